Source: an optimization exercise on an open RTL-to-GDS flow (aim: small area, a short achievable clock period and few clock cycles per item). Production flows keep margins and buffers that such runs may drop. At most, simulation tests tie the RTL to the original design; equivalence was not proved. Order is by start time. A run may have started before the one above it ended, and the first run may already hold edits. Some runs may be left out. An edit can pass the tests and still lose a function that they never use. The RTL of runs 9, 10 and 16 was laid out without a check of its function.

<file path="flow/design.v">
package up_sampler_pkg;
    typedef enum logic {
        FILL   = 1'b0,
        REPLAY = 1'b1
    } state_t;
    localparam int unsigned DW_DEF = 8;
    function automatic integer cnt_w(input integer rng);
        cnt_w = $clog2(rng) + 1;
    endfunction
endpackage
module up_line_buf #(
    parameter int unsigned DEPTH = 400,
    parameter int unsigned DW    = 8,
    parameter int unsigned AW    = 9
) (
    input  logic          clk,
    input  logic          we,
    input  logic [AW-1:0] waddr,
    input  logic [DW-1:0] wdata,
    input  logic          re,
    input  logic [AW-1:0] raddr,
    output logic [DW-1:0] rdata
);
    logic [DW-1:0] mem [DEPTH];
    always_ff @(posedge clk) begin
        if (we) mem[waddr] <= wdata;
        if (re) rdata <= mem[raddr];
    end
endmodule
module up_sampler #(
    parameter int unsigned IN_W = 400,
    parameter int unsigned IN_H = 300,
    parameter int unsigned DW   = up_sampler_pkg::DW_DEF
) (
    input  logic          clk,
    input  logic          rst,
    output logic          rd_en,
    input  logic          din_valid,
    input  logic [DW-1:0] din,
    output logic          dout_valid,
    input  logic          dout_ready,
    output logic [DW-1:0] dout,
    output logic          sof,
    output logic          eol,
    output logic          frame_done
);
    localparam int unsigned BEATS = 2 * IN_W;
    localparam int unsigned ICW   = up_sampler_pkg::cnt_w(IN_W);
    localparam int unsigned OCW   = up_sampler_pkg::cnt_w(BEATS);
    localparam int unsigned LCW   = up_sampler_pkg::cnt_w(IN_H);
    localparam int unsigned AW    = (IN_W > 1) ? $clog2(IN_W) : 1;
    up_sampler_pkg::state_t         state_q, state_d;
    logic [ICW-1:0] in_col;
    logic [OCW-1:0] out_col;
    logic [OCW-1:0] rep_col;
    logic [LCW-1:0] line;
    logic           inflight;
    logic           hold_v;
    logic           hold_ph;
    logic           src_buf;
    logic [DW-1:0]  hold_px;
    logic [DW-1:0]  buf_q;
    logic           fd_q;
    logic accept_c, last_beat_c, load_c, rd_en_c, issue_c;
    assign accept_c    = hold_v & dout_ready;
    assign last_beat_c = accept_c & (out_col == OCW'(BEATS - 1));
    assign load_c      = (state_q == up_sampler_pkg::FILL) & inflight & din_valid;
    always_ff @(posedge clk) begin
        if (rst) state_q <= up_sampler_pkg::FILL;
        else     state_q <= state_d;
    end
    always_comb begin
        state_d = state_q;
        rd_en_c = 1'b0;
        issue_c = 1'b0;
        case (state_q)
            up_sampler_pkg::FILL: begin
                rd_en_c = !rst & (in_col < ICW'(IN_W)) & !inflight
                        & (!hold_v | (hold_ph & dout_ready));
                if (last_beat_c) state_d = up_sampler_pkg::REPLAY;
            end
            up_sampler_pkg::REPLAY: begin
                issue_c = (rep_col < OCW'(BEATS)) & (!hold_v | dout_ready);
                if (last_beat_c) state_d = up_sampler_pkg::FILL;
            end
            default: state_d = up_sampler_pkg::FILL;
        endcase
    end
    always_ff @(posedge clk) begin
        if (rst) begin
            in_col   <= '0;
            out_col  <= '0;
            rep_col  <= '0;
            line     <= '0;
            inflight <= 1'b0;
            hold_v   <= 1'b0;
            hold_ph  <= 1'b0;
            src_buf  <= 1'b0;
            hold_px  <= '0;
            fd_q     <= 1'b0;
        end else begin
            inflight <= rd_en_c;
            fd_q     <= 1'b0;
            if (load_c) begin
                hold_px <= din;
                hold_v  <= 1'b1;
                hold_ph <= 1'b0;
                src_buf <= 1'b0;
                in_col  <= in_col + ICW'(1);
            end else if (issue_c) begin
                hold_v  <= 1'b1;
                hold_ph <= rep_col[0];
                src_buf <= 1'b1;
                rep_col <= rep_col + OCW'(1);
            end else if (accept_c) begin
                if (state_q == up_sampler_pkg::FILL && !hold_ph) hold_ph <= 1'b1;
                else                             hold_v  <= 1'b0;
            end
            if (accept_c) out_col <= last_beat_c ? '0 : out_col + OCW'(1);
            if (last_beat_c && state_q == up_sampler_pkg::FILL) in_col <= '0;
            if (last_beat_c && state_q == up_sampler_pkg::REPLAY) begin
                rep_col <= '0;
                if (line == LCW'(IN_H - 1)) begin
                    line <= '0;
                    fd_q <= 1'b1;
                end else begin
                    line <= line + LCW'(1);
                end
            end
        end
    end
    up_line_buf #(
        .DEPTH(IN_W),
        .DW   (DW),
        .AW   (AW)
    ) u_line_buf (
        .clk  (clk),
        .we   (load_c),
        .waddr(AW'(in_col)),
        .wdata(din),
        .re   (issue_c),
        .raddr(AW'(rep_col[OCW-1:1])),
        .rdata(buf_q)
    );
    logic sof_q, eol_q;
    always_ff @(posedge clk) begin
        if (rst) begin
            sof_q <= 1'b0;
            eol_q <= 1'b0;
        end else if (load_c) begin
            sof_q <= (line == '0) && (out_col == '0);
            eol_q <= 1'b0;
        end else if (issue_c) begin
            sof_q <= 1'b0;
            eol_q <= (rep_col == OCW'(BEATS - 1));
        end else if (accept_c && state_q == up_sampler_pkg::FILL && !hold_ph) begin
            sof_q <= 1'b0;
            eol_q <= (out_col == OCW'(BEATS - 2));
        end
    end
    assign sof = sof_q;
    assign eol = eol_q;
    assign rd_en      = rd_en_c;
    assign dout_valid = hold_v;
    assign dout       = src_buf ? buf_q : hold_px;
    assign frame_done = fd_q;
endmodule
</file>
<file path="flow/run.sh">
#!/bin/bash
# synth_recipe.tcl (not shown) runs the flow's synth.tcl, then flattens the netlist and writes it again
# the make line also repeats each setting of config.mk as NAME=value (left out here)
make -C /OpenROAD-flow-scripts/flow DESIGN_CONFIG=/design/flow/config.mk WORK_HOME=/design/flow/orfs CLKGATE_MAP_FILE= SYNTH_SCRIPT=/design/flow/synth_recipe.tcl finish
</file>
<file path="flow/config.mk">
export PLATFORM = sky130hd
export DESIGN_NAME = up_sampler
export DESIGN_NICKNAME = up_sampler
export VERILOG_FILES = /design/flow/design.v
export SDC_FILE = /design/flow/constraint.sdc
export NUM_CORES = 4
export LEC_CHECK = 0
export CAP_MARGIN = 20
export CORE_MARGIN = 2
export CORE_UTILIZATION = 40
export SLEW_MARGIN = 20
</file>
<file path="flow/constraint.sdc">
create_clock -name core_clock -period 5.0 [get_ports {clk}]
set_input_delay 1.0000 -clock core_clock [delete_from_list [all_inputs] [get_ports {clk}]]
set_output_delay 1.0000 -clock core_clock [all_outputs]
set_load 0.01 [all_outputs]
</file>
==> flow_metrics.env, run 1 <==
export IMPL_status="complete, no violations"
export IMPL_cp_end_kind="register"
export IMPL_initial_core_util=0.401
export IMPL_period_minus_slack_ps=4170
export IMPL_cp_arrival_ps=4810
export IMPL_r2r_end="u_line_buf.rdata[6]$_DFFE_PP_"
export IMPL_final_util=0.456
export IMPL_dr_pass1_iters=5
export IMPL_synthAdderAreaFrac=0.00118
export IMPL_grt_pass1_wl_um=481000
export IMPL_synthTopCellsByArea="edfxtp_1 76%, mux4_2 14%, mux2i_1 2.2%, nor2_1 1.5%, dfxtp_1 0.91%"
export IMPL_grt_overflow_total=0
export IMPL_synth_edf_count=3208
export IMPL_drive_gt1_frac=0.255
export IMPL_min_path_cells=2
export IMPL_syn_inst=6017
export IMPL_synth_area_leader_cell="edfxtp_1"
export IMPL_fmax_mhz=240
export IMPL_min_path_type="reg2reg"
export IMPL_yosysMostFrequentCell="edfxtp_1"
export IMPL_synth_comb_area_leader="multiplexers"
export IMPL_cts_made_buffers=332
export IMPL_yosys_area_share_simple=0.0277
export IMPL_drtIter0Drc=8076
export IMPL_synth_compound_area_frac=0.0208
export IMPL_max_cap_violations=0
export IMPL_ys_seq_area_frac=0.766
export IMPL_crit_path_max_fanout=63
export IMPL_post_synth_mux_area_share=0.166
export IMPL_die_area_um2=323000
export IMPL_rsz0062_at_grt="false"
export IMPL_synth_warnings=2
export IMPL_ant_nets=0
export IMPL_hold_viol_final=0
export IMPL_path_clk_slew_ps=60
export IMPL_r2r_slack_ps=830
export IMPL_cts_htree_levels=5
export IMPL_rr_worst_depth=8
export IMPL_gp_congestion=0.872
export IMPL_clock_path_buffers=4
export IMPL_final_period_utilization=0.834
export IMPL_worstHoldEndpoint="hold_px[3]$_SDFFE_PP0P_"
export IMPL_worstReg2RegStart="rep_col[2]$_SDFFE_PP0P_"
export IMPL_wl_per_cell_um=31.4
export IMPL_slew_headroom=0.197
export IMPL_worst_setup_path_start_kind="register"
export IMPL_syn_nets=6041
export IMPL_die_w_um=568
export IMPL_grt_pass1_vias=63000
export IMPL_async_flop_share=0
export IMPL_synth_main_ff_cell="edfxtp_1"
export IMPL_fin_tns_setup_ps=0
export IMPL_vias=63100
export IMPL_routed_via_density=5.85
export IMPL_die_h_um=568
export IMPL_root_buffer="clkbuf_16"
export IMPL_cts_resized_gates=0
export IMPL_synth_avg_cell_area_um2=21.2
export IMPL_worst_pin_slew_ps=1210
export IMPL_drt_drc_violations_left=0
export IMPL_required_ps=5640
export IMPL_dp_hpwl_um=207000
export IMPL_synth_seq_cells=3266
export IMPL_antenna_found_initial=18
export IMPL_setup_viol=0
export IMPL_yosysUniqueCellTypes=71
export IMPL_grt_use_total=0.207
export IMPL_synthesis_area_um2=127000
export IMPL_syn_to_final_growth_pct=13.7
export IMPL_fin_nets=6358
export IMPL_fp_coreArea_um2=317000
export IMPL_drv_slew=0
export IMPL_grt_max_degree=117
export IMPL_io_pin_count=25
export IMPL_cts_sinks=3266
export IMPL_nFillCells=26100
export IMPL_worstHoldStart="hold_px[3]$_SDFFE_PP0P_"
export IMPL_synthTopCellsByCount="3208 x edfxtp_1, 792 x mux4_2, 499 x nor2_1"
export IMPL_synth_xor_area_frac=0.00213
export IMPL_setup_worst_path_class="reg2reg"
export IMPL_netlist_area_leader_share=0.756
export IMPL_row_count=207
export IMPL_insertion_delay_ps=890
export IMPL_cts_hold_buf=0
export IMPL_numPortBuffers=24
export IMPL_totalWireLength_um=339000
export IMPL_cts_setup_buffers=0
export IMPL_skew_ps=58.2
export IMPL_cts_tree="done"
worst max-delay path by stage:
| stage | end | start | cells after the start | slack, ps |
|---|---|---|---|---|
| after floorplan | u_line_buf.mem[316][0]$_DFFE_PP_ | din_valid | 7 | 2050 |
| after global placement | u_line_buf.mem[337][3]$_DFFE_PP_ | din_valid | 7 | 320 |
| after detailed placement | u_line_buf.mem[337][1]$_DFFE_PP_ | din_valid | 7 | 350 |
| after CTS | u_line_buf.rdata[6]$_DFFE_PP_ | rep_col[1]$_SDFFE_PP0P_ | 9 | 790 |
| after global routing | u_line_buf.rdata[6]$_DFFE_PP_ | rep_col[1]$_SDFFE_PP0P_ | 9 | 770 |
| final | u_line_buf.rdata[6]$_DFFE_PP_ | rep_col[2]$_SDFFE_PP0P_ | 8 | 830 |
layout by cell type (no fill, tap or decap), types with 51 or more instances in the layout:
| master | Yosys | layout |
|---|---|---|
| dfxtp_1 | 58 | 51 |
| buf_4 | 48 | 264 |
| clkbuf_1 | 146 | 65 |
| edfxtp_1 | 3208 | 3208 |
| a21oi_1 | 63 | 63 |
| clkinv_1 | 1 | 61 |
| mux4_2 | 792 | 792 |
| clkbuf_16 | 0 | 341 |
| mux2i_1 | 282 | 282 |
| clkinv_2 | 0 | 62 |
| o22ai_1 | 57 | 57 |
| nand2_1 | 150 | 133 |
| nor2_1 | 499 | 493 |
| buf_12 | 3 | 57 |
critical path, stage by stage, from the launching register on:
cell and delay (ps):
dfxtp_4 700, buf_12 380, mux4_2 370, mux2i_1 400, o22ai_1 180, or4b_2 770, a21oi_1 540, o311ai_1 200
a32o_1 260
sequential cells by signal, indices dropped and copies added (netlist names):
name              cells
u_line_buf.mem     3200
out_col              11
rep_col              11
in_col               10
line                 10
hold_px               8
u_line_buf.rdata      8
eol_q                 1
fd_q                  1
hold_ph               1
hold_v                1
inflight              1
sof_q                 1
src_buf               1
state_q               1
through the flow:
stage                     setup WS [ps]  hold slack (ps)  cells  area, um^2
after floorplan                    2050              434   6017      127000
after global placement              316              441  10200      134000
after detailed placement            353              446  10200      134000
after CTS                           794              455  10800      145000
after global routing                767              479  10800      145000
final                               828              454  10800      145000
cell type report:
class | instances | area [um^2] | share of cell area
Antenna cell | 1 | 2.50 | 0.0000173
Clock buffer | 408 | 8800 | 0.0608
Clock inverter | 190 | 1950 | 0.0135
Inverter | 14 | 57.6 | 0.000397
Multi-Input combinational cell | 2375 | 27900 | 0.192
Sequential cell | 3266 | 97500 | 0.673
Tap cell | 4180 | 5230 | 0.0361
Timing Repair Buffer | 345 | 3400 | 0.0235
cells by family (layout without fill, tap and decap cells):
| logic type | count (synthesis) | count (layout) |
|---|---|---|
| flip-flops | 3266 | 3266 |
| multiplexers | 1117 | 1117 |
| AND/OR/NAND/NOR | 829 | 829 |
| AO/OA/AOI/OAI | 386 | 386 |
| buffers and inverters | 376 | 957 |
| XOR/XNOR | 31 | 31 |
| adder cells (fa/ha/maj) | 12 | 12 |
| other | 0 | 1 |
metal layers:
layer  vias up  wire length (um)  global-route usage
met2      3061            159000               0.323
met5         -                79                   0
met4        10             10700              0.0623
met3       534             30500              0.0425
li1      25600                 -                   -
met1     33900            138000               0.295
Testbench counts, summed over its fixed seeds: cycles 2,402,400, items 1,920,000.
Power of run 1 is not shown: the default activity estimate is doubtful for this run.
==> run 2, diff against run 1 <==
==> flow/design.v (replaced) <==
package up_sampler_pkg;
    localparam int unsigned DW_DEF = 8;
    localparam int unsigned TAP_D  = 25;
    localparam int unsigned STRIDE = TAP_D + 2;
endpackage
module up_line_buf #(
    parameter int unsigned N  = 400,
    parameter int unsigned D  = 25,
    parameter int unsigned DW = 8,
    parameter int unsigned K  = N / D,
    parameter int unsigned TW = (K > 1) ? $clog2(K) : 1
) (
    input  logic          clk,
    input  logic          we,
    input  logic [TW-1:0] wtap,
    input  logic [DW-1:0] wdata,
    input  logic [TW-1:0] rtap,
    output logic [DW-1:0] rdata
);
    logic [N-1:0][DW-1:0] r;
    logic [K-1:0][DW-1:0] tap_q;
    for (genvar i = 0; i < N; i++) begin : g_st
        if (i % D == 0) begin : g_tap
            always_ff @(posedge clk)
                r[i] <= (we && wtap == TW'(i / D)) ? wdata : r[(i + N - 1) % N];
        end else begin : g_pass
            always_ff @(posedge clk)
                r[i] <= r[i - 1];
        end
    end
    for (genvar j = 0; j < K; j++) begin : g_rt
        assign tap_q[j] = r[(j * D + N - 1) % N];
    end
    assign rdata = tap_q[rtap];
endmodule
module up_sampler #(
    parameter int unsigned IN_W = 400,
    parameter int unsigned IN_H = 300,
    parameter int unsigned DW   = up_sampler_pkg::DW_DEF
) (
    input  logic          clk,
    input  logic          rst,
    output logic          rd_en,
    input  logic          din_valid,
    input  logic [DW-1:0] din,
    output logic          dout_valid,
    input  logic          dout_ready,
    output logic [DW-1:0] dout,
    output logic          sof,
    output logic          eol,
    output logic          frame_done
);
    localparam int unsigned D   = up_sampler_pkg::TAP_D;
    localparam int unsigned K   = IN_W / D;
    localparam int unsigned TW  = $clog2(K);
    localparam int unsigned OW  = $clog2(D);
    localparam int unsigned CW  = $clog2(IN_W + 1);
    localparam int unsigned LW  = $clog2(IN_H);
    localparam int unsigned IQ  = 3;      
    localparam int unsigned PQ  = 2;      
    localparam int unsigned PW  = DW + 3;  
    logic [TW-1:0] rj, wj;
    logic [OW-1:0] ro, wo;
    logic [CW-1:0] rc;         
    logic          rcopy;      
    logic [LW-1:0] rline;
    logic [CW-1:0] wc;         
    logic rd_go, wr_go;
    logic [DW-1:0] ring_q;
    logic [PQ-1:0][PW-1:0] pq;
    logic [$clog2(PQ+1)-1:0] pcnt;
    logic [IQ-1:0][DW-1:0] iq;
    logic [$clog2(IQ+1)-1:0] icnt;
    logic rd_en_q;
    logic          hv, hph, heol, hlast;
    logic [DW-1:0] hd;
    logic          sof_q, eol_q, fd_q;
    logic rlast_px, pop, take, adv;
    assign rlast_px = (rc == CW'(IN_W - 1));
    assign rd_go = (ro == '0) && (pcnt < PQ) && (rcopy || (wc > rc));
    assign wr_go = (wo == '0) && (icnt != '0) && (rcopy ? (wc < rc) : (wc < CW'(IN_W)));
    up_line_buf #(
        .N (IN_W),
        .D (D),
        .DW(DW),
        .K (K),
        .TW(TW)
    ) u_line_buf (
        .clk  (clk),
        .we   (wr_go),
        .wtap (wj),
        .wdata(iq[0]),
        .rtap (rj),
        .rdata(ring_q)
    );
    assign adv  = hv & dout_ready & ~hph;
    assign take = ~hv | (dout_ready & hph);
    assign pop  = take & (pcnt != '0);
    always_ff @(posedge clk) begin
        if (rst) begin
            rj <= '0; ro <= '0; wj <= '0; wo <= '0;
            rc <= '0; rcopy <= 1'b0; rline <= '0; wc <= '0;
            pcnt <= '0; icnt <= '0; rd_en_q <= 1'b0;
            hv <= 1'b0; hph <= 1'b0; heol <= 1'b0; hlast <= 1'b0;
            sof_q <= 1'b0; eol_q <= 1'b0; fd_q <= 1'b0;
        end else begin
            if (rd_go) begin
                rj <= rj - TW'(2);
                ro <= OW'(D - 1);
            end else if (ro == OW'(D - 1)) begin
                rj <= rj + TW'(1);
                ro <= '0;
            end else begin
                ro <= ro + OW'(1);
            end
            if (rd_go) begin
                rc <= rlast_px ? '0 : rc + CW'(1);
                if (rlast_px) begin
                    rcopy <= ~rcopy;
                    if (rcopy) rline <= (rline == LW'(IN_H - 1)) ? '0 : rline + LW'(1);
                end
            end
            if (rd_go && rlast_px && !rcopy) begin
                wc <= '0;
                wj <= rj - TW'(2);
                wo <= OW'(D - 1);
            end else begin
                if (wr_go) begin
                    wc <= wc + CW'(1);
                    wj <= wj - TW'(2);
                    wo <= OW'(D - 1);
                end else if (wo == OW'(D - 1)) begin
                    wj <= wj + TW'(1);
                    wo <= '0;
                end else begin
                    wo <= wo + OW'(1);
                end
            end
            pcnt <= pcnt + (rd_go ? 1'b1 : 1'b0) - (pop ? 1'b1 : 1'b0);
            icnt <= icnt + (din_valid ? 1'b1 : 1'b0) - (wr_go ? 1'b1 : 1'b0);
            rd_en_q <= (icnt + (din_valid ? 1'b1 : 1'b0) - (wr_go ? 1'b1 : 1'b0)
                        + (rd_en_q ? 1'b1 : 1'b0)) < IQ;
            fd_q <= hv & dout_ready & hph & hlast;
            if (adv) begin
                hph   <= 1'b1;
                sof_q <= 1'b0;
                eol_q <= heol;
            end else if (take) begin
                hv  <= pcnt != '0;
                hph <= 1'b0;
                eol_q <= 1'b0;
                sof_q <= pq[0][DW+2];
                heol  <= pq[0][DW+1];
                hlast <= pq[0][DW];
            end
        end
    end
    logic [PW-1:0] pnew;
    assign pnew = {(rline == '0) && !rcopy && (rc == '0), rlast_px,
                   rcopy && rlast_px && (rline == LW'(IN_H - 1)), ring_q};
    always_ff @(posedge clk) begin
        if (take && !adv && pcnt != '0) hd <= pq[0][DW-1:0];
        for (int i = 0; i < PQ; i++) begin
            if (pop) begin
                if (rd_go && (pcnt - 1'b1) == i) pq[i] <= pnew;
                else if (i + 1 < PQ) pq[i] <= pq[(i + 1) % PQ];
            end else if (rd_go && pcnt == i) begin
                pq[i] <= pnew;
            end
        end
        for (int i = 0; i < IQ; i++) begin
            if (wr_go) begin
                if (din_valid && (icnt - 1'b1) == i) iq[i] <= din;
                else if (i + 1 < IQ) iq[i] <= iq[(i + 1) % IQ];
            end else if (din_valid && icnt == i) begin
                iq[i] <= din;
            end
        end
    end
    assign rd_en      = rd_en_q;
    assign dout_valid = hv;
    assign dout       = hd;
    assign sof        = sof_q;
    assign eol        = eol_q;
    assign frame_done = fd_q;
endmodule
==> run 2 against run 1 <==
- still clean on timing, DRC and antenna
- global-route usage shrank 11 points
- count of clock-buffer cells in the layout grew 20
- area after synthesis shrank 43%
- fmax grew 6.1%
- utilization grew 1.7 points
- final cell count shrank 37%
- die area shrank 43%
- clock skew shrank 9.8 ps
- sequential cell count grew 46
- synthesized cell count shrank 35%
- first-iteration DRC count shrank 85%
- via count shrank 58%
- critical endpoint is now rd_en_q$_SDFF_PP0_
- highest routed layer is now met4
==> flow_metrics.env, run 2 <==
export IMPL_status="complete, no violations"
export IMPL_ys_seq_area_frac=0.920
export IMPL_synth_avg_cell_area_um2=18.6
export IMPL_synth_seq_cells=3312
export IMPL_synth_edf_count=54
export IMPL_cp_end_kind="register"
export IMPL_fmax_mhz=254
export IMPL_largest_register_ff_count=3200
export IMPL_stdcell_count=6786
export IMPL_final_period_utilization=0.787
export IMPL_rsz0062_at_grt="false"
export IMPL_period_minus_slack_ps=3930
export IMPL_yosysMostFrequentCell="dfxtp_1"
export IMPL_root_buffer="clkbuf_16"
export IMPL_hold_viol_final=0
export IMPL_synthTopCellsByArea="dfxtp_1 90%, edfxtp_1 2.2%, mux2_4 1.5%, mux2_2 0.96%, mux4_2 0.68%"
export IMPL_antenna_found_initial=6
export IMPL_numPortBuffers=24
export IMPL_synthesis_area_um2=72600
export IMPL_syn_to_final_growth_pct=17.6
export IMPL_row_count=156
export IMPL_cts_hold_buf=0
export IMPL_post_place_cells=6267
export IMPL_io_pin_count=25
export IMPL_die_w_um=430
export IMPL_fp_coreArea_um2=181000
export IMPL_path_clk_slew_ps=60
export IMPL_die_h_um=430
export IMPL_syn_nets=3956
export IMPL_synth_main_ff_cell="dfxtp_1"
export IMPL_grt_pass1_wl_um=145000
export IMPL_synth_warnings=2
export IMPL_initial_core_util=0.402
export IMPL_drv_slew=0
export IMPL_dp_hpwl_um=53600
export IMPL_largest_register="u_line_buf.r"
export IMPL_cts_sinks=3312
export IMPL_cts_htree_levels=5
export IMPL_grt_pass1_vias=26300
export IMPL_drtIter0Drc=1231
export IMPL_wl_per_cell_um=13.8
export IMPL_skew_ps=48.3
export IMPL_worst_pin_slew_ps=1170
export IMPL_fin_nets=4250
export IMPL_cts_tree="done"
export IMPL_min_path_type="reg2reg"
export IMPL_gp_congestion=0.721
export IMPL_grt_overflow_total=0
export IMPL_die_area_um2=185000
export IMPL_max_cap_violations=0
export IMPL_layout_commonest_cell="dfxtp_1"
export IMPL_netlist_area_leader_share=0.898
export IMPL_grt_max_degree=38
export IMPL_async_flop_share=0
export IMPL_crit_path_max_fanout=25
export IMPL_cts_made_buffers=303
export IMPL_layout_common_cells="3257 x dfxtp_1, 314 x clkbuf_16, 72 x mux2_4, 66 x clkbuf_1, 62 x mux2_2"
export IMPL_drive_gt1_frac=0.145
export IMPL_reg_top3="u_line_buf.r x3200, iq x24, pq x22"
export IMPL_cts_resized_gates=0
export IMPL_clock_path_buffers=4
export IMPL_setup_worst_path_class="reg2reg"
export IMPL_nFillCells=14900
export IMPL_yosysUniqueCellTypes=69
export IMPL_routed_via_density=3.89
export IMPL_worst_setup_path_start_kind="register"
export IMPL_synthTopCellsByCount="3258 x dfxtp_1, 72 x mux2_4, 62 x mux2_2"
export IMPL_fin_tns_setup_ps=0
export IMPL_cp_arrival_ps=4720
export IMPL_required_ps=5790
export IMPL_setup_viol=0
export IMPL_grt_use_total=0.102
export IMPL_cts_setup_buffers=0
export IMPL_vias=26400
export IMPL_dr_pass1_iters=5
export IMPL_drt_drc_violations_left=0
export IMPL_synth_area_leader_cell="dfxtp_1"
export IMPL_syn_inst=3908
export IMPL_insertion_delay_ps=890
export IMPL_slew_headroom=0.220
export IMPL_ant_nets=0
export IMPL_totalWireLength_um=93500
## run 2: kinds of logic after synthesis
family                   count (synthesis)  synth area share
AND/OR/NAND/NOR                        182            0.0156
multiplexers                           202            0.0421
AO/OA/AOI/OAI                           71           0.00672
flip-flops                            3312             0.920
adder cells (fa/ha/maj)                 36           0.00631
XOR/XNOR                                28           0.00338
buffers and inverters                   77           0.00551
## run 2: metal layers
metal	vias up	GRT usage	part of all wire
met5	-	0	0
met4	0	0.0472	0.032
met3	254	0.0265	0.040
met2	432	0.145	0.41
met1	12600	0.144	0.52
li1	13100	-	-
## run 2: path summary, 6_finish.rpt
path	startpoint	to	slack [ps]	cells after the start
worst max-delay path	rc[6]$_SDFFE_PP0P_	rd_en_q$_SDFF_PP0_	1070	16
worst max register to register	rc[6]$_SDFFE_PP0P_	rd_en_q$_SDFF_PP0_	1070	16
worst min register to register	u_line_buf.r[237]$_DFF_P_	u_line_buf.r[245]$_DFF_P_	280	0
worst min-delay path	u_line_buf.r[237]$_DFF_P_	u_line_buf.r[245]$_DFF_P_	280	0
## run 2: layout make-up
| type | count | area (um^2) | share of cell area |
|---|---|---|---|
| sequential | 3312 | 66800 | 0.783 |
| clock buffer | 428 | 8770 | 0.103 |
| multi-input combinational | 519 | 5390 | 0.0630 |
| clock inverter | 83 | 1010 | 0.0118 |
| antenna | 8 | 20.0 | 0.000234 |
| inverter | 37 | 139 | 0.00163 |
| tap | 2370 | 2970 | 0.0347 |
| timing repair buffer | 29 | 278 | 0.00325 |
## run 2: through the flow
step	setup slack, ps	util	hold WS [ps]	area (um^2)
after floorplan	1790	-	310	72600
after global placement	1150	0.419	310	75600
after detailed placement	1120	0.419	312	75600
after CTS	1100	0.473	281	85400
after global routing	779	0.473	293	85400
final	1070	0.473	281	85400
## run 2: worst max-delay path, stage by stage (launching register included)
cell	delay (ps)
dfxtp_1	410
inv_1	90
ha_1	340
a211oi_2	200
o21bai_1	110
o21a_2	310
nor2_8	520
ha_1	350
inv_1	60
ha_1	170
inv_1	60
fa_1	530
inv_1	60
ha_1	200
nor3_1	180
a31oi_1	60
a211oi_1	200
Testbench counts for the RTL of run 2, summed over its fixed seeds: cycles 1,920,208, items 1,920,000.
Power of run 2 is not shown: the default activity estimate is doubtful for this run.
==> run 3, diff against run 2 <==
==> flow/design.v (replaced) <==
package up_sampler_pkg;
    localparam int unsigned DW_DEF = 8;
    localparam int unsigned TAP_D  = 25;
    localparam int unsigned STRIDE = TAP_D + 2;
endpackage
module up_line_buf #(
    parameter int unsigned N  = 400,
    parameter int unsigned D  = 25,
    parameter int unsigned DW = 8,
    parameter int unsigned K  = N / D,
    parameter int unsigned TW = (K > 1) ? $clog2(K) : 1
) (
    input  logic          clk,
    input  logic          we,
    input  logic [TW-1:0] wtap,
    input  logic [DW-1:0] wdata,
    input  logic [TW-1:0] rtap,
    output logic [DW-1:0] rdata
);
    logic [N-1:0][DW-1:0] r;
    logic [K-1:0][DW-1:0] tap_q;
    for (genvar i = 0; i < N; i++) begin : g_st
        if (i % D == 0) begin : g_tap
            always_ff @(posedge clk)
                r[i] <= (we && wtap == TW'(i / D)) ? wdata : r[(i + N - 1) % N];
        end else begin : g_pass
            always_ff @(posedge clk)
                r[i] <= r[i - 1];
        end
    end
    for (genvar j = 0; j < K; j++) begin : g_rt
        assign tap_q[j] = r[(j * D + N - 1) % N];
    end
    assign rdata = tap_q[rtap];
endmodule
module up_sampler #(
    parameter int unsigned IN_W = 400,
    parameter int unsigned IN_H = 300,
    parameter int unsigned DW   = up_sampler_pkg::DW_DEF
) (
    input  logic          clk,
    input  logic          rst,
    output logic          rd_en,
    input  logic          din_valid,
    input  logic [DW-1:0] din,
    output logic          dout_valid,
    input  logic          dout_ready,
    output logic [DW-1:0] dout,
    output logic          sof,
    output logic          eol,
    output logic          frame_done
);
    localparam int unsigned D   = up_sampler_pkg::TAP_D;
    localparam int unsigned K   = IN_W / D;
    localparam int unsigned TW  = $clog2(K);
    localparam int unsigned OW  = $clog2(D);
    localparam int unsigned CW  = $clog2(IN_W + 1);
    localparam int unsigned LW  = $clog2(IN_H);
    localparam int unsigned IQ  = 2;       
    localparam int unsigned PQ  = 1;       
    localparam int unsigned IPW = (IQ > 1) ? $clog2(IQ) : 1;
    localparam int unsigned PPW = (PQ > 1) ? $clog2(PQ) : 1;
    localparam int unsigned PW  = DW + 3;  
    logic [TW-1:0] rj, wj;
    logic [OW-1:0] ro, wo;
    logic          ralign, walign;      
    logic [CW-1:0] rc;                  
    logic          rlast;               
    logic          rcopy;               
    logic [LW-1:0] rline;
    logic          rline_last;          
    logic [CW-1:0] wc;                  
    logic          wc_open;             
    logic [CW:0]   wr_lead;                
    logic rd_go, wr_go, t01, t10;
    logic [DW-1:0] ring_q;
    logic [PW-1:0]  pq [PQ];
    logic [PPW-1:0] pq_rp, pq_wp;
    logic [PPW:0]   pcnt;
    logic [DW-1:0]  iq [IQ];
    logic [IPW-1:0] iq_rp, iq_wp;
    logic [IPW:0]   icnt;
    logic [DW-1:0]  din_q;
    logic           dv_q;
    logic           rd_en_q, req1, req2;
    logic          hv, hph, heol, hlast;
    logic [DW-1:0] hd;
    logic          sof_q, eol_q, fd_q;
    logic pop, take, adv;
    assign rd_go = ralign && (pcnt != PQ) && (rcopy || (!wr_lead[CW] && wr_lead != '0));
    assign wr_go = walign && (icnt != '0) && (rcopy ? wr_lead[CW] : wc_open);
    assign t01   = rd_go && rlast && !rcopy;
    assign t10   = rd_go && rlast && rcopy;
    up_line_buf #(
        .N (IN_W),
        .D (D),
        .DW(DW),
        .K (K),
        .TW(TW)
    ) u_line_buf (
        .clk  (clk),
        .we   (wr_go),
        .wtap (wj),
        .wdata(iq[iq_rp]),
        .rtap (rj),
        .rdata(ring_q)
    );
    assign adv  = hv & dout_ready & ~hph;
    assign take = ~hv | (dout_ready & hph);
    assign pop  = take & (pcnt != '0);
    logic [PW-1:0] pq_head;
    assign pq_head = pq[pq_rp];
    always_ff @(posedge clk) begin
        if (rst) begin
            rj <= '0; ro <= '0; ralign <= 1'b1;
            wj <= '0; wo <= '0; walign <= 1'b1;
            rc <= '0; rlast <= 1'b0; rcopy <= 1'b0;
            rline <= '0; rline_last <= 1'b0;
            wc <= '0; wc_open <= 1'b1; wr_lead <= '0;
            pq_rp <= '0; pq_wp <= '0; pcnt <= '0;
            iq_rp <= '0; iq_wp <= '0; icnt <= '0;
            dv_q <= 1'b0; rd_en_q <= 1'b0; req1 <= 1'b0; req2 <= 1'b0;
            hv <= 1'b0; hph <= 1'b0; heol <= 1'b0; hlast <= 1'b0;
            sof_q <= 1'b0; eol_q <= 1'b0; fd_q <= 1'b0;
        end else begin
            if (rd_go) begin
                rj <= rj - TW'(2);
                ro <= OW'(D - 1);
                ralign <= 1'b0;
            end else begin
                ralign <= (ro == OW'(D - 1));
                if (ro == OW'(D - 1)) begin
                    rj <= rj + TW'(1);
                    ro <= '0;
                end else begin
                    ro <= ro + OW'(1);
                end
            end
            if (rd_go) begin
                rc    <= rlast ? '0 : rc + CW'(1);
                rlast <= !rlast && (rc == CW'(IN_W - 2));
                if (rlast) begin
                    rcopy <= ~rcopy;
                    if (rcopy) begin
                        rline      <= rline_last ? '0 : rline + LW'(1);
                        rline_last <= !rline_last && (rline == LW'(IN_H - 2));
                    end
                end
            end
            if (t01) begin
                wc <= '0;
                wc_open <= 1'b1;
                wj <= rj - TW'(2);
                wo <= OW'(D - 1);
                walign <= 1'b0;
            end else if (wr_go) begin
                wc <= wc + CW'(1);
                wc_open <= (wc != CW'(IN_W - 1));
                wj <= wj - TW'(2);
                wo <= OW'(D - 1);
                walign <= 1'b0;
            end else begin
                walign <= (wo == OW'(D - 1));
                if (wo == OW'(D - 1)) begin
                    wj <= wj + TW'(1);
                    wo <= '0;
                end else begin
                    wo <= wo + OW'(1);
                end
            end
            if (t01)      wr_lead <= '0;
            else if (t10) wr_lead <= {1'b0, wc} + (wr_go ? 1'b1 : 1'b0);
            else if (wr_go && !rd_go) wr_lead <= wr_lead + 1'b1;
            else if (rd_go && !wr_go) wr_lead <= wr_lead - 1'b1;
            if (rd_go) pq_wp <= (pq_wp == PPW'(PQ - 1)) ? '0 : pq_wp + 1'b1;
            if (pop)   pq_rp <= (pq_rp == PPW'(PQ - 1)) ? '0 : pq_rp + 1'b1;
            pcnt <= pcnt + (rd_go ? 1'b1 : 1'b0) - (pop ? 1'b1 : 1'b0);
            dv_q <= din_valid;
            if (dv_q)  iq_wp <= (iq_wp == IPW'(IQ - 1)) ? '0 : iq_wp + 1'b1;
            if (wr_go) iq_rp <= (iq_rp == IPW'(IQ - 1)) ? '0 : iq_rp + 1'b1;
            icnt <= icnt + (dv_q ? 1'b1 : 1'b0) - (wr_go ? 1'b1 : 1'b0);
            req1 <= rd_en_q;
            req2 <= req1;
            rd_en_q <= ({1'b0, icnt} + (req2 ? 1'b1 : 1'b0) + (req1 ? 1'b1 : 1'b0)
                        + (rd_en_q ? 1'b1 : 1'b0) - (wr_go ? 1'b1 : 1'b0)) < IQ;
            fd_q <= hv & dout_ready & hph & hlast;
            if (adv) begin
                hph   <= 1'b1;
                sof_q <= 1'b0;
                eol_q <= heol;
            end else if (take) begin
                hv    <= pcnt != '0;
                hph   <= 1'b0;
                eol_q <= 1'b0;
                sof_q <= pq_head[DW+2];
                heol  <= pq_head[DW+1];
                hlast <= pq_head[DW];
            end
        end
    end
    always_ff @(posedge clk) begin
        din_q <= din;
        if (take && pcnt != '0) hd <= pq_head[DW-1:0];
        if (rd_go)
            pq[pq_wp] <= {(rline == '0) && !rcopy && (rc == '0), rlast,
                          rcopy && rlast && rline_last, ring_q};
        if (dv_q) iq[iq_wp] <= din_q;
    end
    assign rd_en      = rd_en_q;
    assign dout_valid = hv;
    assign dout       = hd;
    assign sof        = sof_q;
    assign eol        = eol_q;
    assign frame_done = fd_q;
endmodule
==> run 3 against run 2 <==
- worst hold slack improved by 20 ps
- synthesized cell count rose by 5.5%
- via count rose by 3.7%
- largest cell class unchanged
- clock skew fell by 6.4 ps
- setup slack improved by 36 ps
- final cell count rose by 2.6%
==> flow_metrics.env, run 3 <==
export IMPL_largest_register="u_line_buf.r"
export IMPL_max_cap_violations=0
export IMPL_initial_core_util=0.403
export IMPL_status="complete, no violations"
export IMPL_multi_input_area_um2=4970
export IMPL_grt_max_degree=37
export IMPL_cts_sinks=3322
export IMPL_cts_resized_gates=0
export IMPL_vias=27400
export IMPL_synthesis_area_um2=72100
export IMPL_synth_xor_area_frac=0.00668
export IMPL_drv_slew=0
export IMPL_crit_path_max_fanout=14
export IMPL_root_buffer="clkbuf_16"
export IMPL_fp_coreArea_um2=179000
export IMPL_drtIter0Drc=1400
export IMPL_synth_avg_cell_area_um2=17.5
export IMPL_gp_congestion=0.771
export IMPL_drt_drc_violations_left=0
export IMPL_met2WireLength_um=38800
export IMPL_top_layer="met5"
export IMPL_skew_ps=42.0
export IMPL_synth_edf_count=35
export IMPL_crit_chain="mux2i_1 > or2_1 > inv_2 > nand2_1 > ha_1 > a2111oi_0 > o21ai_0 > a31o_2 > a21oi_1 > xor2_1 > a31oi_1"
export IMPL_ant_nets=0
export IMPL_cts_tree="done"
export IMPL_synthTopCellsByCount="3287 x dfxtp_1, 169 x nor2_1, 130 x a21oi_1"
export IMPL_routed_via_density=3.93
export IMPL_clock_path_buffers=4
export IMPL_grt_use_total=0.106
export IMPL_worstHoldStart="u_line_buf.r[2787]$_DFF_P_"
export IMPL_synth_main_ff_cell="dfxtp_1"
export IMPL_wl_per_cell_um=13.9
export IMPL_worst_setup_path_start_kind="register"
export IMPL_cp_end_kind="register"
export IMPL_largest_register_ff_count=3200
export IMPL_die_w_um=429
export IMPL_period_minus_slack_ps=3900
export IMPL_die_h_um=429
export IMPL_yosysUniqueCellTypes=60
export IMPL_dp_hpwl_um=55700
export IMPL_netlist_area_leader_share=0.913
export IMPL_io_pin_count=25
export IMPL_r2r_end="wr_lead[9]$_SDFFE_PP0P_"
export IMPL_cts_htree_levels=5
export IMPL_syn_to_final_growth_pct=17.4
export IMPL_fmax_mhz=257
export IMPL_cp_arrival_ps=4590
export IMPL_synth_seq_cells=3322
export IMPL_synth_comb_area_leader="simple AND/OR/NAND/NOR gates"
export IMPL_numPortBuffers=24
export IMPL_fin_tns_setup_ps=0
export IMPL_wl_met1_um=49200
export IMPL_cp_slowest_stage_delay_ps=600
export IMPL_min_path_type="reg2reg"
export IMPL_synth_compound_area_frac=0.0173
export IMPL_cts_made_buffers=291
export IMPL_grt_pass1_wl_um=150000
export IMPL_reg_top3="u_line_buf.r x3200, iq x16, pq x11"
export IMPL_dr_wl_met3_um=4580
export IMPL_grt_pass1_vias=26900
export IMPL_r2r_slack_ps=1100
export IMPL_yosysMostFrequentCell="dfxtp_1"
export IMPL_min_path_cells=0
export IMPL_layout_commonest_cell="dfxtp_1"
export IMPL_synthTopCellsByArea="dfxtp_1 91%, edfxtp_1 1.5%, mux4_2 1.2%, a21oi_1 0.90%, nor2_1 0.88%"
export IMPL_syn_nets=4178
export IMPL_insertion_delay_ps=890
export IMPL_row_count=155
export IMPL_layout_common_cells="3285 x dfxtp_1, 300 x clkbuf_16, 162 x nor2_1, 130 x a21oi_1, 74 x nand2_1"
export IMPL_rsz0062_at_grt="false"
export IMPL_post_synth_mux_area_share=0.0139
export IMPL_fin_nets=4453
export IMPL_cts_hold_buf=0
export IMPL_synth_warnings=2
export IMPL_yosys_area_share_simple=0.0216
export IMPL_worst_pin_slew_ps=1120
export IMPL_die_area_um2=184000
export IMPL_slew_headroom=0.235
export IMPL_worstReg2RegStart="rcopy$_SDFFE_PP0P_"
export IMPL_setup_worst_path_class="reg2reg"
export IMPL_syn_inst=4123
export IMPL_dr_pass1_iters=4
export IMPL_ys_seq_area_frac=0.927
export IMPL_cts_setup_buffers=0
export IMPL_totalWireLength_um=96900
export IMPL_worstHoldEndpoint="u_line_buf.r[2795]$_DFF_P_"
export IMPL_synth_area_leader_cell="dfxtp_1"
export IMPL_cp_slowest_cell="dfxtp_1"
export IMPL_async_flop_share=0
export IMPL_hold_viol_final=0
export IMPL_final_period_utilization=0.779
export IMPL_drive_gt1_frac=0.114
export IMPL_rr_worst_depth=11
export IMPL_antenna_found_initial=9
export IMPL_required_ps=5690
export IMPL_path_clk_slew_ps=70
export IMPL_synthAdderAreaFrac=0.00778
export IMPL_seqCellArea_um2=66900
export IMPL_setup_viol=0
export IMPL_grt_overflow_total=0
export IMPL_nFillCells=14900
==> run 3: how the worst max path moves through the flow <==
stage	from	endpoint	slack [ps]	cells after the start
3_5_place_dp	rcopy$_SDFFE_PP0P_	wr_lead[9]$_SDFFE_PP0P_	1200	11
6_report	rcopy$_SDFFE_PP0P_	wr_lead[9]$_SDFFE_PP0P_	1100	11
5_1_grt	rcopy$_SDFFE_PP0P_	wr_lead[9]$_SDFFE_PP0P_	690	11
2_1_floorplan	wr_lead[9]$_SDFFE_PP0P_	rd_en_q$_SDFF_PP0_	1910	12
3_3_place_gp	rcopy$_SDFFE_PP0P_	wr_lead[9]$_SDFFE_PP0P_	1410	11
4_1_cts	rcopy$_SDFFE_PP0P_	wr_lead[9]$_SDFFE_PP0P_	1170	11
==> run 3: metal layers <==
metal | GRT usage | vias to the layer above
met5 | 0 | -
met4 | 0.0583 | 4
met3 | 0.0285 | 271
met2 | 0.147 | 468
met1 | 0.149 | 12900
li1 | - | 13700
==> run 3: kinds of logic after synthesis <==
logic type               count (synthesis)
flip-flops                            3322
AND/OR/NAND/NOR                        344
XOR/XNOR                                52
AO/OA/AOI/OAI                          222
buffers and inverters                   90
multiplexers                            50
adder cells (fa/ha/maj)                 43
==> run 3: per-stage QoR <==
step / setup slack [ps] / utilization / instance area, um^2 / std cells / hold WS, ps
after floorplan: 1910 / - / 72100 / 4123 / 310
after global placement: 1410 / 0.421 / 75200 / 6457 / 310
after detailed placement: 1200 / 0.421 / 75300 / 6460 / 312
after CTS: 1170 / 0.473 / 84600 / 6958 / 301
after global routing: 685 / 0.473 / 84600 / 6958 / 308
final: 1100 / 0.473 / 84600 / 6961 / 301
==> run 3: worst max-delay path: cells and delay by family (launching register included) <==
family / cells / cell delay (ps)
compound gates: 5 / 1280
simple gates: 2 / 740
flops: 1 / 600
fa+ha+maj: 1 / 450
buf+inv: 1 / 330
mux: 1 / 170
xor+xnor: 1 / 160
==> run 3: cell type report <==
class	count	area share
repair buffers	35	0.00432
clock buffers	421	0.101
clock inverters	77	0.00914
multi-input cells	711	0.0587
diodes	3	0.0000887
well taps	2355	0.0348
inverters	37	0.00167
flip-flops and latches	3322	0.790
Testbench counts for the RTL of run 3, summed over its fixed seeds: cycles 1,920,208, items 1,920,000.
Power of run 3 is not shown: the default activity estimate is doubtful for this run.
==> run 4, diff against run 3 <==
--- a/flow/config.mk
+++ b/flow/config.mk
@@ -8,4 +8,6 @@
 export CAP_MARGIN = 20
 export CORE_MARGIN = 2
 export CORE_UTILIZATION = 40
+export CTS_CLUSTER_DIAMETER = 100
+export CTS_CLUSTER_SIZE = 30
 export SLEW_MARGIN = 20
==> run 4 against run 3 <==
- first-iteration DRC count increased by 4.5%
- die area is the same
- clock skew is 1.1 ps lower
- synthesized cell count did not move
- area after synthesis did not move
- fmax up 0.49%
- count of clock-buffer cells in the layout down 291
- critical path type unchanged
- critical endpoint unchanged
- highest routed layer is now met4
==> flow_metrics.env, run 4 <==
export IMPL_status="complete, no violations"
export IMPL_worstReg2RegStart="rcopy$_SDFFE_PP0P_"
export IMPL_fin_tns_setup_ps=0
export IMPL_initial_core_util=0.403
export IMPL_die_w_um=429
export IMPL_die_h_um=429
export IMPL_synth_area_leader_cell="dfxtp_1"
export IMPL_totalWireLength_um=92100
export IMPL_rr_worst_depth=11
export IMPL_synthTopCellsByArea="dfxtp_1 91%, edfxtp_1 1.5%, mux4_2 1.2%, a21oi_1 0.90%, nor2_1 0.88%"
export IMPL_syn_nets=4178
export IMPL_fin_nets=4282
export IMPL_row_count=155
export IMPL_synth_seq_cells=3322
export IMPL_synth_avg_cell_area_um2=17.5
export IMPL_drive_gt1_frac=0.0502
export IMPL_grt_max_degree=37
export IMPL_async_flop_share=0
export IMPL_hold_viol_final=0
export IMPL_skew_ps=40.9
export IMPL_path_clk_slew_ps=120
export IMPL_period_minus_slack_ps=3880
export IMPL_max_cap_violations=0
export IMPL_min_path_cells=0
export IMPL_root_buffer="clkbuf_16"
export IMPL_nFillCells=15500
export IMPL_insertion_delay_ps=780
export IMPL_grt_use_total=0.0991
export IMPL_worst_setup_path_start_kind="register"
export IMPL_io_pin_count=25
export IMPL_yosysUniqueCellTypes=60
export IMPL_cts_made_buffers=120
export IMPL_post_place_cells=6460
export IMPL_numPortBuffers=24
export IMPL_required_ps=5640
export IMPL_drv_slew=0
export IMPL_worst_pin_slew_ps=1110
export IMPL_largest_register="u_line_buf.r"
export IMPL_min_path_type="reg2reg"
export IMPL_stdcell_count=6602
export IMPL_synthTopCellsByCount="3287 x dfxtp_1, 169 x nor2_1, 130 x a21oi_1"
export IMPL_cts_htree_levels=3
export IMPL_cts_setup_buffers=0
export IMPL_yosysMostFrequentCell="dfxtp_1"
export IMPL_fp_coreArea_um2=179000
export IMPL_reg_top3="u_line_buf.r x3200, iq x16, pq x11"
export IMPL_r2r_slack_ps=1120
export IMPL_antenna_found_initial=8
export IMPL_grt_pass1_vias=24600
export IMPL_dp_hpwl_um=55700
export IMPL_synth_warnings=2
export IMPL_drtIter0Drc=1463
export IMPL_dr_pass1_iters=5
export IMPL_wl_per_cell_um=14.0
export IMPL_gp_congestion=0.771
export IMPL_seqCellArea_um2=66900
export IMPL_syn_inst=4123
export IMPL_cts_resized_gates=0
export IMPL_netlist_area_leader_share=0.913
export IMPL_synth_main_ff_cell="dfxtp_1"
export IMPL_die_area_um2=184000
export IMPL_grt_overflow_total=0
export IMPL_rsz0062_at_grt="false"
export IMPL_worstHoldStart="u_line_buf.r[1782]$_DFF_P_"
export IMPL_fmax_mhz=258
export IMPL_layout_common_cells="3285 x dfxtp_1, 162 x nor2_1, 130 x a21oi_1, 121 x clkbuf_16, 74 x nand2_1"
export IMPL_crit_path_max_fanout=14
export IMPL_setup_viol=0
export IMPL_synthesis_area_um2=72100
export IMPL_clock_path_buffers=3
export IMPL_syn_to_final_growth_pct=8.83
export IMPL_ys_seq_area_frac=0.927
export IMPL_routed_via_density=3.93
export IMPL_synth_edf_count=35
export IMPL_drt_drc_violations_left=0
export IMPL_cts_tree="done"
export IMPL_largest_register_ff_count=3200
export IMPL_final_util=0.439
export IMPL_slew_headroom=0.241
export IMPL_setup_worst_path_class="reg2reg"
export IMPL_multi_input_area_um2=4970
export IMPL_cp_end_kind="register"
export IMPL_grt_pass1_wl_um=141000
export IMPL_critPathLaunch="rcopy$_SDFFE_PP0P_"
export IMPL_cts_sinks=3322
export IMPL_layout_commonest_cell="dfxtp_1"
export IMPL_final_period_utilization=0.776
export IMPL_cp_arrival_ps=4520
export IMPL_vias=25900
export IMPL_ant_nets=0
export IMPL_cts_hold_buf=0
[run 4: cell counts after synthesis]
No cell type changed its count.
[run 4: logic make-up after synthesis]
logic type / synth area share
mux: 0.0139
compound gates: 0.0173
fa+ha+maj: 0.00778
buf+inv: 0.00526
xor+xnor: 0.00668
simple gates: 0.0216
flops: 0.927
[run 4: final cells by class]
type,count,area share
multi-input cells,711,0.0633
flip-flops and latches,3322,0.852
clock inverters,6,0.00118
diodes,6,0.000191
clock buffers,130,0.0390
repair buffers,35,0.00466
inverters,37,0.00180
well taps,2355,0.0376
[run 4: metrics by stage]
| stage | setup WS [ps] | instance area (um^2) | hold WS (ps) |
|---|---|---|---|
| 6_report | 1120 | 78400 | 309 |
| 5_1_grt | 717 | 78400 | 324 |
| 4_1_cts | 1170 | 78400 | 315 |
| 3_5_place_dp | 1200 | 75300 | 312 |
| 3_3_place_gp | 1410 | 75200 | 310 |
| 2_1_floorplan | 1910 | 72100 | 310 |
[run 4: path summary, 6_finish.rpt]
kind                                     end
setup / recovery     wr_lead[9]$_SDFFE_PP0P_
hold / removal    u_line_buf.r[1790]$_DFF_P_
setup reg to reg     wr_lead[9]$_SDFFE_PP0P_
hold reg to reg   u_line_buf.r[1790]$_DFF_P_
[run 4: layer usage]
metal,global-route usage,vias up,wire length (um)
li1,-,13200,-
met4,0.0342,0,2840
met2,0.142,290,37100
met3,0.0214,157,3460
met1,0.148,12300,48800
met5,0,-,0
[run 4: worst max-delay path: stages, from the launching register on]
cell and delay, ps:
dfxtp_1 620, mux2i_1 170, or2_1 410, inv_2 330, nand2_1 330, ha_1 450, a2111oi_0 450, o21ai_0 270
a31o_2 280, a21oi_1 180, xor2_1 160, a31oi_1 90
Power of run 4 is not shown: the default activity estimate is doubtful for this run.
==> run 5, diff against run 4 <==
--- a/flow/config.mk
+++ b/flow/config.mk
@@ -5,9 +5,11 @@
 export SDC_FILE = /design/flow/constraint.sdc
 export NUM_CORES = 4
 export LEC_CHECK = 0
+export ABC_CLOCK_PERIOD_IN_PS = 2000
 export CAP_MARGIN = 20
 export CORE_MARGIN = 2
-export CORE_UTILIZATION = 40
+export CORE_UTILIZATION = 55
 export CTS_CLUSTER_DIAMETER = 100
-export CTS_CLUSTER_SIZE = 30
+export CTS_CLUSTER_SIZE = 25
+export SETUP_SLACK_MARGIN = 3.0
 export SLEW_MARGIN = 20
==> run 5 against run 4 <==
- critical endpoint unchanged
- highest routed layer unchanged
- cell area is 1.8% higher
- die area is 27% lower
- register-to-register slack improved by 1100 ps
- non-clock buffer count grew 68
- largest cell class unchanged
- utilization is 18 points higher
==> flow_metrics.env, run 5 <==
export IMPL_die_h_um=366
export IMPL_drive_gt1_frac=0.0925
export IMPL_gp_congestion=0.733
export IMPL_fin_ws_ps=2220
export IMPL_worstHoldStart="u_line_buf.r[1944]$_DFF_P_"
export IMPL_cp_end_kind="register"
export IMPL_cts_tree="done"
export IMPL_cts_hold_buf=0
export IMPL_root_buffer="clkbuf_16"
export IMPL_layout_commonest_cell="dfxtp_1"
export IMPL_syn_nets=4178
export IMPL_grt_pass1_wl_um=141000
export IMPL_die_w_um=366
export IMPL_worst_setup_path_start_kind="register"
export IMPL_wl_per_cell_um=15.3
export IMPL_fmax_mhz=359
export IMPL_grt_overflow_total=0
export IMPL_cp_arrival_ps=3430
export IMPL_io_pin_count=25
export IMPL_synth_area_leader_cell="dfxtp_1"
export IMPL_yosysUniqueCellTypes=60
export IMPL_max_cap_violations=0
export IMPL_grt_use_total=0.137
export IMPL_initial_core_util=0.555
export IMPL_netlist_area_leader_share=0.913
export IMPL_clock_path_buffers=3
export IMPL_period_minus_slack_ps=2780
export IMPL_layout_common_cells="3272 x dfxtp_1, 158 x nor2_1, 155 x clkbuf_16, 123 x a21oi_1, 66 x nand2_1"
export IMPL_insertion_delay_ps=780
export IMPL_row_count=132
export IMPL_synth_seq_cells=3322
export IMPL_grt_max_degree=42
export IMPL_setup_worst_path_class="reg2reg"
export IMPL_cts_made_buffers=151
export IMPL_crit_family="compound AO/OA/AOI/OAI gates"
export IMPL_setup_viol=0
export IMPL_r2r_slack_ps=2220
export IMPL_crit_path_max_fanout=4
export IMPL_drt_drc_violations_left=0
export IMPL_synthTopCellsByCount="3287 x dfxtp_1, 169 x nor2_1, 130 x a21oi_1"
export IMPL_post_place_cells=5854
export IMPL_cts_sinks=3322
export IMPL_vias=26500
export IMPL_stdcell_count=6106
export IMPL_dp_hpwl_um=53300
export IMPL_min_path_type="reg2reg"
export IMPL_cts_htree_levels=4
export IMPL_fin_nets=4384
export IMPL_grt_pass1_vias=25100
export IMPL_synthTopCellsByArea="dfxtp_1 91%, edfxtp_1 1.5%, mux4_2 1.2%, a21oi_1 0.90%, nor2_1 0.88%"
export IMPL_synth_avg_cell_area_um2=17.5
export IMPL_synth_warnings=2
export IMPL_die_area_um2=134000
export IMPL_ys_seq_area_frac=0.927
export IMPL_drtIter0Drc=1446
export IMPL_skew_ps=27.5
export IMPL_crit_chain="nor4_4 > a31oi_4 > o21ai_4 > nand2_4 > buf_12 > ha_4 > a211oi_4 > o21ai_2 > a31o_2 > a21oi_2 > xor2_1 > a31oi_1"
export IMPL_pre_cts_slack_ps=1430
export IMPL_numPortBuffers=24
export IMPL_dr_pass1_iters=5
export IMPL_final_period_utilization=0.556
export IMPL_totalWireLength_um=93400
export IMPL_cp_slowest_cell="nor4_4"
export IMPL_hold_slack_ps=313
export IMPL_routed_via_density=4.34
export IMPL_syn_to_final_growth_pct=10.8
export IMPL_crit_buf_inv=1
export IMPL_cp_slowest_stage_delay_ps=380
export IMPL_async_flop_share=0
export IMPL_antenna_found_initial=11
export IMPL_ant_nets=0
export IMPL_largest_register_ff_count=3200
export IMPL_synth_edf_count=35
export IMPL_rsz0062_at_grt="true"
export IMPL_fp_coreArea_um2=130000
export IMPL_syn_inst=4123
export IMPL_worst_pin_slew_ps=914
export IMPL_yosysMostFrequentCell="dfxtp_1"
export IMPL_synth_main_ff_cell="dfxtp_1"
export IMPL_required_ps=5650
export IMPL_status="complete, no violations"
export IMPL_slew_headroom=0.378
export IMPL_fin_tns_setup_ps=0
export IMPL_critPathLaunch="wr_lead[6]$_SDFFE_PP0P_"
export IMPL_synthesis_area_um2=72100
export IMPL_reg_top3="u_line_buf.r x3200, iq x16, pq x11"
export IMPL_worstReg2RegStart="wr_lead[6]$_SDFFE_PP0P_"
export IMPL_largest_register="u_line_buf.r"
export IMPL_drv_slew=0
export IMPL_path_clk_slew_ps=100
export IMPL_hold_viol_final=0
==> run 5: cell counts after synthesis <==
Identical to the previous run, type by type.
==> run 5: kinds of logic (layout without fill, tap and decap cells) <==
kind of cell	count (synthesis)	after routing	synth area share
DFF	3322	3322	0.927
muxes	50	50	0.0139
buffers and inverters	90	321	0.00526
adders and majority gates	43	43	0.00778
AOI/OAI and AO/OA	222	222	0.0173
other	0	9	0
xor gates and xnor gates	52	52	0.00668
and+or+nand+nor	344	345	0.0216
==> run 5: cell type report <==
cell class,instances,area (um^2)
Inverter,37,178
Sequential cell,3322,66900
Antenna cell,9,22.5
Tap cell,1742,2180
Clock inverter,10,143
Multi-Input combinational cell,712,5380
Fill cell,9476,49900
Timing Repair Buffer,103,1140
Timing Repair inverter,2,20.0
Clock buffer,169,3930
==> run 5: layer usage <==
layer | GRT usage | share of wire | vias up
met5 | 0 | 0 | -
met4 | 0.0461 | 0.026 | 0
met3 | 0.0289 | 0.038 | 167
met2 | 0.189 | 0.40 | 363
met1 | 0.215 | 0.54 | 12600
li1 | - | - | 13400
==> run 5: worst paths after layout <==
kind                                     end  cells past startpoint
setup / recovery     wr_lead[9]$_SDFFE_PP0P_                     12
hold / removal    u_line_buf.r[1952]$_DFF_P_                      0
setup reg to reg     wr_lead[9]$_SDFFE_PP0P_                     12
hold reg to reg   u_line_buf.r[1952]$_DFF_P_                      0
==> run 5: stage by stage <==
| step | cell area, um^2 | utilization |
|---|---|---|
| after floorplan | 72200 | - |
| after global routing | 79900 | 0.615 |
| final | 79900 | 0.615 |
| after detailed placement | 74600 | 0.574 |
| after CTS | 79200 | 0.610 |
| after global placement | 74600 | 0.574 |
==> run 5: timing repair <==
| item | in CTS | in global routing |
|---|---|---|
| pin swaps | 16 | 37 |
| setup buffers | 25 | 31 |
| gates resized for setup | 123 | 73 |
| gates cloned | 2 | 6 |
| endpoints found under the setup margin | 202 | 104 |
Power of run 5 is not shown: the default activity estimate is doubtful for this run.
==> run 6, diff against run 5 <==
==> flow/design.v (replaced) <==
package up_sampler_pkg;
    localparam int unsigned DW_DEF = 8;
    localparam int unsigned TAP_D  = 25;
    localparam int unsigned STRIDE = TAP_D + 2;
endpackage
module up_line_buf #(
    parameter int unsigned N  = 400,
    parameter int unsigned D  = 25,
    parameter int unsigned DW = 8,
    parameter int unsigned K  = N / D,
    parameter int unsigned TW = (K > 1) ? $clog2(K) : 1
) (
    input  logic          clk,
    input  logic          we,
    input  logic [TW-1:0] wtap,
    input  logic [DW-1:0] wdata,
    input  logic [TW-1:0] rtap,
    output logic [DW-1:0] rdata
);
    logic [N-1:0][DW-1:0] r;
    logic [K-1:0][DW-1:0] tap_q;
    for (genvar i = 0; i < N; i++) begin : g_st
        if (i % D == 0) begin : g_tap
            always_ff @(posedge clk)
                r[i] <= (we && wtap == TW'(i / D)) ? wdata : r[(i + N - 1) % N];
        end else begin : g_pass
            always_ff @(posedge clk)
                r[i] <= r[i - 1];
        end
    end
    for (genvar j = 0; j < K; j++) begin : g_rt
        assign tap_q[j] = r[(j * D + N - 1) % N];
    end
    assign rdata = tap_q[rtap];
endmodule
module up_sampler #(
    parameter int unsigned IN_W = 400,
    parameter int unsigned IN_H = 300,
    parameter int unsigned DW   = up_sampler_pkg::DW_DEF
) (
    input  logic          clk,
    input  logic          rst,
    output logic          rd_en,
    input  logic          din_valid,
    input  logic [DW-1:0] din,
    output logic          dout_valid,
    input  logic          dout_ready,
    output logic [DW-1:0] dout,
    output logic          sof,
    output logic          eol,
    output logic          frame_done
);
    localparam int unsigned D   = up_sampler_pkg::TAP_D;
    localparam int unsigned K   = IN_W / D;
    localparam int unsigned TW  = $clog2(K);
    localparam int unsigned OW  = $clog2(D);
    localparam int unsigned CW  = $clog2(IN_W + 1);
    localparam int unsigned LW  = $clog2(IN_H);
    logic [TW-1:0] rj, wj;
    logic [OW-1:0] ro, wo;
    logic          ralign, walign;      
    logic [CW-1:0] rc;                  
    logic          rlast;               
    logic          rcopy;               
    logic [LW-1:0] rline;
    logic          rline_last;          
    logic          rsof;                
    logic [CW-1:0] wc;                  
    logic          wc_open;             
    logic [CW:0]   lead;                
    logic          lead_pos, lead_neg;  
    logic          rd_ok, wr_ok;        
    logic rd_go, wr_go, t01, t10;
    logic [DW-1:0] ring_q;
    logic [DW+2:0] pq;
    logic          pv;
    logic [DW-1:0] din_q, iq0, iq1;
    logic          dv_q;
    logic [1:0]    icnt;
    logic          rd_en_q, req1, req2;
    logic          hv, hph, heol, hlast;
    logic [DW-1:0] hd;
    logic          sof_q, eol_q, fd_q;
    logic take, adv;
    assign rd_go = ralign & ~pv & rd_ok;
    assign wr_go = walign & (icnt != 2'd0) & wr_ok;
    assign t01   = rd_go & rlast & ~rcopy;
    assign t10   = rd_go & rlast & rcopy;
    up_line_buf #(
        .N (IN_W),
        .D (D),
        .DW(DW),
        .K (K),
        .TW(TW)
    ) u_line_buf (
        .clk  (clk),
        .we   (wr_go),
        .wtap (wj),
        .wdata(iq0),
        .rtap (rj),
        .rdata(ring_q)
    );
    assign adv  = hv & dout_ready & ~hph;
    assign take = ~hv | (dout_ready & hph);
    logic lead_ge2, lead_lem2, pos_n, neg_n, rcopy_n, wc_open_n;
    assign lead_ge2  = ~lead[CW] & (|lead[CW-1:1]);
    assign lead_lem2 = lead[CW] & ~(&lead[CW-1:0]);
    always_comb begin
        if (t01) begin
            pos_n = 1'b0;
            neg_n = 1'b0;
        end else if (t10) begin
            pos_n = (wc != '0) | wr_go;
            neg_n = 1'b0;
        end else if (wr_go == rd_go) begin
            pos_n = lead_pos;
            neg_n = lead_neg;
        end else if (wr_go) begin
            pos_n = ~lead_neg;
            neg_n = lead_lem2;
        end else begin
            pos_n = lead_ge2;
            neg_n = ~lead_pos;
        end
        rcopy_n   = (rd_go & rlast) ? ~rcopy : rcopy;
        wc_open_n = t01 | (wr_go ? (wc != CW'(IN_W - 1)) : wc_open);
    end
    always_ff @(posedge clk) begin
        if (rst) begin
            rj <= '0; ro <= '0; ralign <= 1'b1;
            wj <= '0; wo <= '0; walign <= 1'b1;
            rc <= '0; rlast <= 1'b0; rcopy <= 1'b0;
            rline <= '0; rline_last <= 1'b0; rsof <= 1'b1;
            wc <= '0; wc_open <= 1'b1; lead <= '0;
            lead_pos <= 1'b0; lead_neg <= 1'b0;
            rd_ok <= 1'b0; wr_ok <= 1'b1;
            pv <= 1'b0; icnt <= '0;
            dv_q <= 1'b0; rd_en_q <= 1'b0; req1 <= 1'b0; req2 <= 1'b0;
            hv <= 1'b0; hph <= 1'b0; heol <= 1'b0; hlast <= 1'b0;
            sof_q <= 1'b0; eol_q <= 1'b0; fd_q <= 1'b0;
        end else begin
            if (rd_go) begin
                rj <= rj - TW'(2);
                ro <= OW'(D - 1);
                ralign <= 1'b0;
            end else begin
                ralign <= (ro == OW'(D - 1));
                if (ro == OW'(D - 1)) begin
                    rj <= rj + TW'(1);
                    ro <= '0;
                end else begin
                    ro <= ro + OW'(1);
                end
            end
            if (rd_go) begin
                rc    <= rlast ? '0 : rc + CW'(1);
                rlast <= ~rlast & (rc == CW'(IN_W - 2));
                rsof  <= t10 & rline_last;
                if (t10) begin
                    rline      <= rline_last ? '0 : rline + LW'(1);
                    rline_last <= ~rline_last & (rline == LW'(IN_H - 2));
                end
            end
            rcopy <= rcopy_n;
            if (t01) begin
                wc <= '0;
                wj <= rj - TW'(2);
                wo <= OW'(D - 1);
                walign <= 1'b0;
            end else if (wr_go) begin
                wc <= wc + CW'(1);
                wj <= wj - TW'(2);
                wo <= OW'(D - 1);
                walign <= 1'b0;
            end else begin
                walign <= (wo == OW'(D - 1));
                if (wo == OW'(D - 1)) begin
                    wj <= wj + TW'(1);
                    wo <= '0;
                end else begin
                    wo <= wo + OW'(1);
                end
            end
            wc_open <= wc_open_n;
            if (t01)      lead <= '0;
            else if (t10) lead <= {1'b0, wc} + (wr_go ? 1'b1 : 1'b0);
            else if (wr_go && !rd_go) lead <= lead + 1'b1;
            else if (rd_go && !wr_go) lead <= lead - 1'b1;
            lead_pos <= pos_n;
            lead_neg <= neg_n;
            rd_ok <= rcopy_n | pos_n;
            wr_ok <= rcopy_n ? neg_n : wc_open_n;
            pv <= rd_go | (pv & ~take);
            dv_q <= din_valid;
            icnt <= icnt + (dv_q ? 2'd1 : 2'd0) - (wr_go ? 2'd1 : 2'd0);
            req1 <= rd_en_q;
            req2 <= req1;
            rd_en_q <= ({1'b0, icnt} + (req2 ? 3'd1 : 3'd0) + (req1 ? 3'd1 : 3'd0)
                        + (rd_en_q ? 3'd1 : 3'd0) - (wr_go ? 3'd1 : 3'd0)) < 3'd2;
            fd_q <= hv & dout_ready & hph & hlast;
            if (adv) begin
                hph   <= 1'b1;
                sof_q <= 1'b0;
                eol_q <= heol;
            end else if (take) begin
                hv    <= pv;
                hph   <= 1'b0;
                eol_q <= 1'b0;
                sof_q <= pq[DW+2];
                heol  <= pq[DW+1];
                hlast <= pq[DW];
            end
        end
    end
    always_ff @(posedge clk) begin
        din_q <= din;
        if (take) hd <= pq[DW-1:0];
        if (rd_go) pq <= {rsof, rlast, rcopy & rlast & rline_last, ring_q};
        if (wr_go) begin
            iq0 <= (icnt == 2'd2) ? iq1 : din_q;
            if (icnt == 2'd2) iq1 <= din_q;
        end else if (icnt == 2'd0) begin
            iq0 <= din_q;
        end else if (icnt == 2'd1) begin
            iq1 <= din_q;
        end
    end
    assign rd_en      = rd_en_q;
    assign dout_valid = hv;
    assign dout       = hd;
    assign sof        = sof_q;
    assign eol        = eol_q;
    assign frame_done = fd_q;
endmodule
==> run 6 against run 5 <==
- now fails the layout checks on antenna violations
- clock skew increased by 0.55 ps
- via count decreased by 2.0%
- sequential cell count increased by 1
- worst hold slack got worse by 2.2 ps
- non-clock buffer count decreased by 9
- wire length increased by 0.91%
- setup slack improved by 210 ps
- die area increased by 0.37%
- utilization decreased by 0.58 points
==> flow_metrics.env, run 6 <==
export IMPL_status="failed layout checks"
export IMPL_violations="antenna violations"
export IMPL_slew_headroom=0.419
export IMPL_drtIter0Drc=1438
export IMPL_seqCellArea_um2=66900
export IMPL_cp_end_kind="output port"
export IMPL_cts_htree_levels=4
export IMPL_dr_pass1_iters=5
export IMPL_syn_inst=3969
export IMPL_io_pin_count=25
export IMPL_largest_register="u_line_buf.r"
export IMPL_totalWireLength_um=94300
export IMPL_ys_seq_area_frac=0.924
export IMPL_yosysUniqueCellTypes=60
export IMPL_required_ps=4000
export IMPL_row_count=133
export IMPL_initial_core_util=0.552
export IMPL_syn_nets=4021
export IMPL_syn_to_final_growth_pct=10.3
export IMPL_drv_slew=0
export IMPL_crit_path_max_fanout=1
export IMPL_hold_viol_final=0
export IMPL_numPortBuffers=24
export IMPL_cp_slowest_cell="edfxtp_1"
export IMPL_nFillCells=9551
export IMPL_async_flop_share=0
export IMPL_grt_use_total=0.141
export IMPL_fin_tns_setup_ps=0
export IMPL_period_minus_slack_ps=2570
export IMPL_dp_hpwl_um=55400
export IMPL_grt_pass1_vias=24900
export IMPL_synth_seq_cells=3323
export IMPL_worst_pin_slew_ps=872
export IMPL_multi_input_area_um2=5490
export IMPL_crit_buf_inv=1
export IMPL_routed_via_density=4.35
export IMPL_ant_nets=1
export IMPL_gp_congestion=0.752
export IMPL_grt_pass1_wl_um=143000
export IMPL_layout_common_cells="3276 x dfxtp_1, 154 x clkbuf_16, 136 x mux2_2, 61 x nor2_1, 47 x buf_4"
export IMPL_synth_area_leader_cell="dfxtp_1"
export IMPL_cts_hold_buf=0
export IMPL_drt_drc_violations_left=0
export IMPL_fin_nets=4229
export IMPL_crit_chain="buf_2"
export IMPL_largest_register_ff_count=3200
export IMPL_vias=26000
export IMPL_synth_warnings=2
export IMPL_grt_max_degree=34
export IMPL_synth_main_ff_cell="dfxtp_1"
export IMPL_root_buffer="clkbuf_16"
export IMPL_cts_sinks=3323
export IMPL_antenna_found_initial=17
export IMPL_cts_tree="done"
export IMPL_cp_slowest_stage_delay_ps=560
export IMPL_synth_edf_count=35
export IMPL_min_path_type="reg2reg"
export IMPL_die_area_um2=134000
export IMPL_die_w_um=367
export IMPL_path_clk_slew_ps=90
export IMPL_cts_made_buffers=150
export IMPL_netlist_area_leader_share=0.910
export IMPL_final_period_utilization=0.514
export IMPL_wl_per_cell_um=15.8
export IMPL_rsz0062_at_grt="true"
export IMPL_fmax_mhz=389
export IMPL_fp_coreArea_um2=131000
export IMPL_setup_viol=0
export IMPL_yosysMostFrequentCell="dfxtp_1"
export IMPL_clock_path_buffers=3
export IMPL_insertion_delay_ps=800
export IMPL_cp_arrival_ps=1570
export IMPL_setup_worst_path_class="reg2out"
export IMPL_crit_family="flip-flops"
export IMPL_layout_commonest_cell="dfxtp_1"
export IMPL_drive_gt1_frac=0.117
export IMPL_synthesis_area_um2=72400
export IMPL_reg_top3="u_line_buf.r x3200, pq x11, lead x10"
export IMPL_die_h_um=367
export IMPL_skew_ps=28.1
export IMPL_worst_setup_path_start_kind="register"
export IMPL_max_cap_violations=0
export IMPL_synthTopCellsByCount="3288 x dfxtp_1, 136 x mux2_2, 66 x nor2_1"
export IMPL_synthTopCellsByArea="dfxtp_1 91%, mux2_2 2.1%, edfxtp_1 1.5%, mux4_1 0.69%, ha_1 0.64%"
export IMPL_grt_overflow_total=0
export IMPL_synth_avg_cell_area_um2=18.2
[run 6: changes by cell type in the layout (fill, tap and decap cells not counted), moves of 7 or more]
cell and change:
mux4_1 +16, mux2_2 +136, a21oi_1 -92, buf_12 -7
o21ai_0 -34, buf_4 +9, buf_6 -8, nor2_1 -97
nand2_1 -24, mux4_2 -17
[run 6: logic make-up after synthesis]
logic type               share of synthesized area
buffers and inverters                      0.00495
adder cells (fa/ha/maj)                    0.00723
AO/OA/AOI/OAI                              0.00813
XOR/XNOR                                   0.00533
multiplexers                                0.0346
flip-flops                                   0.924
AND/OR/NAND/NOR                             0.0155
[run 6: cell type report]
| cell class | count | area share |
|---|---|---|
| well taps | 1755 | 0.0275 |
| inverters | 34 | 0.00190 |
| flip-flops and latches | 3323 | 0.838 |
| clock buffers | 171 | 0.0489 |
| clock inverters | 12 | 0.00254 |
| repair buffers | 94 | 0.0119 |
| diodes | 11 | 0.000345 |
| multi-input cells | 573 | 0.0688 |
| repair inverters | 1 | 0.0000470 |
[run 6: layer usage]
| layer | track usage | routed length (um) |
|---|---|---|
| met1 | 0.217 | 50100 |
| met2 | 0.197 | 37600 |
| met3 | 0.0278 | 3460 |
| met4 | 0.0539 | 3060 |
| met5 | 0 | 0 |
[run 6: final timing paths]
check / startpoint / end / slack (ps) / cells after the start
setup / recovery: hd[1]$_DFFE_PP_ / dout[1] / 2430 / 1
hold reg to reg: u_line_buf.r[137]$_DFF_P_ / u_line_buf.r[145]$_DFF_P_ / 310 / 0
hold / removal: u_line_buf.r[137]$_DFF_P_ / u_line_buf.r[145]$_DFF_P_ / 310 / 0
setup reg to reg: icnt[0]$_SDFF_PP0_ / lead[8]$_SDFFE_PP0P_ / 2680 / 11
[run 6: repair_timing]
item,CTS,global route
endpoints found under the setup margin,186,111
gates resized for setup,119,42
hold endpoints to repair,0,0
cloned,3,2
setup buffers,32,19
pin swaps,32,19
[run 6: per-stage QoR]
stage | hold WS (ps) | std cells | setup slack [ps] | instance area (um^2) | utilization
after global routing | 319 | 5963 | 2390 | 79800 | 0.609
after global placement | 310 | 5724 | 2110 | 74800 | 0.571
after detailed placement | 312 | 5724 | 2020 | 74800 | 0.571
final | 311 | 5974 | 2430 | 79800 | 0.610
after floorplan | 310 | 3969 | 2690 | 72400 | -
after CTS | 310 | 5942 | 2400 | 79500 | 0.607
Testbench counts for the RTL of run 6, summed over its fixed seeds: cycles 1,920,208, items 1,920,000.
Power of run 6 is not shown: the default activity estimate is doubtful for this run.
==> run 7, diff against run 6 <==
--- a/flow/config.mk
+++ b/flow/config.mk
@@ -8,7 +8,7 @@
 export ABC_CLOCK_PERIOD_IN_PS = 2000
 export CAP_MARGIN = 20
 export CORE_MARGIN = 2
-export CORE_UTILIZATION = 55
+export CORE_UTILIZATION = 70
 export CTS_CLUSTER_DIAMETER = 100
 export CTS_CLUSTER_SIZE = 25
 export SETUP_SLACK_MARGIN = 3.0
==> run 7 against run 6 <==
- first-iteration DRC count rose by 12%
- critical path type unchanged
- now clean on timing, DRC and antenna
- fmax rose by 4.5%
- global-route usage rose by 4.8 points
- non-clock buffer count fell by 6
- die area fell by 21%
- setup slack improved by 110 ps
- highest routed layer unchanged
- worst hold slack improved by 3.8 ps
- final cell count fell by 6.8%
- synthesized cell count did not move
==> flow_metrics.env, run 7 <==
export IMPL_hold_viol_final=0
export IMPL_final_util=0.775
export IMPL_hold_slack_ps=315
export IMPL_ant_nets=0
export IMPL_numPortBuffers=24
export IMPL_synthTopCellsByArea="dfxtp_1 91%, mux2_2 2.1%, edfxtp_1 1.5%, mux4_1 0.69%, ha_1 0.64%"
export IMPL_crit_path_max_fanout=1
export IMPL_worst_setup_path_start_kind="register"
export IMPL_yosysMostFrequentCell="dfxtp_1"
export IMPL_synth_seq_cells=3323
export IMPL_dp_hpwl_um=56800
export IMPL_fp_coreArea_um2=102000
export IMPL_initial_core_util=0.708
export IMPL_vias=26300
export IMPL_async_flop_share=0
export IMPL_setup_worst_path_class="reg2out"
export IMPL_synth_area_leader_cell="dfxtp_1"
export IMPL_skew_ps=24.9
export IMPL_totalWireLength_um=99100
export IMPL_die_area_um2=106000
export IMPL_syn_inst=3969
export IMPL_dpl_instance_area_um2=74200
export IMPL_drtIter0Drc=1607
export IMPL_status="complete, no violations"
export IMPL_fin_nets=4225
export IMPL_synthesis_area_um2=72400
export IMPL_grt_use_total=0.190
export IMPL_fin_tns_setup_ps=0
export IMPL_insertion_delay_ps=760
export IMPL_ys_seq_area_frac=0.924
export IMPL_antenna_found_initial=12
export IMPL_cp_slowest_cell="edfxtp_1"
export IMPL_largest_register="u_line_buf.r"
export IMPL_io_pin_count=25
export IMPL_cts_sinks=3323
export IMPL_crit_chain="buf_2"
export IMPL_clock_path_buffers=3
export IMPL_drt_drc_violations_left=0
export IMPL_netlist_area_leader_share=0.910
export IMPL_grt_max_degree=34
export IMPL_wl_per_cell_um=17.8
export IMPL_cp_arrival_ps=1460
export IMPL_synthTopCellsByCount="3288 x dfxtp_1, 136 x mux2_2, 66 x nor2_1"
export IMPL_worst_pin_slew_ps=839
export IMPL_cp_slowest_stage_delay_ps=510
export IMPL_period_minus_slack_ps=2460
export IMPL_die_w_um=326
export IMPL_syn_to_final_growth_pct=9.47
export IMPL_crit_buf_inv=1
export IMPL_row_count=117
export IMPL_cts_tree="done"
export IMPL_grt_pass1_vias=26900
export IMPL_yosysUniqueCellTypes=60
export IMPL_grt_overflow_total=0
export IMPL_setup_viol=0
export IMPL_cts_htree_levels=4
export IMPL_cp_end_kind="output port"
export IMPL_slew_headroom=0.441
export IMPL_dr_pass1_iters=5
export IMPL_synth_main_ff_cell="dfxtp_1"
export IMPL_nFillCells=5563
export IMPL_gp_congestion=0.810
export IMPL_max_cap_violations=0
export IMPL_cts_hold_buf=0
export IMPL_largest_register_ff_count=3200
export IMPL_drive_gt1_frac=0.119
export IMPL_final_period_utilization=0.492
export IMPL_synth_edf_count=35
export IMPL_synth_avg_cell_area_um2=18.2
export IMPL_syn_nets=4021
export IMPL_routed_via_density=4.73
export IMPL_path_clk_slew_ps=100
export IMPL_reg_top3="u_line_buf.r x3200, pq x11, lead x10"
export IMPL_rsz0062_at_grt="true"
export IMPL_seqCellArea_um2=66900
export IMPL_synth_warnings=2
export IMPL_fmax_mhz=407
export IMPL_crit_family="flip-flops"
export IMPL_layout_commonest_cell="dfxtp_1"
export IMPL_drv_slew=0
export IMPL_fin_area_um2=79200
export IMPL_multi_input_area_um2=5530
export IMPL_root_buffer="clkbuf_16"
export IMPL_die_h_um=326
export IMPL_cts_made_buffers=150
export IMPL_grt_pass1_wl_um=152000
export IMPL_layout_common_cells="3276 x dfxtp_1, 153 x clkbuf_16, 136 x mux2_2, 62 x nor2_1, 38 x buf_4"
export IMPL_min_path_type="reg2reg"
export IMPL_required_ps=4000
## run 7: stage by stage
| stage | setup WS [ps] | cells |
|---|---|---|
| final | 2540 | 5566 |
| after global routing | 2490 | 5562 |
| after CTS | 2460 | 5542 |
| after detailed placement | 1580 | 5326 |
| after global placement | 1780 | 5326 |
| after floorplan | 2690 | 3969 |
## run 7: cell type report
type / instances / share of cell area
antenna: 4 / 0.000126
timing repair inverter: 2 / 0.000174
sequential: 3323 / 0.845
clock buffer: 170 / 0.0493
multi-input combinational: 574 / 0.0699
clock inverter: 3 / 0.000521
timing repair buffer: 88 / 0.0117
inverter: 34 / 0.00216
tap: 1368 / 0.0216
## run 7: worst paths after layout
| path | startpoint | endpoint | slack (ps) | cells past startpoint |
|---|---|---|---|---|
| setup reg to reg | icnt[1]$_SDFF_PP0_ | lead[8]$_SDFFE_PP0P_ | 2560 | 11 |
| hold / removal | u_line_buf.r[532]$_DFF_P_ | u_line_buf.r[540]$_DFF_P_ | 310 | 0 |
| hold reg to reg | u_line_buf.r[532]$_DFF_P_ | u_line_buf.r[540]$_DFF_P_ | 310 | 0 |
| setup / recovery | hd[1]$_DFFE_PP_ | dout[1] | 2540 | 1 |
## run 7: what timing repair did
action / CTS / global route
resized for setup: 142 / 46
pin swaps: 32 / 19
gates cloned: 5 / 0
setup endpoints to repair: 208 / 140
setup buffers: 38 / 20
## run 7: logic make-up after synthesis
family / count (synthesis) / synth area share
compound gates: 93 / 0.00813
xor+xnor: 44 / 0.00533
fa+ha+maj: 40 / 0.00723
buf+inv: 74 / 0.00495
flops: 3323 / 0.924
mux: 176 / 0.0346
simple gates: 219 / 0.0155
## run 7: worst register-to-register path, cell delays in order, from the launching register on
cell and delay [ps]:
dfxtp_4 360, o211ai_4 240, clkinv_4 120, ha_4 210
clkinv_8 90, ha_4 220, nor2b_4 130, o21ai_2 140
nand2b_1 110, a311oi_2 340, xnor2_1 120, o31a_1 250
## run 7: metal layers
metal	global-route usage	vias to the layer above	wire, um
li1	-	12900	-
met1	0.282	12700	49400
met2	0.280	513	42500
met3	0.0395	195	4480
met4	0.0659	0	2750
met5	0	-	0
Power of run 7 is not shown: the default activity estimate is doubtful for this run.
==> run 8, diff against run 7 <==
--- a/flow/config.mk
+++ b/flow/config.mk
@@ -8,8 +8,9 @@
 export ABC_CLOCK_PERIOD_IN_PS = 2000
 export CAP_MARGIN = 20
 export CORE_MARGIN = 2
-export CORE_UTILIZATION = 70
+export CORE_UTILIZATION = 60
 export CTS_CLUSTER_DIAMETER = 100
-export CTS_CLUSTER_SIZE = 25
+export CTS_CLUSTER_SIZE = 20
+export PLACE_DENSITY = 0.75
 export SETUP_SLACK_MARGIN = 3.0
 export SLEW_MARGIN = 20
==> run 8 against run 7 <==
- final cell count up 5.4%
- largest cell class unchanged
- area after synthesis did not move
- die area up 16%
- still clean on timing, DRC and antenna
- setup slack better by 120 ps
==> flow_metrics.env, run 8 <==
export IMPL_numPortBuffers=24
export IMPL_grt_overflow_total=0
export IMPL_largest_register_ff_count=3200
export IMPL_die_w_um=351
export IMPL_dp_hpwl_um=55700
export IMPL_vias=26600
export IMPL_ant_nets=0
export IMPL_crit_buf_inv=1
export IMPL_drt_drc_violations_left=0
export IMPL_synthTopCellsByArea="dfxtp_1 91%, mux2_2 2.1%, edfxtp_1 1.5%, mux4_1 0.69%, ha_1 0.64%"
export IMPL_reg_top3="u_line_buf.r x3200, pq x11, lead x10"
export IMPL_cts_htree_levels=4
export IMPL_hold_viol_final=0
export IMPL_drv_slew=0
export IMPL_totalWireLength_um=107000
export IMPL_worst_setup_path_start_kind="register"
export IMPL_synthesis_area_um2=72400
export IMPL_crit_family="flip-flops"
export IMPL_yosysMostFrequentCell="dfxtp_1"
export IMPL_grt_max_degree=34
export IMPL_grt_use_total=0.177
export IMPL_synth_main_ff_cell="dfxtp_1"
export IMPL_die_h_um=351
export IMPL_synth_avg_cell_area_um2=18.2
export IMPL_io_pin_count=25
export IMPL_cp_end_kind="output port"
export IMPL_grt_pass1_vias=27900
export IMPL_clock_path_buffers=3
export IMPL_hold_slack_ps=306
export IMPL_setup_viol=0
export IMPL_worst_pin_slew_ps=817
export IMPL_nFillCells=7396
export IMPL_slew_headroom=0.455
export IMPL_cp_slowest_stage_delay_ps=380
export IMPL_fin_tns_setup_ps=0
export IMPL_root_buffer="clkbuf_16"
export IMPL_cts_made_buffers=186
export IMPL_routed_via_density=4.53
export IMPL_status="complete, no violations"
export IMPL_cts_tree="done"
export IMPL_grt_pass1_wl_um=161000
export IMPL_dr_pass1_iters=5
export IMPL_drtIter0Drc=1713
export IMPL_synth_area_leader_cell="dfxtp_1"
export IMPL_ys_seq_area_frac=0.924
export IMPL_setup_worst_path_class="reg2out"
export IMPL_final_period_utilization=0.467
export IMPL_insertion_delay_ps=800
export IMPL_async_flop_share=0
export IMPL_max_cap_violations=0
export IMPL_seqCellArea_um2=66900
export IMPL_synth_warnings=2
export IMPL_crit_path_max_fanout=1
export IMPL_synthTopCellsByCount="3288 x dfxtp_1, 136 x mux2_2, 66 x nor2_1"
export IMPL_cts_hold_buf=0
export IMPL_required_ps=4000
export IMPL_cts_sinks=3323
export IMPL_row_count=127
export IMPL_layout_common_cells="3277 x dfxtp_1, 190 x clkbuf_16, 136 x mux2_2, 61 x nor2_1, 39 x nand2_1"
export IMPL_path_clk_slew_ps=80
export IMPL_wl_per_cell_um=18.2
export IMPL_initial_core_util=0.604
export IMPL_die_area_um2=123000
export IMPL_syn_inst=3969
export IMPL_syn_to_final_growth_pct=11.5
export IMPL_fmax_mhz=428
export IMPL_synth_edf_count=35
export IMPL_antenna_found_initial=16
export IMPL_fp_coreArea_um2=120000
export IMPL_cp_slowest_cell="edfxtp_1"
export IMPL_skew_ps=23.6
export IMPL_multi_input_area_um2=5420
export IMPL_layout_commonest_cell="dfxtp_1"
export IMPL_cp_arrival_ps=1340
export IMPL_drive_gt1_frac=0.128
export IMPL_rsz0062_at_grt="true"
export IMPL_yosysUniqueCellTypes=60
export IMPL_synth_seq_cells=3323
export IMPL_min_path_type="reg2reg"
export IMPL_period_minus_slack_ps=2340
export IMPL_netlist_area_leader_share=0.910
export IMPL_crit_chain="buf_2"
export IMPL_syn_nets=4021
export IMPL_fin_nets=4266
export IMPL_largest_register="u_line_buf.r"
export IMPL_gp_congestion=0.755
==> run 8: path summary, 6_finish.rpt <==
kind | cells after the start | end | slack, ps | from
worst max-delay path | 1 | dout[5] | 2660 | hd[5]$_DFFE_PP_
worst min-delay path | 0 | u_line_buf.r[432]$_DFF_P_ | 310 | u_line_buf.r[424]$_DFF_P_
worst max register to register | 11 | lead[8]$_SDFFE_PP0P_ | 2680 | icnt[0]$_SDFF_PP0_
worst min register to register | 0 | u_line_buf.r[432]$_DFF_P_ | 310 | u_line_buf.r[424]$_DFF_P_
==> run 8: final cells by class <==
| type | count | share of cell area |
|---|---|---|
| Clock buffer | 207 | 0.0597 |
| Antenna cell | 6 | 0.000186 |
| Inverter | 34 | 0.00206 |
| Timing Repair inverter | 2 | 0.000171 |
| Sequential cell | 3323 | 0.829 |
| Multi-Input combinational cell | 573 | 0.0672 |
| Timing Repair Buffer | 94 | 0.0135 |
| Tap cell | 1612 | 0.0250 |
| Clock inverter | 17 | 0.00335 |
==> run 8: cells by family after synthesis <==
family / synth area share
buffers and inverters: 0.00495
flip-flops: 0.924
adder cells (fa/ha/maj): 0.00723
AO/OA/AOI/OAI: 0.00813
multiplexers: 0.0346
AND/OR/NAND/NOR: 0.0155
XOR/XNOR: 0.00533
==> run 8: what timing repair did <==
action	4_1_cts	5_1_grt
gates cloned	6	0
pin swaps	37	20
gates resized for setup	153	28
endpoints found under the setup margin	201	143
setup buffers	46	14
==> run 8: layer usage <==
metal	vias up	share of wire	global-route usage
met3	191	0.045	0.0359
li1	13000	-	-
met5	-	0.00025	0
met2	487	0.46	0.281
met4	4	0.030	0.0669
met1	12800	0.47	0.241
==> run 8: metrics by stage <==
step	cells	setup slack (ps)	utilization	instance area [um^2]
final	5868	2660	0.674	80700
after global routing	5862	2570	0.674	80700
after CTS	5848	2590	0.672	80500
after detailed placement	5572	1960	0.622	74500
after global placement	5572	2050	0.622	74500
after floorplan	3969	2690	-	72400
Power of run 8 is not shown: the default activity estimate is doubtful for this run.
==> run 9, diff against run 8 <==
--- a/flow/design.v
+++ b/flow/design.v
@@ -74,10 +74,9 @@
     logic [DW-1:0] ring_q;
     logic [DW+2:0] pq;
     logic          pv;
-    logic [DW-1:0] din_q, iq0, iq1;
-    logic          dv_q;
+    logic [DW-1:0] iq0, iq1;
     logic [1:0]    icnt;
-    logic          rd_en_q, req1, req2;
+    logic          rd_en_q, req1;
     logic          hv, hph, heol, hlast;
     logic [DW-1:0] hd;
     logic          sof_q, eol_q, fd_q;
@@ -135,7 +134,7 @@
             lead_pos <= 1'b0; lead_neg <= 1'b0;
             rd_ok <= 1'b0; wr_ok <= 1'b1;
             pv <= 1'b0; icnt <= '0;
-            dv_q <= 1'b0; rd_en_q <= 1'b0; req1 <= 1'b0; req2 <= 1'b0;
+            rd_en_q <= 1'b0; req1 <= 1'b0; hd <= '0;
             hv <= 1'b0; hph <= 1'b0; heol <= 1'b0; hlast <= 1'b0;
             sof_q <= 1'b0; eol_q <= 1'b0; fd_q <= 1'b0;
         end else begin
@@ -191,13 +190,12 @@
             rd_ok <= rcopy_n | pos_n;
             wr_ok <= rcopy_n ? neg_n : wc_open_n;
             pv <= rd_go | (pv & ~take);
-            dv_q <= din_valid;
-            icnt <= icnt + (dv_q ? 2'd1 : 2'd0) - (wr_go ? 2'd1 : 2'd0);
+            icnt <= icnt + (din_valid ? 2'd1 : 2'd0) - (wr_go ? 2'd1 : 2'd0);
             req1 <= rd_en_q;
-            req2 <= req1;
-            rd_en_q <= ({1'b0, icnt} + (req2 ? 3'd1 : 3'd0) + (req1 ? 3'd1 : 3'd0)
+            rd_en_q <= ({1'b0, icnt} + (req1 ? 3'd1 : 3'd0)
                         + (rd_en_q ? 3'd1 : 3'd0) - (wr_go ? 3'd1 : 3'd0)) < 3'd2;
             fd_q <= hv & dout_ready & hph & hlast;
+            if (take) hd <= pq[DW-1:0];
             if (adv) begin
                 hph   <= 1'b1;
                 sof_q <= 1'b0;
@@ -213,16 +211,14 @@
         end
     end
     always_ff @(posedge clk) begin
-        din_q <= din;
-        if (take) hd <= pq[DW-1:0];
         if (rd_go) pq <= {rsof, rlast, rcopy & rlast & rline_last, ring_q};
         if (wr_go) begin
-            iq0 <= (icnt == 2'd2) ? iq1 : din_q;
-            if (icnt == 2'd2) iq1 <= din_q;
+            iq0 <= (icnt == 2'd2) ? iq1 : din;
+            if (icnt == 2'd2) iq1 <= din;
         end else if (icnt == 2'd0) begin
-            iq0 <= din_q;
+            iq0 <= din;
         end else if (icnt == 2'd1) begin
-            iq1 <= din_q;
+            iq1 <= din;
         end
     end
     assign rd_en      = rd_en_q;
==> run 9 against run 8 <==
- global-route usage fell by 0.36 points
- first-iteration DRC count fell by 10%
- critical path depth rose by 9
- clock skew rose by 10 ps
- die area fell by 0.13%
- final cell count rose by 0.22%
- register-to-register slack got worse by 30 ps
- still clean on timing, DRC and antenna
- count of clock-buffer cells in the layout fell by 1
- fmax fell by 0.77%
- worst hold slack got worse by 7.0 ps
- critical path type is now reg2reg
- highest routed layer is now met4
- sequential share of layout area fell by 0.13 points
==> flow_metrics.env, run 9 <==
export IMPL_totalWireLength_um=107000
export IMPL_largest_register="u_line_buf.r"
export IMPL_worst_setup_path_start_kind="register"
export IMPL_synth_compound_area_frac=0.00883
export IMPL_drtIter0Drc=1541
export IMPL_yosysMostFrequentCell="dfxtp_1"
export IMPL_initial_core_util=0.604
export IMPL_crit_chain="o211ai_4 > inv_8 > ha_4 > buf_6 > fa_2 > nand2b_4 > a211oi_4 > o21ai_1 > mux2_2 > o21a_1"
export IMPL_fin_tns_setup_ps=0
export IMPL_worstHoldStart="u_line_buf.r[314]$_DFF_P_"
export IMPL_synth_warnings=2
export IMPL_routed_via_density=4.53
export IMPL_seqCellArea_um2=66600
export IMPL_fin_nets=4279
export IMPL_final_util=0.673
export IMPL_cp_slowest_cell="dfxtp_4"
export IMPL_grt_pass1_wl_um=159000
export IMPL_async_flop_share=0
export IMPL_synth_seq_cells=3313
export IMPL_die_area_um2=123000
export IMPL_syn_to_final_growth_pct=11.4
export IMPL_hold_viol_final=0
export IMPL_synthAdderAreaFrac=0.00696
export IMPL_synthesis_area_um2=72300
export IMPL_skew_ps=33.9
export IMPL_syn_nets=4048
export IMPL_root_buffer="clkbuf_16"
export IMPL_ant_nets=0
export IMPL_fmax_mhz=425
export IMPL_fin_area_um2=80500
export IMPL_nFillCells=7343
export IMPL_max_cap_violations=0
export IMPL_required_ps=5700
export IMPL_wl_per_cell_um=18.1
export IMPL_gp_congestion=0.738
export IMPL_crit_path_max_fanout=3
export IMPL_yosysUniqueCellTypes=63
export IMPL_critPathLaunch="icnt[1]$_SDFF_PP0_"
export IMPL_dr_pass1_iters=5
export IMPL_endpoint="lead[6]$_SDFFE_PP0P_"
export IMPL_synth_avg_cell_area_um2=18.1
export IMPL_dpl_instance_area_um2=74400
export IMPL_row_count=127
export IMPL_io_pin_count=25
export IMPL_vias=26700
export IMPL_cts_sinks=3313
export IMPL_cts_hold_buf=0
export IMPL_syn_inst=3997
export IMPL_insertion_delay_ps=800
export IMPL_synth_edf_count=27
export IMPL_drv_slew=0
export IMPL_grt_pass1_vias=27500
export IMPL_status="complete, no violations"
export IMPL_dp_hpwl_um=55900
export IMPL_fin_ws_ps=2650
export IMPL_grt_use_total=0.173
export IMPL_cts_made_buffers=183
export IMPL_layout_common_cells="3268 x dfxtp_1, 191 x clkbuf_16, 137 x mux2_2, 67 x nor2_1, 65 x nand2_1"
export IMPL_pre_cts_slack_ps=1750
export IMPL_numPortBuffers=24
export IMPL_antenna_found_initial=10
export IMPL_worst_pin_slew_ps=1030
export IMPL_die_h_um=351
export IMPL_r2r_end="lead[6]$_SDFFE_PP0P_"
export IMPL_final_period_utilization=0.471
export IMPL_post_synth_mux_area_share=0.0355
export IMPL_largest_register_ff_count=3200
export IMPL_period_minus_slack_ps=2350
export IMPL_drt_drc_violations_left=0
export IMPL_yosys_area_share_simple=0.0167
export IMPL_netlist_area_leader_share=0.910
export IMPL_grt_max_degree=24
export IMPL_cts_tree="done"
export IMPL_synth_main_ff_cell="dfxtp_1"
export IMPL_cts_htree_levels=4
export IMPL_cp_slowest_stage_delay_ps=360
export IMPL_fp_coreArea_um2=120000
export IMPL_synth_xor_area_frac=0.00521
export IMPL_synthTopCellsByCount="3286 x dfxtp_1, 137 x mux2_2, 71 x nor2_1"
export IMPL_reg_top3="u_line_buf.r x3200, pq x11, lead x10"
export IMPL_setup_worst_path_class="reg2reg"
export IMPL_die_w_um=351
export IMPL_clock_path_buffers=3
export IMPL_worstReg2RegStart="icnt[1]$_SDFF_PP0_"
export IMPL_synthTopCellsByArea="dfxtp_1 91%, mux2_2 2.1%, edfxtp_1 1.1%, mux4_1 0.76%, ha_1 0.64%"
export IMPL_cp_end_kind="register"
export IMPL_synth_comb_area_leader="multiplexers"
export IMPL_rsz0062_at_grt="true"
export IMPL_synth_area_leader_cell="dfxtp_1"
export IMPL_drive_gt1_frac=0.126
export IMPL_cp_arrival_ps=3050
export IMPL_path_clk_slew_ps=80
export IMPL_r2r_slack_ps=2650
export IMPL_min_path_type="reg2reg"
export IMPL_multi_input_area_um2=5650
export IMPL_ys_seq_area_frac=0.922
export IMPL_layout_commonest_cell="dfxtp_1"
export IMPL_slew_headroom=0.314
export IMPL_rr_worst_depth=10
export IMPL_setup_viol=0
export IMPL_grt_overflow_total=0
-- run 9: metrics by stage --
stage               hold WS (ps)  instances
floorplan                    310       3997
global placement             309       5595
detailed placement           312       5595
CTS                          293       5853
global route                 294       5871
finish                       299       5881
-- run 9: logic make-up (layout without fill, tap and decap cells) --
kind of cell / count (synthesis) / count (layout)
flops: 3313 / 3313
simple gates: 240 / 240
mux: 181 / 181
other cells: 0 / 10
fa+ha+maj: 39 / 39
xor+xnor: 43 / 43
buf+inv: 78 / 340
compound gates: 103 / 103
-- run 9: worst min-delay path by stage --
| stage | cells past startpoint | to | slack [ps] |
|---|---|---|---|
| floorplan | 0 | u_line_buf.r[1008]$_DFF_P_ | 310 |
| global placement | 0 | u_line_buf.r[2758]$_DFF_P_ | 310 |
| detailed placement | 0 | u_line_buf.r[1590]$_DFF_P_ | 310 |
| CTS | 0 | u_line_buf.r[322]$_DFF_P_ | 290 |
| global route | 0 | u_line_buf.r[322]$_DFF_P_ | 290 |
| finish | 0 | u_line_buf.r[322]$_DFF_P_ | 300 |
-- run 9: what timing repair did --
item                       4_1_cts  5_1_grt
cloned                           3        2
pin swaps                       23       23
setup endpoints to repair      206      100
resized for setup              132       42
setup buffers                   39       16
-- run 9: layout make-up --
type,count,share of cell area
flip-flops and latches,3313,0.828
multi-input cells,606,0.0702
clock buffers,206,0.0598
well taps,1612,0.0251
repair buffers,86,0.0125
clock inverters,10,0.00230
inverters,36,0.00211
diodes,10,0.000311
repair inverters,2,0.000186
-- run 9: metal layers --
layer	wire length [um]	track usage
met3	3780	0.0337
met1	51400	0.244
met5	0	0
met2	48900	0.274
met4	2480	0.0526
-- run 9: worst max-delay path, delay by kind of cell (launching register included) --
| family | cells | cell delay, ps |
|---|---|---|
| AO/OA/AOI/OAI | 4 | 770 |
| adder cells (fa/ha/maj) | 2 | 530 |
| flip-flops | 1 | 360 |
| multiplexers | 1 | 270 |
| buffers and inverters | 2 | 180 |
| AND/OR/NAND/NOR | 1 | 170 |
Power of run 9 is not shown: the default activity estimate is doubtful for this run.
==> run 10, diff against run 9 <==
--- a/flow/config.mk
+++ b/flow/config.mk
@@ -12,5 +12,5 @@
 export CTS_CLUSTER_DIAMETER = 100
 export CTS_CLUSTER_SIZE = 20
 export PLACE_DENSITY = 0.75
-export SETUP_SLACK_MARGIN = 3.0
+export SETUP_SLACK_MARGIN = 2.7
 export SLEW_MARGIN = 20
==> run 10 against run 9 <==
- area after synthesis unchanged
- wire length down 2.8%
- cell area down 0.86%
- die area unchanged
- sequential cell count unchanged
- register-to-register slack about the same
- global-route usage down 0.23 points
- non-clock buffer count down 27
- setup slack better by 5.2 ps
- via count down 1.2%
- count of clock-buffer cells in the layout down 8
- synthesized cell count unchanged
- critical path type unchanged
- critical endpoint unchanged
- largest cell class unchanged
==> flow_metrics.env, run 10 <==
export IMPL_synthTopCellsByCount="3286 x dfxtp_1, 137 x mux2_2, 71 x nor2_1"
export IMPL_cp_slowest_stage_delay_ps=370
export IMPL_skew_ps=43.4
export IMPL_drive_gt1_frac=0.113
export IMPL_synth_warnings=2
export IMPL_required_ps=5670
export IMPL_drt_drc_violations_left=0
export IMPL_crit_buf_inv=1
export IMPL_yosysUniqueCellTypes=63
export IMPL_slew_headroom=0.388
export IMPL_cp_arrival_ps=3020
export IMPL_drv_slew=0
export IMPL_initial_core_util=0.604
export IMPL_ant_nets=0
export IMPL_synth_avg_cell_area_um2=18.1
export IMPL_synth_main_ff_cell="dfxtp_1"
export IMPL_crit_path_max_fanout=4
export IMPL_setup_viol=0
export IMPL_largest_register="u_line_buf.r"
export IMPL_yosysMostFrequentCell="dfxtp_1"
export IMPL_drtIter0Drc=1467
export IMPL_ys_seq_area_frac=0.922
export IMPL_antenna_found_initial=20
export IMPL_hold_viol_final=0
export IMPL_root_buffer="clkbuf_16"
export IMPL_die_area_um2=123000
export IMPL_fin_tns_setup_ps=0
export IMPL_grt_overflow_total=0
export IMPL_cts_tree="done"
export IMPL_grt_max_degree=39
export IMPL_cts_sinks=3313
export IMPL_fin_nets=4252
export IMPL_hold_slack_ps=304
export IMPL_netlist_area_leader_share=0.910
export IMPL_layout_common_cells="3271 x dfxtp_1, 186 x clkbuf_16, 137 x mux2_2, 67 x nor2_1, 67 x nand2_1"
export IMPL_synth_edf_count=27
export IMPL_synth_seq_cells=3313
export IMPL_grt_pass1_wl_um=157000
export IMPL_seqCellArea_um2=66600
export IMPL_vias=26300
export IMPL_routed_via_density=4.50
export IMPL_largest_register_ff_count=3200
export IMPL_layout_commonest_cell="dfxtp_1"
export IMPL_min_path_type="reg2reg"
export IMPL_period_minus_slack_ps=2350
export IMPL_cp_end_kind="register"
export IMPL_syn_to_final_growth_pct=10.4
export IMPL_synthesis_area_um2=72300
export IMPL_dr_pass1_iters=4
export IMPL_fp_coreArea_um2=120000
export IMPL_insertion_delay_ps=810
export IMPL_fmax_mhz=426
export IMPL_totalWireLength_um=103000
export IMPL_dp_hpwl_um=57400
export IMPL_cts_htree_levels=4
export IMPL_reg_top3="u_line_buf.r x3200, pq x11, lead x10"
export IMPL_crit_family="compound AO/OA/AOI/OAI gates"
export IMPL_synth_area_leader_cell="dfxtp_1"
export IMPL_nFillCells=7397
export IMPL_grt_use_total=0.171
export IMPL_io_pin_count=25
export IMPL_worst_pin_slew_ps=917
export IMPL_status="complete, no violations"
export IMPL_setup_worst_path_class="reg2reg"
export IMPL_clock_path_buffers=3
export IMPL_syn_inst=3997
export IMPL_path_clk_slew_ps=80
export IMPL_die_w_um=351
export IMPL_max_cap_violations=0
export IMPL_numPortBuffers=24
export IMPL_crit_chain="o211ai_4 > inv_8 > ha_4 > fa_2 > nand2b_4 > a211oi_4 > o21ai_1 > mux2_2 > o21a_1"
export IMPL_async_flop_share=0
export IMPL_rsz0062_at_grt="true"
export IMPL_syn_nets=4048
export IMPL_multi_input_area_um2=5510
export IMPL_die_h_um=351
export IMPL_grt_pass1_vias=27300
export IMPL_row_count=127
export IMPL_cp_slowest_cell="dfxtp_4"
export IMPL_cts_made_buffers=184
export IMPL_cts_hold_buf=0
export IMPL_gp_congestion=0.759
export IMPL_synthTopCellsByArea="dfxtp_1 91%, mux2_2 2.1%, edfxtp_1 1.1%, mux4_1 0.76%, ha_1 0.64%"
export IMPL_wl_per_cell_um=17.7
export IMPL_final_period_utilization=0.470
export IMPL_worst_setup_path_start_kind="register"
==> run 10: cell types whose count changed in the layout (fill, tap and decap cells not counted), sizes merged <==
cell           change
clkdlybuf4s50      +1
dlygate4sd2        -1
inv                +1
clkinv             +2
clkinvlp           +1
clkbuf            -10
buf               -25
==> run 10: cell type report <==
cell class / count / share of cell area
Antenna cell: 10 / 0.000314
Sequential cell: 3313 / 0.835
Multi-Input combinational cell: 606 / 0.0690
Clock inverter: 15 / 0.00292
Clock buffer: 198 / 0.0589
Inverter: 36 / 0.00199
Timing Repair Buffer: 59 / 0.00679
Timing Repair inverter: 1 / 0.0000784
Tap cell: 1612 / 0.0253
==> run 10: cell families (layout without fill, tap and decap cells) <==
kind of cell               Yosys count  in the layout  synth area share
DFF                               3313           3313             0.922
other                                0             10                 0
xor gates and xnor gates            43             43           0.00521
AOI/OAI and AO/OA                  103            103           0.00883
adders and majority gates           39             39           0.00696
and+or+nand+nor                    240            240            0.0167
muxes                              181            181            0.0355
buffers and inverters               78            309           0.00521
==> run 10: path summary, 6_finish.rpt <==
| check | start | end | slack [ps] | depth (start not counted) |
|---|---|---|---|---|
| max | icnt[1]$_SDFF_PP0_ | lead[6]$_SDFFE_PP0P_ | 2650 | 9 |
| min reg2reg | u_line_buf.r[672]$_DFF_P_ | u_line_buf.r[680]$_DFF_P_ | 300 | 0 |
| min | u_line_buf.r[672]$_DFF_P_ | u_line_buf.r[680]$_DFF_P_ | 300 | 0 |
| max reg2reg | icnt[1]$_SDFF_PP0_ | lead[6]$_SDFFE_PP0P_ | 2650 | 9 |
==> run 10: metal layers <==
layer	share of wire	GRT usage	wire (um)
met3	0.037	0.0336	3830
met4	0.025	0.0582	2550
met2	0.45	0.267	46600
met5	0.00013	0	13
met1	0.49	0.240	50500
==> run 10: timing repair <==
action | 4_1_cts | 5_1_grt
setup endpoints to repair | 140 | 30
setup buffers | 19 | 9
hold endpoints to repair | 0 | 0
pin swaps | 6 | 10
cloned | 1 | 0
resized for setup | 93 | 30
==> run 10: metrics by stage <==
| stage | setup WS, ps | instances | util | cell area, um^2 |
|---|---|---|---|---|
| floorplan | 2590 | 3997 | - | 72300 |
| global placement | 2070 | 5597 | 0.622 | 74400 |
| detailed placement | 2080 | 5598 | 0.622 | 74400 |
| CTS | 2630 | 5831 | 0.665 | 79600 |
| global route | 2570 | 5840 | 0.667 | 79800 |
| finish | 2650 | 5850 | 0.667 | 79800 |
Power of run 10 is not shown: the default activity estimate is doubtful for this run.
==> run 11, diff against run 10 <==
--- a/flow/design.v
+++ b/flow/design.v
@@ -67,7 +67,6 @@
     logic          rsof;                
     logic [CW-1:0] wc;                  
     logic          wc_open;             
-    logic [CW:0]   lead;                
     logic          lead_pos, lead_neg;  
     logic          rd_ok, wr_ok;        
     logic rd_go, wr_go, t01, t10;
@@ -102,8 +101,8 @@
     assign adv  = hv & dout_ready & ~hph;
     assign take = ~hv | (dout_ready & hph);
     logic lead_ge2, lead_lem2, pos_n, neg_n, rcopy_n, wc_open_n;
-    assign lead_ge2  = ~lead[CW] & (|lead[CW-1:1]);
-    assign lead_lem2 = lead[CW] & ~(&lead[CW-1:0]);
+    assign lead_ge2  = {1'b0, wc} >= {1'b0, rc} + (CW+1)'(2);
+    assign lead_lem2 = {1'b0, rc} >= {1'b0, wc} + (CW+1)'(2);
     always_comb begin
         if (t01) begin
             pos_n = 1'b0;
@@ -130,7 +129,7 @@
             wj <= '0; wo <= '0; walign <= 1'b1;
             rc <= '0; rlast <= 1'b0; rcopy <= 1'b0;
             rline <= '0; rline_last <= 1'b0; rsof <= 1'b1;
-            wc <= '0; wc_open <= 1'b1; lead <= '0;
+            wc <= '0; wc_open <= 1'b1;
             lead_pos <= 1'b0; lead_neg <= 1'b0;
             rd_ok <= 1'b0; wr_ok <= 1'b1;
             pv <= 1'b0; icnt <= '0;
@@ -181,10 +180,6 @@
                 end
             end
             wc_open <= wc_open_n;
-            if (t01)      lead <= '0;
-            else if (t10) lead <= {1'b0, wc} + (wr_go ? 1'b1 : 1'b0);
-            else if (wr_go && !rd_go) lead <= lead + 1'b1;
-            else if (rd_go && !wr_go) lead <= lead - 1'b1;
             lead_pos <= pos_n;
             lead_neg <= neg_n;
             rd_ok <= rcopy_n | pos_n;
==> run 11 against run 10 <==
- via count fell by 0.51%
- cell area fell by 0.94%
- setup slack better by 12 ps
- die area is 0.61% lower
- synthesized cell count decreased by 1.3%
- non-clock buffer count down 21
- highest routed layer unchanged
==> flow_metrics.env, run 11 <==
export IMPL_status="complete, no violations"
export IMPL_root_buffer="clkbuf_16"
export IMPL_yosysUniqueCellTypes=59
export IMPL_cts_tree="done"
export IMPL_synthTopCellsByCount="3276 x dfxtp_1, 136 x mux2_2, 58 x nand2_1"
export IMPL_synth_warnings=2
export IMPL_grt_overflow_total=0
export IMPL_dr_pass1_iters=5
export IMPL_antenna_found_initial=16
export IMPL_cp_arrival_ps=1340
export IMPL_fin_nets=4185
export IMPL_async_flop_share=0
export IMPL_min_path_type="reg2reg"
export IMPL_synth_avg_cell_area_um2=18.2
export IMPL_cts_htree_levels=4
export IMPL_syn_inst=3945
export IMPL_reg_top3="u_line_buf.r x3200, pq x11"
export IMPL_cp_end_kind="output port"
export IMPL_row_count=126
export IMPL_required_ps=4000
export IMPL_setup_viol=0
export IMPL_path_depth=1
export IMPL_worst_setup_path_start_kind="register"
export IMPL_totalWireLength_um=102000
export IMPL_syn_nets=4002
export IMPL_cts_made_buffers=183
export IMPL_grt_use_total=0.171
export IMPL_slew_headroom=0.370
export IMPL_max_cap_violations=0
export IMPL_io_pin_count=25
export IMPL_cts_sinks=3303
export IMPL_cp_slowest_cell="dfxtp_4"
export IMPL_crit_path_max_fanout=2
export IMPL_synth_edf_count=27
export IMPL_dp_hpwl_um=56400
export IMPL_fmax_mhz=428
export IMPL_skew_ps=36.0
export IMPL_synthTopCellsByArea="dfxtp_1 91%, mux2_2 2.1%, edfxtp_1 1.1%, ha_1 0.77%, mux4_1 0.70%"
export IMPL_netlist_area_leader_share=0.913
export IMPL_crit_chain="buf_6"
export IMPL_crit_family="flip-flops"
export IMPL_yosysMostFrequentCell="dfxtp_1"
export IMPL_grt_pass1_vias=27100
export IMPL_routed_via_density=4.55
export IMPL_clock_path_buffers=3
export IMPL_dpl_instance_area_um2=73800
export IMPL_initial_core_util=0.607
export IMPL_drtIter0Drc=1473
export IMPL_min_path_cells=0
export IMPL_cp_slowest_stage_delay_ps=430
export IMPL_largest_register="u_line_buf.r"
export IMPL_grt_pass1_wl_um=156000
export IMPL_synth_seq_cells=3303
export IMPL_period_minus_slack_ps=2340
export IMPL_ys_seq_area_frac=0.925
export IMPL_syn_to_final_growth_pct=10.1
export IMPL_path_clk_slew_ps=90
export IMPL_wl_per_cell_um=17.8
export IMPL_drive_gt1_frac=0.108
export IMPL_largest_register_ff_count=3200
export IMPL_setup_worst_path_class="reg2out"
export IMPL_numPortBuffers=24
export IMPL_crit_buf_inv=1
export IMPL_vias=26200
export IMPL_insertion_delay_ps=780
export IMPL_layout_commonest_cell="dfxtp_1"
export IMPL_drv_slew=0
export IMPL_synthesis_area_um2=71800
export IMPL_die_w_um=350
export IMPL_synth_area_leader_cell="dfxtp_1"
export IMPL_fp_coreArea_um2=118000
export IMPL_rr_worst_depth=9
export IMPL_hold_viol_final=0
export IMPL_ant_nets=0
export IMPL_fin_tns_setup_ps=0
export IMPL_die_area_um2=122000
export IMPL_gp_congestion=0.815
export IMPL_worst_pin_slew_ps=944
export IMPL_die_h_um=350
export IMPL_rsz0062_at_grt="true"
export IMPL_fin_area_um2=79100
export IMPL_drt_drc_violations_left=0
export IMPL_synth_main_ff_cell="dfxtp_1"
export IMPL_final_period_utilization=0.468
export IMPL_layout_common_cells="3250 x dfxtp_1, 184 x clkbuf_16, 136 x mux2_2, 58 x nand2_1, 51 x nor2_1"
export IMPL_grt_max_degree=38
## run 11: cell count changes after synthesis, moves of 7 or more
cell     previous run  this run
nand2_1            68        58
inv_1              34        25
nand3_1            18        26
nor2_1             71        53
ha_1               37        44
dfxtp_1          3286      3276
## run 11: what timing repair did
item	4_1_cts	5_1_grt
resized for setup	111	19
endpoints found under the setup margin	171	18
hold endpoints to repair	0	0
gates cloned	2	1
setup buffers	7	4
pin swaps	2	1
hold buffers	0	0
## run 11: routing by layer
layer	routed length, um	GRT usage	up-vias
li1	-	-	12800
met1	49600	0.243	12700
met2	46300	0.268	471
met3	4340	0.0312	162
met4	2160	0.0522	2
met5	18	0	-
## run 11: kinds of logic after synthesis
group                    after synthesis  share of synthesized area
AO/OA/AOI/OAI                         96                    0.00810
XOR/XNOR                              36                    0.00439
adder cells (fa/ha/maj)               45                    0.00794
buffers and inverters                 71                    0.00495
flip-flops                          3303                      0.925
multiplexers                         178                     0.0352
AND/OR/NAND/NOR                      216                     0.0149
## run 11: layout make-up
cell class | instances | area (um^2)
fillers | 7385 | 39300
flip-flops and latches | 3303 | 66500
well taps | 1600 | 2000
clock buffers | 195 | 4650
clock inverters | 16 | 315
repair inverters | 2 | 13.8
inverters | 28 | 123
multi-input cells | 572 | 5130
diodes | 4 | 10.0
repair buffers | 38 | 358
## run 11: worst reg2reg max path: stages (launching register included)
cell and delay [ps]:
dfxtp_2 370, o211ai_4 270, clkinv_4 100, ha_1 290, inv_1 40, ha_1 260, a21o_1 190, fa_1 370
xnor2_1 170, nor3_1 60
## run 11: worst paths after layout
path	start	end	slack [ps]
max	hd[5]$_SDFFE_PP0P_	dout[5]	2660
min	u_line_buf.r[1372]$_DFF_P_	u_line_buf.r[1380]$_DFF_P_	310
max reg2reg	icnt[0]$_SDFF_PP0_	rd_en_q$_SDFF_PP0_	2750
min reg2reg	u_line_buf.r[1372]$_DFF_P_	u_line_buf.r[1380]$_DFF_P_	310
## run 11: per-stage QoR
stage	hold slack [ps]	util	instances	worst slack (ps)
global route	311	0.668	5754	2620
global placement	310	0.624	5529	2220
floorplan	310	-	3945	2750
CTS	307	0.667	5749	2600
detailed placement	312	0.624	5529	2190
finish	308	0.668	5758	2660
Testbench counts for the RTL of run 11, summed over its fixed seeds: cycles 1,920,208, items 1,920,000.
Power of run 11 is not shown: the default activity estimate is doubtful for this run.
==> run 12, diff against run 11 <==
--- a/flow/config.mk
+++ b/flow/config.mk
@@ -9,6 +9,7 @@
 export CAP_MARGIN = 20
 export CORE_MARGIN = 2
 export CORE_UTILIZATION = 60
+export CTS_BUF_LIST = sky130_fd_sc_hd__clkbuf_8
 export CTS_CLUSTER_DIAMETER = 100
 export CTS_CLUSTER_SIZE = 20
 export PLACE_DENSITY = 0.75
==> run 12 against run 11 <==
- setup slack lost 130 ps
- cell area shrank 2.8%
- global-route usage shrank 2.0 points
- wire length shrank 11%
- critical path depth is the same
- die area is the same
==> flow_metrics.env, run 12 <==
export IMPL_grt_pass1_vias=25200
export IMPL_hold_viol_final=0
export IMPL_fin_tns_setup_ps=0
export IMPL_grt_util_met1=0.226
export IMPL_crit_family="flip-flops"
export IMPL_dpl_instance_area_um2=73800
export IMPL_grt_overflow_total=0
export IMPL_die_w_um=350
export IMPL_cp_end_kind="output port"
export IMPL_drtIter0Drc=1401
export IMPL_synth_area_leader_cell="dfxtp_1"
export IMPL_final_period_utilization=0.493
export IMPL_initial_core_util=0.607
export IMPL_vias=25600
export IMPL_crit_buf_inv=1
export IMPL_r2r_end="rd_en_q$_SDFF_PP0_"
export IMPL_drt_drc_violations_left=0
export IMPL_reg_top3="u_line_buf.r x3200, pq x11"
export IMPL_row_count=126
export IMPL_async_flop_share=0
export IMPL_root_buffer="clkbuf_8"
export IMPL_nFillCells=7744
export IMPL_cts_made_buffers=183
export IMPL_synthesis_area_um2=71800
export IMPL_dr_pass1_iters=5
export IMPL_r2r_slack_ps=2780
export IMPL_rsz0062_at_grt="true"
export IMPL_skew_ps=43.1
export IMPL_die_area_um2=122000
export IMPL_multi_input_area_um2=5130
export IMPL_seqCellArea_um2=66500
export IMPL_period_minus_slack_ps=2470
export IMPL_required_ps=4000
export IMPL_syn_to_final_growth_pct=7.02
export IMPL_grt_use_total=0.151
export IMPL_path_clk_slew_ps=120
export IMPL_crit_chain="buf_6"
export IMPL_syn_nets=4002
export IMPL_met2_usage=0.217
export IMPL_largest_register_ff_count=3200
export IMPL_setup_worst_path_class="reg2out"
export IMPL_antenna_found_initial=15
export IMPL_synthTopCellsByCount="3276 x dfxtp_1, 136 x mux2_2, 58 x nand2_1"
export IMPL_drv_slew=0
export IMPL_grt_max_degree=38
export IMPL_wl_per_cell_um=15.8
export IMPL_dp_hpwl_um=56400
export IMPL_drive_gt1_frac=0.108
export IMPL_busiest_layer="met1"
export IMPL_min_path_type="reg2reg"
export IMPL_clock_path_buffers=3
export IMPL_synth_main_ff_cell="dfxtp_1"
export IMPL_cts_htree_levels=4
export IMPL_fmax_mhz=406
export IMPL_layout_common_cells="3249 x dfxtp_1, 184 x clkbuf_8, 136 x mux2_2, 58 x nand2_1, 51 x nor2_1"
export IMPL_status="complete, no violations"
export IMPL_ys_seq_area_frac=0.925
export IMPL_cts_tree="done"
export IMPL_synth_seq_cells=3303
export IMPL_pre_cts_slack_ps=2190
export IMPL_gr_usage_met3=0.0332
export IMPL_largest_register="u_line_buf.r"
export IMPL_synth_edf_count=27
export IMPL_worst_pin_slew_ps=952
export IMPL_slew_headroom=0.366
export IMPL_synth_avg_cell_area_um2=18.2
export IMPL_synthTopCellsByArea="dfxtp_1 91%, mux2_2 2.1%, edfxtp_1 1.1%, ha_1 0.77%, mux4_1 0.70%"
export IMPL_cp_slowest_stage_delay_ps=440
export IMPL_io_pin_count=25
export IMPL_fin_area_um2=76900
export IMPL_fp_coreArea_um2=118000
export IMPL_worst_setup_path_start_kind="register"
export IMPL_yosysMostFrequentCell="dfxtp_1"
export IMPL_synth_warnings=2
export IMPL_gp_congestion=0.815
export IMPL_cts_sinks=3303
export IMPL_min_path_cells=0
export IMPL_setup_viol=0
export IMPL_grt_pass1_wl_um=139000
export IMPL_rr_worst_depth=9
export IMPL_insertion_delay_ps=910
export IMPL_yosysUniqueCellTypes=59
export IMPL_layout_commonest_cell="dfxtp_1"
export IMPL_die_h_um=350
export IMPL_fin_nets=4185
export IMPL_totalWireLength_um=91300
export IMPL_numPortBuffers=24
export IMPL_syn_inst=3945
export IMPL_cp_slowest_cell="dfxtp_4"
export IMPL_cp_arrival_ps=1470
export IMPL_fin_ws_ps=2530
export IMPL_routed_via_density=4.45
export IMPL_netlist_area_leader_share=0.913
export IMPL_worstHoldEndpoint="u_line_buf.r[3139]$_DFF_P_"
export IMPL_crit_path_max_fanout=2
export IMPL_cts_hold_buf=0
export IMPL_worstReg2RegStart="icnt[0]$_SDFF_PP0_"
export IMPL_ant_nets=0
export IMPL_max_cap_violations=0
export IMPL_worstHoldStart="u_line_buf.r[3131]$_DFF_P_"
==> run 12: cell counts after synthesis <==
Identical to the previous run, type by type.
==> run 12: area by class of cell <==
class	count	area share
antenna	6	0.000195
clock buffer	184	0.0329
clock inverter	27	0.00295
inverter	28	0.00160
multi-input combinational	572	0.0667
sequential	3303	0.865
tap	1600	0.0260
timing repair buffer	38	0.00466
timing repair inverter	2	0.000179
==> run 12: how the worst max path moves through the flow <==
stage,startpoint,endpoint,slack [ps],depth (start not counted)
floorplan,pv$_SDFF_PP0_,rd_ok$_SDFF_PP0_,2750,11
global placement,icnt[0]$_SDFF_PP0_,rd_en_q$_SDFF_PP0_,2220,9
detailed placement,pv$_SDFF_PP0_,rline[7]$_SDFFE_PP0P_,2190,8
CTS,hd[6]$_SDFFE_PP0P_,dout[6],2450,1
global route,hd[6]$_SDFFE_PP0P_,dout[6],2460,1
finish,hd[5]$_SDFFE_PP0P_,dout[5],2530,1
==> run 12: metal layers <==
layer / wire [um] / part of all wire
met1: 47300 / 0.52
met4: 2230 / 0.024
met3: 4000 / 0.044
met5: 27 / 0.00030
met2: 37700 / 0.41
==> run 12: cell families (layout without fill, tap and decap cells) <==
logic type      Yosys count  in the layout  share of synthesized area
xor+xnor                 36             36                    0.00439
simple gates            216            217                     0.0149
buf+inv                  71            279                    0.00495
compound gates           96             96                    0.00810
other cells               0              6                          0
flops                  3303           3303                      0.925
fa+ha+maj                45             45                    0.00794
mux                     178            178                     0.0352
==> run 12: timing repair <==
| item | CTS | global route |
|---|---|---|
| cloned | 2 | 1 |
| setup buffers | 7 | 4 |
| pin swaps | 2 | 1 |
| endpoints found under the hold margin | 0 | 0 |
| setup endpoints to repair | 171 | 27 |
| resized for setup | 112 | 18 |
==> run 12: through the flow <==
step                      cells  utilization  hold WS (ps)
after floorplan            3945            -           310
after global placement     5529        0.624           310
after detailed placement   5529        0.624           312
after CTS                  5749        0.648           300
after global routing       5755        0.649           313
final                      5760        0.649           309
Power of run 12 is not shown: the default activity estimate is doubtful for this run.
==> run 13, diff against run 12 <==
--- a/flow/config.mk
+++ b/flow/config.mk
@@ -9,9 +9,8 @@
 export CAP_MARGIN = 20
 export CORE_MARGIN = 2
 export CORE_UTILIZATION = 60
-export CTS_BUF_LIST = sky130_fd_sc_hd__clkbuf_8
 export CTS_CLUSTER_DIAMETER = 100
-export CTS_CLUSTER_SIZE = 20
+export CTS_CLUSTER_SIZE = 25
 export PLACE_DENSITY = 0.75
 export SETUP_SLACK_MARGIN = 2.7
 export SLEW_MARGIN = 20
==> run 13 against run 12 <==
- now fails the layout checks on antenna violations
- area after synthesis did not move
- sequential cell count did not move
- register-to-register slack about the same
- global-route usage up 1.5 points
- wire length grew 9.9%
==> flow_metrics.env, run 13 <==
export IMPL_status="failed layout checks"
export IMPL_violations="antenna violations"
export IMPL_drive_gt1_frac=0.102
export IMPL_fin_tns_setup_ps=0
export IMPL_max_cap_violations=0
export IMPL_initial_core_util=0.607
export IMPL_fp_coreArea_um2=118000
export IMPL_yosysUniqueCellTypes=59
export IMPL_hold_viol_final=0
export IMPL_synth_comb_area_leader="multiplexers"
export IMPL_skew_ps=25.0
export IMPL_drt_drc_violations_left=0
export IMPL_die_h_um=350
export IMPL_synthAdderAreaFrac=0.00794
export IMPL_layout_commonest_cell="dfxtp_1"
export IMPL_yosysMostFrequentCell="dfxtp_1"
export IMPL_crit_family="flip-flops"
export IMPL_fin_nets=4155
export IMPL_synthesis_area_um2=71800
export IMPL_synthTopCellsByArea="dfxtp_1 91%, mux2_2 2.1%, edfxtp_1 1.1%, ha_1 0.77%, mux4_1 0.70%"
export IMPL_grt_max_degree=38
export IMPL_numPortBuffers=24
export IMPL_largest_register="u_line_buf.r"
export IMPL_antenna_found_initial=10
export IMPL_dp_hpwl_um=56400
export IMPL_die_area_um2=122000
export IMPL_cts_htree_levels=4
export IMPL_fmax_mhz=430
export IMPL_vias=26000
export IMPL_path_clk_slew_ps=100
export IMPL_worst_pin_slew_ps=989
export IMPL_drv_slew=0
export IMPL_ys_seq_area_frac=0.925
export IMPL_yosys_area_share_simple=0.0149
export IMPL_syn_nets=4002
export IMPL_gp_congestion=0.815
export IMPL_async_flop_share=0
export IMPL_synth_compound_area_frac=0.00810
export IMPL_final_period_utilization=0.465
export IMPL_cts_made_buffers=150
export IMPL_post_synth_mux_area_share=0.0352
export IMPL_rsz0062_at_grt="true"
export IMPL_wl_per_cell_um=17.5
export IMPL_cp_slowest_cell="dfxtp_4"
export IMPL_largest_register_ff_count=3200
export IMPL_row_count=126
export IMPL_cts_hold_buf=0
export IMPL_syn_inst=3945
export IMPL_ant_nets=1
export IMPL_layout_common_cells="3248 x dfxtp_1, 151 x clkbuf_16, 136 x mux2_2, 58 x nand2_1, 51 x nor2_1"
export IMPL_crit_chain="buf_6"
export IMPL_synth_warnings=2
export IMPL_drtIter0Drc=1552
export IMPL_nFillCells=7529
export IMPL_period_minus_slack_ps=2320
export IMPL_cts_sinks=3303
export IMPL_multi_input_area_um2=5130
export IMPL_reg_top3="u_line_buf.r x3200, pq x11"
export IMPL_synth_main_ff_cell="dfxtp_1"
export IMPL_syn_to_final_growth_pct=8.95
export IMPL_crit_path_max_fanout=2
export IMPL_cp_slowest_stage_delay_ps=420
export IMPL_hold_slack_ps=305
export IMPL_setup_worst_path_class="reg2out"
export IMPL_setup_viol=0
export IMPL_root_buffer="clkbuf_16"
export IMPL_die_w_um=350
export IMPL_synth_xor_area_frac=0.00439
export IMPL_cts_tree="done"
export IMPL_routed_via_density=4.53
export IMPL_cp_end_kind="output port"
export IMPL_grt_pass1_wl_um=152000
export IMPL_seqCellArea_um2=66500
export IMPL_grt_use_total=0.166
export IMPL_required_ps=4000
export IMPL_insertion_delay_ps=770
export IMPL_grt_overflow_total=0
export IMPL_min_path_type="reg2reg"
export IMPL_dr_pass1_iters=5
export IMPL_io_pin_count=25
export IMPL_synthTopCellsByCount="3276 x dfxtp_1, 136 x mux2_2, 58 x nand2_1"
export IMPL_worst_setup_path_start_kind="register"
export IMPL_synth_area_leader_cell="dfxtp_1"
export IMPL_synth_edf_count=27
export IMPL_clock_path_buffers=3
export IMPL_synth_seq_cells=3303
export IMPL_netlist_area_leader_share=0.913
export IMPL_grt_pass1_vias=26500
export IMPL_crit_buf_inv=1
export IMPL_slew_headroom=0.341
export IMPL_totalWireLength_um=100000
export IMPL_cp_arrival_ps=1320
export IMPL_synth_avg_cell_area_um2=18.2
[run 13: area by class of cell]
class	count	area share
Sequential cell	3303	0.849
Multi-Input combinational cell	572	0.0656
Clock buffer	164	0.0489
Tap cell	1600	0.0256
Timing Repair Buffer	41	0.00486
Clock inverter	16	0.00344
Inverter	28	0.00157
Antenna cell	13	0.000416
Timing Repair inverter	2	0.000176
[run 13: path summary, 6_finish.rpt]
check,endpoint,startpoint,slack [ps],cells after the start
worst max-delay path,dout[5],hd[5]$_SDFFE_PP0P_,2680,1
worst min-delay path,u_line_buf.r[1718]$_DFF_P_,u_line_buf.r[1710]$_DFF_P_,310,0
worst max register to register,rd_en_q$_SDFF_PP0_,icnt[0]$_SDFF_PP0_,2780,9
worst min register to register,u_line_buf.r[1718]$_DFF_P_,u_line_buf.r[1710]$_DFF_P_,310,0
[run 13: logic make-up (layout without fill, tap and decap cells)]
family                   after synthesis  in the layout
flip-flops                          3303           3303
AND/OR/NAND/NOR                      216            217
multiplexers                         178            178
AO/OA/AOI/OAI                         96             96
buffers and inverters                 71            251
adder cells (fa/ha/maj)               45             45
XOR/XNOR                              36             36
other                                  0             13
[run 13: per-stage QoR]
| stage | worst slack [ps] | area [um^2] | utilization | cells |
|---|---|---|---|---|
| after CTS | 2610 | 78100 | 0.659 | 5716 |
| after floorplan | 2750 | 71800 | - | 3945 |
| after global routing | 2620 | 78200 | 0.661 | 5726 |
| after global placement | 2220 | 73800 | 0.624 | 5529 |
| after detailed placement | 2190 | 73800 | 0.624 | 5529 |
| final | 2680 | 78200 | 0.661 | 5739 |
[run 13: repair_timing]
item / CTS / global route
pin swaps: 2 / 1
gates cloned: 2 / 1
setup buffers: 5 / 9
resized for setup: 111 / 22
setup endpoints to repair: 171 / 22
hold endpoints to repair: 0 / 0
[run 13: per-layer routing]
metal | track usage | part of all wire | up-vias
met2 | 0.259 | 0.45 | 420
met1 | 0.239 | 0.49 | 12600
met5 | 0 | 0.000070 | -
met3 | 0.0293 | 0.038 | 154
met4 | 0.0477 | 0.020 | 2
li1 | - | - | 12800
Power of run 13 is not shown: the default activity estimate is doubtful for this run.
==> run 14, diff against run 13 <==
--- a/flow/config.mk
+++ b/flow/config.mk
@@ -8,9 +8,9 @@
 export ABC_CLOCK_PERIOD_IN_PS = 2000
 export CAP_MARGIN = 20
 export CORE_MARGIN = 2
-export CORE_UTILIZATION = 60
+export CORE_UTILIZATION = 70
 export CTS_CLUSTER_DIAMETER = 100
-export CTS_CLUSTER_SIZE = 25
-export PLACE_DENSITY = 0.75
+export CTS_CLUSTER_SIZE = 20
+export PLACE_DENSITY = 0.8
 export SETUP_SLACK_MARGIN = 2.7
 export SLEW_MARGIN = 20
==> run 14 against run 13 <==
- the run now finishes clean
- via count rose by 4.2%
- area after synthesis did not move
- worst hold slack got worse by 35 ps
- synthesized cell count did not move
- non-clock buffer count rose by 7
- critical path depth did not move
- wire length rose by 23%
- largest cell class unchanged
- highest routed layer unchanged
==> flow_metrics.env, run 14 <==
export IMPL_rr_worst_depth=9
export IMPL_worstReg2RegStart="icnt[0]$_SDFF_PP0_"
export IMPL_dr_pass1_iters=5
export IMPL_seqCellArea_um2=66500
export IMPL_crit_family="flip-flops"
export IMPL_largest_register="u_line_buf.r"
export IMPL_drtIter0Drc=1832
export IMPL_grt_overflow_total=0
export IMPL_setup_viol=0
export IMPL_antenna_found_initial=31
export IMPL_drt_drc_violations_left=0
export IMPL_async_flop_share=0
export IMPL_largest_register_ff_count=3200
export IMPL_totalWireLength_um=123000
export IMPL_routed_via_density=4.89
export IMPL_fmax_mhz=427
export IMPL_grt_max_degree=49
export IMPL_syn_to_final_growth_pct=9.90
export IMPL_synthesis_area_um2=71800
export IMPL_die_area_um2=105000
export IMPL_synth_main_ff_cell="dfxtp_1"
export IMPL_r2r_end="rd_en_q$_SDFF_PP0_"
export IMPL_synth_warnings=2
export IMPL_fin_tns_setup_ps=0
export IMPL_reg_top3="u_line_buf.r x3200, pq x11"
export IMPL_cp_slowest_stage_delay_ps=420
export IMPL_synth_seq_cells=3303
export IMPL_fp_coreArea_um2=102000
export IMPL_path_clk_slew_ps=110
export IMPL_busiest_layer="met2"
export IMPL_root_buffer="clkbuf_16"
export IMPL_max_cap_violations=0
export IMPL_crit_chain="buf_6"
export IMPL_cts_sinks=3303
export IMPL_path_depth=1
export IMPL_worst_setup_path_start_kind="register"
export IMPL_min_path_type="reg2reg"
export IMPL_synth_area_leader_cell="dfxtp_1"
export IMPL_skew_ps=60.4
export IMPL_final_util=0.776
export IMPL_rsz0062_at_grt="true"
export IMPL_layout_common_cells="3245 x dfxtp_1, 187 x clkbuf_16, 136 x mux2_2, 58 x nand2_1, 51 x nor2_1"
export IMPL_met2_usage=0.406
export IMPL_layout_commonest_cell="dfxtp_1"
export IMPL_grt_util_met1=0.304
export IMPL_final_period_utilization=0.468
export IMPL_synthTopCellsByCount="3276 x dfxtp_1, 136 x mux2_2, 58 x nand2_1"
export IMPL_gp_congestion=0.806
export IMPL_cts_tree="done"
export IMPL_grt_use_total=0.238
export IMPL_synthTopCellsByArea="dfxtp_1 91%, mux2_2 2.1%, edfxtp_1 1.1%, ha_1 0.77%, mux4_1 0.70%"
export IMPL_syn_inst=3945
export IMPL_required_ps=4000
export IMPL_die_w_um=324
export IMPL_setup_worst_path_class="reg2out"
export IMPL_endpoint="dout[5]"
export IMPL_numPortBuffers=24
export IMPL_nFillCells=4888
export IMPL_ys_seq_area_frac=0.925
export IMPL_crit_buf_inv=1
export IMPL_cp_end_kind="output port"
export IMPL_slew_headroom=0.277
export IMPL_period_minus_slack_ps=2340
export IMPL_multi_input_area_um2=5200
export IMPL_drive_gt1_frac=0.114
export IMPL_vias=27100
export IMPL_crit_path_max_fanout=2
export IMPL_initial_core_util=0.706
export IMPL_yosysMostFrequentCell="dfxtp_1"
export IMPL_clock_path_buffers=3
export IMPL_cp_arrival_ps=1340
export IMPL_insertion_delay_ps=840
export IMPL_die_h_um=324
export IMPL_cts_htree_levels=4
export IMPL_wl_per_cell_um=22.2
export IMPL_fin_nets=4195
export IMPL_grt_pass1_wl_um=183000
export IMPL_synth_edf_count=27
export IMPL_ant_nets=0
export IMPL_cts_made_buffers=183
export IMPL_cp_slowest_cell="dfxtp_4"
export IMPL_io_pin_count=25
export IMPL_status="complete, no violations"
export IMPL_dp_hpwl_um=63300
export IMPL_hold_viol_final=0
export IMPL_drv_slew=0
export IMPL_row_count=117
export IMPL_yosysUniqueCellTypes=59
export IMPL_netlist_area_leader_share=0.913
export IMPL_synth_avg_cell_area_um2=18.2
export IMPL_cts_hold_buf=0
export IMPL_gr_usage_met3=0.0440
export IMPL_r2r_slack_ps=2690
export IMPL_critPathLaunch="hd[5]$_SDFFE_PP0P_"
export IMPL_worst_pin_slew_ps=1080
export IMPL_syn_nets=4002
export IMPL_grt_pass1_vias=29700
run 14: layer usage:
| metal | routed length, um | vias up |
|---|---|---|
| met5 | 35 | - |
| met4 | 4040 | 6 |
| met3 | 5600 | 238 |
| met2 | 61500 | 632 |
| met1 | 52000 | 13400 |
| li1 | - | 12900 |
run 14: repair_timing:
item                                    CTS  global route
setup buffers                            13             8
cloned                                    2             1
pin swaps                                 5            15
endpoints found under the setup margin  185            22
gates resized for setup                 124            29
run 14: how the worst min path moves through the flow:
| stage | slack, ps | endpoint | startpoint | cells after the start |
|---|---|---|---|---|
| floorplan | 310 | u_line_buf.r[1008]$_DFF_P_ | u_line_buf.r[1000]$_DFF_P_ | 0 |
| global route | 280 | u_line_buf.r[2740]$_DFF_P_ | u_line_buf.r[2732]$_DFF_P_ | 0 |
| global placement | 310 | u_line_buf.r[1833]$_DFF_P_ | u_line_buf.r[1825]$_DFF_P_ | 0 |
| detailed placement | 310 | u_line_buf.r[1194]$_DFF_P_ | u_line_buf.r[1186]$_DFF_P_ | 0 |
| CTS | 310 | u_line_buf.r[1780]$_DFF_P_ | u_line_buf.r[1772]$_DFF_P_ | 0 |
| finish | 270 | u_line_buf.r[2740]$_DFF_P_ | u_line_buf.r[2732]$_DFF_P_ | 0 |
run 14: cells by family after synthesis:
kind of cell    count (synthesis)  share of synthesized area
flops                        3303                      0.925
buf+inv                        71                    0.00495
xor+xnor                       36                    0.00439
simple gates                  216                     0.0149
mux                           178                     0.0352
fa+ha+maj                      45                    0.00794
compound gates                 96                    0.00810
run 14: cell type report:
type,instances,area share
clock buffer,204,0.0601
clock inverter,13,0.00287
timing repair buffer,48,0.00547
inverter,28,0.00155
timing repair inverter,2,0.000159
sequential,3303,0.842
antenna,3,0.0000951
multi-input combinational,572,0.0658
tap,1368,0.0217
run 14: metrics by stage:
step	setup WS, ps	hold WS (ps)	std cells	area [um^2]
after floorplan	2750	310	3945	71800
after global placement	2160	310	5297	73500
after detailed placement	2080	312	5297	73500
after CTS	2630	306	5529	78700
after global routing	2630	280	5538	78900
final	2660	270	5541	78900
Power of run 14 is not shown: the default activity estimate is doubtful for this run.
==> run 15, diff against run 14 <==
==> flow/config.mk (replaced) <==
export PLATFORM = sky130hd
export DESIGN_NAME = up_sampler
export DESIGN_NICKNAME = up_sampler
export VERILOG_FILES = /design/flow/design.v
export SDC_FILE = /design/flow/constraint.sdc
export NUM_CORES = 4
export LEC_CHECK = 0
export ABC_AREA = 1
export ABC_CLOCK_PERIOD_IN_PS = 2000
export CAP_MARGIN = 20
export CORE_MARGIN = 2
export CORE_UTILIZATION = 60
export CTS_CLUSTER_DIAMETER = 100
export CTS_CLUSTER_SIZE = 25
export PLACE_DENSITY = 0.75
export SETUP_SLACK_MARGIN = 2.7
export SLEW_MARGIN = 20
==> run 15 against run 14 <==
- sequential cell count unchanged
- via count increased by 2.7%
- final cell count rose by 9.9%
- die area grew 17%
- sequential share of layout area grew 0.56 points
- fmax grew 0.35%
- synthesized cell count up 9.2%
- global-route usage decreased by 6.2 points
==> flow_metrics.env, run 15 <==
export IMPL_slew_headroom=0.385
export IMPL_layout_common_cells="3253 x dfxtp_1, 214 x nand2_1, 200 x o21ai_0, 155 x clkbuf_16, 125 x nor2_1"
export IMPL_netlist_area_leader_share=0.912
export IMPL_row_count=126
export IMPL_antenna_found_initial=14
export IMPL_dr_pass1_iters=6
export IMPL_drv_slew=0
export IMPL_status="complete, no violations"
export IMPL_yosysUniqueCellTypes=52
export IMPL_cts_hold_buf=0
export IMPL_synth_area_leader_cell="dfxtp_1"
export IMPL_dp_hpwl_um=62400
export IMPL_cts_htree_levels=4
export IMPL_fmax_mhz=429
export IMPL_reg_top3="u_line_buf.r x3200, pq x11"
export IMPL_vias=27800
export IMPL_drt_drc_violations_left=0
export IMPL_grt_use_total=0.176
export IMPL_final_period_utilization=0.466
export IMPL_cts_made_buffers=151
export IMPL_gp_congestion=0.786
export IMPL_io_pin_count=25
export IMPL_synth_warnings=2
export IMPL_skew_ps=36.8
export IMPL_numPortBuffers=24
export IMPL_clock_path_buffers=3
export IMPL_synthTopCellsByCount="3276 x dfxtp_1, 219 x nand2_1, 202 x o21ai_0"
export IMPL_grt_pass1_vias=28100
export IMPL_syn_nets=4365
export IMPL_required_ps=4000
export IMPL_grt_overflow_total=0
export IMPL_grt_pass1_wl_um=161000
export IMPL_die_w_um=350
export IMPL_setup_viol=0
export IMPL_period_minus_slack_ps=2330
export IMPL_wl_per_cell_um=17.6
export IMPL_max_cap_violations=0
export IMPL_r2r_slack_ps=2700
export IMPL_crit_family="flip-flops"
export IMPL_fin_tns_setup_ps=0
export IMPL_totalWireLength_um=108000
export IMPL_insertion_delay_ps=770
export IMPL_grt_max_degree=58
export IMPL_largest_register="u_line_buf.r"
export IMPL_ys_seq_area_frac=0.924
export IMPL_synthesis_area_um2=71900
export IMPL_min_path_type="reg2reg"
export IMPL_crit_path_max_fanout=2
export IMPL_worst_setup_path_start_kind="register"
export IMPL_synth_edf_count=27
export IMPL_synth_avg_cell_area_um2=16.7
export IMPL_synth_main_ff_cell="dfxtp_1"
export IMPL_layout_commonest_cell="dfxtp_1"
export IMPL_setup_worst_path_class="reg2out"
export IMPL_drive_gt1_frac=0.0689
export IMPL_fin_nets=4517
export IMPL_syn_to_final_growth_pct=9.03
export IMPL_cp_slowest_cell="dfxtp_4"
export IMPL_synth_seq_cells=3303
export IMPL_ant_nets=0
export IMPL_root_buffer="clkbuf_16"
export IMPL_cp_end_kind="output port"
export IMPL_path_clk_slew_ps=100
export IMPL_cp_arrival_ps=1330
export IMPL_async_flop_share=0
export IMPL_synthTopCellsByArea="dfxtp_1 91%, o21ai_0 1.4%, nand2_1 1.1%, edfxtp_1 1.1%, ha_1 0.77%"
export IMPL_largest_register_ff_count=3200
export IMPL_cts_sinks=3303
export IMPL_initial_core_util=0.607
export IMPL_yosysMostFrequentCell="dfxtp_1"
export IMPL_hold_viol_final=0
export IMPL_crit_buf_inv=1
export IMPL_crit_chain="buf_6"
export IMPL_fp_coreArea_um2=118000
export IMPL_die_area_um2=123000
export IMPL_cts_tree="done"
export IMPL_syn_inst=4308
export IMPL_routed_via_density=4.57
export IMPL_worst_pin_slew_ps=922
export IMPL_rsz0062_at_grt="true"
export IMPL_cp_slowest_stage_delay_ps=420
export IMPL_die_h_um=350
export IMPL_drtIter0Drc=2063
export IMPL_nFillCells=7651
[run 15: path summary, 6_finish.rpt]
path / from / end / cells after the start
worst min register to register: u_line_buf.r[2917]$_DFF_P_ / u_line_buf.r[2925]$_DFF_P_ / 0
worst min-delay path: u_line_buf.r[2917]$_DFF_P_ / u_line_buf.r[2925]$_DFF_P_ / 0
worst max-delay path: hd[0]$_SDFFE_PP0P_ / dout[0] / 1
worst max register to register: wj[1]$_SDFFE_PP0P_ / u_line_buf.r[1605]$_DFF_P_ / 4
[run 15: repair_timing]
action                                 4_1_cts  5_1_grt
setup buffers                               10       17
setup endpoints to repair                   79       29
gates cloned                                 2        0
pin swaps                                    6       16
endpoints found under the hold margin        0        0
resized for setup                          100       36
[run 15: cells by family (layout without fill, tap and decap cells)]
group / Yosys count / count (layout) / synth area share
adders and majority gates: 45 / 45 / 0.00794
AOI/OAI and AO/OA: 331 / 331 / 0.0254
muxes: 8 / 8 / 0.00125
buffers and inverters: 160 / 336 / 0.0103
DFF: 3303 / 3303 / 0.924
xor gates and xnor gates: 23 / 23 / 0.00306
and+or+nand+nor: 438 / 440 / 0.0285
other: 0 / 6 / 0
[run 15: area by class of cell]
cell class | count | area, um^2 | share of cell area
Multi-Input combinational cell | 847 | 4910 | 0.0626
Timing Repair Buffer | 61 | 544 | 0.00694
Antenna cell | 6 | 15.0 | 0.000192
Clock buffer | 168 | 3930 | 0.0501
Inverter | 96 | 373 | 0.00476
Clock inverter | 11 | 159 | 0.00203
Sequential cell | 3303 | 66500 | 0.848
Tap cell | 1600 | 2000 | 0.0255
[run 15: layer usage]
| metal | vias up | global-route usage | wire length [um] |
|---|---|---|---|
| li1 | 13800 | - | - |
| met1 | 13400 | 0.257 | 53100 |
| met2 | 528 | 0.271 | 47100 |
| met3 | 167 | 0.0314 | 4800 |
| met4 | 2 | 0.0542 | 2510 |
| met5 | - | 0 | 11 |
[run 15: metrics by stage]
step / setup WS [ps] / std cells / utilization / area (um^2) / hold WS [ps]
after detailed placement: 2080 / 5878 / 0.624 / 73800 / 312
after global routing: 2610 / 6086 / 0.662 / 78400 / 311
after floorplan: 2810 / 4308 / - / 71900 / 310
after global placement: 2070 / 5878 / 0.624 / 73800 / 309
final: 2670 / 6092 / 0.662 / 78400 / 305
after CTS: 2560 / 6069 / 0.660 / 78100 / 300
Power of run 15 is not shown: the default activity estimate is doubtful for this run.
==> run 16, diff against run 15 <==
--- a/flow/design.v
+++ b/flow/design.v
@@ -77,7 +77,7 @@
     logic [1:0]    icnt;
     logic          rd_en_q, req1;
     logic          hv, hph, heol, hlast;
-    logic [DW-1:0] hd;
+    logic [DW-1:0] hd, hcur;            
     logic          sof_q, eol_q, fd_q;
     logic take, adv;
     assign rd_go = ralign & ~pv & rd_ok;
@@ -190,7 +190,7 @@
             rd_en_q <= ({1'b0, icnt} + (req1 ? 3'd1 : 3'd0)
                         + (rd_en_q ? 3'd1 : 3'd0) - (wr_go ? 3'd1 : 3'd0)) < 3'd2;
             fd_q <= hv & dout_ready & hph & hlast;
-            if (take) hd <= pq[DW-1:0];
+            hd <= take ? pq[DW-1:0] : hcur;
             if (adv) begin
                 hph   <= 1'b1;
                 sof_q <= 1'b0;
@@ -206,6 +206,7 @@
         end
     end
     always_ff @(posedge clk) begin
+        if (take) hcur <= pq[DW-1:0];
         if (rd_go) pq <= {rsof, rlast, rcopy & rlast & rline_last, ring_q};
         if (wr_go) begin
             iq0 <= (icnt == 2'd2) ? iq1 : din;
==> flow/config.mk (replaced) <==
export PLATFORM = sky130hd
export DESIGN_NAME = up_sampler
export DESIGN_NICKNAME = up_sampler
export VERILOG_FILES = /design/flow/design.v
export SDC_FILE = /design/flow/constraint.sdc
export NUM_CORES = 4
export LEC_CHECK = 0
export ABC_CLOCK_PERIOD_IN_PS = 2000
export CAP_MARGIN = 20
export CORE_MARGIN = 2
export CORE_UTILIZATION = 60
export CTS_CLUSTER_DIAMETER = 60
export CTS_CLUSTER_SIZE = 30
export PLACE_DENSITY = 0.75
export SETUP_SLACK_MARGIN = 2.7
export SLEW_MARGIN = 20
==> run 16 against run 15 <==
- clock skew down 10 ps
- still clean on timing, DRC and antenna
- non-clock buffer count decreased by 22
- highest routed layer is now met4
- fmax increased by 2.2%
- register-to-register slack improved by 60 ps
==> flow_metrics.env, run 16 <==
export IMPL_routed_via_density=4.42
export IMPL_synthTopCellsByCount="3284 x dfxtp_1, 136 x mux2_2, 54 x nor2_1"
export IMPL_clock_path_buffers=3
export IMPL_io_pin_count=25
export IMPL_crit_chain="buf_6"
export IMPL_synth_seq_cells=3311
export IMPL_worstHoldStart="u_line_buf.r[784]$_DFF_P_"
export IMPL_ys_seq_area_frac=0.925
export IMPL_cp_end_kind="output port"
export IMPL_drive_gt1_frac=0.108
export IMPL_grt_pass1_wl_um=148000
export IMPL_dp_hpwl_um=57400
export IMPL_netlist_area_leader_share=0.914
export IMPL_largest_register_ff_count=3200
export IMPL_async_flop_share=0
export IMPL_synth_edf_count=27
export IMPL_rsz0062_at_grt="true"
export IMPL_drt_drc_violations_left=0
export IMPL_skew_ps=26.3
export IMPL_pre_cts_slack_ps=2110
export IMPL_vias=25400
export IMPL_min_path_cells=0
export IMPL_required_ps=4000
export IMPL_grt_pass1_vias=25400
export IMPL_fin_nets=4129
export IMPL_cts_sinks=3311
export IMPL_synth_main_ff_cell="dfxtp_1"
export IMPL_drv_slew=0
export IMPL_slew_headroom=0.364
export IMPL_fmax_mhz=438
export IMPL_synth_warnings=2
export IMPL_synth_area_leader_cell="dfxtp_1"
export IMPL_crit_path_max_fanout=2
export IMPL_die_w_um=350
export IMPL_period_minus_slack_ps=2280
export IMPL_crit_family="flip-flops"
export IMPL_ant_nets=0
export IMPL_worstReg2RegStart="rj[1]$_SDFFE_PP0P_"
export IMPL_cts_tree="done"
export IMPL_worst_pin_slew_ps=954
export IMPL_cts_hold_buf=0
export IMPL_fp_coreArea_um2=119000
export IMPL_fin_tns_setup_ps=0
export IMPL_cts_htree_levels=4
export IMPL_wl_per_cell_um=17.1
export IMPL_numPortBuffers=24
export IMPL_path_depth=1
export IMPL_status="complete, no violations"
export IMPL_fin_ws_ps=2720
export IMPL_crit_buf_inv=1
export IMPL_worst_setup_path_start_kind="register"
export IMPL_totalWireLength_um=98400
export IMPL_layout_common_cells="3258 x dfxtp_1, 147 x clkbuf_16, 136 x mux2_2, 52 x nor2_1, 41 x ha_1"
export IMPL_synth_avg_cell_area_um2=18.3
export IMPL_initial_core_util=0.602
export IMPL_antenna_found_initial=18
export IMPL_grt_use_total=0.163
export IMPL_syn_nets=3986
export IMPL_insertion_delay_ps=750
export IMPL_root_buffer="clkbuf_16"
export IMPL_path_clk_slew_ps=100
export IMPL_die_area_um2=123000
export IMPL_syn_to_final_growth_pct=9.16
export IMPL_setup_viol=0
export IMPL_reg_top3="u_line_buf.r x3200, pq x11"
export IMPL_yosysMostFrequentCell="dfxtp_1"
export IMPL_gp_congestion=0.778
export IMPL_layout_commonest_cell="dfxtp_1"
export IMPL_synthesis_area_um2=72000
export IMPL_syn_inst=3929
export IMPL_hold_viol_final=0
export IMPL_critPathLaunch="rd_en_q$_SDFF_PP0_"
export IMPL_yosysUniqueCellTypes=59
export IMPL_largest_register="u_line_buf.r"
export IMPL_grt_max_degree=44
export IMPL_row_count=127
export IMPL_rr_worst_depth=3
export IMPL_die_h_um=350
export IMPL_cp_slowest_stage_delay_ps=390
export IMPL_drtIter0Drc=1429
export IMPL_grt_overflow_total=0
export IMPL_dr_pass1_iters=5
export IMPL_synthTopCellsByArea="dfxtp_1 91%, mux2_2 2.1%, edfxtp_1 1.1%, ha_1 0.77%, mux4_1 0.69%"
export IMPL_cp_arrival_ps=1280
export IMPL_max_cap_violations=0
export IMPL_min_path_type="reg2reg"
export IMPL_cts_made_buffers=140
export IMPL_setup_worst_path_class="reg2out"
export IMPL_final_period_utilization=0.457
export IMPL_cp_slowest_cell="dfxtp_4"
-- run 16: cell types whose count changed after synthesis, sizes merged, moves of 11 or more --
cell,previous run,this run
nor2,136,67
inv,93,29
mux2,8,144
nand2,221,36
clkbuf,33,22
buf,31,17
o21ai,230,16
nand4,21,10
or3,0,12
o221ai,24,0
xnor2,7,19
mux4,0,40
-- run 16: path summary, 6_finish.rpt --
check                              end  slack [ps]
max                              rd_en        2720
max reg2reg            pq[4]$_DFFE_PP_        2760
min reg2reg  u_line_buf.r[792]$_DFF_P_         300
min          u_line_buf.r[792]$_DFF_P_         300
-- run 16: timing repair --
item                                    4_1_cts  5_1_grt
pin swaps                                     3       11
cloned                                        0        1
endpoints found under the setup margin      137       10
gates resized for setup                      90       26
setup buffers                                 4        6
-- run 16: stage by stage --
step                       util  hold WS (ps)  area, um^2  instances
final                     0.657           302       78600       5751
after global placement    0.619           309       74000       5531
after floorplan               -           310       72000       3929
after CTS                 0.656           307       78400       5740
after global routing      0.657           304       78500       5747
after detailed placement  0.619           312       74000       5531
-- run 16: cell type report --
class / instances / area [um^2]
diodes: 4 / 10.0
clock buffers: 166 / 3820
clock inverters: 39 / 515
fillers: 7802 / 40900
inverters: 29 / 114
multi-input cells: 550 / 5160
flip-flops and latches: 3311 / 66600
well taps: 1612 / 2020
repair buffers: 39 / 313
repair inverters: 1 / 5.00
-- run 16: logic make-up after synthesis --
family                   Yosys count  share of synthesized area
AO/OA/AOI/OAI                     78                    0.00661
flip-flops                      3311                      0.925
multiplexers                     186                     0.0364
AND/OR/NAND/NOR                  200                     0.0145
adder cells (fa/ha/maj)           45                    0.00793
buffers and inverters             68                    0.00475
XOR/XNOR                          41                    0.00499
-- run 16: layer usage --
layer  GRT usage  wire, um
met3      0.0308      3660
met1       0.236     48900
met4      0.0540      2460
met2       0.248     43300
met5           0         0
Power of run 16 is not shown: the default activity estimate is doubtful for this run.
==> run 17, diff against run 16 <==
--- a/flow/design.v
+++ b/flow/design.v
@@ -77,7 +77,7 @@
     logic [1:0]    icnt;
     logic          rd_en_q, req1;
     logic          hv, hph, heol, hlast;
-    logic [DW-1:0] hd, hcur;            
+    logic [DW-1:0] hd;
     logic          sof_q, eol_q, fd_q;
     logic take, adv;
     assign rd_go = ralign & ~pv & rd_ok;
@@ -190,7 +190,7 @@
             rd_en_q <= ({1'b0, icnt} + (req1 ? 3'd1 : 3'd0)
                         + (rd_en_q ? 3'd1 : 3'd0) - (wr_go ? 3'd1 : 3'd0)) < 3'd2;
             fd_q <= hv & dout_ready & hph & hlast;
-            hd <= take ? pq[DW-1:0] : hcur;
+            if (take) hd <= pq[DW-1:0];
             if (adv) begin
                 hph   <= 1'b1;
                 sof_q <= 1'b0;
@@ -206,7 +206,6 @@
         end
     end
     always_ff @(posedge clk) begin
-        if (take) hcur <= pq[DW-1:0];
         if (rd_go) pq <= {rsof, rlast, rcopy & rlast & rline_last, ring_q};
         if (wr_go) begin
             iq0 <= (icnt == 2'd2) ? iq1 : din;
==> run 17 against run 16 <==
- still clean
- sequential cell count is 8 lower
- die area down 0.20%
- final cell count down 0.30%
- critical endpoint is now dout[5]
==> flow_metrics.env, run 17 <==
export IMPL_slew_headroom=0.370
export IMPL_insertion_delay_ps=770
export IMPL_grt_use_total=0.161
export IMPL_worst_setup_path_start_kind="register"
export IMPL_rsz0062_at_grt="true"
export IMPL_totalWireLength_um=97200
export IMPL_cp_slowest_cell="dfxtp_4"
export IMPL_largest_register="u_line_buf.r"
export IMPL_cts_hold_buf=0
export IMPL_synthTopCellsByArea="dfxtp_1 91%, mux2_2 2.1%, edfxtp_1 1.1%, ha_1 0.77%, mux4_1 0.70%"
export IMPL_path_depth=1
export IMPL_rr_worst_depth=9
export IMPL_min_path_type="reg2reg"
export IMPL_syn_to_final_growth_pct=8.87
export IMPL_drv_slew=0
export IMPL_grt_pass1_wl_um=147000
export IMPL_cp_arrival_ps=1300
export IMPL_synth_main_ff_cell="dfxtp_1"
export IMPL_drive_gt1_frac=0.104
export IMPL_max_cap_violations=0
export IMPL_cp_end_kind="output port"
export IMPL_routed_via_density=4.48
export IMPL_hold_viol_final=0
export IMPL_final_period_utilization=0.460
export IMPL_synth_avg_cell_area_um2=18.2
export IMPL_fin_nets=4141
export IMPL_syn_inst=3945
export IMPL_path_clk_slew_ps=100
export IMPL_syn_nets=4002
export IMPL_required_ps=4000
export IMPL_ant_nets=0
export IMPL_die_w_um=350
export IMPL_final_util=0.660
export IMPL_synth_edf_count=27
export IMPL_synth_area_leader_cell="dfxtp_1"
export IMPL_ys_seq_area_frac=0.925
export IMPL_nFillCells=7587
export IMPL_synthTopCellsByCount="3276 x dfxtp_1, 136 x mux2_2, 58 x nand2_1"
export IMPL_crit_chain="buf_6"
export IMPL_reg_top3="u_line_buf.r x3200, pq x11"
export IMPL_cp_slowest_stage_delay_ps=430
export IMPL_gp_congestion=0.815
export IMPL_drt_drc_violations_left=0
export IMPL_crit_buf_inv=1
export IMPL_min_path_cells=0
export IMPL_period_minus_slack_ps=2300
export IMPL_status="complete, no violations"
export IMPL_fin_tns_setup_ps=0
export IMPL_netlist_area_leader_share=0.913
export IMPL_largest_register_ff_count=3200
export IMPL_cts_sinks=3303
export IMPL_vias=25700
export IMPL_synth_warnings=2
export IMPL_root_buffer="clkbuf_16"
export IMPL_skew_ps=38.5
export IMPL_crit_path_max_fanout=2
export IMPL_layout_common_cells="3250 x dfxtp_1, 141 x clkbuf_16, 136 x mux2_2, 58 x nand2_1, 51 x nor2_1"
export IMPL_cts_tree="done"
export IMPL_numPortBuffers=24
export IMPL_worst_pin_slew_ps=944
export IMPL_die_area_um2=122000
export IMPL_yosysMostFrequentCell="dfxtp_1"
export IMPL_fp_coreArea_um2=118000
export IMPL_wl_per_cell_um=17.0
export IMPL_initial_core_util=0.607
export IMPL_grt_overflow_total=0
export IMPL_io_pin_count=25
export IMPL_grt_max_degree=38
export IMPL_crit_family="flip-flops"
export IMPL_die_h_um=350
export IMPL_setup_viol=0
export IMPL_row_count=126
export IMPL_layout_commonest_cell="dfxtp_1"
export IMPL_clock_path_buffers=3
export IMPL_yosysUniqueCellTypes=59
export IMPL_async_flop_share=0
export IMPL_setup_worst_path_class="reg2out"
export IMPL_synth_seq_cells=3303
export IMPL_cts_htree_levels=4
export IMPL_antenna_found_initial=10
export IMPL_cts_made_buffers=136
export IMPL_synthesis_area_um2=71800
export IMPL_dr_pass1_iters=4
export IMPL_fmax_mhz=434
export IMPL_dp_hpwl_um=56400
export IMPL_drtIter0Drc=1441
export IMPL_grt_pass1_vias=25900
-- run 17: cell count changes after synthesis, sizes merged, moves of 3 or more --
| cell | delta |
|---|---|
| or3 | -3 |
| a2bb2oi | +3 |
| nand2 | +25 |
| clkbuf | +6 |
| xnor2 | -3 |
| nor2b | -8 |
| a21oi | +12 |
| mux2 | -7 |
| dfxtp | -8 |
-- run 17: timing repair --
item / in CTS / in global routing
resized for setup: 108 / 22
gates cloned: 2 / 1
pin swaps: 2 / 2
endpoints found under the setup margin: 171 / 12
setup buffers: 3 / 11
hold endpoints to repair: 0 / 0
-- run 17: cell type report --
type	instances	area, um^2	area share
Clock buffer	151	3570	0.0456
Sequential cell	3303	66500	0.850
Clock inverter	34	499	0.00639
Tap cell	1600	2000	0.0256
Timing Repair inverter	2	13.8	0.000176
Multi-Input combinational cell	572	5140	0.0658
Antenna cell	3	7.51	0.0000960
Inverter	28	123	0.00157
Timing Repair Buffer	41	369	0.00472
-- run 17: per-layer routing --
layer	part of all wire	GRT usage
met1	0.50	0.235
met2	0.44	0.247
met3	0.037	0.0271
met4	0.020	0.0490
met5	0.000072	0
-- run 17: cell families after synthesis --
| kind of cell | count (synthesis) | synth area share |
|---|---|---|
| AO/OA/AOI/OAI | 96 | 0.00810 |
| XOR/XNOR | 36 | 0.00439 |
| adder cells (fa/ha/maj) | 45 | 0.00794 |
| buffers and inverters | 71 | 0.00495 |
| flip-flops | 3303 | 0.925 |
| multiplexers | 178 | 0.0352 |
| AND/OR/NAND/NOR | 216 | 0.0149 |
-- run 17: path summary, 6_finish.rpt --
check / from / end / slack [ps]
setup / recovery: hd[5]$_SDFFE_PP0P_ / dout[5] / 2700
hold / removal: u_line_buf.r[1374]$_DFF_P_ / u_line_buf.r[1382]$_DFF_P_ / 290
setup reg to reg: icnt[0]$_SDFF_PP0_ / rd_en_q$_SDFF_PP0_ / 2790
hold reg to reg: u_line_buf.r[1374]$_DFF_P_ / u_line_buf.r[1382]$_DFF_P_ / 290
-- run 17: through the flow --
stage | setup WS, ps | std cells | cell area (um^2) | hold slack [ps]
after detailed placement | 2190 | 5529 | 73800 | 312
after floorplan | 2750 | 3945 | 71800 | 310
after global placement | 2220 | 5529 | 73800 | 310
final | 2700 | 5734 | 78200 | 294
after global routing | 2670 | 5731 | 78200 | 307
after CTS | 2660 | 5719 | 78000 | 300
Testbench counts for the RTL of run 17, summed over its fixed seeds: cycles 1,920,208, items 1,920,000.
Power of run 17 is not shown: the default activity estimate is doubtful for this run.
==> run 18, diff against run 17 <==
--- a/flow/config.mk
+++ b/flow/config.mk
@@ -8,9 +8,9 @@
 export ABC_CLOCK_PERIOD_IN_PS = 2000
 export CAP_MARGIN = 20
 export CORE_MARGIN = 2
-export CORE_UTILIZATION = 60
+export CORE_UTILIZATION = 68
 export CTS_CLUSTER_DIAMETER = 60
 export CTS_CLUSTER_SIZE = 30
-export PLACE_DENSITY = 0.75
+export PLACE_DENSITY = 0.82
 export SETUP_SLACK_MARGIN = 2.7
 export SLEW_MARGIN = 20
==> run 18 against run 17 <==
- setup slack worse by 58 ps
- area after synthesis did not move
- largest cell class unchanged
- fmax decreased by 2.5%
- utilization rose by 8.1 points
- cell area shrank 0.46%
- die area is 12% lower
==> flow_metrics.env, run 18 <==
export IMPL_status="complete, no violations"
export IMPL_grt_use_total=0.218
export IMPL_dpl_instance_area_um2=73600
export IMPL_grt_util_met1=0.290
export IMPL_nFillCells=5468
export IMPL_synth_xor_area_frac=0.00439
export IMPL_clock_path_buffers=3
export IMPL_dr_pass1_iters=5
export IMPL_cp_arrival_ps=1360
export IMPL_worst_pin_slew_ps=1090
export IMPL_synth_main_ff_cell="dfxtp_1"
export IMPL_root_buffer="clkbuf_16"
export IMPL_io_pin_count=25
export IMPL_synthAdderAreaFrac=0.00794
export IMPL_die_area_um2=108000
export IMPL_vias=26300
export IMPL_synth_seq_cells=3303
export IMPL_cp_slowest_stage_delay_ps=430
export IMPL_crit_chain="buf_6"
export IMPL_cts_tree="done"
export IMPL_cp_slowest_cell="dfxtp_4"
export IMPL_antenna_found_initial=24
export IMPL_path_clk_slew_ps=120
export IMPL_required_ps=4000
export IMPL_gr_usage_met3=0.0360
export IMPL_dp_hpwl_um=64200
export IMPL_drv_slew=0
export IMPL_drtIter0Drc=1751
export IMPL_netlist_area_leader_share=0.913
export IMPL_reg_top3="u_line_buf.r x3200, pq x11"
export IMPL_period_minus_slack_ps=2360
export IMPL_setup_worst_path_class="reg2out"
export IMPL_worst_setup_path_start_kind="register"
export IMPL_ys_seq_area_frac=0.925
export IMPL_numPortBuffers=24
export IMPL_grt_pass1_vias=27900
export IMPL_crit_family="flip-flops"
export IMPL_fp_coreArea_um2=105000
export IMPL_seqCellArea_um2=66500
export IMPL_die_w_um=329
export IMPL_post_synth_mux_area_share=0.0352
export IMPL_totalWireLength_um=116000
export IMPL_routed_via_density=4.76
export IMPL_max_cap_violations=0
export IMPL_rsz0062_at_grt="true"
export IMPL_synth_avg_cell_area_um2=18.2
export IMPL_min_path_type="reg2reg"
export IMPL_cts_hold_buf=0
export IMPL_syn_inst=3945
export IMPL_synth_comb_area_leader="multiplexers"
export IMPL_async_flop_share=0
export IMPL_initial_core_util=0.684
export IMPL_synthesis_area_um2=71800
export IMPL_die_h_um=329
export IMPL_drive_gt1_frac=0.103
export IMPL_row_count=119
export IMPL_layout_common_cells="3248 x dfxtp_1, 136 x mux2_2, 134 x clkbuf_16, 58 x nand2_1, 51 x nor2_1"
export IMPL_grt_pass1_wl_um=172000
export IMPL_synth_area_leader_cell="dfxtp_1"
export IMPL_synthTopCellsByArea="dfxtp_1 91%, mux2_2 2.1%, edfxtp_1 1.1%, ha_1 0.77%, mux4_1 0.70%"
export IMPL_gp_congestion=0.774
export IMPL_grt_overflow_total=0
export IMPL_fin_nets=4143
export IMPL_hold_viol_final=0
export IMPL_slew_headroom=0.276
export IMPL_final_period_utilization=0.472
export IMPL_crit_buf_inv=1
export IMPL_layout_commonest_cell="dfxtp_1"
export IMPL_syn_nets=4002
export IMPL_largest_register_ff_count=3200
export IMPL_yosysUniqueCellTypes=59
export IMPL_synth_compound_area_frac=0.00810
export IMPL_crit_path_max_fanout=2
export IMPL_cts_sinks=3303
export IMPL_busiest_layer="met2"
export IMPL_synth_warnings=2
export IMPL_synthTopCellsByCount="3276 x dfxtp_1, 136 x mux2_2, 58 x nand2_1"
export IMPL_fmax_mhz=424
export IMPL_fin_tns_setup_ps=0
export IMPL_multi_input_area_um2=5130
export IMPL_yosys_area_share_simple=0.0149
export IMPL_synth_edf_count=27
export IMPL_yosysMostFrequentCell="dfxtp_1"
export IMPL_ant_nets=0
export IMPL_grt_max_degree=49
export IMPL_cp_end_kind="output port"
export IMPL_insertion_delay_ps=790
export IMPL_drt_drc_violations_left=0
export IMPL_fin_area_um2=77800
export IMPL_cts_made_buffers=133
export IMPL_wl_per_cell_um=21.0
export IMPL_skew_ps=27.7
export IMPL_met2_usage=0.370
export IMPL_syn_to_final_growth_pct=8.36
export IMPL_cts_htree_levels=4
export IMPL_setup_viol=0
export IMPL_largest_register="u_line_buf.r"
==> run 18: cell families after synthesis <==
| group | after synthesis |
|---|---|
| DFF | 3303 |
| and+or+nand+nor | 216 |
| muxes | 178 |
| AOI/OAI and AO/OA | 96 |
| buffers and inverters | 71 |
| adders and majority gates | 45 |
| xor gates and xnor gates | 36 |
==> run 18: final timing paths <==
path                                              endpoint  cells past startpoint  slack [ps]                  startpoint
worst max-delay path                               dout[5]                      1        2640          hd[5]$_SDFFE_PP0P_
worst min-delay path            u_line_buf.r[1229]$_DFF_P_                      0         320  u_line_buf.r[1221]$_DFF_P_
worst max register to register          rd_en_q$_SDFF_PP0_                      9        2760          icnt[0]$_SDFF_PP0_
worst min register to register  u_line_buf.r[1229]$_DFF_P_                      0         320  u_line_buf.r[1221]$_DFF_P_
==> run 18: cell type report <==
cell class	count	share of cell area
antenna	5	0.000161
clock buffer	147	0.0441
clock inverter	31	0.00601
inverter	28	0.00158
multi-input combinational	572	0.0659
sequential	3303	0.854
tap	1391	0.0224
timing repair buffer	46	0.00582
timing repair inverter	2	0.000177
==> run 18: per-layer routing <==
metal,share of wire,vias to the layer above
met5,0,-
met4,0.026,0
met3,0.039,186
met2,0.49,505
met1,0.44,12800
li1,-,12800
==> run 18: through the flow <==
stage / utilization / setup WS, ps / hold WS, ps / cells
2_1_floorplan: - / 2750 / 310 / 3945
6_report: 0.741 / 2640 / 320 / 5525
4_1_cts: 0.740 / 2600 / 321 / 5509
5_1_grt: 0.741 / 2600 / 324 / 5520
3_5_place_dp: 0.701 / 2090 / 312 / 5320
3_3_place_gp: 0.701 / 2050 / 309 / 5320
==> run 18: repair_timing <==
item,4_1_cts,5_1_grt
gates cloned,2,1
setup endpoints to repair,184,20
pin swaps,3,7
gates resized for setup,109,15
setup buffers,9,10
Power of run 18 is not shown: the default activity estimate is doubtful for this run.
==> run 19, diff against run 18 <==
==> flow/config.mk (replaced) <==
export PLATFORM = sky130hd
export DESIGN_NAME = up_sampler
export DESIGN_NICKNAME = up_sampler
export VERILOG_FILES = /design/flow/design.v
export SDC_FILE = /design/flow/constraint.sdc
export NUM_CORES = 4
export LEC_CHECK = 0
export ABC_CLOCK_PERIOD_IN_PS = 1500
export CAP_MARGIN = 20
export CORE_MARGIN = 2
export CORE_UTILIZATION = 60
export CTS_CLUSTER_DIAMETER = 60
export CTS_CLUSTER_SIZE = 30
export PLACE_DENSITY = 0.75
export SETUP_SLACK_MARGIN = 2.8
export SLEW_MARGIN = 20
==> run 19 against run 18 <==
- first-iteration DRC count down 15%
- critical path type unchanged
- largest cell class unchanged
- sequential share of layout area down 0.75 points
- fmax up 3.1%
- still clean
- critical path depth unchanged
- wire length down 14%
==> flow_metrics.env, run 19 <==
export IMPL_synth_area_leader_cell="dfxtp_1"
export IMPL_yosysMostFrequentCell="dfxtp_1"
export IMPL_cp_slowest_cell="dfxtp_4"
export IMPL_clock_path_buffers=3
export IMPL_path_clk_slew_ps=100
export IMPL_netlist_area_leader_share=0.913
export IMPL_totalWireLength_um=99600
export IMPL_syn_nets=4002
export IMPL_dr_pass1_iters=7
export IMPL_cts_sinks=3303
export IMPL_cts_hold_buf=0
export IMPL_vias=25900
export IMPL_setup_viol=0
export IMPL_grt_max_degree=49
export IMPL_antenna_found_initial=15
export IMPL_crit_buf_inv=1
export IMPL_synth_warnings=2
export IMPL_wl_per_cell_um=17.3
export IMPL_yosysUniqueCellTypes=59
export IMPL_drt_drc_violations_left=0
export IMPL_cts_made_buffers=138
export IMPL_ant_nets=0
export IMPL_crit_chain="buf_6"
export IMPL_drv_slew=0
export IMPL_max_cap_violations=0
export IMPL_async_flop_share=0
export IMPL_synthTopCellsByArea="dfxtp_1 91%, mux2_2 2.1%, edfxtp_1 1.1%, ha_1 0.77%, mux4_1 0.70%"
export IMPL_die_h_um=350
export IMPL_cp_arrival_ps=1290
export IMPL_slew_headroom=0.297
export IMPL_drtIter0Drc=1480
export IMPL_worst_setup_path_start_kind="register"
export IMPL_grt_pass1_vias=25600
export IMPL_io_pin_count=25
export IMPL_syn_to_final_growth_pct=9.35
export IMPL_insertion_delay_ps=770
export IMPL_synth_edf_count=27
export IMPL_synth_main_ff_cell="dfxtp_1"
export IMPL_reg_top3="u_line_buf.r x3200, pq x11"
export IMPL_r2r_slack_ps=2860
export IMPL_synthTopCellsByCount="3276 x dfxtp_1, 136 x mux2_2, 58 x nand2_1"
export IMPL_crit_family="flip-flops"
export IMPL_root_buffer="clkbuf_16"
export IMPL_cts_tree="done"
export IMPL_fmax_mhz=437
export IMPL_setup_worst_path_class="reg2out"
export IMPL_period_minus_slack_ps=2290
export IMPL_initial_core_util=0.607
export IMPL_cts_htree_levels=4
export IMPL_fp_coreArea_um2=118000
export IMPL_die_w_um=350
export IMPL_status="complete, no violations"
export IMPL_largest_register="u_line_buf.r"
export IMPL_required_ps=4000
export IMPL_rsz0062_at_grt="true"
export IMPL_largest_register_ff_count=3200
export IMPL_numPortBuffers=24
export IMPL_min_path_type="reg2reg"
export IMPL_worst_pin_slew_ps=1050
export IMPL_syn_inst=3945
export IMPL_drive_gt1_frac=0.112
export IMPL_dp_hpwl_um=58600
export IMPL_cp_end_kind="output port"
export IMPL_ys_seq_area_frac=0.925
export IMPL_grt_pass1_wl_um=148000
export IMPL_crit_path_max_fanout=2
export IMPL_fin_nets=4163
export IMPL_die_area_um2=122000
export IMPL_synth_seq_cells=3303
export IMPL_hold_viol_final=0
export IMPL_final_period_utilization=0.458
export IMPL_synthesis_area_um2=71800
export IMPL_skew_ps=26.7
export IMPL_cp_slowest_stage_delay_ps=400
export IMPL_grt_overflow_total=0
export IMPL_grt_use_total=0.164
export IMPL_fin_tns_setup_ps=0
export IMPL_layout_common_cells="3246 x dfxtp_1, 144 x clkbuf_16, 136 x mux2_2, 58 x nand2_1, 50 x nor2_1"
export IMPL_row_count=126
export IMPL_synth_avg_cell_area_um2=18.2
export IMPL_gp_congestion=0.798
export IMPL_layout_commonest_cell="dfxtp_1"
export IMPL_routed_via_density=4.49
-- run 19: worst reg2reg max path, stage by stage (launching register included) --
cell      delay, ps
dfxtp_4         360
o211ai_4        230
inv_6            50
ha_1            270
inv_1            40
ha_1            250
a21o_1          200
fa_2            530
nor3_2           50
-- run 19: through the flow --
stage | cells | cell area, um^2 | hold slack (ps) | setup WS [ps] | utilization
2_1_floorplan | 3945 | 71800 | 310 | 2810 | -
3_3_place_gp | 5528 | 73800 | 310 | 2070 | 0.623
3_5_place_dp | 5528 | 73800 | 312 | 2090 | 0.623
4_1_cts | 5737 | 78300 | 300 | 2660 | 0.661
5_1_grt | 5756 | 78500 | 296 | 2660 | 0.663
6_report | 5759 | 78500 | 299 | 2710 | 0.663
-- run 19: logic make-up (layout without fill, tap and decap cells) --
kind of cell,Yosys count,count (layout),share of synthesized area
AND/OR/NAND/NOR,216,217,0.0149
XOR/XNOR,36,36,0.00439
other,0,3,0
multiplexers,178,178,0.0352
buffers and inverters,71,281,0.00495
flip-flops,3303,3303,0.925
AO/OA/AOI/OAI,96,96,0.00810
adder cells (fa/ha/maj),45,45,0.00794
-- run 19: worst paths after layout --
kind,start,end,cells after the start
worst min-delay path,u_line_buf.r[1852]$_DFF_P_,u_line_buf.r[1860]$_DFF_P_,0
worst max register to register,icnt[0]$_SDFF_PP0_,rd_en_q$_SDFF_PP0_,8
worst min register to register,u_line_buf.r[1852]$_DFF_P_,u_line_buf.r[1860]$_DFF_P_,0
worst max-delay path,eol_q$_SDFFE_PP0P_,eol,1
-- run 19: area by class of cell --
cell class | instances | area (um^2)
flip-flops and latches | 3303 | 66500
fillers | 7537 | 39900
multi-input cells | 572 | 5200
clock buffers | 155 | 3660
well taps | 1600 | 2000
repair buffers | 61 | 562
clock inverters | 35 | 494
inverters | 28 | 123
repair inverters | 2 | 12.5
diodes | 3 | 7.51
-- run 19: layer usage --
layer / up-vias / wire (um) / global-route usage
met3: 139 / 4150 / 0.0328
met1: 12500 / 49500 / 0.237
met2: 398 / 43900 / 0.251
met4: 4 / 2070 / 0.0515
li1: 12800 / - / -
met5: - / 21 / 0
-- run 19: what timing repair did --
item / in CTS / in global routing
setup buffers: 17 / 18
resized for setup: 126 / 24
cloned: 2 / 1
pin swaps: 5 / 13
setup endpoints to repair: 186 / 27
Power of run 19 is not shown: the default activity estimate is doubtful for this run.

separate check: timing with driven ports:
The flow's constraints put no driver on any port. The routed layouts listed below were extracted and timed again, unchanged, in two steps. Step 1, drivers: a clkbuf_16 drives clk and a buf_2 each remaining input, both assumed. Step 2 also shifts input and output timing later by t, the mid clock arrival at the registers, as if the neighbouring blocks saw the same clock. Slacks: no drivers / after step 1 / after step 2; pairs: no drivers / after step 1.
run | t (ns) | setup slack, ns | worst hold slack (ns)
run 1 | 0.961 | 0.828 / 0.828 / 0.275 | 0.454 / 0.454 / 0.454
run 2 | 0.940 | 1.067 / 1.067 / 1.067 | 0.281 / 0.281 / 0.281
run 3 | 0.931 | 1.103 / 1.103 / 1.103 | 0.301 / 0.301 / 0.301
run 4 | 0.825 | 1.122 / 1.122 / 1.122 | 0.309 / 0.309 / 0.309
run 5 | 0.831 | 2.218 / 2.216 / 2.143 | 0.313 / 0.313 / 0.313
run 6 | 0.852 | 2.429 / 2.360 / 2.293 | 0.311 / 0.311 / 0.311
run 7 | 0.812 | 2.540 / 2.473 / 2.210 | 0.315 / 0.315 / 0.315
run 8 | 0.857 | 2.664 / 2.595 / 2.349 | 0.306 / 0.306 / 0.306
run 9 | 0.865 | 2.646 / 2.646 / 2.342 | 0.299 / 0.299 / 0.299
run 10 | 0.866 | 2.651 / 2.651 / 2.221 | 0.304 / 0.304 / 0.304
run 11 | 0.844 | 2.662 / 2.589 / 2.449 | 0.308 / 0.308 / 0.308
run 12 | 0.965 | 2.535 / 2.465 / 2.432 | 0.309 / 0.309 / 0.309
run 13 | 0.835 | 2.677 / 2.605 / 2.387 | 0.305 / 0.305 / 0.305
run 14 | 0.876 | 2.660 / 2.587 / 2.162 | 0.270 / 0.270 / 0.270
run 15 | 0.826 | 2.668 / 2.591 / 2.335 | 0.305 / 0.305 / 0.305
run 16 | 0.820 | 2.717 / 2.647 / 2.313 | 0.302 / 0.302 / 0.302
run 17 | 0.817 | 2.698 / 2.627 / 2.439 | 0.294 / 0.294 / 0.294
run 18 | 0.842 | 2.640 / 2.567 / 2.385 | 0.320 / 0.320 / 0.320
run 19 | 0.835 | 2.711 / 2.639 / 2.274 | 0.299 / 0.299 / 0.299
For run 1, which loses most, drivers alone change the setup slack by 0.000 ns; drivers and shift together by -0.553 ns.
